What follows belongs to an exercise in optimizing a design on an open flow for a short achievable clock period and few clock cycles; a production flow would make more cautious choices.
Only simulation tests tie the RTL to the original design; equivalence was not proved.
Runs are listed by start time; runs that overlapped did not see each other's results, and the first one shown may already differ from the original design.
The series may have gaps, and a smaller design here may also do less where the tests do not look.
Power is estimated from default activity; no workload was simulated.

==> design/flow/design.v <==
package cpu_pkg;
	typedef enum logic [6:0] {
		opc_op     = 7'b0110011,
		opc_op_imm = 7'b0010011,
		opc_lui    = 7'b0110111,
		opc_load   = 7'b0000011,
		opc_store  = 7'b0100011,
		opc_branch = 7'b1100011,
		opc_jal    = 7'b1101111
	} opcode_e;
	typedef enum logic [3:0] {
		alu_add    = 4'd0,
		alu_sub    = 4'd1,
		alu_and    = 4'd2,
		alu_or     = 4'd3,
		alu_xor    = 4'd4,
		alu_slt    = 4'd5,
		alu_sll    = 4'd6,
		alu_srl    = 4'd7,
		alu_pass_b = 4'd8  
	} alu_op_e;
	typedef struct packed {
		alu_op_e alu_op;
		logic    use_imm;
		logic    reg_write;
		logic    is_load;
		logic    is_store;
		logic    is_branch;
		logic    branch_ne;
		logic    is_jump;
	} ctrl_t;
	typedef struct packed {
		logic [32-1:0] pc;
		logic [31:0]          inst;
	} if_id_t;
	typedef struct packed {
		logic [32-1:0] pc;
		logic [32-1:0] rs1_val;
		logic [32-1:0] rs2_val;
		logic [32-1:0] imm;
		logic [4:0]           rs1;
		logic [4:0]           rs2;
		logic [4:0]           rd;
		ctrl_t                ctrl;
	} id_ex_t;
	typedef struct packed {
		logic [32-1:0] result;      
		logic [32-1:0] store_data;
		logic [4:0]           rd;
		logic                 reg_write;
		logic                 is_load;
		logic                 is_store;
	} ex_mem_t;
	typedef struct packed {
		logic [32-1:0] value;
		logic [4:0]           rd;
		logic                 reg_write;
	} mem_wb_t;
endpackage
module decoder (
	input  logic [31:0]          inst_i,
	output cpu_pkg::ctrl_t                ctrl_o,
	output logic [4:0]           rs1_o,
	output logic [4:0]           rs2_o,
	output logic [4:0]           rd_o,
	output logic [32-1:0] imm_o
);
	cpu_pkg::opcode_e opcode;
	logic [2:0] funct3;
	logic [6:0] funct7;
	logic [32-1:0] imm_i, imm_s, imm_b, imm_u, imm_j;
	cpu_pkg::alu_op_e arith_op;
	logic arith_bad;
	logic known;
	cpu_pkg::ctrl_t ctrl;
	assign opcode = cpu_pkg::opcode_e'(inst_i[6:0]);
	assign funct3 = inst_i[14:12];
	assign funct7 = inst_i[31:25];
	assign rs1_o = inst_i[19:15];
	assign rs2_o = inst_i[24:20];
	assign rd_o = inst_i[11:7];
	assign imm_i = {{(32-12){inst_i[31]}}, inst_i[31:20]};
	assign imm_s = {{(32-12){inst_i[31]}}, inst_i[31:25], inst_i[11:7]};
	assign imm_b = {{(32-12){inst_i[31]}}, inst_i[7], inst_i[30:25], inst_i[11:8], 1'b0};
	assign imm_u = {inst_i[31:12], 12'b0};
	assign imm_j = {{(32-20){inst_i[31]}}, inst_i[19:12], inst_i[20], inst_i[30:21], 1'b0};
	always_comb begin
		case (funct3)
			3'b000: arith_op = (opcode == cpu_pkg::opc_op && funct7[5]) ? cpu_pkg::alu_sub : cpu_pkg::alu_add;
			3'b001: arith_op = cpu_pkg::alu_sll;
			3'b010: arith_op = cpu_pkg::alu_slt;
			3'b100: arith_op = cpu_pkg::alu_xor;
			3'b101: arith_op = cpu_pkg::alu_srl;
			3'b110: arith_op = cpu_pkg::alu_or;
			3'b111: arith_op = cpu_pkg::alu_and;
			default: arith_op = cpu_pkg::alu_add;  
		endcase
	end
	assign arith_bad = (funct3 == 3'b011) ||
		(opcode == cpu_pkg::opc_op ?
			!(funct7 == 7'b0 || (funct7 == 7'b0100000 && funct3 == 3'b000)) :
			((funct3 == 3'b001 || funct3 == 3'b101) && funct7 != 7'b0));
	always_comb begin
		ctrl = '0;
		imm_o = '0;
		known = 1'b1;
		case (opcode)
			cpu_pkg::opc_op: begin
				ctrl.alu_op = arith_op;
				ctrl.reg_write = 1'b1;
				known = !arith_bad;
			end
			cpu_pkg::opc_op_imm: begin
				ctrl.alu_op = arith_op;
				ctrl.use_imm = 1'b1;
				ctrl.reg_write = 1'b1;
				imm_o = imm_i;
				known = !arith_bad;
			end
			cpu_pkg::opc_lui: begin
				ctrl.alu_op = cpu_pkg::alu_pass_b;
				ctrl.use_imm = 1'b1;
				ctrl.reg_write = 1'b1;
				imm_o = imm_u;
			end
			cpu_pkg::opc_load: begin
				ctrl.use_imm = 1'b1;
				ctrl.reg_write = 1'b1;
				ctrl.is_load = 1'b1;
				imm_o = imm_i;
				known = (funct3 == 3'b010);  
			end
			cpu_pkg::opc_store: begin
				ctrl.use_imm = 1'b1;
				ctrl.is_store = 1'b1;
				imm_o = imm_s;
				known = (funct3 == 3'b010);
			end
			cpu_pkg::opc_branch: begin
				ctrl.alu_op = cpu_pkg::alu_sub;  
				ctrl.is_branch = 1'b1;
				ctrl.branch_ne = funct3[0];
				imm_o = imm_b;
				known = (funct3[2:1] == 2'b00);
			end
			cpu_pkg::opc_jal: begin
				ctrl.reg_write = 1'b1;
				ctrl.is_jump = 1'b1;
				imm_o = imm_j;
			end
			default: known = 1'b0;
		endcase
	end
	assign ctrl_o = known ? ctrl : '0;
endmodule
module gpr (
	input  logic                 clock_i,
	input  logic                 rst_i,
	input  logic                 we_i,
	input  logic [4:0]           waddr_i,
	input  logic [32-1:0] wdata_i,
	input  logic [4:0]           raddr1_i,
	input  logic [4:0]           raddr2_i,
	output logic [32-1:0] rdata1_o,
	output logic [32-1:0] rdata2_o
);
	logic [32-1:0] regs [32];
	logic wr_en;
	assign wr_en = we_i && (waddr_i != 5'd0);  
	always_ff @(posedge clock_i) begin
		if (rst_i) begin
			for (int i = 0; i < 32; i++)
				regs[i] <= '0;
		end else if (wr_en) begin
			regs[waddr_i] <= wdata_i;
		end
	end
	assign rdata1_o = (wr_en && waddr_i == raddr1_i) ? wdata_i : regs[raddr1_i];
	assign rdata2_o = (wr_en && waddr_i == raddr2_i) ? wdata_i : regs[raddr2_i];
endmodule
module alu (
	input  cpu_pkg::alu_op_e              op_i,
	input  logic [32-1:0] a_i,
	input  logic [32-1:0] b_i,
	output logic [32-1:0] result_o,
	output logic                 zero_o
);
	logic [4:0] shamt;
	logic less;
	assign shamt = b_i[4:0];
	assign less = $signed(a_i) < $signed(b_i);
	always_comb begin
		case (op_i)
			cpu_pkg::alu_add:
				result_o = a_i + b_i;
			cpu_pkg::alu_sub:
				result_o = a_i - b_i;
			cpu_pkg::alu_and:
				result_o = a_i & b_i;
			cpu_pkg::alu_or:
				result_o = a_i | b_i;
			cpu_pkg::alu_xor:
				result_o = a_i ^ b_i;
			cpu_pkg::alu_slt:
				result_o = {{(32-1){1'b0}}, less};
			cpu_pkg::alu_sll:
				result_o = a_i << shamt;
			cpu_pkg::alu_srl:
				result_o = a_i >> shamt;  
			cpu_pkg::alu_pass_b:
				result_o = b_i;
			default:
				result_o = '0;
		endcase
	end
	assign zero_o = (result_o == '0);
endmodule
module addr_gen (
	input  cpu_pkg::ctrl_t                ctrl_i,
	input  logic [32-1:0] ex_pc_i,
	input  logic [32-1:0] imm_i,
	input  logic                 alu_zero_i,
	input  logic [32-1:0] fetch_pc_i,
	output logic                 redirect_o,
	output logic [32-1:0] npc_o,
	output logic [32-1:0] link_o
);
	logic take_branch;
	logic [32-1:0] target;
	logic [32-1:0] seq_pc;
	assign take_branch = ctrl_i.is_branch && (ctrl_i.branch_ne ? !alu_zero_i : alu_zero_i);
	assign target = ex_pc_i + imm_i;
	assign seq_pc = fetch_pc_i + 32'(4);
	assign redirect_o = take_branch || ctrl_i.is_jump;
	assign npc_o = redirect_o ? target : seq_pc;
	assign link_o = ex_pc_i + 32'(4);  
endmodule
module hazard (
	input  logic [4:0] rs1_i,
	input  logic [4:0] rs2_i,
	input  logic [4:0] ex_rd_i,
	input  logic       ex_is_load_i,
	input  logic       redirect_i,
	output logic       stall_o,
	output logic       flush_o
);
	logic rd_hit;
	logic load_use;
	assign rd_hit = (ex_rd_i != 5'd0) && (ex_rd_i == rs1_i || ex_rd_i == rs2_i);
	assign load_use = ex_is_load_i && rd_hit;
	assign flush_o = redirect_i;
	assign stall_o = 1'b0;
endmodule
module cpu (
	input  logic                 clock_i,
	input  logic                 rst_i,
	input  logic [31:0]          inst_i,
	input  logic [32-1:0] load_data_i,
	output logic [32-1:0] pc_o,
	output logic [32-1:0] address_o,
	output logic [32-1:0] store_data_o,
	output logic                 mem_load_o,
	output logic                 mem_store_o
);
	logic [32-1:0] pc;
	cpu_pkg::if_id_t if_id;
	cpu_pkg::id_ex_t id_ex;
	cpu_pkg::ex_mem_t ex_mem;
	cpu_pkg::mem_wb_t mem_wb;
	cpu_pkg::ctrl_t id_ctrl;
	logic [4:0] id_rs1, id_rs2, id_rd;
	logic [32-1:0] id_imm, id_rdata1, id_rdata2;
	logic stall, flush;
	logic [32-1:0] fwd_a, fwd_b, alu_b, alu_result;
	logic [32-1:0] ex_result, npc, link;
	logic alu_zero, redirect;
	logic [32-1:0] mem_value;
	function automatic logic [32-1:0] forward(input logic [4:0] idx,
			input logic [32-1:0] rval);
		if (ex_mem.reg_write && ex_mem.rd != 5'd0 && ex_mem.rd == idx)
			forward = mem_value;
		else if (mem_wb.reg_write && mem_wb.rd != 5'd0 && mem_wb.rd == idx)
			forward = mem_wb.value;
		else
			forward = rval;
	endfunction
	always_ff @(posedge clock_i) begin
		if (rst_i)
			pc <= 32'h0000_0000;
		else if (!stall)
			pc <= npc;
	end
	assign pc_o = pc;
	always_ff @(posedge clock_i) begin
		if (rst_i || flush) begin
			if_id <= '0;
		end else if (!stall) begin
			if_id.pc <= pc;
			if_id.inst <= inst_i;
		end
	end
	decoder decoder_i (
		.inst_i(if_id.inst),
		.ctrl_o(id_ctrl),
		.rs1_o(id_rs1),
		.rs2_o(id_rs2),
		.rd_o(id_rd),
		.imm_o(id_imm)
	);
	gpr gpr_i (
		.clock_i(clock_i),
		.rst_i(rst_i),
		.we_i(mem_wb.reg_write),
		.waddr_i(mem_wb.rd),
		.wdata_i(mem_wb.value),
		.raddr1_i(id_rs1),
		.raddr2_i(id_rs2),
		.rdata1_o(id_rdata1),
		.rdata2_o(id_rdata2)
	);
	hazard hazard_i (
		.rs1_i(id_rs1),
		.rs2_i(id_rs2),
		.ex_rd_i(id_ex.rd),
		.ex_is_load_i(id_ex.ctrl.is_load),
		.redirect_i(redirect),
		.stall_o(stall),
		.flush_o(flush)
	);
	always_ff @(posedge clock_i) begin
		if (rst_i || flush || stall)
			id_ex <= '0;  
		else begin
			id_ex.pc <= if_id.pc;
			id_ex.rs1_val <= id_rdata1;
			id_ex.rs2_val <= id_rdata2;
			id_ex.imm <= id_imm;
			id_ex.rs1 <= id_rs1;
			id_ex.rs2 <= id_rs2;
			id_ex.rd <= id_rd;
			id_ex.ctrl <= id_ctrl;
		end
	end
	always_comb begin
		fwd_a = forward(id_ex.rs1, id_ex.rs1_val);
		fwd_b = forward(id_ex.rs2, id_ex.rs2_val);
	end
	assign alu_b = id_ex.ctrl.use_imm ? id_ex.imm : fwd_b;
	alu alu_i (
		.op_i(id_ex.ctrl.alu_op),
		.a_i(fwd_a),
		.b_i(alu_b),
		.result_o(alu_result),
		.zero_o(alu_zero)
	);
	addr_gen addr_gen_i (
		.ctrl_i(id_ex.ctrl),
		.ex_pc_i(id_ex.pc),
		.imm_i(id_ex.imm),
		.alu_zero_i(alu_zero),
		.fetch_pc_i(pc),
		.redirect_o(redirect),
		.npc_o(npc),
		.link_o(link)
	);
	assign ex_result = id_ex.ctrl.is_jump ? link : alu_result;
	always_ff @(posedge clock_i) begin
		if (rst_i)
			ex_mem <= '0;
		else begin
			ex_mem.result <= ex_result;
			ex_mem.store_data <= fwd_b;
			ex_mem.rd <= id_ex.rd;
			ex_mem.reg_write <= id_ex.ctrl.reg_write;
			ex_mem.is_load <= id_ex.ctrl.is_load;
			ex_mem.is_store <= id_ex.ctrl.is_store;
		end
	end
	assign address_o = ex_mem.result;
	assign store_data_o = ex_mem.store_data;
	assign mem_load_o = ex_mem.is_load;
	assign mem_store_o = ex_mem.is_store;
	assign mem_value = ex_mem.is_load ? load_data_i : ex_mem.result;
	always_ff @(posedge clock_i) begin
		if (rst_i)
			mem_wb <= '0;
		else begin
			mem_wb.value <= mem_value;
			mem_wb.rd <= ex_mem.rd;
			mem_wb.reg_write <= ex_mem.reg_write;
		end
	end
endmodule
==> design/flow/run.sh <==
#!/bin/bash
# synth_recipe.tcl (not shown) runs the flow's synth.tcl, then flattens the netlist and writes it again
# the make line also repeats each setting of config.mk as NAME=value (left out here)
make -C /OpenROAD-flow-scripts/flow DESIGN_CONFIG=/design/flow/config.mk WORK_HOME=/design/flow/orfs CLKGATE_MAP_FILE= SYNTH_SCRIPT=/design/flow/synth_recipe.tcl finish
==> design/flow/config.mk <==
export PLATFORM = sky130hd
export DESIGN_NAME = cpu
export DESIGN_NICKNAME = cpu
export VERILOG_FILES = /design/flow/design.v
export SDC_FILE = /design/flow/constraint.sdc
export NUM_CORES = 4
export LEC_CHECK = 0
export CAP_MARGIN = 20
export CORE_MARGIN = 2
export CORE_UTILIZATION = 40
export SLEW_MARGIN = 20
==> design/flow/constraint.sdc <==
create_clock -name core_clock -period 10.0 [get_ports {clock_i}]
set_input_delay 2.0000 -clock core_clock [delete_from_list [all_inputs] [get_ports {clock_i}]]
set_output_delay 2.0000 -clock core_clock [all_outputs]
set_load 0.01 [all_outputs]
==> flow_summary_export.csv, run 1 <==
group,metric,value,unit
synthesis,synthCells,6384,
layout,area_growth,13.5,%
grt,grt_usage,31.4,%
routing,drc,0,
clocking,cts.sinks,1384,
critical_path,required,10670,ps
routing,detail-route-antenna-nets,0,
floorplan,rows,163,
clocking,clk_pin_slew,60,ps
job,maxCapViolations,0,
clocking,cts_resized,0,
clocking,clk_path_buf_depth,3,
timing,timing.final.crit_share,91.7,%
placed_design,dp_hpwl,215000,microns
power_and_ir_drop,intPower,0.0105,W
critical_path,critPathLaunchType,"flip-flop",
timing,rsz0062_at_grt,"false",
synthesis,synthesis.area,79000,sq um
routing,via_count,57800,
grt,grt_pass1_vias,57400,
floorplan,design.core.area,197000,sq um
floorplan,dieArea,201000,sq um
synthesis,yosysWarnings,4,
routing,drtIter0Drc,7163,
synthesis,synth_largest_area_cell,"edfxtp_1",
clocking,clockRootBuffer,"clkbuf_16",
clocking,cts_setup_buffers,0,
synthesis,synth-async-reset-ratio,0,%
routing,routed_wl,318000,microns
clocking,cts_tree,"built",
placed_design,dp_cells,8894,
timing,slew_headroom,17.1,%
power_and_ir_drop,peakVddDrop,0.185,mV
critical_path,end_kind,"flip-flop",
outcome,status,"no timing/DRC/antenna violations",
power_and_ir_drop,power.total,0.0148,W
clocking,clk_latency,830,ps
timing,timing.final.ws_setup,828,ps
clocking,ctsHtreeMaxLevel,4,
synthesis,ys_top_cells_by_area,"edfxtp_1 39%, mux4_2 18%, and2_1 9.3%",
floorplan,initial_core_util,40.1,%
synthesis,ys.flop_type,"edfxtp_1",
floorplan,chipHeight,448,microns
synthesis,synth-seq-area-share,48.0,%
power_and_ir_drop,cellLeakagePower,32.1,nW
grt,grt_overflow_total,0,
layout,stdcell_count,9182,
timing,fin_hold_ws,421,ps
routing,post_drt_wl_per_cell,34.6,microns
clocking,cts_buffers,156,
grt,grt_first_pass_wirelength,445000,microns
synthesis,synth_edf_count,1024,
synthesis,ys_ff_latch,1384,
timing,slew_violations,0,
critical_path,arrival,9840,ps
placed_design,place_ws,535,ps
grt,antenna_found_initial,18,
timing,finalSetupViolations,0,
power_and_ir_drop,switchingPower,0.00426,W
synthesis,avgSynthCellArea,12.4,sq um
power_and_ir_drop,swShare,28.9,%
power_and_ir_drop,seq_power_share,44.5,%
timing,hold_viol,0,
synthesis,yosysTopAreaCellShare,38.9,%
routing,firstDrtPassIters,7,
critical_path,path_max_fanout,27,
routing,via_per_inst,6.29,
timing,fin_setup_tns,0,ps
floorplan,io_pins,164,
grt,grt_start_max_net_pins,104,
power_and_ir_drop,pwr-share-clk,38.7,%
placed_design,gp_congestion,1.04,
timing,tightest_slew,1240,ps
placed_design,port-buffer-count,163,
timing,min_period,9170,ps
min_path,hold_class,"flip-flop to flip-flop",
power_and_ir_drop,power_density,164,nW/um^2
critical_path,setup.worst_path.class,"flip-flop to flip-flop",
layout,drive_above_1_share,20.7,%
power_and_ir_drop,p_comb_share,16.8,%
floorplan,die_w,448,microns
clocking,holdBufCountCts,0,
timing,clock_skew,62.6,ps
layout,finalNetCount,6615,
timing,max_freq,109,MHz
synthesis,yosys.cell_types.count,96,
final timing paths:
path         startpoint         end  slack (ps)  cells after the start
max           mem_wb[3]   id_ex[65]         830                     27
min           if_id[56]  id_ex[146]         420                      1
max reg2reg   mem_wb[3]   id_ex[65]         830                     27
min reg2reg   if_id[56]  id_ex[146]         420                      1
cells in the final DEF, fill, tap and decap left out, types with 25 or more instances in the layout:
| cell type | instances |
|---|---|
| nor3_1 | 109 |
| a22oi_1 | 36 |
| dfxtp_1 | 336 |
| mux2_2 | 28 |
| xor2_1 | 40 |
| clkbuf_1 | 28 |
| o211ai_1 | 35 |
| nor2b_1 | 29 |
| clkdlybuf4s50_1 | 162 |
| o21ai_4 | 31 |
| nand3_1 | 183 |
| a221oi_1 | 28 |
| ha_1 | 130 |
| nor2_1 | 320 |
| and2_1 | 1179 |
| a21oi_1 | 159 |
| o21ai_0 | 147 |
| nand4_1 | 28 |
| edfxtp_1 | 1024 |
| clkinv_2 | 28 |
| a32oi_1 | 38 |
| o221ai_1 | 25 |
| inv_1 | 120 |
| mux4_2 | 644 |
| nor2_4 | 31 |
| and3_1 | 32 |
| mux2i_1 | 147 |
| a31oi_1 | 46 |
| a211oi_1 | 115 |
| xnor2_1 | 80 |
| nand2_1 | 194 |
| clkinv_1 | 34 |
| conb_1 | 32 |
| clkbuf_16 | 156 |
| buf_4 | 297 |
| a21o_1 | 25 |
per-stage QoR:
stage	cell area (sq um)	utilization, %
floorplan	79100	-
global placement	84600	43.0
detailed placement	84600	43.0
CTS	89600	45.5
global route	89700	45.6
finish	89700	45.6
flip-flops by register name, indices dropped and copies added (netlist names):
| signal | count |
|---|---|
| if_id | 64 |
| id_ex | 154 |
| ex_mem | 72 |
| pc | 32 |
| mem_wb | 38 |
| gpr_i.regs | 1024 |
logic make-up (layout without fill, tap and decap cells):
family                   Yosys count  after routing  share of synthesized area (%)
AO/OA/AOI/OAI                    943            943                           8.35
XOR/XNOR                         120            120                           1.33
adder cells (fa/ha/maj)          133            133                           2.13
buffers and inverters            759            882                           3.99
flip-flops                      1384           1384                           48.0
multiplexers                     819            819                           20.6
other                              1             36                        0.00475
AND/OR/NAND/NOR                 2225           2225                           15.5
final cells by class:
cell class	instances	area, sq um
flip-flops and latches	1384	38000
well taps	2640	3300
multi-input cells	4272	38700
clock inverters	89	935
fillers	17700	107000
repair buffers	475	4120
inverters	127	479
clock buffers	191	4110
diodes	4	10.0
power by group through the flow:
stage	combinational [W]	sequential (W)	clock, W
floorplan	0.00142	0.00658	0
global placement	0.00242	0.00667	0
detailed placement	0.00241	0.00668	0
CTS	0.00242	0.00656	0.00576
global route	0.00257	0.00659	0.00599
finish	0.00249	0.00656	0.00571
critical path, stage by stage, from the launching register on:
cell and delay, ps:
dfxtp_1 800, xor2_1 200, or4b_1 870, nor2_4 380, buf_4 280, mux2i_1 350, a21oi_1 130, mux2_2 420
ha_1 430, o21a_1 210, o2111ai_1 200, a21oi_1 260, nor3_1 90, o21ai_0 600, a31oi_1 210, a221oi_1 270
nand2b_1 180, or4b_1 480, or4_1 490, nor4_1 310, buf_4 180, nand4b_1 200, buf_4 200, o211ai_1 230
o211a_2 320, nand2_4 180, buf_12 260, a211oi_1 250
routing by layer:
| metal | up-vias | wire length, microns | global-route usage, % |
|---|---|---|---|
| met5 | - | 94 | 0 |
| met1 | 29500 | 120000 | 39.7 |
| met3 | 814 | 29000 | 6.57 |
| met2 | 3329 | 149000 | 50.7 |
| li1 | 24200 | - | - |
| met4 | 14 | 20000 | 16.7 |
synthesized netlist by cell type (11+ instances only):
library cell	count
mux2i_1	147
nor4_1	27
o21ai_0	178
nand3_1	184
buf_4	67
o31ai_1	13
clkbuf_1	467
nand2_1	196
ha_1	130
a21o_1	25
o221ai_1	25
o2111ai_1	12
a2111oi_0	11
or3_1	13
and3_1	32
dfxtp_1	360
o211ai_1	35
o21a_1	14
a32oi_1	38
nor2_1	355
and2_1	1180
o21ai_1	14
nand2b_1	16
a221oi_1	28
nand4_1	28
a311oi_1	15
edfxtp_1	1024
xor2_1	40
a31oi_1	46
o31a_1	14
a211oi_1	116
a21boi_0	14
a22oi_1	36
a211o_1	15
nor2b_1	29
nor3_1	110
buf_2	28
inv_1	121
mux2_2	28
buf_1	68
a21oi_1	159
xnor2_1	80
o22ai_1	24
mux4_2	644
Testbench counts, summed over its fixed seeds: cycles 21,500.
==> run 2: changes to the inputs <==
==> design/flow/design.v (replaced) <==
package cpu_pkg;
	typedef enum logic [6:0] {
		opc_op     = 7'b0110011,
		opc_op_imm = 7'b0010011,
		opc_lui    = 7'b0110111,
		opc_load   = 7'b0000011,
		opc_store  = 7'b0100011,
		opc_branch = 7'b1100011,
		opc_jal    = 7'b1101111
	} opcode_e;
	typedef struct packed {
		logic add;
		logic sub;
		logic and_;
		logic or_;
		logic xor_;
		logic slt;
		logic sll;
		logic srl;
		logic pass_b;
	} alu_sel_t;
	typedef struct packed {
		logic mem;    
		logic wb;     
		logic ld;     
	} fwd_t;
	typedef struct packed {
		alu_sel_t alu;
		logic     reg_write;   
		logic     is_load;
		logic     is_store;
		logic     is_branch;
		logic     branch_ne;
		logic     is_jump;
		logic     use_rs1;
		logic     use_rs2;
		logic     b_imm;       
	} ctrl_t;
endpackage
module decoder (
	input  logic [31:0]          inst_i,
	output cpu_pkg::ctrl_t       ctrl_o,
	output logic [32-1:0] imm_o,      
	output logic [32-1:0] imm_b_o,
	output logic [32-1:0] imm_j_o
);
	logic [6:0] opcode;
	logic [2:0] funct3;
	logic [6:0] funct7;
	logic is_op, is_opi, is_lui, is_load, is_store, is_br, is_jal;
	logic arith_bad, arith;
	logic rd_nz;
	cpu_pkg::alu_sel_t arith_sel;
	assign opcode = inst_i[6:0];
	assign funct3 = inst_i[14:12];
	assign funct7 = inst_i[31:25];
	assign rd_nz = inst_i[11:7] != 5'd0;
	assign is_op    = opcode == cpu_pkg::opc_op;
	assign is_opi   = opcode == cpu_pkg::opc_op_imm;
	assign is_lui   = opcode == cpu_pkg::opc_lui;
	assign is_load  = opcode == cpu_pkg::opc_load && funct3 == 3'b010;
	assign is_store = opcode == cpu_pkg::opc_store && funct3 == 3'b010;
	assign is_br    = opcode == cpu_pkg::opc_branch && funct3[2:1] == 2'b00;
	assign is_jal   = opcode == cpu_pkg::opc_jal;
	assign arith_bad = (funct3 == 3'b011) ||
		(is_op ?
			!(funct7 == 7'b0 || (funct7 == 7'b0100000 && funct3 == 3'b000)) :
			((funct3 == 3'b001 || funct3 == 3'b101) && funct7 != 7'b0));
	assign arith = (is_op || is_opi) && !arith_bad;
	always_comb begin
		arith_sel = '0;
		case (funct3)
			3'b000: begin
				arith_sel.sub = is_op && funct7[5];
				arith_sel.add = !(is_op && funct7[5]);
			end
			3'b001: arith_sel.sll = 1'b1;
			3'b010: arith_sel.slt = 1'b1;
			3'b100: arith_sel.xor_ = 1'b1;
			3'b101: arith_sel.srl = 1'b1;
			3'b110: arith_sel.or_ = 1'b1;
			3'b111: arith_sel.and_ = 1'b1;
			default: ;
		endcase
	end
	assign imm_b_o = {{(32-12){inst_i[31]}}, inst_i[7], inst_i[30:25], inst_i[11:8], 1'b0};
	assign imm_j_o = {{(32-20){inst_i[31]}}, inst_i[19:12], inst_i[20], inst_i[30:21], 1'b0};
	always_comb begin
		if (is_lui)
			imm_o = {inst_i[31:12], 12'b0};
		else if (is_store)
			imm_o = {{(32-12){inst_i[31]}}, inst_i[31:25], inst_i[11:7]};
		else
			imm_o = {{(32-12){inst_i[31]}}, inst_i[31:20]};
	end
	always_comb begin
		ctrl_o = '0;
		if (arith)
			ctrl_o.alu = arith_sel;
		ctrl_o.alu.add = (arith && arith_sel.add) || is_load || is_store;
		ctrl_o.alu.pass_b = is_lui || is_jal;
		ctrl_o.reg_write = (arith || is_lui || is_load || is_jal) && rd_nz;
		ctrl_o.is_load = is_load;
		ctrl_o.is_store = is_store;
		ctrl_o.is_branch = is_br;
		ctrl_o.branch_ne = funct3[0];
		ctrl_o.is_jump = is_jal;
		ctrl_o.use_rs1 = arith || is_load || is_store || is_br;
		ctrl_o.use_rs2 = (arith && is_op) || is_store || is_br;
		ctrl_o.b_imm = (arith && is_opi) || is_lui || is_load || is_store || is_jal;
	end
endmodule
module gpr (
	input  logic                 clock_i,
	input  logic                 rst_i,
	input  logic                 we_i,       
	input  logic [4:0]           waddr_i,
	input  logic [32-1:0] wdata_i,
	input  logic [4:0]           raddr1_i,
	input  logic [4:0]           raddr2_i,
	output logic [32-1:0] rdata1_o,
	output logic [32-1:0] rdata2_o
);
	logic [32-1:0] regs [1:32-1];
	logic [32-1:0] r1, r2;
	always_ff @(posedge clock_i) begin
		if (rst_i) begin
			for (int i = 1; i < 32; i++)
				regs[i] <= '0;
		end else if (we_i) begin
			regs[waddr_i] <= wdata_i;
		end
	end
	always_comb begin
		r1 = '0;
		r2 = '0;
		for (int i = 1; i < 32; i++) begin
			if (raddr1_i == 5'(i))
				r1 = regs[i];
			if (raddr2_i == 5'(i))
				r2 = regs[i];
		end
	end
	assign rdata1_o = (we_i && waddr_i == raddr1_i) ? wdata_i : r1;
	assign rdata2_o = (we_i && waddr_i == raddr2_i) ? wdata_i : r2;
endmodule
module alu (
	input  cpu_pkg::alu_sel_t    sel_i,
	input  logic [32-1:0] a_i,
	input  logic [32-1:0] b_i,
	output logic [32-1:0] result_o,
	output logic                 eq_o
);
	logic [32-1:0] sum, dif, sll, srl;
	logic less;
	assign sum = a_i + b_i;
	assign dif = a_i - b_i;
	assign less = (a_i[32-1] ^ b_i[32-1]) ? a_i[32-1] : dif[32-1];
	assign sll = a_i << b_i[4:0];
	assign srl = a_i >> b_i[4:0];
	assign result_o =
		({32{sel_i.add}}    & sum) |
		({32{sel_i.sub}}    & dif) |
		({32{sel_i.and_}}   & (a_i & b_i)) |
		({32{sel_i.or_}}    & (a_i | b_i)) |
		({32{sel_i.xor_}}   & (a_i ^ b_i)) |
		({32{sel_i.slt}}    & {{(32-1){1'b0}}, less}) |
		({32{sel_i.sll}}    & sll) |
		({32{sel_i.srl}}    & srl) |
		({32{sel_i.pass_b}} & b_i);
	assign eq_o = a_i == b_i;
endmodule
module addr_gen #(
	parameter int N = 8,
	parameter int NB = 3     
) (
	input  logic                 clock_i,
	input  logic                 rst_i,
	input  logic [32-1:0] fetch_pc_i,
	output logic                 hit_o,
	output logic                 taken_o,
	output logic [32-1:0] target_o,
	input  logic                 upd_i,
	input  logic [32-1:0] upd_pc_i,
	input  logic [32-1:0] upd_target_i,
	input  logic                 upd_taken_i,
	input  logic                 upd_alloc_i     
);
	logic [N-1:0] valid;
	logic [32-1:2] tag [N];
	logic [32-1:0] target [N];
	logic [N-1:0] taken;
	logic [NB-1:0] rr;
	logic [N-1:0] hit, uhit;
	logic uany;
	logic [NB-1:0] uidx;
	always_comb begin
		hit_o = 1'b0;
		taken_o = 1'b0;
		target_o = '0;
		for (int i = 0; i < N; i++) begin
			hit[i] = valid[i] && tag[i] == fetch_pc_i[32-1:2];
			hit_o = hit_o | hit[i];
			taken_o = taken_o | (hit[i] & taken[i]);
			target_o = target_o | ({32{hit[i]}} & target[i]);
		end
	end
	always_comb begin
		uany = 1'b0;
		uidx = rr;
		for (int i = 0; i < N; i++) begin
			uhit[i] = valid[i] && tag[i] == upd_pc_i[32-1:2];
			if (uhit[i]) begin
				uany = 1'b1;
				uidx = i[NB-1:0];
			end
		end
	end
	always_ff @(posedge clock_i) begin
		if (rst_i) begin
			valid <= '0;
			rr <= '0;
		end else if (upd_i && (uany || upd_alloc_i)) begin
			valid[uidx] <= 1'b1;
			if (!uany)
				rr <= rr + 1'b1;
		end
	end
	always_ff @(posedge clock_i) begin
		if (upd_i && (uany || upd_alloc_i)) begin
			tag[uidx] <= upd_pc_i[32-1:2];
			target[uidx] <= upd_target_i;
			taken[uidx] <= upd_taken_i;
		end
	end
endmodule
module hazard (
	input  logic       valid_i,      
	input  logic [4:0] rs1_i,
	input  logic [4:0] rs2_i,
	input  logic       use_rs1_i,
	input  logic       use_rs2_i,
	input  logic [4:0] ex_rd_i,
	input  logic       ex_we_i,      
	input  logic       ex_is_load_i,
	input  logic [4:0] mem_rd_i,
	input  logic       mem_we_i,
	input  logic       mem_is_load_i,
	output cpu_pkg::fwd_t fwd1_o,    
	output cpu_pkg::fwd_t fwd2_o,
	output logic       stall_o
);
	logic ex_hit1, ex_hit2, mem_hit1, mem_hit2;
	assign ex_hit1 = ex_we_i && ex_rd_i == rs1_i;
	assign ex_hit2 = ex_we_i && ex_rd_i == rs2_i;
	assign mem_hit1 = mem_we_i && mem_rd_i == rs1_i;
	assign mem_hit2 = mem_we_i && mem_rd_i == rs2_i;
	assign fwd1_o.mem = ex_hit1;
	assign fwd1_o.wb = !ex_hit1 && mem_hit1 && !mem_is_load_i;
	assign fwd1_o.ld = !ex_hit1 && mem_hit1 && mem_is_load_i;
	assign fwd2_o.mem = ex_hit2;
	assign fwd2_o.wb = !ex_hit2 && mem_hit2 && !mem_is_load_i;
	assign fwd2_o.ld = !ex_hit2 && mem_hit2 && mem_is_load_i;
	assign stall_o = valid_i && ex_is_load_i &&
		((use_rs1_i && ex_hit1) || (use_rs2_i && ex_hit2));
endmodule
module cpu (
	input  logic                 clock_i,
	input  logic                 rst_i,
	input  logic [31:0]          inst_i,
	input  logic [32-1:0] load_data_i,
	output logic [32-1:0] pc_o,
	output logic [32-1:0] address_o,
	output logic [32-1:0] store_data_o,
	output logic                 mem_load_o,
	output logic                 mem_store_o
);
	function automatic logic sum_eq(input logic [32-1:0] a,
			input logic [32-1:0] b, input logic [32-1:0] k);
		logic [32-1:0] need, give;
		need = a ^ b ^ k;
		give = {((a[32-2:0] ^ b[32-2:0]) & ~k[32-2:0]) |
			(a[32-2:0] & b[32-2:0]), 1'b0};
		sum_eq = need == give;
	endfunction
	logic [32-1:0] pc, pc4, npc;
	logic btb_hit, btb_taken;
	logic [32-1:0] btb_target;
	logic                 d_valid;
	logic [32-1:0] d_pc, d_pc4;
	logic [31:0]          d_inst;
	logic                 d_bhit, d_btaken;
	cpu_pkg::ctrl_t       id_ctrl;
	logic [32-1:0] id_imm, id_imm_b, id_imm_j, id_rdata1, id_rdata2;
	logic [32-1:0] id_tgt_b, id_tgt_j, id_next;
	logic [4:0]           id_rs1, id_rs2, id_rd;
	logic                 id_pred, id_heur, id_ok, id_redirect, stall;
	cpu_pkg::fwd_t        id_fwd1, id_fwd2;
	cpu_pkg::ctrl_t       e_ctrl;
	cpu_pkg::fwd_t        e_fwd1, e_fwd2, e_fwds;
	logic [32-1:0] e_a, e_b, e_sd, e_alt, e_pc, e_tgt;
	logic [4:0]           e_rd;
	logic                 e_pred;
	logic [32-1:0] fa, fb, alu_result;
	logic                 alu_eq, e_taken, e_mispredict;
	logic [32-1:0] m_result, m_sd;
	logic [4:0]           m_rd;
	logic                 m_we, m_load, m_store;
	logic [32-1:0] w_alu, w_load, w_value;
	logic [4:0]           w_rd;
	logic                 w_we, w_is_load;
	addr_gen btb_i (
		.clock_i(clock_i),
		.rst_i(rst_i),
		.fetch_pc_i(pc),
		.hit_o(btb_hit),
		.taken_o(btb_taken),
		.target_o(btb_target),
		.upd_i(e_ctrl.is_branch || e_ctrl.is_jump),
		.upd_pc_i(e_pc),
		.upd_target_i(e_tgt),
		.upd_taken_i(e_ctrl.is_jump || e_taken),
		.upd_alloc_i(e_ctrl.is_jump || e_taken || e_mispredict)
	);
	assign pc4 = pc + 32'(4);
	always_comb begin
		if (e_mispredict)
			npc = e_alt;
		else if (id_redirect)
			npc = id_next;
		else if (stall)
			npc = pc;
		else if (btb_hit && btb_taken)
			npc = btb_target;
		else
			npc = pc4;
	end
	always_ff @(posedge clock_i) begin
		if (rst_i)
			pc <= 32'h0000_0000;
		else
			pc <= npc;
	end
	assign pc_o = pc;
	always_ff @(posedge clock_i) begin
		if (rst_i || e_mispredict)
			d_valid <= 1'b0;
		else if (!stall)
			d_valid <= !id_redirect;
	end
	always_ff @(posedge clock_i) begin
		if (!stall) begin
			d_pc <= pc;
			d_pc4 <= pc4;
			d_inst <= inst_i;
			d_bhit <= btb_hit;
			d_btaken <= btb_taken;
		end
	end
	assign id_rs1 = d_inst[19:15];
	assign id_rs2 = d_inst[24:20];
	assign id_rd = d_inst[11:7];
	decoder decoder_i (
		.inst_i(d_inst),
		.ctrl_o(id_ctrl),
		.imm_o(id_imm),
		.imm_b_o(id_imm_b),
		.imm_j_o(id_imm_j)
	);
	gpr gpr_i (
		.clock_i(clock_i),
		.rst_i(rst_i),
		.we_i(w_we),
		.waddr_i(w_rd),
		.wdata_i(w_value),
		.raddr1_i(id_rs1),
		.raddr2_i(id_rs2),
		.rdata1_o(id_rdata1),
		.rdata2_o(id_rdata2)
	);
	hazard hazard_i (
		.valid_i(d_valid),
		.rs1_i(id_rs1),
		.rs2_i(id_rs2),
		.use_rs1_i(id_ctrl.use_rs1),
		.use_rs2_i(id_ctrl.use_rs2),
		.ex_rd_i(e_rd),
		.ex_we_i(e_ctrl.reg_write),
		.ex_is_load_i(e_ctrl.is_load),
		.mem_rd_i(m_rd),
		.mem_we_i(m_we),
		.mem_is_load_i(m_load),
		.fwd1_o(id_fwd1),
		.fwd2_o(id_fwd2),
		.stall_o(stall)
	);
	assign id_heur = (id_rs1 == id_rs2) ? !id_ctrl.branch_ne :
		(id_ctrl.branch_ne || d_inst[31]);
	assign id_pred = id_ctrl.is_jump ||
		(id_ctrl.is_branch && (d_bhit ? d_btaken : id_heur));
	assign id_tgt_b = d_pc + id_imm_b;
	assign id_tgt_j = d_pc + id_imm_j;
	assign id_next = !id_pred ? d_pc4 : id_ctrl.is_jump ? id_tgt_j : id_tgt_b;
	assign id_ok = !id_pred ? (d_pc4 == pc) :
		id_ctrl.is_jump ? sum_eq(d_pc, id_imm_j, pc) : sum_eq(d_pc, id_imm_b, pc);
	assign id_redirect = d_valid && !id_ok;
	always_ff @(posedge clock_i) begin
		if (rst_i || e_mispredict || stall || !d_valid)
			e_ctrl <= '0;  
		else
			e_ctrl <= id_ctrl;
	end
	always_ff @(posedge clock_i) begin
		e_fwd1 <= id_fwd1;
		e_fwd2 <= id_ctrl.b_imm ? '0 : id_fwd2;
		e_fwds <= id_fwd2;
		e_a <= id_rdata1;
		e_b <= id_ctrl.is_jump ? d_pc4 : id_ctrl.b_imm ? id_imm : id_rdata2;
		e_sd <= id_rdata2;
		e_rd <= id_rd;
		e_pred <= id_pred;
		e_alt <= id_pred ? d_pc4 : id_tgt_b;
		e_pc <= d_pc;
		e_tgt <= id_ctrl.is_jump ? id_tgt_j : id_tgt_b;
	end
	function automatic logic [32-1:0] fwd_mux(input cpu_pkg::fwd_t s,
			input logic [32-1:0] own);
		fwd_mux = ({32{s.mem}} & m_result) |
			({32{s.wb}} & w_alu) |
			({32{s.ld}} & w_load) |
			({32{!(s.mem || s.wb || s.ld)}} & own);
	endfunction
	always_comb begin
		fa = fwd_mux(e_fwd1, e_a);
		fb = fwd_mux(e_fwd2, e_b);
	end
	alu alu_i (
		.sel_i(e_ctrl.alu),
		.a_i(fa),
		.b_i(fb),
		.result_o(alu_result),
		.eq_o(alu_eq)
	);
	assign e_taken = e_ctrl.is_branch && (alu_eq ^ e_ctrl.branch_ne);
	assign e_mispredict = e_ctrl.is_branch && (e_taken ^ e_pred);
	always_ff @(posedge clock_i) begin
		if (rst_i) begin
			m_we <= 1'b0;
			m_load <= 1'b0;
			m_store <= 1'b0;
		end else begin
			m_we <= e_ctrl.reg_write;
			m_load <= e_ctrl.is_load;
			m_store <= e_ctrl.is_store;
		end
	end
	always_ff @(posedge clock_i) begin
		m_result <= alu_result;
		m_sd <= fwd_mux(e_fwds, e_sd);
		m_rd <= e_rd;
	end
	assign address_o = m_result;
	assign store_data_o = m_sd;
	assign mem_load_o = m_load;
	assign mem_store_o = m_store;
	always_ff @(posedge clock_i) begin
		if (rst_i) begin
			w_we <= 1'b0;
		end else begin
			w_we <= m_we;
		end
	end
	always_ff @(posedge clock_i) begin
		w_alu <= m_result;
		w_load <= load_data_i;
		w_is_load <= m_load;
		w_rd <= m_rd;
	end
	assign w_value = w_is_load ? w_load : w_alu;
endmodule
==> run 2 against run 1 <==
Net effect: worst setup slack improved by 2000 ps; synthesized cell count rose by 52%; register-to-register slack improved by 2000 ps; critical endpoint is now btb_i.target[1][18]; clock power rose by 46%; global-route usage rose by 5.1 points; combinational power rose by 36%; clock skew rose by 26 ps; sequential power rose by 47%; non-clock buffer count rose by 74; core utilization barely moved; hold slack got worse by 71 ps; cell count rose by 45%.
==> flow_summary_export.csv, run 2 <==
group,metric,value,unit
routing,detail-route-antenna-nets,0,
clocking,cts.sinks,1999,
power_and_ir_drop,power_density,184,nW/um^2
synthesis,synth-seq-area-share,54.6,%
critical_path,crit_chain,"buf_4 > nor3_2 > buf_4 > nand2_1 > nand2_1 > ha_1 > or3_1 > or4_1 > nor4_2 > xnor2_1 > inv_1 > o41ai_1 > nand2b_1 > inv_1 > or2_2 > nor2_4 > buf_4",
floorplan,chipHeight,510,microns
power_and_ir_drop,pwr-share-clk,39.0,%
clocking,cts_tree,"built",
layout,largest_reg_flops,992,
power_and_ir_drop,peakVddDrop,0.155,mV
synthesis,ys.flop_type,"edfxtp_1",
timing,finalSetupViolations,0,
critical_path,r2r_slack,2840,ps
critical_path,end_kind,"flip-flop",
clocking,clk_pin_slew,60,ps
job,maxCapViolations,0,
synthesis,synthCells,9709,
synthesis,synth_largest_area_cell,"edfxtp_1",
routing,via_count,90000,
synthesis,synth-async-reset-ratio,0,%
floorplan,die_w,510,microns
layout,layout_common_cells,"1,592 x edfxtp_1, 1,501 x nor2_1, 771 x nand2_1",
power_and_ir_drop,swShare,29.3,%
outcome,status,"no timing/DRC/antenna violations",
placed_design,port-buffer-count,163,
floorplan,initial_core_util,40.3,%
floorplan,rows,185,
timing,hold_viol,0,
layout,area_growth,13.3,%
routing,firstDrtPassIters,10,
synthesis,yosysTopAreaCellShare,46.6,%
layout,drive_above_1_share,9.73,%
power_and_ir_drop,intPower,0.0151,W
layout,register_area,56000,sq um
min_path,holdCritStartpoint,"e_rd[2]",
routing,routed_wl,490000,microns
grt,grt_pass1_vias,83800,
layout,reg_top3,"gpr_i.regs: 992 flops, btb_i.target: 256 flops, btb_i.tag: 240 flops",
min_path,hold_end,"m_rd[2]",
routing,drc,0,
power_and_ir_drop,switchingPower,0.00625,W
timing,rsz0062_at_grt,"false",
grt,grt_usage,36.5,%
grt,grt_start_max_net_pins,108,
grt,grt_overflow_total,0,
timing,fin_setup_tns,0,ps
floorplan,dieArea,260000,sq um
timing,timing.final.crit_share,71.6,%
synthesis,synth_edf_count,1592,
clocking,cts_buffers,224,
power_and_ir_drop,p_comb_share,15.9,%
floorplan,io_pins,164,
critical_path,required,10500,ps
clocking,ctsHtreeMaxLevel,4,
timing,max_freq,140,MHz
synthesis,yosysWarnings,4,
timing,min_period,7160,ps
critical_path,reg2regPathDepth,17,
critical_path,setup.worst_path.class,"flip-flop to flip-flop",
min_path,hold_class,"flip-flop to flip-flop",
grt,grt_first_pass_wirelength,674000,microns
critical_path,path_max_fanout,33,
routing,drtIter0Drc,17000,
critical_path,max_stage_delay,790,ps
synthesis,ys_top_cells_by_area,"edfxtp_1 47%, dfxtp_1 7.9%, nor2_1 5.6%",
clocking,clockRootBuffer,"clkbuf_16",
synthesis,synthesis.area,102000,sq um
placed_design,gp_congestion,1.03,
timing,slew_violations,0,
critical_path,r2r-start,"e_fwd1[2]",
layout,layout_commonest_cell,"edfxtp_1",
timing,clock_skew,88.9,ps
critical_path,cp-startpoint,"e_fwd1[2]",
clocking,cts_setup_buffers,0,
grt,antenna_found_initial,41,
critical_path,arrival,7670,ps
power_and_ir_drop,power.total,0.0213,W
layout,multi_input_area,43500,sq um
layout,finalNetCount,9991,
floorplan,design.core.area,254000,sq um
timing,tightest_slew,1290,ps
synthesis,synthTopCellsByCount,"1,592 x edfxtp_1, 1,524 x nor2_1, 774 x nand2_1",
routing,post_drt_wl_per_cell,36.9,microns
power_and_ir_drop,seq_power_share,45.1,%
clocking,clk_path_buf_depth,4,
synthesis,avgSynthCellArea,10.6,sq um
power_and_ir_drop,cellLeakagePower,39.8,nW
clocking,holdBufCountCts,0,
clocking,clk_latency,920,ps
synthesis,ys_ff_latch,1999,
layout,fillers,23400,
critical_path,cp_common_cell,"buf_4",
placed_design,dp_hpwl,338000,microns
critical_path,crit_slowest_cell,"nor2_4",
layout,top_register,"gpr_i.regs",
min_path,hold_depth,0,
synthesis,synth_most_common_cell,"edfxtp_1",
synthesis,yosys.cell_types.count,108,
timing,slew_headroom,12.0,%
clocking,cts_resized,0,
critical_path,critPathLaunchType,"flip-flop",
critical_path,rr_endpoint,"btb_i.target[1][18]",
routing,via_per_inst,6.77,
==> run 2: worst max path at each step <==
| stage | end | slack, ps | cells after the start |
|---|---|---|---|
| 5_1_grt | btb_i.target[1][18] | 2620 | 17 |
| 3_3_place_gp | btb_i.target[7][20] | 2960 | 17 |
| 4_1_cts | btb_i.target[1][9] | 2920 | 17 |
| 6_report | btb_i.target[1][18] | 2840 | 17 |
| 3_5_place_dp | btb_i.target[1][0] | 2960 | 17 |
| 2_1_floorplan | btb_i.tag[3][0] | 2780 | 19 |
==> run 2: kinds of logic (layout without fill, tap and decap cells) <==
family                     after synthesis  count (layout)  synth area share, %
other                                    0              17                    0
buffers and inverters                  927            1127                 3.65
DFF                                   1999            1999                 54.6
muxes                                  268             268                 2.80
xor gates and xnor gates               720             720                 6.15
adders and majority gates              191             191                 2.68
and+or+nand+nor                       3195            3195                 13.8
AOI/OAI and AO/OA                     2409            2409                 16.3
==> run 2: critical path: cells and delay by family, from the launching register on <==
family	cells	cell delay, ps
simple gates	9	3990
buf+inv	5	1520
fa+ha+maj	1	410
xor+xnor	1	360
flops	1	300
compound gates	1	80
==> run 2: metal layers <==
layer	vias to the layer above	part of all wire [%]	GRT usage, %	routed length [microns]
met5	-	0.036	0	175
li1	36300	-	-	-
met3	1502	14	11.9	70400
met4	22	6.7	19.1	32600
met1	44700	38	48.8	185000
met2	7507	41	52.6	203000
==> run 2: metrics by stage <==
step | utilization (%) | hold slack [ps] | std cells | area [sq um] | setup WS [ps]
floorplan | - | 369 | 9709 | 102000 | 2780
global placement | 42.8 | 380 | 12900 | 109000 | 2960
detailed placement | 42.8 | 385 | 12900 | 109000 | 2960
CTS | 45.6 | 350 | 13300 | 116000 | 2920
global route | 45.6 | 364 | 13300 | 116000 | 2620
finish | 45.6 | 349 | 13300 | 116000 | 2840
==> run 2: power groups by stage <==
| stage | Clock (W) | Sequential [W] | Combinational (W) |
|---|---|---|---|
| floorplan | 0 | 0.00963 | 0.00189 |
| CTS | 0.00832 | 0.00961 | 0.00324 |
| global placement | 0 | 0.00978 | 0.00323 |
| global route | 0.00864 | 0.00964 | 0.00351 |
| finish | 0.00831 | 0.00962 | 0.00339 |
| detailed placement | 0 | 0.00978 | 0.00322 |
==> run 2: cell type report <==
type / count / area share, %
flip-flops and latches: 1999 / 48.2
multi-input cells: 6783 / 37.4
clock buffers: 294 / 5.33
repair buffers: 549 / 3.93
well taps: 3366 / 3.63
clock inverters: 107 / 0.859
inverters: 177 / 0.572
diodes: 17 / 0.0366
Testbench counts for the RTL of run 2, summed over its fixed seeds: cycles 19,092.
==> run 3: changes to the inputs <==
--- a/design/flow/design.v
+++ b/design/flow/design.v
@@ -22,7 +22,2 @@
 	typedef struct packed {
-		logic mem;    
-		logic wb;     
-		logic ld;     
-	} fwd_t;
-	typedef struct packed {
 		alu_sel_t alu;
@@ -124,3 +119,2 @@
 	logic [32-1:0] regs [1:32-1];
-	logic [32-1:0] r1, r2;
 	always_ff @(posedge clock_i) begin
@@ -134,13 +128,11 @@
 	always_comb begin
-		r1 = '0;
-		r2 = '0;
+		rdata1_o = '0;
+		rdata2_o = '0;
 		for (int i = 1; i < 32; i++) begin
 			if (raddr1_i == 5'(i))
-				r1 = regs[i];
+				rdata1_o = regs[i];
 			if (raddr2_i == 5'(i))
-				r2 = regs[i];
+				rdata2_o = regs[i];
 		end
 	end
-	assign rdata1_o = (we_i && waddr_i == raddr1_i) ? wdata_i : r1;
-	assign rdata2_o = (we_i && waddr_i == raddr2_i) ? wdata_i : r2;
 endmodule
@@ -150,2 +142,3 @@
 	input  logic [32-1:0] b_i,
+	input  logic [4:0]           shamt_i,    
 	output logic [32-1:0] result_o,
@@ -158,4 +151,4 @@
 	assign less = (a_i[32-1] ^ b_i[32-1]) ? a_i[32-1] : dif[32-1];
-	assign sll = a_i << b_i[4:0];
-	assign srl = a_i >> b_i[4:0];
+	assign sll = a_i << shamt_i;
+	assign srl = a_i >> shamt_i;
 	assign result_o =
@@ -174,3 +167,5 @@
 	parameter int N = 8,
-	parameter int NB = 3     
+	parameter int NB = 3,    
+	parameter int TL = 2,    
+	parameter int TH = 13
 ) (
@@ -189,3 +184,3 @@
 	logic [N-1:0] valid;
-	logic [32-1:2] tag [N];
+	logic [TH:TL] tag [N];
 	logic [32-1:0] target [N];
@@ -193,4 +188,6 @@
 	logic [NB-1:0] rr;
-	logic [N-1:0] hit, uhit;
-	logic uany;
+	logic [N-1:0] hit;
+	logic u_valid, u_taken, u_alloc, uany;
+	logic [TH:TL] u_tag;
+	logic [32-1:0] u_target;
 	logic [NB-1:0] uidx;
@@ -201,3 +198,3 @@
 		for (int i = 0; i < N; i++) begin
-			hit[i] = valid[i] && tag[i] == fetch_pc_i[32-1:2];
+			hit[i] = valid[i] && tag[i] == fetch_pc_i[TH:TL];
 			hit_o = hit_o | hit[i];
@@ -207,2 +204,12 @@
 	end
+	always_ff @(posedge clock_i) begin
+		if (rst_i)
+			u_valid <= 1'b0;
+		else
+			u_valid <= upd_i;
+		u_tag <= upd_pc_i[TH:TL];
+		u_target <= upd_target_i;
+		u_taken <= upd_taken_i;
+		u_alloc <= upd_alloc_i;
+	end
 	always_comb begin
@@ -211,4 +218,3 @@
 		for (int i = 0; i < N; i++) begin
-			uhit[i] = valid[i] && tag[i] == upd_pc_i[32-1:2];
-			if (uhit[i]) begin
+			if (valid[i] && tag[i] == u_tag) begin
 				uany = 1'b1;
@@ -222,3 +228,3 @@
 			rr <= '0;
-		end else if (upd_i && (uany || upd_alloc_i)) begin
+		end else if (u_valid && (uany || u_alloc)) begin
 			valid[uidx] <= 1'b1;
@@ -229,6 +235,6 @@
 	always_ff @(posedge clock_i) begin
-		if (upd_i && (uany || upd_alloc_i)) begin
-			tag[uidx] <= upd_pc_i[32-1:2];
-			target[uidx] <= upd_target_i;
-			taken[uidx] <= upd_taken_i;
+		if (u_valid && (uany || u_alloc)) begin
+			tag[uidx] <= u_tag;
+			target[uidx] <= u_target;
+			taken[uidx] <= u_taken;
 		end
@@ -242,2 +248,3 @@
 	input  logic       use_rs2_i,
+	input  logic       store_i,      
 	input  logic [4:0] ex_rd_i,
@@ -247,20 +254,16 @@
 	input  logic       mem_we_i,
-	input  logic       mem_is_load_i,
-	output cpu_pkg::fwd_t fwd1_o,    
-	output cpu_pkg::fwd_t fwd2_o,
+	output logic       ex_hit1_o,    
+	output logic       ex_hit2_o,
+	output logic       mem_hit1_o,   
+	output logic       mem_hit2_o,
+	output logic       sd_late_o,    
 	output logic       stall_o
 );
-	logic ex_hit1, ex_hit2, mem_hit1, mem_hit2;
-	assign ex_hit1 = ex_we_i && ex_rd_i == rs1_i;
-	assign ex_hit2 = ex_we_i && ex_rd_i == rs2_i;
-	assign mem_hit1 = mem_we_i && mem_rd_i == rs1_i;
-	assign mem_hit2 = mem_we_i && mem_rd_i == rs2_i;
-	assign fwd1_o.mem = ex_hit1;
-	assign fwd1_o.wb = !ex_hit1 && mem_hit1 && !mem_is_load_i;
-	assign fwd1_o.ld = !ex_hit1 && mem_hit1 && mem_is_load_i;
-	assign fwd2_o.mem = ex_hit2;
-	assign fwd2_o.wb = !ex_hit2 && mem_hit2 && !mem_is_load_i;
-	assign fwd2_o.ld = !ex_hit2 && mem_hit2 && mem_is_load_i;
+	assign ex_hit1_o = ex_we_i && ex_rd_i == rs1_i;
+	assign ex_hit2_o = ex_we_i && ex_rd_i == rs2_i;
+	assign mem_hit1_o = mem_we_i && mem_rd_i == rs1_i;
+	assign mem_hit2_o = mem_we_i && mem_rd_i == rs2_i;
+	assign sd_late_o = ex_is_load_i && ex_hit2_o;
 	assign stall_o = valid_i && ex_is_load_i &&
-		((use_rs1_i && ex_hit1) || (use_rs2_i && ex_hit2));
+		((use_rs1_i && ex_hit1_o) || (use_rs2_i && !store_i && ex_hit2_o));
 endmodule
@@ -294,19 +297,16 @@
 	logic [32-1:0] id_imm, id_imm_b, id_imm_j, id_rdata1, id_rdata2;
-	logic [32-1:0] id_tgt_b, id_tgt_j, id_next;
+	logic [32-1:0] id_tgt_b, id_tgt_j, id_next, id_op1, id_op2, id_opb, id_opb_early;
+	logic [4:0]           id_shamt, id_shamt_early, e_shamt;
 	logic [4:0]           id_rs1, id_rs2, id_rd;
 	logic                 id_pred, id_heur, id_ok, id_redirect, stall;
-	cpu_pkg::fwd_t        id_fwd1, id_fwd2;
+	logic                 ex_hit1, ex_hit2, mem_hit1, mem_hit2, sd_late;
 	cpu_pkg::ctrl_t       e_ctrl;
-	cpu_pkg::fwd_t        e_fwd1, e_fwd2, e_fwds;
 	logic [32-1:0] e_a, e_b, e_sd, e_alt, e_pc, e_tgt;
 	logic [4:0]           e_rd;
-	logic                 e_pred;
-	logic [32-1:0] fa, fb, alu_result;
+	logic                 e_pred, e_sd_late;
+	logic [32-1:0] alu_result;
 	logic                 alu_eq, e_taken, e_mispredict;
-	logic [32-1:0] m_result, m_sd;
+	logic [32-1:0] m_result, m_sd, m_value;
 	logic [4:0]           m_rd;
 	logic                 m_we, m_load, m_store;
-	logic [32-1:0] w_alu, w_load, w_value;
-	logic [4:0]           w_rd;
-	logic                 w_we, w_is_load;
 	addr_gen btb_i (
@@ -372,5 +372,5 @@
 		.rst_i(rst_i),
-		.we_i(w_we),
-		.waddr_i(w_rd),
-		.wdata_i(w_value),
+		.we_i(m_we),
+		.waddr_i(m_rd),
+		.wdata_i(m_value),
 		.raddr1_i(id_rs1),
@@ -386,2 +386,3 @@
 		.use_rs2_i(id_ctrl.use_rs2),
+		.store_i(id_ctrl.is_store),
 		.ex_rd_i(e_rd),
@@ -391,7 +392,16 @@
 		.mem_we_i(m_we),
-		.mem_is_load_i(m_load),
-		.fwd1_o(id_fwd1),
-		.fwd2_o(id_fwd2),
+		.ex_hit1_o(ex_hit1),
+		.ex_hit2_o(ex_hit2),
+		.mem_hit1_o(mem_hit1),
+		.mem_hit2_o(mem_hit2),
+		.sd_late_o(sd_late),
 		.stall_o(stall)
 	);
+	assign id_op1 = ex_hit1 ? alu_result : mem_hit1 ? m_value : id_rdata1;
+	assign id_op2 = ex_hit2 ? alu_result : mem_hit2 ? m_value : id_rdata2;
+	assign id_opb_early = id_ctrl.is_jump ? d_pc4 : id_ctrl.b_imm ? id_imm :
+		mem_hit2 ? m_value : id_rdata2;
+	assign id_opb = (ex_hit2 && !id_ctrl.b_imm) ? alu_result : id_opb_early;
+	assign id_shamt_early = id_ctrl.b_imm ? id_imm[4:0] : mem_hit2 ? m_value[4:0] : id_rdata2[4:0];
+	assign id_shamt = (ex_hit2 && !id_ctrl.b_imm) ? alu_result[4:0] : id_shamt_early;
 	assign id_heur = (id_rs1 == id_rs2) ? !id_ctrl.branch_ne :
@@ -413,8 +423,7 @@
 	always_ff @(posedge clock_i) begin
-		e_fwd1 <= id_fwd1;
-		e_fwd2 <= id_ctrl.b_imm ? '0 : id_fwd2;
-		e_fwds <= id_fwd2;
-		e_a <= id_rdata1;
-		e_b <= id_ctrl.is_jump ? d_pc4 : id_ctrl.b_imm ? id_imm : id_rdata2;
-		e_sd <= id_rdata2;
+		e_a <= id_op1;
+		e_b <= id_opb;
+		e_shamt <= id_shamt;  
+		e_sd <= id_op2;
+		e_sd_late <= sd_late;
 		e_rd <= id_rd;
@@ -425,17 +434,7 @@
 	end
-	function automatic logic [32-1:0] fwd_mux(input cpu_pkg::fwd_t s,
-			input logic [32-1:0] own);
-		fwd_mux = ({32{s.mem}} & m_result) |
-			({32{s.wb}} & w_alu) |
-			({32{s.ld}} & w_load) |
-			({32{!(s.mem || s.wb || s.ld)}} & own);
-	endfunction
-	always_comb begin
-		fa = fwd_mux(e_fwd1, e_a);
-		fb = fwd_mux(e_fwd2, e_b);
-	end
 	alu alu_i (
 		.sel_i(e_ctrl.alu),
-		.a_i(fa),
-		.b_i(fb),
+		.a_i(e_a),
+		.b_i(e_b),
+		.shamt_i(e_shamt),
 		.result_o(alu_result),
@@ -458,3 +457,3 @@
 		m_result <= alu_result;
-		m_sd <= fwd_mux(e_fwds, e_sd);
+		m_sd <= e_sd_late ? load_data_i : e_sd;
 		m_rd <= e_rd;
@@ -465,16 +464,3 @@
 	assign mem_store_o = m_store;
-	always_ff @(posedge clock_i) begin
-		if (rst_i) begin
-			w_we <= 1'b0;
-		end else begin
-			w_we <= m_we;
-		end
-	end
-	always_ff @(posedge clock_i) begin
-		w_alu <= m_result;
-		w_load <= load_data_i;
-		w_is_load <= m_load;
-		w_rd <= m_rd;
-	end
-	assign w_value = w_is_load ? w_load : w_alu;
+	assign m_value = m_load ? load_data_i : m_result;
 endmodule
--- a/design/flow/config.mk
+++ b/design/flow/config.mk
@@ -10,2 +10,3 @@
 export CORE_UTILIZATION = 40
+export SETUP_SLACK_MARGIN = 5
 export SLEW_MARGIN = 20
==> run 3 against run 2 <==
Net effect: still clean; hold slack lost 39 ps; die area shrank 8.1%; power shrank 6.8%; core utilization is essentially flat; critical path type unchanged.
==> flow_summary_export.csv, run 3 <==
group,metric,value,unit
outcome,status,"no timing/DRC/antenna violations",
power_and_ir_drop,cellLeakagePower,36.3,nW
clocking,clk_latency,930,ps
synthesis,synthCells,8850,
floorplan,dieArea,239000,sq um
critical_path,arrival,6050,ps
layout,reg_top3,"gpr_i.regs: 992 flops, btb_i.target: 256 flops, btb_i.tag: 96 flops",
critical_path,path_max_fanout,52,
timing,clock_skew,83.4,ps
critical_path,required,10750,ps
routing,via_per_inst,6.71,
clocking,clockRootBuffer,"clkbuf_16",
grt,grt_start_max_net_pins,91,
grt,grt_first_pass_wirelength,608000,microns
critical_path,r2r_slack,4700,ps
layout,area_growth,13.8,%
timing,slew_violations,0,
critical_path,r2r-start,"d_inst[20]",
synthesis,ys.flop_type,"edfxtp_1",
floorplan,design.core.area,235000,sq um
layout,multi_input_area,40500,sq um
power_and_ir_drop,peakVddDrop,0.156,mV
timing,rsz0062_at_grt,"true",
placed_design,port-buffer-count,163,
synthesis,synth-seq-area-share,53.9,%
min_path,hold_class,"flip-flop to flip-flop",
clocking,holdBufCountCts,0,
placed_design,dp_hpwl,308000,microns
routing,detail-route-antenna-nets,0,
clocking,cts.sinks,1810,
clocking,clk_pin_slew,70,ps
synthesis,synth-async-reset-ratio,0,%
critical_path,rr_endpoint,"e_b[2]",
synthesis,synth_edf_count,1448,
synthesis,yosysWarnings,4,
synthesis,ys_top_cells_by_area,"edfxtp_1 46%, dfxtp_1 7.7%, nor2_1 5.9%",
timing,min_period,5300,ps
routing,drtIter0Drc,14100,
synthesis,avgSynthCellArea,10.6,sq um
timing,finalSetupViolations,0,
floorplan,initial_core_util,40.1,%
placed_design,gp_congestion,1.06,
timing,slew_headroom,13.0,%
clocking,clk_path_buf_depth,3,
timing,fin_setup_tns,0,ps
clocking,ctsHtreeMaxLevel,4,
routing,firstDrtPassIters,11,
synthesis,yosysTopAreaCellShare,46.2,%
grt,grt_pass1_vias,76400,
routing,drc,0,
synthesis,synth_most_common_cell,"nor2_1",
grt,antenna_found_initial,39,
synthesis,yosys.cell_types.count,127,
routing,post_drt_wl_per_cell,36.0,microns
layout,largest_reg_flops,992,
critical_path,reg2regPathDepth,11,
critical_path,critPathCapture,"e_b[2]",
layout,layout_commonest_cell,"nor2_1",
layout,drive_above_1_share,11.9,%
floorplan,chipHeight,489,microns
placed_design,place_ws,4310,ps
floorplan,rows,178,
power_and_ir_drop,power_density,186,nW/um^2
timing,timing.final.ws_setup,4700,ps
timing,timing.final.crit_share,53.0,%
routing,via_count,82000,
routing,routed_wl,439000,microns
synthesis,ys_ff_latch,1810,
timing,max_freq,189,MHz
layout,finalNetCount,9126,
layout,top_register,"gpr_i.regs",
clocking,cts_buffers,198,
job,maxCapViolations,0,
layout,fillers,21500,
synthesis,synthTopCellsByCount,"1,480 x nor2_1, 1,448 x edfxtp_1, 541 x nand2_1",
clocking,cts_tree,"built",
grt,grt_overflow_total,0,
critical_path,end_kind,"flip-flop",
layout,layout_common_cells,"1,460 x nor2_1, 1,448 x edfxtp_1, 540 x nand2_1",
synthesis,synth_largest_area_cell,"edfxtp_1",
grt,grt_usage,35.7,%
timing,tightest_slew,1290,ps
floorplan,die_w,489,microns
critical_path,cp-startpoint,"d_inst[20]",
critical_path,critPathLaunchType,"flip-flop",
floorplan,io_pins,164,
synthesis,synthesis.area,94100,sq um
timing,hold_viol,0,
layout,register_area,50800,sq um
critical_path,setup.worst_path.class,"flip-flop to flip-flop",
run 3: cell types whose count changed after synthesis, moves of 28 or more:
cell	change
a21oi_1	-110
a222oi_1	-88
buf_2	+32
clkbuf_1	-102
dfxtp_1	-45
edfxtp_1	-144
mux4_2	+33
nand2_1	-233
nand3_1	+28
nand4_1	-112
nor2_1	-44
o22ai_1	+46
xnor2_1	-175
xor2_1	-124
run 3: per-layer routing:
layer | vias to the layer above | wire length, microns | share of wire [%] | global-route usage (%)
met4 | 30 | 39800 | 9.0 | 25.1
li1 | 33300 | - | - | -
met5 | - | 197 | 0.045 | 0
met2 | 6807 | 188000 | 43 | 53.7
met1 | 40100 | 156000 | 35 | 44.4
met3 | 1806 | 55900 | 13 | 10.0
run 3: area by class of cell:
| class | instances | area share [%] |
|---|---|---|
| sequential | 1810 | 47.4 |
| multi-input combinational | 6155 | 37.8 |
| clock buffer | 264 | 5.11 |
| timing repair buffer | 514 | 4.02 |
| tap | 3150 | 3.68 |
| clock inverter | 110 | 1.27 |
| inverter | 189 | 0.663 |
| antenna | 18 | 0.0421 |
run 3: power by group:
part,switching (W),internal (W)
logic,0.00216,0.00110
registers,0.000444,0.00848
clock network,0.00336,0.00433
total,0.00596,0.0139
run 3: cells by family after synthesis:
kind of cell | after synthesis | synth area share (%)
muxes | 278 | 3.61
DFF | 1810 | 53.9
buffers and inverters | 885 | 4.11
and+or+nand+nor | 2900 | 13.9
adders and majority gates | 192 | 2.94
AOI/OAI and AO/OA | 2363 | 17.6
xor gates and xnor gates | 422 | 3.94
run 3: worst min-delay path by stage:
stage,cells after the start,endpoint,start,slack [ps]
6_report,0,btb_i.u_target[12],e_tgt[12],310
5_1_grt,0,btb_i.u_tag[12],e_pc[12],320
4_1_cts,0,btb_i.u_tag[6],e_pc[6],320
3_5_place_dp,0,btb_i.u_tag[6],e_pc[6],310
3_3_place_gp,0,btb_i.u_target[2],e_tgt[2],310
2_1_floorplan,0,btb_i.u_tag[10],e_pc[10],310
run 3: repair_timing:
action	4_1_cts	5_1_grt
resized for setup	23	45
setup buffers	7	7
pin swaps	3	3
endpoints found under the setup margin	46	50
run 3: worst max-delay path: stages (launching register included):
cell and delay [ps]:
edfxtp_1 440, buf_4 660, nor2b_1 830, a21oi_1 440
o22ai_1 250, o21ai_1 220, a211oi_1 590, nor4_1 200
nor4_1 320, o221ai_1 450, and2_1 350, o311a_1 350
run 3: per-stage QoR:
step	std cells	instance area, sq um	hold WS (ps)	total power, W	utilization, %
2_1_floorplan	8850	94100	310	0.0107	-
3_3_place_gp	11800	99700	311	0.0121	42.5
3_5_place_dp	11800	99800	312	0.0121	42.5
4_1_cts	12200	107000	322	0.0197	45.5
5_1_grt	12200	107000	324	0.0203	45.6
6_report	12200	107000	310	0.0199	45.7
Testbench counts for the RTL of run 3, summed over its fixed seeds: cycles 19,083.
==> run 4: changes to the inputs <==
--- a/design/flow/design.v
+++ b/design/flow/design.v
@@ -143,100 +143,87 @@
 	input  logic [4:0]           shamt_i,    
-	output logic [32-1:0] result_o,
+	output logic [32-1:0] sum_o,
+	output logic [32-1:0] dif_o,
+	output logic [32-1:0] other_o,    
+	output logic                 less_o,     
 	output logic                 eq_o
 );
-	logic [32-1:0] sum, dif, sll, srl;
-	logic less;
-	assign sum = a_i + b_i;
-	assign dif = a_i - b_i;
-	assign less = (a_i[32-1] ^ b_i[32-1]) ? a_i[32-1] : dif[32-1];
+	localparam int W = 32;
+	function automatic logic [W-1:0] ks_add(input logic [W-1:0] a,
+			input logic [W-1:0] b, input logic cin);
+		logic [W-1:0] p, g, pp, gg, c;
+		p = a ^ b;
+		g = a & b;
+		g[0] = g[0] | (p[0] & cin);
+		pp = p;
+		gg = g;
+		for (int d = 1; d < W; d = d * 2) begin
+			for (int i = W - 1; i >= d; i--) begin
+				gg[i] = gg[i] | (pp[i] & gg[i-d]);
+				pp[i] = pp[i] & pp[i-d];
+			end
+		end
+		c = {gg[W-2:0], cin};
+		ks_add = p ^ c;
+	endfunction
+	function automatic logic lt_tree(input logic [W-1:0] a, input logic [W-1:0] b);
+		logic [W-1:0] lt, eq;
+		lt = ~a & b;
+		eq = ~(a ^ b);
+		lt[W-1] = a[W-1] & ~b[W-1];
+		for (int d = 1; d < W; d = d * 2) begin
+			for (int i = 0; i + d < W; i += 2 * d) begin
+				lt[i] = lt[i+d] | (eq[i+d] & lt[i]);
+				eq[i] = eq[i+d] & eq[i];
+			end
+		end
+		lt_tree = lt[0];
+	endfunction
+	logic [W-1:0] sll, srl;
+	assign sum_o = ks_add(a_i, b_i, 1'b0);
+	assign dif_o = ks_add(a_i, ~b_i, 1'b1);
+	assign less_o = lt_tree(a_i, b_i);
 	assign sll = a_i << shamt_i;
 	assign srl = a_i >> shamt_i;
-	assign result_o =
-		({32{sel_i.add}}    & sum) |
-		({32{sel_i.sub}}    & dif) |
-		({32{sel_i.and_}}   & (a_i & b_i)) |
-		({32{sel_i.or_}}    & (a_i | b_i)) |
-		({32{sel_i.xor_}}   & (a_i ^ b_i)) |
-		({32{sel_i.slt}}    & {{(32-1){1'b0}}, less}) |
-		({32{sel_i.sll}}    & sll) |
-		({32{sel_i.srl}}    & srl) |
-		({32{sel_i.pass_b}} & b_i);
+	assign other_o =
+		({W{sel_i.and_}}   & (a_i & b_i)) |
+		({W{sel_i.or_}}    & (a_i | b_i)) |
+		({W{sel_i.xor_}}   & (a_i ^ b_i)) |
+		({W{sel_i.sll}}    & sll) |
+		({W{sel_i.srl}}    & srl) |
+		({W{sel_i.pass_b}} & b_i);
 	assign eq_o = a_i == b_i;
 endmodule
-module addr_gen #(
-	parameter int N = 8,
-	parameter int NB = 3,    
-	parameter int TL = 2,    
-	parameter int TH = 13
-) (
-	input  logic                 clock_i,
-	input  logic                 rst_i,
-	input  logic [32-1:0] fetch_pc_i,
-	output logic                 hit_o,
-	output logic                 taken_o,
-	output logic [32-1:0] target_o,
-	input  logic                 upd_i,
-	input  logic [32-1:0] upd_pc_i,
-	input  logic [32-1:0] upd_target_i,
-	input  logic                 upd_taken_i,
-	input  logic                 upd_alloc_i     
+module addr_gen (
+	input  logic [31:0]          inst_i,
+	input  logic [32-1:0] pc_i,
+	output logic                 jal_o,      
+	output logic                 br_o,       
+	output logic [32-1:0] tgt_j_o,    
+	output logic [32-1:0] tgt_b_o     
 );
-	logic [N-1:0] valid;
-	logic [TH:TL] tag [N];
-	logic [32-1:0] target [N];
-	logic [N-1:0] taken;
-	logic [NB-1:0] rr;
-	logic [N-1:0] hit;
-	logic u_valid, u_taken, u_alloc, uany;
-	logic [TH:TL] u_tag;
-	logic [32-1:0] u_target;
-	logic [NB-1:0] uidx;
-	always_comb begin
-		hit_o = 1'b0;
-		taken_o = 1'b0;
-		target_o = '0;
-		for (int i = 0; i < N; i++) begin
-			hit[i] = valid[i] && tag[i] == fetch_pc_i[TH:TL];
-			hit_o = hit_o | hit[i];
-			taken_o = taken_o | (hit[i] & taken[i]);
-			target_o = target_o | ({32{hit[i]}} & target[i]);
-		end
-	end
-	always_ff @(posedge clock_i) begin
-		if (rst_i)
-			u_valid <= 1'b0;
-		else
-			u_valid <= upd_i;
-		u_tag <= upd_pc_i[TH:TL];
-		u_target <= upd_target_i;
-		u_taken <= upd_taken_i;
-		u_alloc <= upd_alloc_i;
-	end
-	always_comb begin
-		uany = 1'b0;
-		uidx = rr;
-		for (int i = 0; i < N; i++) begin
-			if (valid[i] && tag[i] == u_tag) begin
-				uany = 1'b1;
-				uidx = i[NB-1:0];
+	localparam int W = 32;
+	function automatic logic [W-1:0] ks_add(input logic [W-1:0] a, input logic [W-1:0] b);
+		logic [W-1:0] p, g, pp, gg;
+		p = a ^ b;
+		g = a & b;
+		pp = p;
+		gg = g;
+		for (int d = 1; d < W; d = d * 2) begin
+			for (int i = W - 1; i >= d; i--) begin
+				gg[i] = gg[i] | (pp[i] & gg[i-d]);
+				pp[i] = pp[i] & pp[i-d];
 			end
 		end
-	end
-	always_ff @(posedge clock_i) begin
-		if (rst_i) begin
-			valid <= '0;
-			rr <= '0;
-		end else if (u_valid && (uany || u_alloc)) begin
-			valid[uidx] <= 1'b1;
-			if (!uany)
-				rr <= rr + 1'b1;
-		end
-	end
-	always_ff @(posedge clock_i) begin
-		if (u_valid && (uany || u_alloc)) begin
-			tag[uidx] <= u_tag;
-			target[uidx] <= u_target;
-			taken[uidx] <= u_taken;
-		end
-	end
+		ks_add = p ^ {gg[W-2:0], 1'b0};
+	endfunction
+	logic is_br, same;
+	logic [W-1:0] imm_b, imm_j;
+	assign jal_o = inst_i[6:0] == 7'b1101111;
+	assign is_br = inst_i[6:0] == 7'b1100011 && inst_i[14:13] == 2'b00;
+	assign same = inst_i[19:15] == inst_i[24:20];
+	assign br_o = is_br && (same ? !inst_i[12] : (inst_i[12] || inst_i[31]));
+	assign imm_b = {{(W-12){inst_i[31]}}, inst_i[7], inst_i[30:25], inst_i[11:8], 1'b0};
+	assign imm_j = {{(W-20){inst_i[31]}}, inst_i[19:12], inst_i[20], inst_i[30:21], 1'b0};
+	assign tgt_b_o = ks_add(pc_i, imm_b);
+	assign tgt_j_o = ks_add(pc_i, imm_j);
 endmodule
@@ -280,30 +267,21 @@
 );
-	function automatic logic sum_eq(input logic [32-1:0] a,
-			input logic [32-1:0] b, input logic [32-1:0] k);
-		logic [32-1:0] need, give;
-		need = a ^ b ^ k;
-		give = {((a[32-2:0] ^ b[32-2:0]) & ~k[32-2:0]) |
-			(a[32-2:0] & b[32-2:0]), 1'b0};
-		sum_eq = need == give;
-	endfunction
-	logic [32-1:0] pc, pc4, npc;
-	logic btb_hit, btb_taken;
-	logic [32-1:0] btb_target;
+	logic [32-1:0] pc, pc4, npc, npc_other, if_tgt_j, if_tgt_b;
+	logic                 if_jal, if_br, if_taken, if_keep;
 	logic                 d_valid;
-	logic [32-1:0] d_pc, d_pc4;
+	logic [32-1:0] d_pc4, d_tgt_b;
 	logic [31:0]          d_inst;
-	logic                 d_bhit, d_btaken;
+	logic                 d_pred;
 	cpu_pkg::ctrl_t       id_ctrl;
 	logic [32-1:0] id_imm, id_imm_b, id_imm_j, id_rdata1, id_rdata2;
-	logic [32-1:0] id_tgt_b, id_tgt_j, id_next, id_op1, id_op2, id_opb, id_opb_early;
-	logic [4:0]           id_shamt, id_shamt_early, e_shamt;
-	logic [4:0]           id_rs1, id_rs2, id_rd;
-	logic                 id_pred, id_heur, id_ok, id_redirect, stall;
-	logic                 ex_hit1, ex_hit2, mem_hit1, mem_hit2, sd_late;
+	logic [32-1:0] id_e1, id_e2, id_eb;
+	logic [4:0]           id_rs1, id_rs2, id_rd, id_esh;
+	logic                 stall;
+	logic                 ex_hit1, ex_hit2, mem_hit1, mem_hit2, sd_late, id_hitb;
+	logic                 id_early, id_zero, id_taken, id_mis;
 	cpu_pkg::ctrl_t       e_ctrl;
-	logic [32-1:0] e_a, e_b, e_sd, e_alt, e_pc, e_tgt;
-	logic [4:0]           e_rd;
+	logic [32-1:0] e_a, e_b, e_sd, e_alt;
+	logic [4:0]           e_rd, e_shamt;
 	logic                 e_pred, e_sd_late;
-	logic [32-1:0] alu_result;
-	logic                 alu_eq, e_taken, e_mispredict;
+	logic [32-1:0] alu_sum, alu_dif, alu_other, alu_result;
+	logic                 alu_eq, alu_less, e_taken, e_mispredict;
 	logic [32-1:0] m_result, m_sd, m_value;
@@ -311,14 +289,9 @@
 	logic                 m_we, m_load, m_store;
-	addr_gen btb_i (
-		.clock_i(clock_i),
-		.rst_i(rst_i),
-		.fetch_pc_i(pc),
-		.hit_o(btb_hit),
-		.taken_o(btb_taken),
-		.target_o(btb_target),
-		.upd_i(e_ctrl.is_branch || e_ctrl.is_jump),
-		.upd_pc_i(e_pc),
-		.upd_target_i(e_tgt),
-		.upd_taken_i(e_ctrl.is_jump || e_taken),
-		.upd_alloc_i(e_ctrl.is_jump || e_taken || e_mispredict)
+	addr_gen addr_gen_i (
+		.inst_i(inst_i),
+		.pc_i(pc),
+		.jal_o(if_jal),
+		.br_o(if_br),
+		.tgt_j_o(if_tgt_j),
+		.tgt_b_o(if_tgt_b)
 	);
@@ -327,12 +300,15 @@
 		if (e_mispredict)
-			npc = e_alt;
-		else if (id_redirect)
-			npc = id_next;
+			npc_other = e_alt;
+		else if (id_mis)
+			npc_other = d_pred ? d_pc4 : d_tgt_b;
 		else if (stall)
-			npc = pc;
-		else if (btb_hit && btb_taken)
-			npc = btb_target;
+			npc_other = pc;
 		else
-			npc = pc4;
+			npc_other = pc4;
 	end
+	assign if_keep = !e_mispredict && !id_mis && !stall;
+	assign if_taken = if_jal || if_br;
+	assign npc = ({32{if_keep && if_jal}} & if_tgt_j) |
+		({32{if_keep && if_br}} & if_tgt_b) |
+		({32{!(if_keep && if_taken)}} & npc_other);
 	always_ff @(posedge clock_i) begin
@@ -345,6 +321,6 @@
 	always_ff @(posedge clock_i) begin
-		if (rst_i || e_mispredict)
+		if (rst_i || e_mispredict || id_mis)
 			d_valid <= 1'b0;
 		else if (!stall)
-			d_valid <= !id_redirect;
+			d_valid <= 1'b1;
 	end
@@ -352,7 +328,6 @@
 		if (!stall) begin
-			d_pc <= pc;
 			d_pc4 <= pc4;
+			d_tgt_b <= if_tgt_b;
 			d_inst <= inst_i;
-			d_bhit <= btb_hit;
-			d_btaken <= btb_taken;
+			d_pred <= if_taken;
 		end
@@ -399,19 +374,25 @@
 	);
-	assign id_op1 = ex_hit1 ? alu_result : mem_hit1 ? m_value : id_rdata1;
-	assign id_op2 = ex_hit2 ? alu_result : mem_hit2 ? m_value : id_rdata2;
-	assign id_opb_early = id_ctrl.is_jump ? d_pc4 : id_ctrl.b_imm ? id_imm :
-		mem_hit2 ? m_value : id_rdata2;
-	assign id_opb = (ex_hit2 && !id_ctrl.b_imm) ? alu_result : id_opb_early;
-	assign id_shamt_early = id_ctrl.b_imm ? id_imm[4:0] : mem_hit2 ? m_value[4:0] : id_rdata2[4:0];
-	assign id_shamt = (ex_hit2 && !id_ctrl.b_imm) ? alu_result[4:0] : id_shamt_early;
-	assign id_heur = (id_rs1 == id_rs2) ? !id_ctrl.branch_ne :
-		(id_ctrl.branch_ne || d_inst[31]);
-	assign id_pred = id_ctrl.is_jump ||
-		(id_ctrl.is_branch && (d_bhit ? d_btaken : id_heur));
-	assign id_tgt_b = d_pc + id_imm_b;
-	assign id_tgt_j = d_pc + id_imm_j;
-	assign id_next = !id_pred ? d_pc4 : id_ctrl.is_jump ? id_tgt_j : id_tgt_b;
-	assign id_ok = !id_pred ? (d_pc4 == pc) :
-		id_ctrl.is_jump ? sum_eq(d_pc, id_imm_j, pc) : sum_eq(d_pc, id_imm_b, pc);
-	assign id_redirect = d_valid && !id_ok;
+	function automatic logic [32-1:0] fwd(input logic hit,
+			input logic [32-1:0] early);
+		logic s_sum, s_dif, s_slt, s_oth;
+		s_sum = hit && e_ctrl.alu.add;
+		s_dif = hit && e_ctrl.alu.sub;
+		s_slt = hit && e_ctrl.alu.slt;
+		s_oth = hit && !e_ctrl.alu.add && !e_ctrl.alu.sub && !e_ctrl.alu.slt;
+		fwd = ({32{s_sum}} & alu_sum) |
+			({32{s_dif}} & alu_dif) |
+			{{(32-1){1'b0}}, s_slt && alu_less} |
+			({32{s_oth}} & alu_other) |
+			({32{!hit}} & early);
+	endfunction
+	assign id_e1 = mem_hit1 ? m_value : id_rdata1;
+	assign id_e2 = mem_hit2 ? m_value : id_rdata2;
+	assign id_eb = id_ctrl.is_jump ? d_pc4 : id_ctrl.b_imm ? id_imm : id_e2;
+	assign id_esh = id_ctrl.b_imm ? id_imm[4:0] : id_e2[4:0];
+	assign id_hitb = ex_hit2 && !id_ctrl.b_imm;
+	assign id_early = d_valid && !stall && id_ctrl.is_branch && ex_hit1 && id_rs2 == 5'd0 &&
+		e_ctrl.alu.add && !e_ctrl.is_load;
+	assign id_zero = (e_a ^ e_b) == {e_a[32-2:0] | e_b[32-2:0], 1'b0};
+	assign id_taken = id_zero ^ id_ctrl.branch_ne;
+	assign id_mis = id_early && (id_taken != d_pred);
 	always_ff @(posedge clock_i) begin
@@ -423,12 +404,10 @@
 	always_ff @(posedge clock_i) begin
-		e_a <= id_op1;
-		e_b <= id_opb;
-		e_shamt <= id_shamt;  
-		e_sd <= id_op2;
+		e_a <= fwd(ex_hit1, id_e1);
+		e_b <= fwd(id_hitb, id_eb);
+		e_shamt <= fwd(id_hitb, {27'b0, id_esh});  
+		e_sd <= fwd(ex_hit2, id_e2);
 		e_sd_late <= sd_late;
 		e_rd <= id_rd;
-		e_pred <= id_pred;
-		e_alt <= id_pred ? d_pc4 : id_tgt_b;
-		e_pc <= d_pc;
-		e_tgt <= id_ctrl.is_jump ? id_tgt_j : id_tgt_b;
+		e_pred <= id_early ? id_taken : d_pred;
+		e_alt <= d_pred ? d_pc4 : d_tgt_b;
 	end
@@ -439,5 +418,11 @@
 		.shamt_i(e_shamt),
-		.result_o(alu_result),
+		.sum_o(alu_sum),
+		.dif_o(alu_dif),
+		.other_o(alu_other),
+		.less_o(alu_less),
 		.eq_o(alu_eq)
 	);
+	assign alu_result = ({32{e_ctrl.alu.add}} & alu_sum) |
+		({32{e_ctrl.alu.sub}} & alu_dif) |
+		{{(32-1){1'b0}}, e_ctrl.alu.slt && alu_less} | alu_other;
 	assign e_taken = e_ctrl.is_branch && (alu_eq ^ e_ctrl.branch_ne);
==> design/flow/flow/run.sh (new file) <==
#!/bin/bash
set -euo pipefail
MARGIN=$(cat flow/margin.txt)
bash standard.sh synth > synth.log 2>&1
bash standard.sh SETUP_SLACK_MARGIN=$MARGIN finish > layout.log 2>&1
==> design/flow/flow/margin.txt (new file) <==
7
==> design/flow/standard.sh (new file) <==
#!/bin/bash
# synth_recipe.tcl (not shown) runs the flow's synth.tcl, then flattens the netlist and writes it again
# the make line also repeats each setting of config.mk as NAME=value (left out here)
make -C /OpenROAD-flow-scripts/flow DESIGN_CONFIG=/design/flow/config.mk WORK_HOME=/design/flow/orfs CLKGATE_MAP_FILE= SYNTH_SCRIPT=/design/flow/synth_recipe.tcl "${@:-finish}"
--- a/design/flow/config.mk
+++ b/design/flow/config.mk
@@ -8,5 +8,9 @@
 export CAP_MARGIN = 20
+export CELL_PAD_IN_SITES_GLOBAL_PLACEMENT = 1
 export CORE_MARGIN = 2
 export CORE_UTILIZATION = 40
+export PLACE_DENSITY = 0.5
 export SETUP_SLACK_MARGIN = 5
 export SLEW_MARGIN = 20
+export SYNTH_HIERARCHICAL = 1
+export SYNTH_MINIMUM_KEEP_SIZE = 0
removed: design/flow/run.sh
==> run 4 against run 3 <==
Net effect: clock power fell by 22%; power shrank 6.8%; sequential power is 26% lower; critical path depth increased by 6; synthesized cell count is 1.8% lower; via count increased by 14%; combinational power grew 81%; sequential share of layout area fell by 16 points; still clean.
==> flow_summary_export.csv, run 4 <==
group,metric,value,unit
outcome,status,"no timing/DRC/antenna violations",
timing,clock_skew,51.5,ps
timing,slew_headroom,12.5,%
floorplan,design.core.area,210000,sq um
placed_design,dp_hpwl,341000,microns
layout,finalNetCount,10300,
layout,utilization,58.4,%
routing,via_count,93200,
timing,fin_setup_tns,0,ps
routing,routed_wl,577000,microns
critical_path,crit_chain,"buf_6 > buf_12 > buf_16 > and2b_2 > buf_12 > buf_6 > buf_6 > a21oi_4 > o2bb2ai_4 > nand2_4 > a2111oi_4 > o21ai_2 > a21oi_2 > o21ai_2 > o21ai_2 > o211ai_1 > o21ai_2",
critical_path,arrival,4620,ps
layout,fillers,17500,
clocking,cts_buffers,163,
routing,via_per_inst,7.18,
timing,rsz0062_at_grt,"true",
placed_design,port-buffer-count,163,
synthesis,avgSynthCellArea,9.75,sq um
clocking,clk_path_buf_depth,3,
critical_path,reg2regPathDepth,17,
power_and_ir_drop,pwr-share-clk,32.4,%
grt,grt_start_max_net_pins,65,
layout,drive_above_1_share,37.1,%
grt,grt_pass1_vias,82500,
power_and_ir_drop,seq_power_share,35.8,%
timing,max_freq,255,MHz
timing,finalSetupViolations,0,
layout,top_register,"gpr_i.regs",
min_path,hold_end,"m_rd[0]",
clocking,clockRootBuffer,"clkbuf_16",
critical_path,crit_buf_inv,6,
critical_path,max_stage_delay,550,ps
floorplan,chipHeight,464,microns
critical_path,setup.worst_path.class,"flip-flop to flip-flop",
clocking,cts.sinks,1348,
timing,slew_violations,0,
critical_path,r2r_slack,6080,ps
critical_path,critPathLaunchType,"flip-flop",
floorplan,initial_core_util,40.4,%
grt,antenna_found_initial,67,
critical_path,path_max_fanout,6,
min_path,hold_class,"flip-flop to flip-flop",
placed_design,gp_congestion,1.02,
timing,tightest_slew,1300,ps
layout,layout_common_cells,"1,089 x edfxtp_1, 1,013 x and2_1, 974 x buf_4",
routing,drc,0,
critical_path,crit_slowest_cell,"a2111oi_4",
layout,area_growth,44.6,%
clocking,clk_latency,860,ps
clocking,cts_tree,"built",
timing,timing.final.crit_share,39.2,%
power_and_ir_drop,swShare,34.9,%
routing,detail-route-antenna-nets,0,
timing,hold_viol,0,
critical_path,rr_endpoint,"e_b[16]",
power_and_ir_drop,p_comb_share,31.8,%
layout,layout_commonest_cell,"edfxtp_1",
power_and_ir_drop,switchingPower,0.00646,W
floorplan,io_pins,164,
synthesis,synthCells,8690,
clocking,ctsHtreeMaxLevel,4,
power_and_ir_drop,peakVddDrop,0.221,mV
power_and_ir_drop,cellLeakagePower,47.0,nW
job,maxCapViolations,0,
floorplan,dieArea,216000,sq um
clocking,clk_pin_slew,60,ps
critical_path,required,10700,ps
critical_path,cp_common_cell,"o21ai_2",
critical_path,crit_family,"compound AO/OA/AOI/OAI gates",
min_path,holdCritStartpoint,"e_rd[0]",
grt,grt_first_pass_wirelength,742000,microns
routing,firstDrtPassIters,10,
routing,drtIter0Drc,18700,
timing,min_period,3920,ps
grt,grt_usage,50.3,%
critical_path,end_kind,"flip-flop",
clocking,holdBufCountCts,0,
layout,register_area,38300,sq um
power_and_ir_drop,intPower,0.0121,W
routing,post_drt_wl_per_cell,44.5,microns
floorplan,rows,168,
min_path,hold_depth,0,
layout,multi_input_area,52200,sq um
floorplan,die_w,464,microns
grt,grt_overflow_total,0,
layout,largest_reg_flops,992,
synthesis,synthesis.area,84700,sq um
synthesis,yosysWarnings,11,
critical_path,r2r-start,"d_inst[21]",
power_and_ir_drop,power_density,151,nW/um^2
==> run 4: worst max-delay path by stage <==
| stage | startpoint | end | slack [ps] | cells past startpoint |
|---|---|---|---|---|
| floorplan | d_inst[14] | e_ctrl[10] | 5840 | 12 |
| global placement | d_inst[20] | e_b[16] | 3410 | 14 |
| detailed placement | d_inst[20] | e_b[16] | 3510 | 14 |
| CTS | d_inst[13] | pc[20] | 6260 | 16 |
| global route | d_inst[13] | pc[15] | 6030 | 18 |
| finish | d_inst[21] | e_b[16] | 6080 | 17 |
==> run 4: what timing repair did <==
action                                  4_1_cts  5_1_grt
setup buffers                               915      330
cloned                                      156       22
endpoints found under the setup margin     2381     1044
hold endpoints to repair                      0        0
pin swaps                                   540      414
gates resized for setup                    2881      609
==> run 4: layout make-up <==
class / instances / area share (%)
timing repair inverter: 16 / 0.0980
sequential: 1348 / 31.2
timing repair buffer: 1826 / 18.0
inverter: 260 / 0.962
multi-input combinational: 6364 / 42.6
clock buffer: 213 / 3.58
clock inverter: 78 / 0.558
tap: 2805 / 2.86
antenna: 71 / 0.145
==> run 4: per-stage QoR <==
step / worst slack, ps / power, W / hold WS, ps / cells / area [sq um]
floorplan: 5840 / 0.00867 / 361 / 8690 / 86100
global placement: 3410 / 0.0102 / 396 / 11200 / 89900
detailed placement: 3510 / 0.0102 / 391 / 11200 / 90000
CTS: 6260 / 0.0176 / 399 / 12600 / 116000
global route: 6030 / 0.0187 / 416 / 12900 / 122000
finish: 6080 / 0.0185 / 403 / 13000 / 123000
==> run 4: per-layer routing <==
layer	share of wire (%)	global-route usage [%]	vias up
met1	38	67.1	46100
met3	18	25.9	2387
li1	-	-	35100
met5	0.29	0.334	-
met2	36	63.8	9542
met4	7.7	28.8	56
==> run 4: power by group through the flow <==
stage	registers [W]	clock network, W	logic [W]
after floorplan	0.00658	0	0.00210
after global placement	0.00674	0	0.00351
after detailed placement	0.00674	0	0.00348
after CTS	0.00661	0.00594	0.00508
after global routing	0.00664	0.00615	0.00592
final	0.00664	0.00600	0.00589
Testbench counts for the RTL of run 4, summed over its fixed seeds: cycles 18,225.
==> run 5: changes to the inputs <==
--- a/design/flow/design.v
+++ b/design/flow/design.v
@@ -113,4 +113,4 @@
 	input  logic [32-1:0] wdata_i,
-	input  logic [4:0]           raddr1_i,
-	input  logic [4:0]           raddr2_i,
+	input  logic [32-1:0] rsel1_i,    
+	input  logic [32-1:0] rsel2_i,
 	output logic [32-1:0] rdata1_o,
@@ -131,6 +131,4 @@
 		for (int i = 1; i < 32; i++) begin
-			if (raddr1_i == 5'(i))
-				rdata1_o = regs[i];
-			if (raddr2_i == 5'(i))
-				rdata2_o = regs[i];
+			rdata1_o = rdata1_o | ({32{rsel1_i[i]}} & regs[i]);
+			rdata2_o = rdata2_o | ({32{rsel2_i[i]}} & regs[i]);
 		end
@@ -235,3 +233,5 @@
 	input  logic       use_rs2_i,
+	input  logic       ex_ld_i,      
 	input  logic       store_i,      
+	input  logic       branch_i,
 	input  logic [4:0] ex_rd_i,
@@ -246,2 +246,4 @@
 	output logic       sd_late_o,    
+	output logic       ld1_o,        
+	output logic       ld2_o,
 	output logic       stall_o
@@ -253,4 +255,6 @@
 	assign sd_late_o = ex_is_load_i && ex_hit2_o;
-	assign stall_o = valid_i && ex_is_load_i &&
-		((use_rs1_i && ex_hit1_o) || (use_rs2_i && !store_i && ex_hit2_o));
+	assign ld1_o = ex_is_load_i && ex_hit1_o && !branch_i;
+	assign ld2_o = ex_is_load_i && ex_hit2_o && !store_i && !branch_i;
+	assign stall_o = valid_i && (ex_ld_i || (ex_is_load_i && branch_i)) &&
+		((use_rs1_i && ex_hit1_o) || (use_rs2_i && ex_hit2_o));
 endmodule
@@ -272,3 +276,5 @@
 	logic [31:0]          d_inst;
-	logic                 d_pred;
+	logic                 d_pred, d_early;
+	logic [32-1:0] d_rsel1, d_rsel2;
+	logic                 if_early;
 	cpu_pkg::ctrl_t       id_ctrl;
@@ -277,4 +283,3 @@
 	logic [4:0]           id_rs1, id_rs2, id_rd, id_esh;
-	logic                 stall;
-	logic                 ex_hit1, ex_hit2, mem_hit1, mem_hit2, sd_late, id_hitb;
+	logic                 ex_hit1, ex_hit2, mem_hit1, mem_hit2, sd_late, id_hitb, ld1, ld2, stall;
 	logic                 id_early, id_zero, id_taken, id_mis;
@@ -283,5 +288,7 @@
 	logic [4:0]           e_rd, e_shamt;
-	logic                 e_pred, e_sd_late;
+	logic                 e_pred, e_sd_late, e_lda, e_ldb, e_ld;
 	logic [32-1:0] alu_sum, alu_dif, alu_other, alu_result;
-	logic                 alu_eq, alu_less, e_taken, e_mispredict;
+	logic [32-1:0] ld_a, ld_b, ld_sum, ld_dif, ld_other, ld_result;
+	logic [4:0]           ld_shamt;
+	logic                 alu_eq, alu_less, ld_eq, ld_less, e_taken, e_mispredict;
 	logic [32-1:0] m_result, m_sd, m_value;
@@ -321,2 +328,5 @@
 	always_ff @(posedge clock_i) begin
+		d_early <= !stall ? if_early : 1'b0;  
+	end
+	always_ff @(posedge clock_i) begin
 		if (rst_i || e_mispredict || id_mis)
@@ -328,2 +338,4 @@
 		if (!stall) begin
+			d_rsel1 <= 32'(1) << inst_i[19:15];
+			d_rsel2 <= 32'(1) << inst_i[24:20];
 			d_pc4 <= pc4;
@@ -350,4 +362,4 @@
 		.wdata_i(m_value),
-		.raddr1_i(id_rs1),
-		.raddr2_i(id_rs2),
+		.rsel1_i(d_rsel1),
+		.rsel2_i(d_rsel2),
 		.rdata1_o(id_rdata1),
@@ -361,3 +373,5 @@
 		.use_rs2_i(id_ctrl.use_rs2),
+		.ex_ld_i(e_ld),
 		.store_i(id_ctrl.is_store),
+		.branch_i(id_ctrl.is_branch),
 		.ex_rd_i(e_rd),
@@ -372,2 +386,4 @@
 		.sd_late_o(sd_late),
+		.ld1_o(ld1),
+		.ld2_o(ld2),
 		.stall_o(stall)
@@ -392,4 +408,7 @@
 	assign id_hitb = ex_hit2 && !id_ctrl.b_imm;
-	assign id_early = d_valid && !stall && id_ctrl.is_branch && ex_hit1 && id_rs2 == 5'd0 &&
-		e_ctrl.alu.add && !e_ctrl.is_load;
+	assign if_early = inst_i[6:0] == 7'b1100011 && inst_i[14:13] == 2'b00 &&
+		inst_i[24:20] == 5'd0 && inst_i[19:15] == id_rd && d_valid &&
+		id_ctrl.reg_write && id_ctrl.alu.add && !id_ctrl.is_load &&
+		!(ld1 || (ld2 && !id_ctrl.b_imm));
+	assign id_early = d_valid && d_early;
 	assign id_zero = (e_a ^ e_b) == {e_a[32-2:0] | e_b[32-2:0], 1'b0};
@@ -409,5 +428,8 @@
 		e_sd_late <= sd_late;
+		e_lda <= ld1;
+		e_ldb <= ld2 && !id_ctrl.b_imm;
+		e_ld <= ld1 || (ld2 && !id_ctrl.b_imm);
 		e_rd <= id_rd;
 		e_pred <= id_early ? id_taken : d_pred;
-		e_alt <= d_pred ? d_pc4 : d_tgt_b;
+		e_alt <= (id_early ? id_taken : d_pred) ? d_pc4 : d_tgt_b;
 	end
@@ -424,3 +446,21 @@
 	);
-	assign alu_result = ({32{e_ctrl.alu.add}} & alu_sum) |
+	assign ld_a = e_lda ? load_data_i : e_a;
+	assign ld_b = e_ldb ? load_data_i : e_b;
+	assign ld_shamt = e_ldb ? load_data_i[4:0] : e_shamt;
+	alu alu_ld_i (
+		.sel_i(e_ctrl.alu),
+		.a_i(ld_a),
+		.b_i(ld_b),
+		.shamt_i(ld_shamt),
+		.sum_o(ld_sum),
+		.dif_o(ld_dif),
+		.other_o(ld_other),
+		.less_o(ld_less),
+		.eq_o(ld_eq)
+	);
+	assign ld_result = ({32{e_ctrl.alu.add}} & ld_sum) |
+		({32{e_ctrl.alu.sub}} & ld_dif) |
+		{{(32-1){1'b0}}, e_ctrl.alu.slt && ld_less} | ld_other;
+	assign alu_result = e_ld ? ld_result :
+		({32{e_ctrl.alu.add}} & alu_sum) |
 		({32{e_ctrl.alu.sub}} & alu_dif) |
--- a/design/flow/config.mk
+++ b/design/flow/config.mk
@@ -8,6 +8,7 @@
 export CAP_MARGIN = 20
-export CELL_PAD_IN_SITES_GLOBAL_PLACEMENT = 1
+export CELL_PAD_IN_SITES_DETAIL_PLACEMENT = 1
+export CELL_PAD_IN_SITES_GLOBAL_PLACEMENT = 2
 export CORE_MARGIN = 2
-export CORE_UTILIZATION = 40
-export PLACE_DENSITY = 0.5
+export CORE_UTILIZATION = 30
+export PLACE_DENSITY = 0.45
 export SETUP_SLACK_MARGIN = 5
==> run 5 against run 4 <==
Net effect: clock skew grew 48 ps; clock power grew 8.3%; combinational power grew 12%; worst setup slack lost 62 ps; global-route usage shrank 15 points; largest cell class unchanged; critical path type is now input port to flip-flop; count of clock-buffer cells in the layout grew 22.
==> flow_summary_export.csv, run 5 <==
group,metric,value,unit
routing,via_per_inst,6.05,
clocking,clk_latency,910,ps
power_and_ir_drop,p_comb_share,33.2,%
critical_path,critPathLaunchType,"input port",
timing,slew_violations,0,
power_and_ir_drop,pwr-share-clk,32.5,%
power_and_ir_drop,intPower,0.0130,W
timing,slew_headroom,18.3,%
timing,finalSetupViolations,0,
clocking,ctsHtreeMaxLevel,4,
layout,layout_common_cells,"1,151 x edfxtp_1, 977 x and2_1, 850 x buf_4",
timing,min_period,3980,ps
power_and_ir_drop,power.total,0.0200,W
critical_path,cp-startpoint,"load_data_i[9]",
critical_path,crit_buf_inv,3,
layout,largest_reg_flops,992,
power_and_ir_drop,power_density,159,nW/um^2
clocking,clockRootBuffer,"clkbuf_16",
floorplan,io_pins,164,
placed_design,dp_hpwl,348000,microns
power_and_ir_drop,swShare,34.8,%
power_and_ir_drop,peakVddDrop,0.115,mV
floorplan,initial_core_util,30.1,%
routing,drtIter0Drc,11200,
timing,max_freq,251,MHz
synthesis,yosysWarnings,11,
critical_path,reg2regPathDepth,14,
critical_path,arrival,4710,ps
floorplan,dieArea,302000,sq um
clocking,cts_buffers,184,
job,maxCapViolations,0,
floorplan,die_w,549,microns
power_and_ir_drop,cellLeakagePower,47.2,nW
critical_path,r2r_slack,6250,ps
layout,layout_commonest_cell,"edfxtp_1",
placed_design,gp_congestion,0.907,
timing,clock_skew,99.7,ps
critical_path,r2r-start,"e_b[15]",
critical_path,crit_family,"simple AND/OR/NAND/NOR gates",
synthesis,avgSynthCellArea,10.3,sq um
critical_path,end_kind,"flip-flop",
critical_path,max_stage_delay,550,ps
placed_design,port-buffer-count,163,
power_and_ir_drop,seq_power_share,34.3,%
timing,rsz0062_at_grt,"true",
power_and_ir_drop,switchingPower,0.00695,W
timing,tightest_slew,1200,ps
grt,grt_first_pass_wirelength,732000,microns
min_path,hold_class,"flip-flop to flip-flop",
critical_path,crit_slowest_cell,"or4_4",
placed_design,dp_cells,12300,
clocking,clk_pin_slew,60,ps
critical_path,path_depth,15,
clocking,cts.sinks,1414,
routing,routed_wl,555000,microns
synthesis,synthesis.area,89200,sq um
clocking,cts_tree,"built",
routing,firstDrtPassIters,8,
grt,grt_pass1_vias,82200,
layout,finalNetCount,10200,
critical_path,crit_chain,"buf_12 > nand2_4 > o21ai_4 > inv_4 > ha_4 > or4_4 > or4_4 > nor2_4 > buf_12 > o21ai_2 > a31oi_2 > o22ai_2 > xnor2_1 > a221oi_2 > nor2_1",
grt,grt_overflow_total,0,
critical_path,critPathCapture,"m_result[30]",
routing,post_drt_wl_per_cell,40.0,microns
timing,timing.final.crit_share,39.8,%
routing,detail-route-antenna-nets,0,
critical_path,path_max_fanout,4,
grt,grt_usage,35.1,%
layout,stdcell_count,13900,
outcome,status,"no timing/DRC/antenna violations",
critical_path,rr_endpoint,"pc[3]",
timing,fin_hold_ws,391,ps
critical_path,required,10730,ps
clocking,holdBufCountCts,0,
clocking,clk_path_buf_depth,4,
synthesis,synthCells,8703,
timing,hold_viol,0,
critical_path,setup.worst_path.class,"input port to flip-flop",
layout,drive_above_1_share,37.6,%
grt,grt_start_max_net_pins,75,
grt,antenna_found_initial,78,
floorplan,chipHeight,549,microns
floorplan,rows,200,
layout,top_register,"gpr_i.regs",
timing,fin_setup_tns,0,ps
routing,via_count,84000,
floorplan,design.core.area,296000,sq um
routing,drc,0,
layout,area_growth,40.7,%
layout,utilization,42.4,%
run 5: cell types whose count changed in the layout (fill, tap and decap cells not counted), moves of 122 or more:
cell     previous run  this run
a21oi_1           439       145
a22oi_1            92       763
buf_4             974       850
nand4_1            46       168
o21ai_0           437       156
o22ai_1           171        15
run 5: worst min path at each step:
| stage | start | to | cells past startpoint |
|---|---|---|---|
| floorplan | e_rd[1] | m_rd[1] | 0 |
| global placement | e_rd[0] | m_rd[0] | 0 |
| detailed placement | e_rd[2] | m_rd[2] | 0 |
| CTS | e_rd[2] | m_rd[2] | 0 |
| global route | e_rd[2] | m_rd[2] | 0 |
| finish | e_rd[2] | m_rd[2] | 0 |
run 5: layout make-up:
cell class / count / area (sq um)
diodes: 28 / 70.1
inverters: 367 / 1570
clock buffers: 235 / 4900
flip-flops and latches: 1414 / 40300
fillers: 31400 / 171000
repair buffers: 1579 / 18100
well taps: 3939 / 4930
repair inverters: 3 / 76.3
multi-input cells: 6227 / 54800
clock inverters: 96 / 709
run 5: per-stage QoR:
step	setup WS, ps	area (sq um)
final	6020	126000
after global routing	5930	125000
after CTS	6110	120000
after global placement	3670	96400
after detailed placement	3700	96400
after floorplan	5560	91300
run 5: timing repair:
action | CTS | global route
cloned | 88 | 23
setup endpoints to repair | 2379 | 1643
setup buffers | 843 | 241
resized for setup | 2879 | 629
pin swaps | 511 | 352
run 5: power by group through the flow:
stage	clock, W	combinational (W)	sequential, W
6_report	0.00650	0.00662	0.00684
5_1_grt	0.00677	0.00685	0.00686
4_1_cts	0.00658	0.00602	0.00683
3_5_place_dp	0	0.00419	0.00702
3_3_place_gp	0	0.00420	0.00701
2_1_floorplan	0	0.00259	0.00688
run 5: metal layers:
metal	vias up	routed length [microns]	track usage [%]	share of wire (%)
li1	35000	-	-	-
met1	44100	240000	49.4	43
met2	4227	239000	52.9	43
met3	744	52900	8.00	9.5
met4	20	23200	11.7	4.2
met5	-	136	0	0.025
Testbench counts for the RTL of run 5, summed over its fixed seeds: cycles 18,100.
==> run 6: changes to the inputs <==
--- a/design/flow/design.v
+++ b/design/flow/design.v
@@ -233,5 +233,3 @@
 	input  logic       use_rs2_i,
-	input  logic       ex_ld_i,      
 	input  logic       store_i,      
-	input  logic       branch_i,
 	input  logic [4:0] ex_rd_i,
@@ -246,4 +244,2 @@
 	output logic       sd_late_o,    
-	output logic       ld1_o,        
-	output logic       ld2_o,
 	output logic       stall_o
@@ -255,6 +251,4 @@
 	assign sd_late_o = ex_is_load_i && ex_hit2_o;
-	assign ld1_o = ex_is_load_i && ex_hit1_o && !branch_i;
-	assign ld2_o = ex_is_load_i && ex_hit2_o && !store_i && !branch_i;
-	assign stall_o = valid_i && (ex_ld_i || (ex_is_load_i && branch_i)) &&
-		((use_rs1_i && ex_hit1_o) || (use_rs2_i && ex_hit2_o));
+	assign stall_o = valid_i && ex_is_load_i &&
+		((use_rs1_i && ex_hit1_o) || (use_rs2_i && !store_i && ex_hit2_o));
 endmodule
@@ -283,3 +277,4 @@
 	logic [4:0]           id_rs1, id_rs2, id_rd, id_esh;
-	logic                 ex_hit1, ex_hit2, mem_hit1, mem_hit2, sd_late, id_hitb, ld1, ld2, stall;
+	logic                 stall;
+	logic                 ex_hit1, ex_hit2, mem_hit1, mem_hit2, sd_late, id_hitb;
 	logic                 id_early, id_zero, id_taken, id_mis;
@@ -288,7 +283,5 @@
 	logic [4:0]           e_rd, e_shamt;
-	logic                 e_pred, e_sd_late, e_lda, e_ldb, e_ld;
+	logic                 e_pred, e_sd_late;
 	logic [32-1:0] alu_sum, alu_dif, alu_other, alu_result;
-	logic [32-1:0] ld_a, ld_b, ld_sum, ld_dif, ld_other, ld_result;
-	logic [4:0]           ld_shamt;
-	logic                 alu_eq, alu_less, ld_eq, ld_less, e_taken, e_mispredict;
+	logic                 alu_eq, alu_less, e_taken, e_mispredict;
 	logic [32-1:0] m_result, m_sd, m_value;
@@ -373,5 +366,3 @@
 		.use_rs2_i(id_ctrl.use_rs2),
-		.ex_ld_i(e_ld),
 		.store_i(id_ctrl.is_store),
-		.branch_i(id_ctrl.is_branch),
 		.ex_rd_i(e_rd),
@@ -386,4 +377,2 @@
 		.sd_late_o(sd_late),
-		.ld1_o(ld1),
-		.ld2_o(ld2),
 		.stall_o(stall)
@@ -410,4 +399,3 @@
 		inst_i[24:20] == 5'd0 && inst_i[19:15] == id_rd && d_valid &&
-		id_ctrl.reg_write && id_ctrl.alu.add && !id_ctrl.is_load &&
-		!(ld1 || (ld2 && !id_ctrl.b_imm));
+		id_ctrl.reg_write && id_ctrl.alu.add && !id_ctrl.is_load;
 	assign id_early = d_valid && d_early;
@@ -428,5 +416,2 @@
 		e_sd_late <= sd_late;
-		e_lda <= ld1;
-		e_ldb <= ld2 && !id_ctrl.b_imm;
-		e_ld <= ld1 || (ld2 && !id_ctrl.b_imm);
 		e_rd <= id_rd;
@@ -446,21 +431,3 @@
 	);
-	assign ld_a = e_lda ? load_data_i : e_a;
-	assign ld_b = e_ldb ? load_data_i : e_b;
-	assign ld_shamt = e_ldb ? load_data_i[4:0] : e_shamt;
-	alu alu_ld_i (
-		.sel_i(e_ctrl.alu),
-		.a_i(ld_a),
-		.b_i(ld_b),
-		.shamt_i(ld_shamt),
-		.sum_o(ld_sum),
-		.dif_o(ld_dif),
-		.other_o(ld_other),
-		.less_o(ld_less),
-		.eq_o(ld_eq)
-	);
-	assign ld_result = ({32{e_ctrl.alu.add}} & ld_sum) |
-		({32{e_ctrl.alu.sub}} & ld_dif) |
-		{{(32-1){1'b0}}, e_ctrl.alu.slt && ld_less} | ld_other;
-	assign alu_result = e_ld ? ld_result :
-		({32{e_ctrl.alu.add}} & alu_sum) |
+	assign alu_result = ({32{e_ctrl.alu.add}} & alu_sum) |
 		({32{e_ctrl.alu.sub}} & alu_dif) |
==> run 6 against run 5 <==
Net effect: still clean on timing, DRC and antenna; count of clock-buffer cells in the layout shrank 2; global-route usage fell by 1.5 points; synthesized area is 11% lower; sequential share of layout area up 4.2 points; non-clock buffer count decreased by 196; register-to-register slack got worse by 360 ps; synthesized cell count fell by 17%; hold slack better by 34 ps; sequential power hardly changed; fmax fell by 3.1%; critical path type is now flip-flop to flip-flop; largest cell class unchanged; highest routed layer unchanged.
==> flow_summary_export.csv, run 6 <==
group,metric,value,unit
outcome,status,"no timing/DRC/antenna violations",
placed_design,place_ws,4250,ps
critical_path,r2r-start,"d_rsel2[3]",
clocking,clk_pin_slew,70,ps
clocking,cts.sinks,1411,
timing,finalSetupViolations,0,
layout,largest_reg_flops,992,
power_and_ir_drop,power.total,0.0178,W
floorplan,initial_core_util,30.1,%
clocking,holdBufCountCts,0,
layout,layout_commonest_cell,"edfxtp_1",
layout,drive_above_1_share,35.1,%
routing,routed_wl,481000,microns
routing,via_count,70800,
routing,drc,0,
layout,finalNetCount,8486,
grt,antenna_found_initial,96,
critical_path,cp-startpoint,"d_rsel2[3]",
critical_path,setup.worst_path.class,"flip-flop to flip-flop",
timing,rsz0062_at_grt,"true",
synthesis,synthCells,7231,
grt,grt_start_max_net_pins,69,
clocking,cts_buffers,179,
floorplan,die_w,517,microns
grt,grt_first_pass_wirelength,615000,microns
placed_design,gp_congestion,0.901,
layout,layout_common_cells,"1,151 x edfxtp_1, 974 x and2_1, 765 x a22oi_1",
clocking,clockRootBuffer,"clkbuf_16",
clocking,ctsHtreeMaxLevel,4,
grt,grt_pass1_vias,68300,
timing,clock_skew,51.3,ps
critical_path,required,10680,ps
timing,slew_violations,0,
floorplan,design.core.area,262000,sq um
routing,detail-route-antenna-nets,0,
timing,fin_setup_tns,0,ps
timing,max_freq,243,MHz
synthesis,yosysWarnings,11,
routing,firstDrtPassIters,9,
critical_path,arrival,4790,ps
clocking,clk_path_buf_depth,3,
power_and_ir_drop,peakVddDrop,0.172,mV
clocking,cts_tree,"built",
routing,drtIter0Drc,9143,
layout,top_register,"gpr_i.regs",
layout,fillers,27300,
clocking,clk_latency,880,ps
synthesis,synthesis.area,79100,sq um
power_and_ir_drop,cellLeakagePower,41.0,nW
min_path,hold_class,"flip-flop to flip-flop",
routing,via_per_inst,5.96,
critical_path,end_kind,"flip-flop",
routing,post_drt_wl_per_cell,40.5,microns
timing,min_period,4110,ps
power_and_ir_drop,power_density,161,nW/um^2
min_path,holdCritStartpoint,"e_rd[0]",
placed_design,port-buffer-count,163,
job,maxCapViolations,0,
floorplan,rows,188,
critical_path,path_max_fanout,16,
critical_path,critPathLaunchType,"flip-flop",
floorplan,io_pins,164,
floorplan,dieArea,268000,sq um
synthesis,avgSynthCellArea,10.9,sq um
grt,grt_overflow_total,0,
layout,area_growth,39.9,%
timing,slew_headroom,25.3,%
timing,timing.final.crit_share,41.1,%
grt,grt_usage,33.7,%
timing,timing.final.ws_setup,5890,ps
timing,tightest_slew,1120,ps
floorplan,chipHeight,517,microns
placed_design,dp_hpwl,293000,microns
timing,hold_viol,0,
## run 6: cell types whose count changed in the layout (fill, tap and decap cells not counted), sizes merged, moves of 50 or more
cell / previous run / this run
mux2i: 307 / 250
mux4: 86 / 19
nor2: 384 / 244
nand2: 469 / 299
buf: 1537 / 1273
o21ai: 429 / 283
a22o: 119 / 69
inv: 339 / 228
ha: 347 / 211
a21oi: 315 / 169
## run 6: layout make-up
| cell class | count | area, sq um | area share, % |
|---|---|---|---|
| sequential | 1411 | 40200 | 36.3 |
| timing repair inverter | 1 | 7.51 | 0.00678 |
| inverter | 241 | 1030 | 0.932 |
| antenna | 17 | 42.5 | 0.0384 |
| tap | 3515 | 4400 | 3.97 |
| clock inverter | 88 | 931 | 0.841 |
| timing repair buffer | 1383 | 16700 | 15.1 |
| multi-input combinational | 4989 | 42400 | 38.4 |
| clock buffer | 233 | 4870 | 4.40 |
## run 6: power breakdown
part / leakage, nW / switching [W] / internal (W)
clock network: 2.82 / 0.00284 / 0.00379
registers: 14.3 / 0.000224 / 0.00660
logic: 23.9 / 0.00254 / 0.00181
total: 41.0 / 0.00560 / 0.0122
## run 6: layer usage
metal  GRT usage, %  share of wire [%]  up-vias
met5              0              0.046        -
li1               -                  -    29400
met2           53.1                 45     3183
met1           46.9                 43    37500
met3           6.10                8.2      649
met4           9.36                3.6       30
## run 6: worst max-delay path: stages (launching register included)
cell	delay [ps]
edfxtp_1	460
buf_12	220
a22oi_1	190
nand4_1	740
or4_4	790
o21ai_4	320
o21ai_0	120
o211ai_1	890
o21ai_1	140
## run 6: stage by stage
step                hold slack, ps  utilization [%]  area (sq um)  instances
floorplan                      373                -         80100       7231
global placement               386             32.3         84800      10500
detailed placement             386             32.3         84800      10500
CTS                            444             40.0        105000      11500
global route                   436             42.2        111000      11900
finish                         425             42.2        111000      11900
## run 6: repair_timing
item                                     CTS  global route
endpoints found under the setup margin  2525          1815
gates resized for setup                 2161           520
pin swaps                                376           336
cloned                                    86            61
setup buffers                            634           267
## run 6: path summary, 6_finish.rpt
check,end,slack (ps),cells past startpoint
max,e_b[18],5890,8
min,m_rd[0],430,0
max reg2reg,e_b[18],5890,8
min reg2reg,m_rd[0],430,0
Testbench counts for the RTL of run 6, summed over its fixed seeds: cycles 18,225.
==> run 7: changes to the inputs <==
--- a/design/flow/design.v
+++ b/design/flow/design.v
@@ -228,8 +228,4 @@
 module hazard (
-	input  logic       valid_i,      
 	input  logic [4:0] rs1_i,
 	input  logic [4:0] rs2_i,
-	input  logic       use_rs1_i,
-	input  logic       use_rs2_i,
-	input  logic       store_i,      
 	input  logic [4:0] ex_rd_i,
@@ -243,4 +239,3 @@
 	output logic       mem_hit2_o,
-	output logic       sd_late_o,    
-	output logic       stall_o
+	output logic       sd_late_o     
 );
@@ -251,4 +246,2 @@
 	assign sd_late_o = ex_is_load_i && ex_hit2_o;
-	assign stall_o = valid_i && ex_is_load_i &&
-		((use_rs1_i && ex_hit1_o) || (use_rs2_i && !store_i && ex_hit2_o));
 endmodule
@@ -272,3 +265,3 @@
 	logic [32-1:0] d_rsel1, d_rsel2;
-	logic                 if_early;
+	logic                 if_early, if_stall, d_stall, if_rs1, if_rs2;
 	cpu_pkg::ctrl_t       id_ctrl;
@@ -320,4 +313,11 @@
 	assign pc_o = pc;
+	assign if_rs1 = inst_i[6:0] == 7'b0110011 || inst_i[6:0] == 7'b0010011 ||
+		inst_i[6:0] == 7'b0000011 || inst_i[6:0] == 7'b0100011 || inst_i[6:0] == 7'b1100011;
+	assign if_rs2 = inst_i[6:0] == 7'b0110011 || inst_i[6:0] == 7'b1100011;
+	assign if_stall = d_valid && id_ctrl.is_load && id_ctrl.reg_write &&
+		((if_rs1 && inst_i[19:15] == id_rd) || (if_rs2 && inst_i[24:20] == id_rd));
+	assign stall = d_valid && d_stall;
 	always_ff @(posedge clock_i) begin
 		d_early <= !stall ? if_early : 1'b0;  
+		d_stall <= !stall && if_stall;        
 	end
@@ -361,8 +361,4 @@
 	hazard hazard_i (
-		.valid_i(d_valid),
 		.rs1_i(id_rs1),
 		.rs2_i(id_rs2),
-		.use_rs1_i(id_ctrl.use_rs1),
-		.use_rs2_i(id_ctrl.use_rs2),
-		.store_i(id_ctrl.is_store),
 		.ex_rd_i(e_rd),
@@ -376,4 +372,3 @@
 		.mem_hit2_o(mem_hit2),
-		.sd_late_o(sd_late),
-		.stall_o(stall)
+		.sd_late_o(sd_late)
 	);
==> run 7 against run 6 <==
Net effect: synthesized area grew 0.28%; via count shrank 2.3%; critical path depth grew 3; cell count shrank 1.4%; flip-flop and latch count grew 1; worst setup slack gained 360 ps; hold slack lost 31 ps; critical path type unchanged; highest routed layer unchanged.
==> flow_summary_export.csv, run 7 <==
group,metric,value,unit
outcome,status,"no timing/DRC/antenna violations",
critical_path,rr_endpoint,"e_b[24]",
timing,slew_headroom,13.4,%
floorplan,dieArea,268000,sq um
grt,grt_util_met3,5.65,%
clocking,cts_tree,"built",
routing,detail-route-antenna-nets,0,
clocking,clk_latency,890,ps
timing,fin_setup_tns,0,ps
routing,firstDrtPassIters,9,
timing,tightest_slew,1300,ps
layout,drive_above_1_share,32.7,%
synthesis,synthCells,7340,
routing,drc,0,
timing,slew_violations,0,
synthesis,yosysWarnings,11,
clocking,ctsHtreeMaxLevel,4,
grt,grt_pass1_vias,67900,
clocking,cts.sinks,1412,
routing,via_per_inst,5.90,
placed_design,dp_hpwl,291000,microns
timing,fin_hold_ws,395,ps
min_path,hold_end,"m_rd[2]",
synthesis,avgSynthCellArea,10.8,sq um
power_and_ir_drop,cellLeakagePower,39.5,nW
clocking,clk_path_buf_depth,3,
placed_design,dp_cells,10500,
timing,rsz0062_at_grt,"true",
grt,antenna_found_initial,78,
placed_design,place_ws,4110,ps
layout,layout_commonest_cell,"edfxtp_1",
floorplan,die_w,518,microns
layout,layout_common_cells,"1,151 x edfxtp_1, 1,018 x and2_1, 764 x a22oi_1",
layout,stdcell_count,11700,
layout,finalNetCount,8317,
critical_path,required,10710,ps
critical_path,setup.worst_path.class,"flip-flop to flip-flop",
timing,hold_viol,0,
synthesis,synthesis.area,79300,sq um
routing,via_count,69100,
grt,grt-busiest-layer,"met2",
clocking,clk_pin_slew,60,ps
routing,post_drt_wl_per_cell,39.0,microns
floorplan,io_pins,164,
timing,min_period,3750,ps
floorplan,rows,188,
timing,max_freq,266,MHz
layout,area_growth,34.5,%
clocking,holdBufCountCts,0,
critical_path,cp-startpoint,"d_rsel2[14]",
grt,grt_usage,32.7,%
power_and_ir_drop,peakVddDrop,0.185,mV
critical_path,crit_chain,"buf_6 > buf_12 > a222oi_1 > nand3_1 > or4_4 > o21ai_4 > nor2_1 > a21oi_2 > o21ai_0 > nand2_1 > o21ai_2",
critical_path,max_stage_delay,850,ps
critical_path,reg2regPathDepth,11,
grt,grt_start_max_net_pins,70,
critical_path,arrival,4470,ps
critical_path,end_kind,"flip-flop",
critical_path,critPathLaunchType,"flip-flop",
timing,finalSetupViolations,0,
min_path,hold_class,"flip-flop to flip-flop",
floorplan,design.core.area,263000,sq um
critical_path,crit_slowest_cell,"a222oi_1",
routing,drtIter0Drc,8381,
grt,grt_util_met1,47.6,%
grt,grt_use_met2,49.0,%
layout,largest_reg_flops,992,
timing,timing.final.ws_setup,6250,ps
floorplan,chipHeight,518,microns
job,maxCapViolations,0,
routing,routed_wl,457000,microns
timing,clock_skew,74.2,ps
min_path,holdCritStartpoint,"e_rd[2]",
floorplan,initial_core_util,30.2,%
placed_design,port-buffer-count,163,
power_and_ir_drop,power_density,167,nW/um^2
grt,grt_first_pass_wirelength,608000,microns
power_and_ir_drop,power.total,0.0178,W
grt,grt_overflow_total,0,
critical_path,r2r-start,"d_rsel2[14]",
placed_design,gp_congestion,0.916,
clocking,clockRootBuffer,"clkbuf_16",
clocking,cts_buffers,178,
min_path,hold_depth,0,
timing,timing.final.crit_share,37.5,%
critical_path,path_max_fanout,8,
layout,top_register,"gpr_i.regs",
critical_path,r2r_slack,6250,ps
[run 7: changes by cell type in the layout (fill, tap and decap cells not counted), moves of 29 or more]
cell,delta
nand2_1,+40
buf_12,-85
a21oi_1,+29
mux2i_4,-30
buf_4,-98
and2_1,+44
clkbuf_16,-48
nor3_1,-32
[run 7: what timing repair did]
item | CTS | global route
setup buffers | 563 | 168
resized for setup | 2020 | 465
endpoints found under the setup margin | 2335 | 1182
pin swaps | 388 | 301
cloned | 86 | 10
[run 7: how the worst max path moves through the flow]
stage	endpoint	slack [ps]	cells after the start
6_report	e_b[24]	6250	11
5_1_grt	pc[18]	6190	18
4_1_cts	pc[15]	6320	19
3_5_place_dp	gpr_i.regs[27][18]	4110	5
2_1_floorplan	pc[21]	6140	11
3_3_place_gp	gpr_i.regs[11][10]	4210	5
[run 7: routing by layer]
layer  wire length [microns]  vias up
met2                  198000     2894
li1                        -    29200
met3                   33900      530
met1                  209000    36500
met4                   16200       18
met5                     259        -
[run 7: critical path: cells and delay by family, from the launching register on]
kind / cells / cell delay (ps)
DFF: 1 / 440
and+or+nand+nor: 4 / 1380
buffers and inverters: 2 / 290
AOI/OAI and AO/OA: 5 / 1470
[run 7: cell type report]
| cell class | count | area [sq um] |
|---|---|---|
| antenna | 16 | 40.0 |
| clock buffer | 231 | 4810 |
| clock inverter | 97 | 996 |
| fill | 27700 | 156000 |
| inverter | 241 | 1080 |
| multi-input combinational | 5097 | 42700 |
| sequential | 1412 | 40200 |
| tap | 3515 | 4400 |
| timing repair buffer | 1107 | 12400 |
[run 7: metrics by stage]
step / utilization (%) / area, sq um
finish: 40.6 / 107000
CTS: 39.2 / 103000
global placement: 32.3 / 84800
floorplan: - / 80500
detailed placement: 32.3 / 84800
global route: 40.6 / 107000
[run 7: power by group]
group / leakage, nW / switching, W / internal [W] / total, W
Clock: 2.81 / 0.00286 / 0.00372 / 0.00658
Combinational: 22.4 / 0.00260 / 0.00180 / 0.00440
Sequential: 14.3 / 0.000242 / 0.00661 / 0.00686
Total: 39.5 / 0.00570 / 0.0121 / 0.0178
Testbench counts for the RTL of run 7, summed over its fixed seeds: cycles 18,225.
==> run 8: changes to the inputs <==
--- a/design/flow/config.mk
+++ b/design/flow/config.mk
@@ -8,7 +8,6 @@
 export CAP_MARGIN = 20
-export CELL_PAD_IN_SITES_DETAIL_PLACEMENT = 1
-export CELL_PAD_IN_SITES_GLOBAL_PLACEMENT = 2
+export CELL_PAD_IN_SITES_GLOBAL_PLACEMENT = 1
 export CORE_MARGIN = 2
-export CORE_UTILIZATION = 30
-export PLACE_DENSITY = 0.45
+export CORE_UTILIZATION = 40
+export PLACE_DENSITY = 0.5
 export SETUP_SLACK_MARGIN = 5
==> run 8 against run 7 <==
Net effect: still clean; count of clock-buffer cells in the layout is 13 lower; clock power decreased by 3.6%; sequential share of layout area increased by 0.78 points; power down 2.5%; cell count fell by 7.7%; clock skew is 9.1 ps higher; fmax increased by 6.5%; core utilization rose by 12 points.
==> flow_summary_export.csv, run 8 <==
group,metric,value,unit
grt,grt_start_max_net_pins,72,
layout,largest_reg_flops,992,
layout,drive_above_1_share,31.6,%
power_and_ir_drop,power.total,0.0174,W
synthesis,yosysWarnings,11,
clocking,holdBufCountCts,0,
clocking,cts_buffers,166,
grt,grt_usage,39.5,%
layout,layout_commonest_cell,"edfxtp_1",
routing,drtIter0Drc,10100,
clocking,clk_latency,880,ps
critical_path,setup.worst_path.class,"flip-flop to flip-flop",
placed_design,port-buffer-count,163,
critical_path,crit_chain,"buf_6 > inv_4 > ha_4 > clkinvlp_4 > buf_6 > buf_6 > a21oi_4 > o21bai_1 > a221o_2 > a31oi_4 > o31ai_4 > a221oi_2 > xnor2_1 > a222oi_1 > buf_4 > buf_6 > mux2i_1",
floorplan,chipHeight,449,microns
layout,utilization,52.9,%
timing,slew_headroom,16.6,%
synthesis,avgSynthCellArea,10.8,sq um
outcome,status,"no timing/DRC/antenna violations",
grt,grt_first_pass_wirelength,557000,microns
clocking,cts.sinks,1412,
job,maxCapViolations,0,
routing,via_per_inst,6.44,
timing,fin_hold_ws,389,ps
floorplan,dieArea,202000,sq um
power_and_ir_drop,power_density,167,nW/um^2
grt,grt_overflow_total,0,
clocking,clk_path_buf_depth,3,
timing,clock_skew,83.3,ps
clocking,cts_tree,"built",
critical_path,critPathLaunchType,"flip-flop",
floorplan,design.core.area,197000,sq um
floorplan,rows,163,
critical_path,crit_family,"compound AO/OA/AOI/OAI gates",
clocking,clk_pin_slew,60,ps
routing,detail-route-antenna-nets,0,
min_path,hold_class,"flip-flop to flip-flop",
layout,layout_common_cells,"1,151 x edfxtp_1, 1,032 x and2_1, 747 x a22oi_1",
grt,grt_pass1_vias,65300,
critical_path,path_max_fanout,4,
power_and_ir_drop,peakVddDrop,0.155,mV
timing,finalSetupViolations,0,
floorplan,io_pins,164,
timing,max_freq,284,MHz
layout,area_growth,31.6,%
floorplan,die_w,449,microns
layout,top_register,"gpr_i.regs",
critical_path,cp_common_cell,"buf_6",
synthesis,synthesis.area,79300,sq um
clocking,ctsHtreeMaxLevel,4,
routing,routed_wl,413000,microns
critical_path,arrival,4230,ps
placed_design,gp_congestion,0.973,
timing,fin_setup_tns,0,ps
timing,tightest_slew,1250,ps
timing,timing.final.crit_share,35.2,%
critical_path,end_kind,"flip-flop",
clocking,clockRootBuffer,"clkbuf_16",
timing,hold_viol,0,
timing,rsz0062_at_grt,"true",
critical_path,crit_buf_inv,7,
power_and_ir_drop,cellLeakagePower,39.0,nW
routing,firstDrtPassIters,10,
routing,post_drt_wl_per_cell,38.2,microns
timing,slew_violations,0,
grt,antenna_found_initial,54,
layout,finalNetCount,8301,
placed_design,dp_hpwl,257000,microns
critical_path,max_stage_delay,360,ps
layout,fillers,17200,
routing,drc,0,
floorplan,initial_core_util,40.2,%
synthesis,synthCells,7340,
critical_path,crit_slowest_cell,"a221o_2",
routing,via_count,69700,
critical_path,required,10710,ps
timing,min_period,3520,ps
run 8: repair_timing:
item / CTS / global route
setup buffers: 525 / 191
resized for setup: 1879 / 482
setup endpoints to repair: 2290 / 1106
hold endpoints to repair: 0 / 0
cloned: 74 / 4
pin swaps: 378 / 292
run 8: cell type report:
| class | count | area [sq um] | area share, % |
|---|---|---|---|
| timing repair inverter | 1 | 5.00 | 0.00480 |
| tap | 2640 | 3300 | 3.17 |
| clock inverter | 90 | 1020 | 0.977 |
| antenna | 16 | 40.0 | 0.0384 |
| timing repair buffer | 1099 | 11700 | 11.2 |
| inverter | 241 | 1030 | 0.985 |
| clock buffer | 218 | 4550 | 4.36 |
| multi-input combinational | 5100 | 42500 | 40.8 |
| sequential | 1412 | 40200 | 38.5 |
run 8: through the flow:
| stage | worst slack (ps) | instances | instance area, sq um |
|---|---|---|---|
| after floorplan | 6140 | 7340 | 80500 |
| after global placement | 4270 | 9698 | 83900 |
| after detailed placement | 4450 | 9698 | 83900 |
| after CTS | 6480 | 10600 | 100000 |
| after global routing | 6420 | 10800 | 104000 |
| final | 6480 | 10800 | 104000 |
run 8: power by group:
| group | switching [W] | internal [W] |
|---|---|---|
| Combinational | 0.00247 | 0.00175 |
| Sequential | 0.000218 | 0.00661 |
| Clock | 0.00273 | 0.00362 |
| Total | 0.00541 | 0.0120 |
run 8: routing by layer:
| metal | wire length [microns] | GRT usage [%] | vias to the layer above |
|---|---|---|---|
| met3 | 51600 | 13.0 | 780 |
| met4 | 20900 | 16.9 | 40 |
| met2 | 171000 | 56.1 | 4199 |
| met5 | 256 | 0 | - |
| li1 | - | - | 29200 |
| met1 | 169000 | 54.8 | 35500 |
run 8: worst paths after layout:
| check | from | end | slack, ps | cells past startpoint |
|---|---|---|---|---|
| worst min register to register | e_rd[0] | m_rd[0] | 390 | 0 |
| worst max-delay path | e_a[17] | e_a[26] | 6480 | 17 |
| worst min-delay path | e_rd[0] | m_rd[0] | 390 | 0 |
| worst max register to register | e_a[17] | e_a[26] | 6480 | 17 |
==> run 9: changes to the inputs <==
--- a/design/flow/design.v
+++ b/design/flow/design.v
@@ -258,3 +258,3 @@
 );
-	logic [32-1:0] pc, pc4, npc, npc_other, if_tgt_j, if_tgt_b;
+	logic [32-1:0] pc, pc4, npc, npc_other, if_tgt_j, if_tgt_b, pc_out, npc_out;
 	logic                 if_jal, if_br, if_taken, if_keep;
@@ -279,5 +279,7 @@
 	logic                 alu_eq, alu_less, e_taken, e_mispredict;
-	logic [32-1:0] m_result, m_sd, m_value;
+	logic                 m_mis;
+	logic [32-1:0] m_alt;
+	logic [32-1:0] m_result, m_sd, m_value, m_addr;
 	logic [4:0]           m_rd;
-	logic                 m_we, m_load, m_store;
+	logic                 m_we, m_load, m_store, m_ldw;
 	addr_gen addr_gen_i (
@@ -292,4 +294,4 @@
 	always_comb begin
-		if (e_mispredict)
-			npc_other = e_alt;
+		if (m_mis)
+			npc_other = m_alt;
 		else if (id_mis)
@@ -301,3 +303,3 @@
 	end
-	assign if_keep = !e_mispredict && !id_mis && !stall;
+	assign if_keep = !m_mis && !id_mis && !stall;
 	assign if_taken = if_jal || if_br;
@@ -306,9 +308,20 @@
 		({32{!(if_keep && if_taken)}} & npc_other);
+	always_comb begin
+		if (if_keep && if_jal)
+			npc_out = if_tgt_j;
+		else if (if_keep && if_br)
+			npc_out = if_tgt_b;
+		else
+			npc_out = npc_other;
+	end
 	always_ff @(posedge clock_i) begin
-		if (rst_i)
+		if (rst_i) begin
 			pc <= 32'h0000_0000;
-		else
+			pc_out <= 32'h0000_0000;
+		end else begin
 			pc <= npc;
+			pc_out <= npc_out;
+		end
 	end
-	assign pc_o = pc;
+	assign pc_o = pc_out;
 	assign if_rs1 = inst_i[6:0] == 7'b0110011 || inst_i[6:0] == 7'b0010011 ||
@@ -324,3 +337,3 @@
 	always_ff @(posedge clock_i) begin
-		if (rst_i || e_mispredict || id_mis)
+		if (rst_i || m_mis || id_mis)
 			d_valid <= 1'b0;
@@ -400,3 +413,3 @@
 	always_ff @(posedge clock_i) begin
-		if (rst_i || e_mispredict || stall || !d_valid)
+		if (rst_i || m_mis || stall || !d_valid)
 			e_ctrl <= '0;  
@@ -430,3 +443,10 @@
 	assign e_taken = e_ctrl.is_branch && (alu_eq ^ e_ctrl.branch_ne);
-	assign e_mispredict = e_ctrl.is_branch && (e_taken ^ e_pred);
+	assign e_mispredict = e_ctrl.is_branch && (e_taken ^ e_pred) && !m_mis;
+	always_ff @(posedge clock_i) begin
+		if (rst_i)
+			m_mis <= 1'b0;
+		else
+			m_mis <= e_mispredict;
+		m_alt <= e_alt;
+	end
 	always_ff @(posedge clock_i) begin
@@ -435,7 +455,9 @@
 			m_load <= 1'b0;
+			m_ldw <= 1'b0;
 			m_store <= 1'b0;
 		end else begin
-			m_we <= e_ctrl.reg_write;
-			m_load <= e_ctrl.is_load;
-			m_store <= e_ctrl.is_store;
+			m_we <= e_ctrl.reg_write && !m_mis;
+			m_load <= e_ctrl.is_load && !m_mis;
+			m_ldw <= e_ctrl.is_load && e_ctrl.reg_write && !m_mis;  
+			m_store <= e_ctrl.is_store && !m_mis;
 		end
@@ -444,2 +466,3 @@
 		m_result <= alu_result;
+		m_addr <= alu_sum;  
 		m_sd <= e_sd_late ? load_data_i : e_sd;
@@ -447,3 +470,3 @@
 	end
-	assign address_o = m_result;
+	assign address_o = m_addr;
 	assign store_data_o = m_sd;
@@ -451,3 +474,3 @@
 	assign mem_store_o = m_store;
-	assign m_value = m_load ? load_data_i : m_result;
+	assign m_value = m_ldw ? load_data_i : m_result;
 endmodule
==> run 9 against run 8 <==
Net effect: sequential power grew 7.6%; cell area grew 4.1%; highest routed layer unchanged; via count grew 3.9%; still clean on timing, DRC and antenna; count of clock-buffer cells in the layout grew 22; critical path type is now input port to flip-flop.
==> flow_summary_export.csv, run 9 <==
group,metric,value,unit
placed_design,placed_area,86400,sq um
synthesis,synthesis.area,81800,sq um
min_path,hold_end,"m_alt[11]",
critical_path,r2r_slack,6440,ps
timing,slew_headroom,24.2,%
timing,slew_violations,0,
floorplan,design.core.area,204000,sq um
critical_path,reg2regPathDepth,13,
timing,max_freq,274,MHz
synthesis,synthCells,7491,
placed_design,dp_hpwl,263000,microns
timing,fin_setup_tns,0,ps
grt,grt_start_max_net_pins,125,
critical_path,arrival,4400,ps
power_and_ir_drop,power_density,166,nW/um^2
layout,layout_commonest_cell,"edfxtp_1",
critical_path,cp_common_cell,"buf_6",
layout,layout_common_cells,"1,151 x edfxtp_1, 1,026 x and2_1, 727 x a22oi_1",
floorplan,die_w,456,microns
layout,finalNetCount,8516,
power_and_ir_drop,cellLeakagePower,40.7,nW
grt,grt_usage,40.1,%
floorplan,chipHeight,456,microns
floorplan,io_pins,164,
placed_design,port-buffer-count,163,
routing,post_drt_wl_per_cell,39.0,microns
placed_design,gp_congestion,0.990,
clocking,clk_path_buf_depth,3,
clocking,clk_pin_slew,60,ps
power_and_ir_drop,peakVddDrop,0.182,mV
timing,rsz0062_at_grt,"true",
routing,via_per_inst,6.53,
synthesis,avgSynthCellArea,10.9,sq um
grt,grt_pass1_vias,66700,
layout,drive_above_1_share,32.4,%
min_path,hold_class,"flip-flop to flip-flop",
clocking,clk_latency,880,ps
routing,drtIter0Drc,11200,
clocking,cts_tree,"built",
timing,clock_skew,50.6,ps
layout,top_register,"gpr_i.regs",
routing,drc,0,
clocking,cts_buffers,175,
clocking,holdBufCountCts,0,
critical_path,crit_slowest_cell,"fa_2",
timing,timing.final.crit_share,36.5,%
critical_path,path_max_fanout,3,
layout,largest_reg_flops,992,
critical_path,rr_endpoint,"e_b[12]",
grt,grt_overflow_total,0,
job,maxCapViolations,0,
min_path,holdCritStartpoint,"e_alt[11]",
floorplan,dieArea,208000,sq um
clocking,ctsHtreeMaxLevel,4,
timing,hold_viol,0,
outcome,status,"no timing/DRC/antenna violations",
critical_path,end_kind,"flip-flop",
timing,finalSetupViolations,0,
critical_path,critPathLaunchType,"input port",
layout,fin_area,109000,sq um
routing,detail-route-antenna-nets,0,
clocking,clockRootBuffer,"clkbuf_16",
critical_path,crit_chain,"buf_12 > ha_4 > inv_2 > fa_2 > nand2b_4 > a21oi_4 > o211a_1 > o21bai_4 > a21o_4 > buf_6 > buf_6 > a311oi_4 > a22oi_1 > a31oi_1",
routing,via_count,72400,
routing,routed_wl,432000,microns
critical_path,setup.worst_path.class,"input port to flip-flop",
clocking,cts.sinks,1510,
layout,area_growth,32.8,%
critical_path,r2r-start,"d_rsel2[1]",
floorplan,initial_core_util,40.1,%
timing,tightest_slew,1140,ps
grt,antenna_found_initial,63,
synthesis,yosysWarnings,11,
routing,firstDrtPassIters,9,
grt,grt_first_pass_wirelength,579000,microns
critical_path,max_stage_delay,340,ps
timing,min_period,3650,ps
floorplan,rows,166,
layout,fillers,17800,
critical_path,required,10750,ps
min_path,hold_depth,0,
==> run 9: cell count changes in the layout (fill, tap and decap cells not counted), moves of 25 or more <==
cell | previous run | this run
dfxtp_1 | 114 | 220
o21ai_0 | 140 | 105
buf_6 | 215 | 258
nand3_1 | 181 | 150
dfxtp_2 | 58 | 86
a31oi_1 | 4 | 29
xnor2_1 | 126 | 93
a22oi_2 | 46 | 86
dfxtp_4 | 89 | 53
mux2i_1 | 129 | 157
==> run 9: worst max path at each step <==
stage,endpoint,cells past startpoint,from,slack (ps)
3_3_place_gp,pc_out[0],9,inst_i[19],4430
5_1_grt,pc[29],14,inst_i[8],6320
6_report,pc[29],14,inst_i[8],6350
3_5_place_dp,pc_out[1],10,inst_i[19],4320
2_1_floorplan,pc[25],12,inst_i[8],5910
4_1_cts,pc[25],13,inst_i[8],6420
==> run 9: area by class of cell <==
cell class              instances  area, sq um  share of cell area, %
multi-input cells            5168        44000                   40.5
flip-flops and latches       1510        42100                   38.7
repair buffers               1149        12600                   11.6
clock buffers                 240         4940                   4.55
well taps                    2688         3360                   3.10
inverters                     231          947                  0.872
clock inverters                77          694                  0.639
diodes                         25         62.6                 0.0576
repair inverters                1         5.00                0.00461
==> run 9: metal layers <==
| metal | part of all wire [%] | vias to the layer above | routed length [microns] | global-route usage, % |
|---|---|---|---|---|
| met1 | 41 | 36800 | 176000 | 55.8 |
| li1 | - | 29900 | - | - |
| met3 | 12 | 902 | 53900 | 12.7 |
| met5 | 0.062 | - | 270 | 0 |
| met2 | 42 | 4770 | 180000 | 57.1 |
| met4 | 5.1 | 34 | 22200 | 16.7 |
==> run 9: critical path: cells and delay by family <==
| family | cells | cell delay, ps |
|---|---|---|
| adder cells (fa/ha/maj) | 2 | 520 |
| buffers and inverters | 4 | 350 |
| AND/OR/NAND/NOR | 1 | 160 |
| AO/OA/AOI/OAI | 7 | 1360 |
==> run 9: repair_timing <==
item | CTS | global route
setup buffers | 543 | 230
resized for setup | 1874 | 575
setup endpoints to repair | 2403 | 1140
pin swaps | 404 | 352
gates cloned | 97 | 8
==> run 9: per-stage QoR <==
stage | cells | hold slack (ps) | total power [W] | setup WS [ps] | util, %
floorplan | 7491 | 310 | 0.00893 | 5910 | -
global route | 11100 | 303 | 0.0185 | 6320 | 53.2
global placement | 9866 | 311 | 0.0103 | 4430 | 42.4
finish | 11100 | 294 | 0.0181 | 6350 | 53.3
detailed placement | 9869 | 312 | 0.0102 | 4320 | 42.4
CTS | 10800 | 291 | 0.0175 | 6420 | 50.8
==> run 9: power by group <==
part           switching [W]  total [W]  internal (W)
clock                0.00284    0.00646       0.00362
sequential          0.000270    0.00735       0.00708
combinational        0.00247    0.00426       0.00179
total                0.00558     0.0181        0.0125
Testbench counts for the RTL of run 9, summed over its fixed seeds: cycles 18,272.
==> run 10: changes to the inputs <==
--- a/design/flow/design.v
+++ b/design/flow/design.v
@@ -258,3 +258,3 @@
 );
-	logic [32-1:0] pc, pc4, npc, npc_other, if_tgt_j, if_tgt_b, pc_out, npc_out;
+	logic [32-1:0] pc, pc4, npc, npc_other, if_tgt_j, if_tgt_b;
 	logic                 if_jal, if_br, if_taken, if_keep;
@@ -279,4 +279,2 @@
 	logic                 alu_eq, alu_less, e_taken, e_mispredict;
-	logic                 m_mis;
-	logic [32-1:0] m_alt;
 	logic [32-1:0] m_result, m_sd, m_value, m_addr;
@@ -294,4 +292,4 @@
 	always_comb begin
-		if (m_mis)
-			npc_other = m_alt;
+		if (e_mispredict)
+			npc_other = e_alt;
 		else if (id_mis)
@@ -303,3 +301,3 @@
 	end
-	assign if_keep = !m_mis && !id_mis && !stall;
+	assign if_keep = !e_mispredict && !id_mis && !stall;
 	assign if_taken = if_jal || if_br;
@@ -308,20 +306,9 @@
 		({32{!(if_keep && if_taken)}} & npc_other);
-	always_comb begin
-		if (if_keep && if_jal)
-			npc_out = if_tgt_j;
-		else if (if_keep && if_br)
-			npc_out = if_tgt_b;
-		else
-			npc_out = npc_other;
-	end
 	always_ff @(posedge clock_i) begin
-		if (rst_i) begin
+		if (rst_i)
 			pc <= 32'h0000_0000;
-			pc_out <= 32'h0000_0000;
-		end else begin
+		else
 			pc <= npc;
-			pc_out <= npc_out;
-		end
 	end
-	assign pc_o = pc_out;
+	assign pc_o = pc;
 	assign if_rs1 = inst_i[6:0] == 7'b0110011 || inst_i[6:0] == 7'b0010011 ||
@@ -337,3 +324,3 @@
 	always_ff @(posedge clock_i) begin
-		if (rst_i || m_mis || id_mis)
+		if (rst_i || e_mispredict || id_mis)
 			d_valid <= 1'b0;
@@ -413,3 +400,3 @@
 	always_ff @(posedge clock_i) begin
-		if (rst_i || m_mis || stall || !d_valid)
+		if (rst_i || e_mispredict || stall || !d_valid)
 			e_ctrl <= '0;  
@@ -443,10 +430,3 @@
 	assign e_taken = e_ctrl.is_branch && (alu_eq ^ e_ctrl.branch_ne);
-	assign e_mispredict = e_ctrl.is_branch && (e_taken ^ e_pred) && !m_mis;
-	always_ff @(posedge clock_i) begin
-		if (rst_i)
-			m_mis <= 1'b0;
-		else
-			m_mis <= e_mispredict;
-		m_alt <= e_alt;
-	end
+	assign e_mispredict = e_ctrl.is_branch && (e_taken ^ e_pred);
 	always_ff @(posedge clock_i) begin
@@ -458,6 +438,6 @@
 		end else begin
-			m_we <= e_ctrl.reg_write && !m_mis;
-			m_load <= e_ctrl.is_load && !m_mis;
-			m_ldw <= e_ctrl.is_load && e_ctrl.reg_write && !m_mis;  
-			m_store <= e_ctrl.is_store && !m_mis;
+			m_we <= e_ctrl.reg_write;
+			m_load <= e_ctrl.is_load;
+			m_ldw <= e_ctrl.is_load && e_ctrl.reg_write;  
+			m_store <= e_ctrl.is_store;
 		end
==> run 10 against run 9 <==
Net effect: register-to-register slack worse by 60 ps; clock skew down 6.2 ps; clock power down 5.0%; largest power group unchanged; cell area down 1.8%; critical endpoint is now pc[8]; sequential power down 3.7%; synthesized area down 2.5%; wire length down 2.6%; sequential share of layout area down 0.42 points.
==> flow_summary_export.csv, run 10 <==
group,metric,value,unit
power_and_ir_drop,power.total,0.0176,W
clocking,clk_latency,860,ps
routing,via_per_inst,6.51,
timing,hold_viol,0,
critical_path,path_depth,16,
timing,timing.final.crit_share,36.3,%
placed_design,port-buffer-count,163,
routing,via_count,71200,
critical_path,path_max_fanout,7,
timing,clock_skew,44.4,ps
timing,tightest_slew,1210,ps
routing,wl_met1,166000,microns
layout,layout_commonest_cell,"edfxtp_1",
synthesis,synthesis.area,79800,sq um
grt,grt_start_max_net_pins,67,
clocking,clockRootBuffer,"clkbuf_16",
clocking,clk_path_buf_depth,3,
critical_path,crit_chain,"buf_12 > xor2_1 > nor3_2 > nand4_1 > nand4_1 > nor2_4 > nor2_4 > buf_12 > inv_16 > nor2_4 > buf_4 > buf_8 > a31oi_1 > a21oi_1 > o221ai_2 > a21oi_1",
routing,post_drt_wl_per_cell,38.5,microns
timing,finalSetupViolations,0,
placed_design,place_ws,3790,ps
critical_path,crit_family,"simple AND/OR/NAND/NOR gates",
floorplan,design.core.area,198000,sq um
routing,routed_wl,421000,microns
critical_path,cp-startpoint,"inst_i[21]",
grt,grt_first_pass_wirelength,559000,microns
timing,max_freq,275,MHz
power_and_ir_drop,peakVddDrop,0.184,mV
clocking,ctsHtreeMaxLevel,4,
min_path,hold_class,"flip-flop to flip-flop",
power_and_ir_drop,seq_power_share,40.2,%
critical_path,rr_endpoint,"e_b[0]",
job,maxCapViolations,0,
power_and_ir_drop,p_comb_share,24.9,%
critical_path,r2r_slack,6380,ps
grt,grt_pass1_vias,66500,
placed_design,dp_cells,9707,
timing,fin_setup_tns,0,ps
routing,routed.top_layer,"met5",
clocking,cts_buffers,168,
critical_path,reg2regPathDepth,10,
power_and_ir_drop,power_density,165,nW/um^2
timing,slew_violations,0,
floorplan,chipHeight,451,microns
floorplan,rows,163,
critical_path,critPathLaunchType,"input port",
critical_path,arrival,4390,ps
placed_design,dp_hpwl,250000,microns
synthesis,avgSynthCellArea,10.8,sq um
critical_path,end_kind,"flip-flop",
power_and_ir_drop,cellLeakagePower,39.7,nW
power_and_ir_drop,intPower,0.0121,W
power_and_ir_drop,pwr-share-clk,34.9,%
grt,grt_overflow_total,0,
timing,rsz0062_at_grt,"true",
timing,fin_hold_ws,390,ps
layout,stdcell_count,10900,
timing,timing.final.ws_setup,6370,ps
power_and_ir_drop,switchingPower,0.00552,W
layout,finalNetCount,8418,
timing,slew_headroom,18.2,%
critical_path,r2r-start,"d_rsel2[1]",
clocking,clk_pin_slew,60,ps
routing,drtIter0Drc,11200,
layout,largest_reg_flops,992,
critical_path,crit_buf_inv,5,
routing,drc,0,
clocking,holdBufCountCts,0,
floorplan,die_w,451,microns
synthesis,yosysWarnings,11,
grt,antenna_found_initial,73,
grt,grt_usage,39.5,%
layout,layout_common_cells,"1,151 x edfxtp_1, 1,007 x and2_1, 748 x a22oi_1",
clocking,cts.sinks,1445,
critical_path,max_stage_delay,300,ps
floorplan,initial_core_util,40.3,%
timing,min_period,3630,ps
floorplan,dieArea,203000,sq um
layout,drive_above_1_share,32.8,%
routing,firstDrtPassIters,9,
layout,fillers,17100,
synthesis,synthCells,7358,
routing,route.met2.wl,177000,microns
critical_path,crit_slowest_cell,"nor3_2",
routing,detail-route-antenna-nets,0,
critical_path,critPathCapture,"pc[8]",
critical_path,required,10750,ps
critical_path,setup.worst_path.class,"input port to flip-flop",
routing,dr_wl_met3,53800,microns
placed_design,gp_congestion,0.954,
power_and_ir_drop,swShare,31.4,%
floorplan,io_pins,164,
layout,area_growth,33.8,%
clocking,cts_tree,"built",
layout,top_register,"gpr_i.regs",
critical_path,cp_common_cell,"nor2_4",
outcome,status,"no timing/DRC/antenna violations",
==> run 10: final cells by class <==
type,instances,area (sq um),area share [%]
clock buffer,227,4550,4.26
sequential,1445,40900,38.3
timing repair buffer,1181,13200,12.4
multi-input combinational,5087,42800,40.1
inverter,243,1070,1.00
timing repair inverter,12,77.6,0.0727
clock inverter,78,801,0.750
antenna,17,42.5,0.0399
tap,2640,3300,3.10
==> run 10: worst reg2reg max path, stage by stage, from the launching register on <==
cell	delay, ps
edfxtp_1	450
buf_12	200
buf_12	140
a22oi_1	180
nand4_1	560
or4_1	860
o21ai_1	530
nor2_1	80
a21oi_1	230
mux2_2	200
a21oi_1	60
==> run 10: metal layers <==
layer  global-route usage (%)  vias up
met5                        0        -
met4                     18.6       44
met3                     13.0      940
met2                     57.0     4744
met1                     53.3    36000
li1                         -    29500
==> run 10: worst min-delay path by stage <==
stage	startpoint	end	slack, ps	cells after the start
floorplan	e_rd[1]	m_rd[1]	370	0
global placement	e_rd[1]	m_rd[1]	380	0
detailed placement	e_rd[2]	m_rd[2]	380	0
CTS	e_rd[2]	m_rd[2]	390	0
global route	e_rd[3]	m_rd[3]	400	0
finish	e_rd[2]	m_rd[2]	390	0
==> run 10: through the flow <==
step | instance area (sq um) | util (%)
after floorplan | 81100 | -
after global placement | 84300 | 42.6
after detailed placement | 84400 | 42.6
after CTS | 102000 | 51.7
after global routing | 107000 | 53.9
final | 107000 | 53.9
==> run 10: timing repair <==
item | in CTS | in global routing
endpoints found under the hold margin | 0 | 0
cloned | 90 | 19
setup buffers | 586 | 206
resized for setup | 1933 | 517
pin swaps | 409 | 377
setup endpoints to repair | 2232 | 980
==> run 10: power groups by stage <==
stage	Combinational [W]	Sequential, W	Clock [W]
CTS	0.00379	0.00706	0.00618
global route	0.00449	0.00711	0.00641
floorplan	0.00155	0.00711	0
global placement	0.00276	0.00719	0
finish	0.00438	0.00708	0.00614
detailed placement	0.00274	0.00720	0
Testbench counts for the RTL of run 10, summed over its fixed seeds: cycles 18,225.
==> run 11: changes to the inputs <==
--- a/design/flow/design.v
+++ b/design/flow/design.v
@@ -198,2 +198,3 @@
 	output logic                 br_o,       
+	output logic                 isbr_o,     
 	output logic [32-1:0] tgt_j_o,    
@@ -222,2 +223,3 @@
 	assign br_o = is_br && (same ? !inst_i[12] : (inst_i[12] || inst_i[31]));
+	assign isbr_o = is_br;
 	assign imm_b = {{(W-12){inst_i[31]}}, inst_i[7], inst_i[30:25], inst_i[11:8], 1'b0};
@@ -259,3 +261,3 @@
 	logic [32-1:0] pc, pc4, npc, npc_other, if_tgt_j, if_tgt_b;
-	logic                 if_jal, if_br, if_taken, if_keep;
+	logic                 if_jal, if_br, if_taken, if_keep, if_br_h, if_isbr;
 	logic                 d_valid;
@@ -279,2 +281,4 @@
 	logic                 alu_eq, alu_less, e_taken, e_mispredict;
+	logic                 m_mis;
+	logic [32-1:0] m_alt;
 	logic [32-1:0] m_result, m_sd, m_value, m_addr;
@@ -286,3 +290,4 @@
 		.jal_o(if_jal),
-		.br_o(if_br),
+		.br_o(if_br_h),
+		.isbr_o(if_isbr),
 		.tgt_j_o(if_tgt_j),
@@ -292,4 +297,4 @@
 	always_comb begin
-		if (e_mispredict)
-			npc_other = e_alt;
+		if (m_mis)
+			npc_other = m_alt;
 		else if (id_mis)
@@ -301,3 +306,4 @@
 	end
-	assign if_keep = !e_mispredict && !id_mis && !stall;
+	assign if_keep = !m_mis && !id_mis && !stall;
+	assign if_br = if_br_h;
 	assign if_taken = if_jal || if_br;
@@ -324,3 +330,3 @@
 	always_ff @(posedge clock_i) begin
-		if (rst_i || e_mispredict || id_mis)
+		if (rst_i || m_mis || id_mis)
 			d_valid <= 1'b0;
@@ -400,3 +406,3 @@
 	always_ff @(posedge clock_i) begin
-		if (rst_i || e_mispredict || stall || !d_valid)
+		if (rst_i || m_mis || stall || !d_valid)
 			e_ctrl <= '0;  
@@ -430,3 +436,10 @@
 	assign e_taken = e_ctrl.is_branch && (alu_eq ^ e_ctrl.branch_ne);
-	assign e_mispredict = e_ctrl.is_branch && (e_taken ^ e_pred);
+	assign e_mispredict = e_ctrl.is_branch && (e_taken ^ e_pred) && !m_mis;
+	always_ff @(posedge clock_i) begin
+		if (rst_i)
+			m_mis <= 1'b0;
+		else
+			m_mis <= e_mispredict;
+		m_alt <= e_alt;
+	end
 	always_ff @(posedge clock_i) begin
@@ -438,6 +451,6 @@
 		end else begin
-			m_we <= e_ctrl.reg_write;
-			m_load <= e_ctrl.is_load;
-			m_ldw <= e_ctrl.is_load && e_ctrl.reg_write;  
-			m_store <= e_ctrl.is_store;
+			m_we <= e_ctrl.reg_write && !m_mis;
+			m_load <= e_ctrl.is_load && !m_mis;
+			m_ldw <= e_ctrl.is_load && e_ctrl.reg_write && !m_mis;  
+			m_store <= e_ctrl.is_store && !m_mis;
 		end
==> run 11 against run 10 <==
Net effect: die area up 0.55%; clock power is 3% higher; hold slack got worse by 73 ps; power rose by 1.2%; critical endpoint is now e_b[20]; largest cell class unchanged.
==> flow_summary_export.csv, run 11 <==
group,metric,value,unit
routing,via_count,68900,
floorplan,design.core.area,199000,sq um
layout,finalNetCount,8289,
power_and_ir_drop,intPower,0.0123,W
placed_design,port-buffer-count,163,
routing,firstDrtPassIters,10,
clocking,clk_path_buf_depth,3,
layout,area_growth,30.8,%
floorplan,die_w,452,microns
power_and_ir_drop,power_density,170,nW/um^2
critical_path,critPathLaunchType,"flip-flop",
layout,layout_commonest_cell,"edfxtp_1",
critical_path,arrival,4380,ps
floorplan,dieArea,204000,sq um
power_and_ir_drop,pwr-share-clk,35.5,%
timing,max_freq,273,MHz
critical_path,cp-startpoint,"d_rsel2[30]",
critical_path,cp_common_cell,"o21ai_1",
layout,drive_above_1_share,30.7,%
clocking,clockRootBuffer,"clkbuf_16",
timing,timing.final.ws_setup,6330,ps
synthesis,yosysWarnings,11,
clocking,cts.sinks,1478,
critical_path,end_kind,"flip-flop",
power_and_ir_drop,seq_power_share,40.5,%
floorplan,rows,164,
routing,via_per_inst,6.37,
placed_design,dp_cells,9720,
power_and_ir_drop,peakVddDrop,0.184,mV
routing,detail-route-antenna-nets,0,
timing,hold_viol,0,
grt,grt_overflow_total,0,
timing,slew_violations,0,
floorplan,io_pins,164,
routing,drc,0,
placed_design,dp_hpwl,249000,microns
critical_path,setup.worst_path.class,"flip-flop to flip-flop",
grt,grt_start_max_net_pins,77,
routing,drtIter0Drc,9926,
critical_path,r2r_slack,6330,ps
power_and_ir_drop,switchingPower,0.00550,W
timing,slew_headroom,18.2,%
critical_path,max_stage_delay,850,ps
routing,routed_wl,410000,microns
job,maxCapViolations,0,
critical_path,crit_chain,"buf_12 > buf_8 > a22oi_1 > nand4_1 > or4_4 > o21ai_4 > nor2_1 > a21oi_1 > o21ai_1 > nand2_1 > o21ai_1",
timing,fin_setup_tns,0,ps
synthesis,synthCells,7357,
floorplan,chipHeight,452,microns
layout,largest_reg_flops,992,
power_and_ir_drop,p_comb_share,23.9,%
synthesis,synthesis.area,80200,sq um
power_and_ir_drop,cellLeakagePower,39.1,nW
critical_path,rr_endpoint,"e_b[20]",
clocking,holdBufCountCts,0,
layout,fillers,17400,
clocking,cts_tree,"built",
power_and_ir_drop,swShare,30.9,%
critical_path,required,10710,ps
floorplan,initial_core_util,40.2,%
critical_path,path_max_fanout,7,
grt,grt_first_pass_wirelength,552000,microns
timing,rsz0062_at_grt,"true",
clocking,cts_buffers,173,
outcome,status,"no timing/DRC/antenna violations",
critical_path,crit_slowest_cell,"or4_4",
grt,grt_usage,38.9,%
timing,tightest_slew,1220,ps
critical_path,r2r-start,"d_rsel2[30]",
timing,min_period,3670,ps
clocking,clk_pin_slew,60,ps
layout,top_register,"gpr_i.regs",
timing,timing.final.crit_share,36.7,%
min_path,hold_class,"flip-flop to flip-flop",
critical_path,reg2regPathDepth,11,
placed_design,gp_congestion,0.961,
critical_path,critPathCapture,"e_b[20]",
layout,stdcell_count,10800,
placed_design,place_ws,4690,ps
timing,fin_hold_ws,316,ps
grt,antenna_found_initial,51,
synthesis,avgSynthCellArea,10.9,sq um
routing,post_drt_wl_per_cell,37.9,microns
grt,grt_pass1_vias,65300,
timing,clock_skew,39.3,ps
clocking,clk_latency,850,ps
clocking,ctsHtreeMaxLevel,4,
timing,finalSetupViolations,0,
layout,layout_common_cells,"1,151 x edfxtp_1, 1,015 x and2_1, 768 x a22oi_1",
-- run 11: how the worst min path moves through the flow --
stage                     endpoint      from  slack, ps  depth (start not counted)
after floorplan           m_alt[0]  e_alt[0]        310                          0
after global placement    m_alt[7]  e_alt[7]        310                          0
after detailed placement  m_alt[0]  e_alt[0]        310                          0
after CTS                 m_alt[3]  e_alt[3]        310                          0
after global routing      m_alt[1]  e_alt[1]        320                          0
final                     m_alt[3]  e_alt[3]        320                          0
-- run 11: area by class of cell --
type                            count  area [sq um]  area share, %
Inverter                          240           992          0.946
Timing Repair inverter              1          7.51        0.00715
Sequential cell                  1478         41500           39.6
Antenna cell                       13          32.5         0.0310
Clock buffer                      231          4750           4.53
Multi-Input combinational cell   5063         42000           40.1
Clock inverter                     85           754          0.719
Timing Repair Buffer             1052         11500           11.0
Tap cell                         2656          3320           3.17
-- run 11: per-layer routing --
| metal | part of all wire (%) | up-vias | track usage [%] |
|---|---|---|---|
| met5 | 0.064 | - | 0.210 |
| met1 | 41 | 35000 | 53.2 |
| met2 | 42 | 4057 | 55.9 |
| li1 | - | 29000 | - |
| met4 | 5.7 | 30 | 18.5 |
| met3 | 12 | 811 | 11.6 |
-- run 11: worst max-delay path, delay by kind of cell, from the launching register on --
family / cells / cell delay (ps)
and+or+nand+nor: 4 / 1850
DFF: 1 / 520
AOI/OAI and AO/OA: 5 / 790
buffers and inverters: 2 / 360
-- run 11: what timing repair did --
| action | in CTS | in global routing |
|---|---|---|
| cloned | 86 | 12 |
| pin swaps | 421 | 296 |
| endpoints found under the setup margin | 2360 | 1083 |
| gates resized for setup | 1857 | 386 |
| setup buffers | 521 | 151 |
-- run 11: power groups by stage --
stage          Combinational (W)  Sequential, W  Clock, W
3_3_place_gp             0.00276        0.00732         0
4_1_cts                  0.00376        0.00720   0.00637
5_1_grt                  0.00439        0.00725   0.00661
3_5_place_dp             0.00274        0.00733         0
2_1_floorplan            0.00151        0.00725         0
6_report                 0.00426        0.00722   0.00633
-- run 11: metrics by stage --
stage | power (W) | utilization, % | area (sq um)
after detailed placement | 0.0101 | 42.5 | 84800
after CTS | 0.0173 | 51.0 | 102000
after global placement | 0.0101 | 42.5 | 84800
final | 0.0178 | 52.6 | 105000
after global routing | 0.0182 | 52.6 | 105000
after floorplan | 0.00877 | - | 81500
Testbench counts for the RTL of run 11, summed over its fixed seeds: cycles 18,272.
==> run 12: changes to the inputs <==
--- a/design/flow/design.v
+++ b/design/flow/design.v
@@ -116,5 +116,7 @@
 	output logic [32-1:0] rdata1_o,
-	output logic [32-1:0] rdata2_o
+	output logic [32-1:0] rdata2_o,
+	output logic [32-1:0] one_o       
 );
 	logic [32-1:0] regs [1:32-1];
+	logic [32-1:1] one;
 	always_ff @(posedge clock_i) begin
@@ -127,2 +129,9 @@
 	end
+	always_ff @(posedge clock_i) begin
+		if (rst_i)
+			one <= '0;
+		else if (we_i)
+			one[waddr_i] <= wdata_i == 32'(1);
+	end
+	assign one_o = {one, 1'b0};
 	always_comb begin
@@ -261,3 +270,5 @@
 	logic [32-1:0] pc, pc4, npc, npc_other, if_tgt_j, if_tgt_b;
-	logic                 if_jal, if_br, if_taken, if_keep, if_br_h, if_isbr;
+	logic                 if_jal, if_br, if_taken, if_keep, if_br_h, if_isbr, if_match, if_one;
+	logic                 d_once;
+	logic [32-1:0] gpr_one;
 	logic                 d_valid;
@@ -283,5 +294,5 @@
 	logic [32-1:0] m_alt;
-	logic [32-1:0] m_result, m_sd, m_value, m_addr;
+	logic [32-1:0] m_result, m_sd, m_value;
 	logic [4:0]           m_rd;
-	logic                 m_we, m_load, m_store, m_ldw;
+	logic                 m_we, m_load, m_store;
 	addr_gen addr_gen_i (
@@ -307,3 +318,7 @@
 	assign if_keep = !m_mis && !id_mis && !stall;
-	assign if_br = if_br_h;
+	assign if_one = |(d_rsel1 & gpr_one);
+	assign d_once = d_valid && d_inst[6:0] == 7'b0010011 && d_inst[14:12] == 3'b000 &&
+		d_inst[31:20] == 12'hFFF && id_rd != 5'd0 && !ex_hit1 && !mem_hit1;
+	assign if_match = d_once && inst_i[24:20] == 5'd0 && inst_i[19:15] == id_rd;
+	assign if_br = if_match ? (if_isbr && (if_one ^ inst_i[12])) : if_br_h;
 	assign if_taken = if_jal || if_br;
@@ -364,3 +379,4 @@
 		.rdata1_o(id_rdata1),
-		.rdata2_o(id_rdata2)
+		.rdata2_o(id_rdata2),
+		.one_o(gpr_one)
 	);
@@ -448,3 +464,2 @@
 			m_load <= 1'b0;
-			m_ldw <= 1'b0;
 			m_store <= 1'b0;
@@ -453,3 +468,2 @@
 			m_load <= e_ctrl.is_load && !m_mis;
-			m_ldw <= e_ctrl.is_load && e_ctrl.reg_write && !m_mis;  
 			m_store <= e_ctrl.is_store && !m_mis;
@@ -459,3 +473,2 @@
 		m_result <= alu_result;
-		m_addr <= alu_sum;  
 		m_sd <= e_sd_late ? load_data_i : e_sd;
@@ -463,3 +476,3 @@
 	end
-	assign address_o = m_addr;
+	assign address_o = m_result;
 	assign store_data_o = m_sd;
@@ -467,3 +480,3 @@
 	assign mem_store_o = m_store;
-	assign m_value = m_ldw ? load_data_i : m_result;
+	assign m_value = m_load ? load_data_i : m_result;
 endmodule
==> run 12 against run 11 <==
Net effect: sequential power is 1% lower; hold slack got worse by 6.1 ps; wire length rose by 28%; via count up 19%; power is 0.34% higher; die area is 3.5% higher; register-to-register slack improved by 190 ps; fmax rose by 5.6%; combinational power fell by 4%; clock skew rose by 10 ps; global-route usage rose by 9.2 points; flip-flop and latch count down 1; largest cell class unchanged.
==> flow_summary_export.csv, run 12 <==
group,metric,value,unit
outcome,status,"no timing/DRC/antenna violations",
job,maxCapViolations,0,
timing,slew_headroom,8.05,%
layout,layout_common_cells,"1,152 x edfxtp_1, 1,017 x and2_1, 697 x a22oi_1",
grt,grt_usage,48.1,%
clocking,clk_latency,900,ps
min_path,hold_class,"flip-flop to flip-flop",
layout,finalNetCount,8744,
layout,stdcell_count,11400,
synthesis,synthesis.area,83000,sq um
placed_design,dp_hpwl,293000,microns
placed_design,dp_cells,10100,
power_and_ir_drop,power.total,0.0179,W
routing,detail-route-antenna-nets,0,
grt,grt_overflow_total,0,
timing,timing.final.crit_share,34.7,%
layout,area_growth,33.3,%
routing,routed_wl,526000,microns
critical_path,path_max_fanout,9,
timing,tightest_slew,1380,ps
critical_path,critPathLaunchType,"flip-flop",
timing,rsz0062_at_grt,"true",
timing,slew_violations,0,
critical_path,arrival,4190,ps
timing,finalSetupViolations,0,
layout,layout_commonest_cell,"edfxtp_1",
routing,firstDrtPassIters,17,
layout,drive_above_1_share,31.5,%
routing,drc,0,
routing,via_count,82000,
timing,max_freq,288,MHz
floorplan,chipHeight,460,microns
floorplan,design.core.area,207000,sq um
grt,grt_pass1_vias,74800,
placed_design,port-buffer-count,163,
clocking,clk_path_buf_depth,3,
routing,via_per_inst,7.21,
clocking,holdBufCountCts,0,
grt,grt_first_pass_wirelength,684000,microns
grt,grt_start_max_net_pins,92,
timing,hold_viol,0,
routing,drtIter0Drc,16700,
clocking,clockRootBuffer,"clkbuf_16",
layout,utilization,53.5,%
synthesis,yosysWarnings,11,
layout,fin_area,111000,sq um
timing,fin_setup_tns,0,ps
placed_design,gp_congestion,0.946,
floorplan,dieArea,211000,sq um
grt,antenna_found_initial,72,
min_path,hold_depth,0,
floorplan,initial_core_util,40.2,%
floorplan,io_pins,164,
clocking,cts_tree,"built",
layout,largest_reg_flops,992,
routing,post_drt_wl_per_cell,46.3,microns
timing,min_period,3470,ps
critical_path,required,10720,ps
layout,top_register,"gpr_i.regs",
clocking,clk_pin_slew,60,ps
floorplan,rows,167,
synthesis,synthCells,7648,
critical_path,reg2regPathDepth,11,
placed_design,placed_area,88500,sq um
power_and_ir_drop,power_density,161,nW/um^2
floorplan,die_w,460,microns
clocking,cts.sinks,1477,
timing,clock_skew,49.4,ps
power_and_ir_drop,cellLeakagePower,41.4,nW
clocking,ctsHtreeMaxLevel,4,
power_and_ir_drop,peakVddDrop,0.209,mV
critical_path,setup.worst_path.class,"flip-flop to flip-flop",
clocking,cts_buffers,175,
critical_path,end_kind,"flip-flop",
synthesis,avgSynthCellArea,10.9,sq um
run 12: report_power, final:
part           leakage (nW)  switching (W)  internal [W]
Sequential             14.9       0.000276       0.00688
Clock                  2.79        0.00289       0.00372
Combinational          23.8        0.00244       0.00167
Total                  41.4        0.00560        0.0123
run 12: routing by layer:
| layer | wire, microns | track usage, % | up-vias |
|---|---|---|---|
| li1 | - | - | 30900 |
| met1 | 194000 | 63.0 | 40700 |
| met2 | 199000 | 62.6 | 8210 |
| met3 | 89900 | 23.2 | 2161 |
| met4 | 42400 | 29.7 | 49 |
| met5 | 1170 | 2.16 | - |
run 12: through the flow:
step           hold slack [ps]  setup slack [ps]
2_1_floorplan              310              5970
3_3_place_gp               309              4330
3_5_place_dp               313              4270
4_1_cts                    320              6520
5_1_grt                    319              6400
6_report                   310              6530
run 12: what timing repair did:
item,4_1_cts,5_1_grt
setup endpoints to repair,2099,786
pin swaps,355,234
resized for setup,2152,429
setup buffers,649,138
gates cloned,65,11
run 12: critical path, stage by stage (launching register included):
cell and delay [ps]:
edfxtp_1 440, buf_12 190, buf_16 200, buf_4 160, a22o_1 200, a221oi_1 200, nand3_1 120, or4_4 610
o21ai_4 280, o21ai_2 90, o211ai_1 620, o21ai_1 130
run 12: final cells by class:
class | instances | area (sq um)
Fill cell | 17900 | 96000
Multi-Input combinational cell | 5284 | 44300
Sequential cell | 1477 | 41500
Timing Repair Buffer | 1256 | 14300
Clock buffer | 233 | 4790
Tap cell | 2704 | 3380
Inverter | 246 | 1150
Clock inverter | 91 | 960
Antenna cell | 74 | 185
Timing Repair inverter | 11 | 77.6
run 12: final timing paths:
| kind | slack (ps) | start | to |
|---|---|---|---|
| min reg2reg | 310 | e_alt[11] | m_alt[11] |
| min | 310 | e_alt[11] | m_alt[11] |
| max | 6530 | d_rsel2[19] | e_b[15] |
| max reg2reg | 6530 | d_rsel2[19] | e_b[15] |
Testbench counts for the RTL of run 12, summed over its fixed seeds: cycles 18,069.
==> run 13: changes to the inputs <==
--- a/design/flow/config.mk
+++ b/design/flow/config.mk
@@ -8,2 +8,3 @@
 export CAP_MARGIN = 20
+export CELL_PAD_IN_SITES_DETAIL_PLACEMENT = 1
 export CELL_PAD_IN_SITES_GLOBAL_PLACEMENT = 1
==> run 13 against run 12 <==
Net effect: die area stayed put; clock power is 1% lower; now fails the layout checks on antenna rules; largest power group unchanged; sequential power hardly changed; cell count is 0.12% higher; synthesized area stayed put; flip-flop and latch count stayed put; largest cell class unchanged; global-route usage is 1.1 points higher; critical endpoint unchanged; count of clock-buffer cells in the layout stayed put; worst setup slack worse by 42 ps; non-clock buffer count is 18 higher.
==> flow_summary_export.csv, run 13 <==
group,metric,value,unit
outcome,status,"finished with violations",
outcome,so_faults,"antenna rules",
timing,fin_setup_tns,0,ps
clocking,clockRootBuffer,"clkbuf_16",
min_path,hold_class,"flip-flop to flip-flop",
floorplan,die_w,460,microns
timing,slew_violations,0,
routing,via_count,83800,
placed_design,port-buffer-count,163,
power_and_ir_drop,p_comb_share,23.2,%
placed_design,dp_hpwl,301000,microns
synthesis,synthCells,7648,
critical_path,crit_slowest_cell,"or4_4",
timing,min_period,3520,ps
power_and_ir_drop,swShare,31.9,%
power_and_ir_drop,cellLeakagePower,41.5,nW
power_and_ir_drop,peakVddDrop,0.204,mV
timing,finalSetupViolations,0,
floorplan,rows,167,
critical_path,required,10710,ps
critical_path,max_stage_delay,640,ps
synthesis,synthesis.area,83000,sq um
layout,top_register,"gpr_i.regs",
timing,timing.final.crit_share,35.2,%
grt,grt_usage,49.2,%
layout,area_growth,33.6,%
timing,clock_skew,70.5,ps
grt,grt_start_max_net_pins,92,
grt,antenna_found_initial,64,
critical_path,arrival,4230,ps
critical_path,end_kind,"flip-flop",
critical_path,path_max_fanout,9,
clocking,ctsHtreeMaxLevel,4,
power_and_ir_drop,switchingPower,0.00567,W
floorplan,chipHeight,460,microns
timing,rsz0062_at_grt,"true",
synthesis,yosysWarnings,11,
critical_path,crit_buf_inv,3,
layout,finalNetCount,8761,
power_and_ir_drop,power_density,161,nW/um^2
layout,layout_commonest_cell,"edfxtp_1",
routing,routed_wl,541000,microns
grt,grt_pass1_vias,78300,
grt,grt_first_pass_wirelength,703000,microns
routing,via_per_inst,7.35,
floorplan,initial_core_util,40.2,%
critical_path,crit_chain,"buf_6 > buf_16 > buf_16 > a22o_1 > a221oi_2 > nand3_1 > or4_4 > o21ai_4 > o21ai_2 > o211ai_1 > o21ai_1",
clocking,cts_tree,"built",
floorplan,design.core.area,207000,sq um
layout,largest_reg_flops,992,
placed_design,placed_area,88500,sq um
clocking,cts_buffers,173,
timing,hold_viol,0,
floorplan,io_pins,164,
job,maxCapViolations,0,
routing,drc,0,
routing,detail-route-antenna-nets,1,
timing,max_freq,284,MHz
power_and_ir_drop,seq_power_share,40.2,%
critical_path,cp_common_cell,"buf_16",
timing,tightest_slew,1380,ps
clocking,cts.sinks,1477,
power_and_ir_drop,pwr-share-clk,36.6,%
clocking,clk_path_buf_depth,3,
routing,post_drt_wl_per_cell,47.5,microns
layout,drive_above_1_share,32.0,%
routing,firstDrtPassIters,12,
clocking,clk_pin_slew,60,ps
timing,fin_hold_ws,323,ps
critical_path,crit_family,"compound AO/OA/AOI/OAI gates",
grt,grt_overflow_total,0,
floorplan,dieArea,211000,sq um
synthesis,avgSynthCellArea,10.9,sq um
layout,layout_common_cells,"1,152 x edfxtp_1, 1,017 x and2_1, 699 x a22oi_1",
critical_path,critPathLaunchType,"flip-flop",
routing,drtIter0Drc,16600,
power_and_ir_drop,intPower,0.0121,W
layout,fillers,20900,
placed_design,gp_congestion,0.946,
critical_path,setup.worst_path.class,"flip-flop to flip-flop",
layout,fin_area,111000,sq um
timing,slew_headroom,7.84,%
clocking,clk_latency,910,ps
==> run 13: final cells by class <==
class	count	area (sq um)	area share [%]
timing repair inverter	12	78.8	0.0711
antenna	77	193	0.174
clock buffer	233	4750	4.28
clock inverter	83	832	0.750
inverter	246	1170	1.05
sequential	1477	41500	37.5
multi-input combinational	5284	44500	40.1
timing repair buffer	1274	14500	13.1
tap	2704	3380	3.05
==> run 13: worst register-to-register path, cell delays in order, from the launching register on <==
cell      delay [ps]
edfxtp_1         390
buf_6            160
buf_16           170
buf_16           260
a22o_1           260
a221oi_2         190
nand3_1          110
or4_4            640
o21ai_4          290
o21ai_2           90
o211ai_1         600
o21ai_1          200
==> run 13: final timing paths <==
check	endpoint	slack [ps]	from	cells after the start
setup reg to reg	e_b[15]	6480	d_rsel2[17]	11
setup / recovery	e_b[15]	6480	d_rsel2[17]	11
hold reg to reg	m_alt[23]	320	e_alt[23]	0
hold / removal	m_alt[23]	320	e_alt[23]	0
==> run 13: power groups by stage <==
stage | combinational, W | sequential (W) | clock (W)
floorplan | 0.00161 | 0.00715 | 0
global placement | 0.00259 | 0.00732 | 0
detailed placement | 0.00262 | 0.00733 | 0
CTS | 0.00359 | 0.00714 | 0.00647
global route | 0.00421 | 0.00717 | 0.00669
finish | 0.00413 | 0.00716 | 0.00651
==> run 13: through the flow <==
step	util [%]	setup slack (ps)	power, W	instances
after floorplan	-	5970	0.00876	7648
final	53.7	6480	0.0178	11400
after global placement	42.8	4330	0.00992	10100
after detailed placement	42.8	4230	0.00995	10100
after global routing	53.6	6460	0.0181	11300
after CTS	52.1	6540	0.0172	11200
==> run 13: routing by layer <==
| metal | GRT usage (%) | routed length [microns] | share of wire (%) |
|---|---|---|---|
| met3 | 21.2 | 89000 | 16 |
| met2 | 65.1 | 208000 | 38 |
| met1 | 64.8 | 198000 | 37 |
| met4 | 31.2 | 44600 | 8.2 |
| met5 | 0.367 | 530 | 0.098 |
==> run 13: repair_timing <==
| action | 4_1_cts | 5_1_grt |
|---|---|---|
| gates cloned | 75 | 8 |
| setup endpoints to repair | 2110 | 798 |
| hold buffers | 0 | 0 |
| gates resized for setup | 2224 | 409 |
| pin swaps | 335 | 208 |
| setup buffers | 664 | 135 |

[what the ideal ports hide]
In the flow no input, the clock included, has a driving cell. The finished layouts below were timed again as built, in two steps. Step 1 sets driving cells, clkbuf_16 on the clock port and buf_2 on the other inputs (assumed; they add their load-dependent delay and slew). Step 2 times the ports against the registers' clock, not the clock port: input delays grow and output delays shrink by t, the midpoint of the rising clock arrivals with the driver on. Three values: ideal ports, drivers, drivers and shift; two values: the first two.
| run | t, ns | slack for setup (ns) | hold slack, ns | worst setup path at the end | slew at the worst register clock pin (ns) |
|---|---|---|---|---|---|
| run 1 | 0.891 | 0.828 / 0.828 / 0.390 | 0.421 / 0.421 / 0.421 | input to register | 0.06 / 0.06 |
| run 2 | 0.972 | 2.837 / 2.837 / 2.837 | 0.349 / 0.349 / 0.349 | register to register | 0.08 / 0.08 |
| run 3 | 0.985 | 4.698 / 4.698 / 4.698 | 0.310 / 0.310 / 0.310 | register to register | 0.07 / 0.07 |
| run 4 | 0.938 | 6.077 / 6.077 / 5.380 | 0.403 / 0.403 / 0.403 | input to register | 0.07 / 0.07 |
| run 5 | 0.963 | 6.015 / 6.040 / 5.078 | 0.391 / 0.391 / 0.391 | input to register | 0.07 / 0.07 |
| run 6 | 0.937 | 5.889 / 5.889 / 5.369 | 0.425 / 0.425 / 0.425 | input to register | 0.07 / 0.07 |
| run 7 | 0.947 | 6.246 / 6.246 / 5.514 | 0.394 / 0.394 / 0.394 | input to register | 0.07 / 0.07 |
| run 8 | 0.930 | 6.476 / 6.441 / 5.646 | 0.389 / 0.389 / 0.389 | input to register | 0.07 / 0.07 |
| run 9 | 0.951 | 6.348 / 6.343 / 5.392 | 0.294 / 0.294 / 0.294 | input to register | 0.07 / 0.07 |
| run 10 | 0.936 | 6.365 / 6.378 / 5.477 | 0.390 / 0.390 / 0.390 | input to register | 0.07 / 0.07 |
| run 11 | 0.917 | 6.331 / 6.331 / 5.590 | 0.316 / 0.316 / 0.316 | input to register | 0.07 / 0.07 |
| run 12 | 0.972 | 6.526 / 6.481 / 5.615 | 0.310 / 0.310 / 0.310 | input to register | 0.07 / 0.07 |
| run 13 | 0.981 | 6.484 / 6.461 / 5.611 | 0.323 / 0.323 / 0.323 | input to register | 0.07 / 0.07 |
The setup slack of run 9, which loses most, moves by -0.005 ns with the drivers and by -0.956 ns with both steps.
